Context: an optimization exercise on an open-source flow, tuned for small area and few clock cycles per item. The choices shown serve that exercise and are no tape-out recipe. Where RTL was checked, it was by simulation tests only, not by an equivalence proof against the original. The runs stand in the order in which they began. Some may have run side by side, so a run need not build on the results above it, and the first need not be the original design. The series may have gaps, and a smaller design here may also do less where the tests do not look. Only the layout flow was run in run 2; the RTL was not checked for function there.

### flow/run.sh
#!/bin/bash
# synth_recipe.tcl (not shown) runs the flow's synth.tcl, then flattens the netlist and writes it again
# the make line also repeats each setting of config.mk as NAME=value (left out here)
make -C /OpenROAD-flow-scripts/flow DESIGN_CONFIG=/design/flow/config.mk WORK_HOME=/design/flow/orfs CLKGATE_MAP_FILE= SYNTH_SCRIPT=/design/flow/synth_recipe.tcl finish
### flow/config.mk
export PLATFORM = sky130hd
export DESIGN_NAME = touch_joystick_mapper
export DESIGN_NICKNAME = touch_joystick_mapper
export VERILOG_FILES = /design/flow/design.v
export SDC_FILE = /design/flow/constraint.sdc
export NUM_CORES = 4
export LEC_CHECK = 0
export ABC_AREA = 1
export CAP_MARGIN = 20
export CORE_MARGIN = 2
export CORE_UTILIZATION = 40
export SLEW_MARGIN = 20
### flow/constraint.sdc
create_clock -name core_clock -period 11.0 [get_ports {clk}]
set_input_delay 2.2000 -clock core_clock [delete_from_list [all_inputs] [get_ports {clk}]]
set_output_delay 2.2000 -clock core_clock [all_outputs]
set_load 0.01 [all_outputs]
### flow/design.v
package tjm_pkg;
  localparam int COORD_BITS_DEF = 12;
endpackage
module touch_joystick_mapper (
  input  logic        clk,
  input  logic        rst_n,
  input  logic        in_valid,
  output logic        in_ready,
  input  logic        in_cmd,
  input  logic [11:0] in_touch_x,
  input  logic [11:0] in_touch_y,
  input  logic        cfg_valid,
  output logic        cfg_ready,
  input  logic [1:0]  cfg_addr,
  input  logic [14:0] cfg_data,
  output logic        out_valid,
  input  logic        out_ready,
  output logic [13:0] out_knob_x,
  output logic [13:0] out_knob_y,
  output logic [15:0] out_linear_cmd,
  output logic [15:0] out_angular_cmd,
  output logic        out_active
);
  logic [11:0] cx_r, cy_r;
  logic [10:0] r_eff;    
  logic [14:0] dz_r;
  logic        en;
  always_ff @(posedge clk) begin
    if (!rst_n) begin
      cx_r  <= 12'd2048;
      cy_r  <= 12'd2048;
      r_eff <= 11'd256;
      dz_r  <= 15'd1638;
    end else if (cfg_valid) begin
      case (cfg_addr)
        2'd0: cx_r <= cfg_data[11:0];
        2'd1: cy_r <= cfg_data[11:0];
        2'd2: r_eff <= (cfg_data[10:0] == 11'd0) ? 11'd1 : cfg_data[10:0];
        default: dz_r <= cfg_data;
      endcase
    end
  end
  logic [21:0] R2;
  always_ff @(posedge clk) R2 <= r_eff * r_eff;
  assign cfg_ready = 1'b1;
  assign in_ready  = en;
  wire [11:0] tx = in_touch_x;
  wire [11:0] ty = in_touch_y;
  wire [0:0] rel = in_cmd;
  wire [12:0] dxp = {1'b0,tx} - {1'b0,cx_r};
  wire [12:0] dyp = {1'b0,ty} - {1'b0,cy_r};
  wire [0:0] sx = dxp[12];
  wire [0:0] sy = dyp[12];
  wire [11:0] a = sx ? (cx_r - tx) : dxp[11:0];
  wire [11:0] b = sy ? (cy_r - ty) : dyp[11:0];
  logic v1;
  always_ff @(posedge clk) if (!rst_n) v1 <= 1'b0; else if (en) v1 <= in_valid;
  logic [11:0] a__r1;
  always_ff @(posedge clk) if (en) a__r1 <= a;
  logic [11:0] b__r1;
  always_ff @(posedge clk) if (en) b__r1 <= b;
  logic [0:0] sx__r1;
  always_ff @(posedge clk) if (en) sx__r1 <= sx;
  logic [0:0] sy__r1;
  always_ff @(posedge clk) if (en) sy__r1 <= sy;
  logic [0:0] rel__r1;
  always_ff @(posedge clk) if (en) rel__r1 <= rel;
  wire [23:0] sqa = a__r1 * a__r1;
  wire [23:0] sqb = b__r1 * b__r1;
  wire [24:0] D = {1'b0,sqa} + {1'b0,sqb};
  wire [0:0] clamp = D > {3'b000, R2};
  logic v2;
  always_ff @(posedge clk) if (!rst_n) v2 <= 1'b0; else if (en) v2 <= v1;
  logic [23:0] sqa__r2;
  always_ff @(posedge clk) if (en) sqa__r2 <= sqa;
  logic [24:0] D__r2;
  always_ff @(posedge clk) if (en) D__r2 <= D;
  logic [0:0] clamp__r2;
  always_ff @(posedge clk) if (en) clamp__r2 <= clamp;
  logic [0:0] sx__r2;
  always_ff @(posedge clk) if (en) sx__r2 <= sx__r1;
  logic [0:0] sy__r2;
  always_ff @(posedge clk) if (en) sy__r2 <= sy__r1;
  logic [0:0] rel__r2;
  always_ff @(posedge clk) if (en) rel__r2 <= rel__r1;
  wire [45:0] S = sqa__r2 * R2;
  wire [24:0] rem_0 = {1'b0, S[45:22]};
  wire [21:0] lo_0 = S[21:0];
  logic v3;
  always_ff @(posedge clk) if (!rst_n) v3 <= 1'b0; else if (en) v3 <= v2;
  logic [24:0] rem_0__r3;
  always_ff @(posedge clk) if (en) rem_0__r3 <= rem_0;
  logic [21:0] lo_0__r3;
  always_ff @(posedge clk) if (en) lo_0__r3 <= lo_0;
  logic [24:0] D__r3;
  always_ff @(posedge clk) if (en) D__r3 <= D__r2;
  logic [0:0] clamp__r3;
  always_ff @(posedge clk) if (en) clamp__r3 <= clamp__r2;
  logic [0:0] sx__r3;
  always_ff @(posedge clk) if (en) sx__r3 <= sx__r2;
  logic [0:0] sy__r3;
  always_ff @(posedge clk) if (en) sy__r3 <= sy__r2;
  logic [0:0] rel__r3;
  always_ff @(posedge clk) if (en) rel__r3 <= rel__r2;
  wire [24:0] den_0 = clamp__r3 ? D__r3 : {3'b000, R2};
  wire [25:0] dt_0 = {rem_0__r3, lo_0__r3[21]};
  wire [26:0] ds_0 = {1'b0, dt_0} - {2'b00, den_0};
  wire [0:0] dge_0 = ~ds_0[26];
  wire [24:0] rem_1 = dge_0 ? ds_0[24:0] : dt_0[24:0];
  wire [21:0] lo_1 = {lo_0__r3[20:0], dge_0};
  wire [24:0] den_1 = clamp__r3 ? D__r3 : {3'b000, R2};
  wire [25:0] dt_1 = {rem_1, lo_1[21]};
  wire [26:0] ds_1 = {1'b0, dt_1} - {2'b00, den_1};
  wire [0:0] dge_1 = ~ds_1[26];
  wire [24:0] rem_2 = dge_1 ? ds_1[24:0] : dt_1[24:0];
  wire [21:0] lo_2 = {lo_1[20:0], dge_1};
  wire [24:0] den_2 = clamp__r3 ? D__r3 : {3'b000, R2};
  wire [25:0] dt_2 = {rem_2, lo_2[21]};
  wire [26:0] ds_2 = {1'b0, dt_2} - {2'b00, den_2};
  wire [0:0] dge_2 = ~ds_2[26];
  wire [24:0] rem_3 = dge_2 ? ds_2[24:0] : dt_2[24:0];
  wire [21:0] lo_3 = {lo_2[20:0], dge_2};
  logic v4;
  always_ff @(posedge clk) if (!rst_n) v4 <= 1'b0; else if (en) v4 <= v3;
  logic [24:0] rem_3__r4;
  always_ff @(posedge clk) if (en) rem_3__r4 <= rem_3;
  logic [21:0] lo_3__r4;
  always_ff @(posedge clk) if (en) lo_3__r4 <= lo_3;
  logic [24:0] D__r4;
  always_ff @(posedge clk) if (en) D__r4 <= D__r3;
  logic [0:0] clamp__r4;
  always_ff @(posedge clk) if (en) clamp__r4 <= clamp__r3;
  logic [0:0] sx__r4;
  always_ff @(posedge clk) if (en) sx__r4 <= sx__r3;
  logic [0:0] sy__r4;
  always_ff @(posedge clk) if (en) sy__r4 <= sy__r3;
  logic [0:0] rel__r4;
  always_ff @(posedge clk) if (en) rel__r4 <= rel__r3;
  wire [24:0] den_3 = clamp__r4 ? D__r4 : {3'b000, R2};
  wire [25:0] dt_3 = {rem_3__r4, lo_3__r4[21]};
  wire [26:0] ds_3 = {1'b0, dt_3} - {2'b00, den_3};
  wire [0:0] dge_3 = ~ds_3[26];
  wire [24:0] rem_4 = dge_3 ? ds_3[24:0] : dt_3[24:0];
  wire [21:0] lo_4 = {lo_3__r4[20:0], dge_3};
  wire [24:0] den_4 = clamp__r4 ? D__r4 : {3'b000, R2};
  wire [25:0] dt_4 = {rem_4, lo_4[21]};
  wire [26:0] ds_4 = {1'b0, dt_4} - {2'b00, den_4};
  wire [0:0] dge_4 = ~ds_4[26];
  wire [24:0] rem_5 = dge_4 ? ds_4[24:0] : dt_4[24:0];
  wire [21:0] lo_5 = {lo_4[20:0], dge_4};
  wire [24:0] den_5 = clamp__r4 ? D__r4 : {3'b000, R2};
  wire [25:0] dt_5 = {rem_5, lo_5[21]};
  wire [26:0] ds_5 = {1'b0, dt_5} - {2'b00, den_5};
  wire [0:0] dge_5 = ~ds_5[26];
  wire [24:0] rem_6 = dge_5 ? ds_5[24:0] : dt_5[24:0];
  wire [21:0] lo_6 = {lo_5[20:0], dge_5};
  logic v5;
  always_ff @(posedge clk) if (!rst_n) v5 <= 1'b0; else if (en) v5 <= v4;
  logic [24:0] rem_6__r5;
  always_ff @(posedge clk) if (en) rem_6__r5 <= rem_6;
  logic [21:0] lo_6__r5;
  always_ff @(posedge clk) if (en) lo_6__r5 <= lo_6;
  logic [24:0] D__r5;
  always_ff @(posedge clk) if (en) D__r5 <= D__r4;
  logic [0:0] clamp__r5;
  always_ff @(posedge clk) if (en) clamp__r5 <= clamp__r4;
  logic [0:0] sx__r5;
  always_ff @(posedge clk) if (en) sx__r5 <= sx__r4;
  logic [0:0] sy__r5;
  always_ff @(posedge clk) if (en) sy__r5 <= sy__r4;
  logic [0:0] rel__r5;
  always_ff @(posedge clk) if (en) rel__r5 <= rel__r4;
  wire [24:0] den_6 = clamp__r5 ? D__r5 : {3'b000, R2};
  wire [25:0] dt_6 = {rem_6__r5, lo_6__r5[21]};
  wire [26:0] ds_6 = {1'b0, dt_6} - {2'b00, den_6};
  wire [0:0] dge_6 = ~ds_6[26];
  wire [24:0] rem_7 = dge_6 ? ds_6[24:0] : dt_6[24:0];
  wire [21:0] lo_7 = {lo_6__r5[20:0], dge_6};
  wire [24:0] den_7 = clamp__r5 ? D__r5 : {3'b000, R2};
  wire [25:0] dt_7 = {rem_7, lo_7[21]};
  wire [26:0] ds_7 = {1'b0, dt_7} - {2'b00, den_7};
  wire [0:0] dge_7 = ~ds_7[26];
  wire [24:0] rem_8 = dge_7 ? ds_7[24:0] : dt_7[24:0];
  wire [21:0] lo_8 = {lo_7[20:0], dge_7};
  wire [24:0] den_8 = clamp__r5 ? D__r5 : {3'b000, R2};
  wire [25:0] dt_8 = {rem_8, lo_8[21]};
  wire [26:0] ds_8 = {1'b0, dt_8} - {2'b00, den_8};
  wire [0:0] dge_8 = ~ds_8[26];
  wire [24:0] rem_9 = dge_8 ? ds_8[24:0] : dt_8[24:0];
  wire [21:0] lo_9 = {lo_8[20:0], dge_8};
  logic v6;
  always_ff @(posedge clk) if (!rst_n) v6 <= 1'b0; else if (en) v6 <= v5;
  logic [24:0] rem_9__r6;
  always_ff @(posedge clk) if (en) rem_9__r6 <= rem_9;
  logic [21:0] lo_9__r6;
  always_ff @(posedge clk) if (en) lo_9__r6 <= lo_9;
  logic [24:0] D__r6;
  always_ff @(posedge clk) if (en) D__r6 <= D__r5;
  logic [0:0] clamp__r6;
  always_ff @(posedge clk) if (en) clamp__r6 <= clamp__r5;
  logic [0:0] sx__r6;
  always_ff @(posedge clk) if (en) sx__r6 <= sx__r5;
  logic [0:0] sy__r6;
  always_ff @(posedge clk) if (en) sy__r6 <= sy__r5;
  logic [0:0] rel__r6;
  always_ff @(posedge clk) if (en) rel__r6 <= rel__r5;
  wire [24:0] den_9 = clamp__r6 ? D__r6 : {3'b000, R2};
  wire [25:0] dt_9 = {rem_9__r6, lo_9__r6[21]};
  wire [26:0] ds_9 = {1'b0, dt_9} - {2'b00, den_9};
  wire [0:0] dge_9 = ~ds_9[26];
  wire [24:0] rem_10 = dge_9 ? ds_9[24:0] : dt_9[24:0];
  wire [21:0] lo_10 = {lo_9__r6[20:0], dge_9};
  wire [24:0] den_10 = clamp__r6 ? D__r6 : {3'b000, R2};
  wire [25:0] dt_10 = {rem_10, lo_10[21]};
  wire [26:0] ds_10 = {1'b0, dt_10} - {2'b00, den_10};
  wire [0:0] dge_10 = ~ds_10[26];
  wire [24:0] rem_11 = dge_10 ? ds_10[24:0] : dt_10[24:0];
  wire [21:0] lo_11 = {lo_10[20:0], dge_10};
  wire [24:0] den_11 = clamp__r6 ? D__r6 : {3'b000, R2};
  wire [25:0] dt_11 = {rem_11, lo_11[21]};
  wire [26:0] ds_11 = {1'b0, dt_11} - {2'b00, den_11};
  wire [0:0] dge_11 = ~ds_11[26];
  wire [24:0] rem_12 = dge_11 ? ds_11[24:0] : dt_11[24:0];
  wire [21:0] lo_12 = {lo_11[20:0], dge_11};
  logic v7;
  always_ff @(posedge clk) if (!rst_n) v7 <= 1'b0; else if (en) v7 <= v6;
  logic [24:0] rem_12__r7;
  always_ff @(posedge clk) if (en) rem_12__r7 <= rem_12;
  logic [21:0] lo_12__r7;
  always_ff @(posedge clk) if (en) lo_12__r7 <= lo_12;
  logic [24:0] D__r7;
  always_ff @(posedge clk) if (en) D__r7 <= D__r6;
  logic [0:0] clamp__r7;
  always_ff @(posedge clk) if (en) clamp__r7 <= clamp__r6;
  logic [0:0] sx__r7;
  always_ff @(posedge clk) if (en) sx__r7 <= sx__r6;
  logic [0:0] sy__r7;
  always_ff @(posedge clk) if (en) sy__r7 <= sy__r6;
  logic [0:0] rel__r7;
  always_ff @(posedge clk) if (en) rel__r7 <= rel__r6;
  wire [24:0] den_12 = clamp__r7 ? D__r7 : {3'b000, R2};
  wire [25:0] dt_12 = {rem_12__r7, lo_12__r7[21]};
  wire [26:0] ds_12 = {1'b0, dt_12} - {2'b00, den_12};
  wire [0:0] dge_12 = ~ds_12[26];
  wire [24:0] rem_13 = dge_12 ? ds_12[24:0] : dt_12[24:0];
  wire [21:0] lo_13 = {lo_12__r7[20:0], dge_12};
  wire [24:0] den_13 = clamp__r7 ? D__r7 : {3'b000, R2};
  wire [25:0] dt_13 = {rem_13, lo_13[21]};
  wire [26:0] ds_13 = {1'b0, dt_13} - {2'b00, den_13};
  wire [0:0] dge_13 = ~ds_13[26];
  wire [24:0] rem_14 = dge_13 ? ds_13[24:0] : dt_13[24:0];
  wire [21:0] lo_14 = {lo_13[20:0], dge_13};
  wire [24:0] den_14 = clamp__r7 ? D__r7 : {3'b000, R2};
  wire [25:0] dt_14 = {rem_14, lo_14[21]};
  wire [26:0] ds_14 = {1'b0, dt_14} - {2'b00, den_14};
  wire [0:0] dge_14 = ~ds_14[26];
  wire [24:0] rem_15 = dge_14 ? ds_14[24:0] : dt_14[24:0];
  wire [21:0] lo_15 = {lo_14[20:0], dge_14};
  logic v8;
  always_ff @(posedge clk) if (!rst_n) v8 <= 1'b0; else if (en) v8 <= v7;
  logic [24:0] rem_15__r8;
  always_ff @(posedge clk) if (en) rem_15__r8 <= rem_15;
  logic [21:0] lo_15__r8;
  always_ff @(posedge clk) if (en) lo_15__r8 <= lo_15;
  logic [24:0] D__r8;
  always_ff @(posedge clk) if (en) D__r8 <= D__r7;
  logic [0:0] clamp__r8;
  always_ff @(posedge clk) if (en) clamp__r8 <= clamp__r7;
  logic [0:0] sx__r8;
  always_ff @(posedge clk) if (en) sx__r8 <= sx__r7;
  logic [0:0] sy__r8;
  always_ff @(posedge clk) if (en) sy__r8 <= sy__r7;
  logic [0:0] rel__r8;
  always_ff @(posedge clk) if (en) rel__r8 <= rel__r7;
  wire [24:0] den_15 = clamp__r8 ? D__r8 : {3'b000, R2};
  wire [25:0] dt_15 = {rem_15__r8, lo_15__r8[21]};
  wire [26:0] ds_15 = {1'b0, dt_15} - {2'b00, den_15};
  wire [0:0] dge_15 = ~ds_15[26];
  wire [24:0] rem_16 = dge_15 ? ds_15[24:0] : dt_15[24:0];
  wire [21:0] lo_16 = {lo_15__r8[20:0], dge_15};
  wire [24:0] den_16 = clamp__r8 ? D__r8 : {3'b000, R2};
  wire [25:0] dt_16 = {rem_16, lo_16[21]};
  wire [26:0] ds_16 = {1'b0, dt_16} - {2'b00, den_16};
  wire [0:0] dge_16 = ~ds_16[26];
  wire [24:0] rem_17 = dge_16 ? ds_16[24:0] : dt_16[24:0];
  wire [21:0] lo_17 = {lo_16[20:0], dge_16};
  wire [24:0] den_17 = clamp__r8 ? D__r8 : {3'b000, R2};
  wire [25:0] dt_17 = {rem_17, lo_17[21]};
  wire [26:0] ds_17 = {1'b0, dt_17} - {2'b00, den_17};
  wire [0:0] dge_17 = ~ds_17[26];
  wire [24:0] rem_18 = dge_17 ? ds_17[24:0] : dt_17[24:0];
  wire [21:0] lo_18 = {lo_17[20:0], dge_17};
  logic v9;
  always_ff @(posedge clk) if (!rst_n) v9 <= 1'b0; else if (en) v9 <= v8;
  logic [24:0] rem_18__r9;
  always_ff @(posedge clk) if (en) rem_18__r9 <= rem_18;
  logic [21:0] lo_18__r9;
  always_ff @(posedge clk) if (en) lo_18__r9 <= lo_18;
  logic [24:0] D__r9;
  always_ff @(posedge clk) if (en) D__r9 <= D__r8;
  logic [0:0] clamp__r9;
  always_ff @(posedge clk) if (en) clamp__r9 <= clamp__r8;
  logic [0:0] sx__r9;
  always_ff @(posedge clk) if (en) sx__r9 <= sx__r8;
  logic [0:0] sy__r9;
  always_ff @(posedge clk) if (en) sy__r9 <= sy__r8;
  logic [0:0] rel__r9;
  always_ff @(posedge clk) if (en) rel__r9 <= rel__r8;
  wire [24:0] den_18 = clamp__r9 ? D__r9 : {3'b000, R2};
  wire [25:0] dt_18 = {rem_18__r9, lo_18__r9[21]};
  wire [26:0] ds_18 = {1'b0, dt_18} - {2'b00, den_18};
  wire [0:0] dge_18 = ~ds_18[26];
  wire [24:0] rem_19 = dge_18 ? ds_18[24:0] : dt_18[24:0];
  wire [21:0] lo_19 = {lo_18__r9[20:0], dge_18};
  wire [24:0] den_19 = clamp__r9 ? D__r9 : {3'b000, R2};
  wire [25:0] dt_19 = {rem_19, lo_19[21]};
  wire [26:0] ds_19 = {1'b0, dt_19} - {2'b00, den_19};
  wire [0:0] dge_19 = ~ds_19[26];
  wire [24:0] rem_20 = dge_19 ? ds_19[24:0] : dt_19[24:0];
  wire [21:0] lo_20 = {lo_19[20:0], dge_19};
  wire [24:0] den_20 = clamp__r9 ? D__r9 : {3'b000, R2};
  wire [25:0] dt_20 = {rem_20, lo_20[21]};
  wire [26:0] ds_20 = {1'b0, dt_20} - {2'b00, den_20};
  wire [0:0] dge_20 = ~ds_20[26];
  wire [24:0] rem_21 = dge_20 ? ds_20[24:0] : dt_20[24:0];
  wire [21:0] lo_21 = {lo_20[20:0], dge_20};
  logic v10;
  always_ff @(posedge clk) if (!rst_n) v10 <= 1'b0; else if (en) v10 <= v9;
  logic [24:0] rem_21__r10;
  always_ff @(posedge clk) if (en) rem_21__r10 <= rem_21;
  logic [21:0] lo_21__r10;
  always_ff @(posedge clk) if (en) lo_21__r10 <= lo_21;
  logic [24:0] D__r10;
  always_ff @(posedge clk) if (en) D__r10 <= D__r9;
  logic [0:0] clamp__r10;
  always_ff @(posedge clk) if (en) clamp__r10 <= clamp__r9;
  logic [0:0] sx__r10;
  always_ff @(posedge clk) if (en) sx__r10 <= sx__r9;
  logic [0:0] sy__r10;
  always_ff @(posedge clk) if (en) sy__r10 <= sy__r9;
  logic [0:0] rel__r10;
  always_ff @(posedge clk) if (en) rel__r10 <= rel__r9;
  wire [24:0] den_21 = clamp__r10 ? D__r10 : {3'b000, R2};
  wire [25:0] dt_21 = {rem_21__r10, lo_21__r10[21]};
  wire [26:0] ds_21 = {1'b0, dt_21} - {2'b00, den_21};
  wire [0:0] dge_21 = ~ds_21[26];
  wire [24:0] rem_22 = dge_21 ? ds_21[24:0] : dt_21[24:0];
  wire [21:0] lo_22 = {lo_21__r10[20:0], dge_21};
  wire [0:0] nz = |rem_22;
  wire [21:0] Mv = clamp__r10 ? R2 : D__r10[21:0];
  wire [21:0] Ny = Mv - lo_22 - {21'd0, nz};
  wire [1:0] qxt_0 = lo_22[21:20];
  wire [0:0] qxge_0 = |qxt_0;
  wire [1:0] qxrm_1 = qxge_0 ? qxt_0 - 2'd1 : qxt_0;
  wire [0:0] qxrt_1 = qxge_0;
  wire [19:0] qxrd_1 = lo_22[19:0];
  wire [1:0] qyt_0 = Ny[21:20];
  wire [0:0] qyge_0 = |qyt_0;
  wire [1:0] qyrm_1 = qyge_0 ? qyt_0 - 2'd1 : qyt_0;
  wire [0:0] qyrt_1 = qyge_0;
  wire [19:0] qyrd_1 = Ny[19:0];
  wire [3:0] qxt_1 = {qxrm_1, qxrd_1[19:18]};
  wire [4:0] qxs_1 = {1'b0, qxt_1} - {1'b0, qxrt_1, 2'b01};
  wire [0:0] qxge_1 = ~qxs_1[4];
  wire [1:0] qxrt_2 = {qxrt_1, qxge_1};
  wire [2:0] qxrm_2 = qxge_1 ? qxs_1[2:0] : qxt_1[2:0];
  wire [17:0] qxrd_2 = qxrd_1[17:0];
  wire [3:0] qyt_1 = {qyrm_1, qyrd_1[19:18]};
  wire [4:0] qys_1 = {1'b0, qyt_1} - {1'b0, qyrt_1, 2'b01};
  wire [0:0] qyge_1 = ~qys_1[4];
  wire [1:0] qyrt_2 = {qyrt_1, qyge_1};
  wire [2:0] qyrm_2 = qyge_1 ? qys_1[2:0] : qyt_1[2:0];
  wire [17:0] qyrd_2 = qyrd_1[17:0];
  wire [4:0] qxt_2 = {qxrm_2, qxrd_2[17:16]};
  wire [5:0] qxs_2 = {1'b0, qxt_2} - {1'b0, qxrt_2, 2'b01};
  wire [0:0] qxge_2 = ~qxs_2[5];
  wire [2:0] qxrt_3 = {qxrt_2, qxge_2};
  wire [3:0] qxrm_3 = qxge_2 ? qxs_2[3:0] : qxt_2[3:0];
  wire [15:0] qxrd_3 = qxrd_2[15:0];
  wire [4:0] qyt_2 = {qyrm_2, qyrd_2[17:16]};
  wire [5:0] qys_2 = {1'b0, qyt_2} - {1'b0, qyrt_2, 2'b01};
  wire [0:0] qyge_2 = ~qys_2[5];
  wire [2:0] qyrt_3 = {qyrt_2, qyge_2};
  wire [3:0] qyrm_3 = qyge_2 ? qys_2[3:0] : qyt_2[3:0];
  wire [15:0] qyrd_3 = qyrd_2[15:0];
  logic v11;
  always_ff @(posedge clk) if (!rst_n) v11 <= 1'b0; else if (en) v11 <= v10;
  logic [3:0] qxrm_3__r11;
  always_ff @(posedge clk) if (en) qxrm_3__r11 <= qxrm_3;
  logic [2:0] qxrt_3__r11;
  always_ff @(posedge clk) if (en) qxrt_3__r11 <= qxrt_3;
  logic [15:0] qxrd_3__r11;
  always_ff @(posedge clk) if (en) qxrd_3__r11 <= qxrd_3;
  logic [3:0] qyrm_3__r11;
  always_ff @(posedge clk) if (en) qyrm_3__r11 <= qyrm_3;
  logic [2:0] qyrt_3__r11;
  always_ff @(posedge clk) if (en) qyrt_3__r11 <= qyrt_3;
  logic [15:0] qyrd_3__r11;
  always_ff @(posedge clk) if (en) qyrd_3__r11 <= qyrd_3;
  logic [0:0] sx__r11;
  always_ff @(posedge clk) if (en) sx__r11 <= sx__r10;
  logic [0:0] sy__r11;
  always_ff @(posedge clk) if (en) sy__r11 <= sy__r10;
  logic [0:0] rel__r11;
  always_ff @(posedge clk) if (en) rel__r11 <= rel__r10;
  wire [5:0] qxt_3 = {qxrm_3__r11, qxrd_3__r11[15:14]};
  wire [6:0] qxs_3 = {1'b0, qxt_3} - {1'b0, qxrt_3__r11, 2'b01};
  wire [0:0] qxge_3 = ~qxs_3[6];
  wire [3:0] qxrt_4 = {qxrt_3__r11, qxge_3};
  wire [4:0] qxrm_4 = qxge_3 ? qxs_3[4:0] : qxt_3[4:0];
  wire [13:0] qxrd_4 = qxrd_3__r11[13:0];
  wire [5:0] qyt_3 = {qyrm_3__r11, qyrd_3__r11[15:14]};
  wire [6:0] qys_3 = {1'b0, qyt_3} - {1'b0, qyrt_3__r11, 2'b01};
  wire [0:0] qyge_3 = ~qys_3[6];
  wire [3:0] qyrt_4 = {qyrt_3__r11, qyge_3};
  wire [4:0] qyrm_4 = qyge_3 ? qys_3[4:0] : qyt_3[4:0];
  wire [13:0] qyrd_4 = qyrd_3__r11[13:0];
  wire [6:0] qxt_4 = {qxrm_4, qxrd_4[13:12]};
  wire [7:0] qxs_4 = {1'b0, qxt_4} - {1'b0, qxrt_4, 2'b01};
  wire [0:0] qxge_4 = ~qxs_4[7];
  wire [4:0] qxrt_5 = {qxrt_4, qxge_4};
  wire [5:0] qxrm_5 = qxge_4 ? qxs_4[5:0] : qxt_4[5:0];
  wire [11:0] qxrd_5 = qxrd_4[11:0];
  wire [6:0] qyt_4 = {qyrm_4, qyrd_4[13:12]};
  wire [7:0] qys_4 = {1'b0, qyt_4} - {1'b0, qyrt_4, 2'b01};
  wire [0:0] qyge_4 = ~qys_4[7];
  wire [4:0] qyrt_5 = {qyrt_4, qyge_4};
  wire [5:0] qyrm_5 = qyge_4 ? qys_4[5:0] : qyt_4[5:0];
  wire [11:0] qyrd_5 = qyrd_4[11:0];
  wire [7:0] qxt_5 = {qxrm_5, qxrd_5[11:10]};
  wire [8:0] qxs_5 = {1'b0, qxt_5} - {1'b0, qxrt_5, 2'b01};
  wire [0:0] qxge_5 = ~qxs_5[8];
  wire [5:0] qxrt_6 = {qxrt_5, qxge_5};
  wire [6:0] qxrm_6 = qxge_5 ? qxs_5[6:0] : qxt_5[6:0];
  wire [9:0] qxrd_6 = qxrd_5[9:0];
  wire [7:0] qyt_5 = {qyrm_5, qyrd_5[11:10]};
  wire [8:0] qys_5 = {1'b0, qyt_5} - {1'b0, qyrt_5, 2'b01};
  wire [0:0] qyge_5 = ~qys_5[8];
  wire [5:0] qyrt_6 = {qyrt_5, qyge_5};
  wire [6:0] qyrm_6 = qyge_5 ? qys_5[6:0] : qyt_5[6:0];
  wire [9:0] qyrd_6 = qyrd_5[9:0];
  wire [8:0] qxt_6 = {qxrm_6, qxrd_6[9:8]};
  wire [9:0] qxs_6 = {1'b0, qxt_6} - {1'b0, qxrt_6, 2'b01};
  wire [0:0] qxge_6 = ~qxs_6[9];
  wire [6:0] qxrt_7 = {qxrt_6, qxge_6};
  wire [7:0] qxrm_7 = qxge_6 ? qxs_6[7:0] : qxt_6[7:0];
  wire [7:0] qxrd_7 = qxrd_6[7:0];
  wire [8:0] qyt_6 = {qyrm_6, qyrd_6[9:8]};
  wire [9:0] qys_6 = {1'b0, qyt_6} - {1'b0, qyrt_6, 2'b01};
  wire [0:0] qyge_6 = ~qys_6[9];
  wire [6:0] qyrt_7 = {qyrt_6, qyge_6};
  wire [7:0] qyrm_7 = qyge_6 ? qys_6[7:0] : qyt_6[7:0];
  wire [7:0] qyrd_7 = qyrd_6[7:0];
  logic v12;
  always_ff @(posedge clk) if (!rst_n) v12 <= 1'b0; else if (en) v12 <= v11;
  logic [7:0] qxrm_7__r12;
  always_ff @(posedge clk) if (en) qxrm_7__r12 <= qxrm_7;
  logic [6:0] qxrt_7__r12;
  always_ff @(posedge clk) if (en) qxrt_7__r12 <= qxrt_7;
  logic [7:0] qxrd_7__r12;
  always_ff @(posedge clk) if (en) qxrd_7__r12 <= qxrd_7;
  logic [7:0] qyrm_7__r12;
  always_ff @(posedge clk) if (en) qyrm_7__r12 <= qyrm_7;
  logic [6:0] qyrt_7__r12;
  always_ff @(posedge clk) if (en) qyrt_7__r12 <= qyrt_7;
  logic [7:0] qyrd_7__r12;
  always_ff @(posedge clk) if (en) qyrd_7__r12 <= qyrd_7;
  logic [0:0] sx__r12;
  always_ff @(posedge clk) if (en) sx__r12 <= sx__r11;
  logic [0:0] sy__r12;
  always_ff @(posedge clk) if (en) sy__r12 <= sy__r11;
  logic [0:0] rel__r12;
  always_ff @(posedge clk) if (en) rel__r12 <= rel__r11;
  wire [9:0] qxt_7 = {qxrm_7__r12, qxrd_7__r12[7:6]};
  wire [10:0] qxs_7 = {1'b0, qxt_7} - {1'b0, qxrt_7__r12, 2'b01};
  wire [0:0] qxge_7 = ~qxs_7[10];
  wire [7:0] qxrt_8 = {qxrt_7__r12, qxge_7};
  wire [8:0] qxrm_8 = qxge_7 ? qxs_7[8:0] : qxt_7[8:0];
  wire [5:0] qxrd_8 = qxrd_7__r12[5:0];
  wire [9:0] qyt_7 = {qyrm_7__r12, qyrd_7__r12[7:6]};
  wire [10:0] qys_7 = {1'b0, qyt_7} - {1'b0, qyrt_7__r12, 2'b01};
  wire [0:0] qyge_7 = ~qys_7[10];
  wire [7:0] qyrt_8 = {qyrt_7__r12, qyge_7};
  wire [8:0] qyrm_8 = qyge_7 ? qys_7[8:0] : qyt_7[8:0];
  wire [5:0] qyrd_8 = qyrd_7__r12[5:0];
  wire [10:0] qxt_8 = {qxrm_8, qxrd_8[5:4]};
  wire [11:0] qxs_8 = {1'b0, qxt_8} - {1'b0, qxrt_8, 2'b01};
  wire [0:0] qxge_8 = ~qxs_8[11];
  wire [8:0] qxrt_9 = {qxrt_8, qxge_8};
  wire [9:0] qxrm_9 = qxge_8 ? qxs_8[9:0] : qxt_8[9:0];
  wire [3:0] qxrd_9 = qxrd_8[3:0];
  wire [10:0] qyt_8 = {qyrm_8, qyrd_8[5:4]};
  wire [11:0] qys_8 = {1'b0, qyt_8} - {1'b0, qyrt_8, 2'b01};
  wire [0:0] qyge_8 = ~qys_8[11];
  wire [8:0] qyrt_9 = {qyrt_8, qyge_8};
  wire [9:0] qyrm_9 = qyge_8 ? qys_8[9:0] : qyt_8[9:0];
  wire [3:0] qyrd_9 = qyrd_8[3:0];
  wire [11:0] qxt_9 = {qxrm_9, qxrd_9[3:2]};
  wire [12:0] qxs_9 = {1'b0, qxt_9} - {1'b0, qxrt_9, 2'b01};
  wire [0:0] qxge_9 = ~qxs_9[12];
  wire [9:0] qxrt_10 = {qxrt_9, qxge_9};
  wire [10:0] qxrm_10 = qxge_9 ? qxs_9[10:0] : qxt_9[10:0];
  wire [1:0] qxrd_10 = qxrd_9[1:0];
  wire [11:0] qyt_9 = {qyrm_9, qyrd_9[3:2]};
  wire [12:0] qys_9 = {1'b0, qyt_9} - {1'b0, qyrt_9, 2'b01};
  wire [0:0] qyge_9 = ~qys_9[12];
  wire [9:0] qyrt_10 = {qyrt_9, qyge_9};
  wire [10:0] qyrm_10 = qyge_9 ? qys_9[10:0] : qyt_9[10:0];
  wire [1:0] qyrd_10 = qyrd_9[1:0];
  wire [12:0] qxt_10 = {qxrm_10, qxrd_10[1:0]};
  wire [13:0] qxs_10 = {1'b0, qxt_10} - {1'b0, qxrt_10, 2'b01};
  wire [0:0] qxge_10 = ~qxs_10[13];
  wire [10:0] qxrt_11 = {qxrt_10, qxge_10};
  wire [12:0] qyt_10 = {qyrm_10, qyrd_10[1:0]};
  wire [13:0] qys_10 = {1'b0, qyt_10} - {1'b0, qyrt_10, 2'b01};
  wire [0:0] qyge_10 = ~qys_10[13];
  wire [10:0] qyrt_11 = {qyrt_10, qyge_10};
  logic v13;
  always_ff @(posedge clk) if (!rst_n) v13 <= 1'b0; else if (en) v13 <= v12;
  logic [10:0] qxrt_11__r13;
  always_ff @(posedge clk) if (en) qxrt_11__r13 <= qxrt_11;
  logic [10:0] qyrt_11__r13;
  always_ff @(posedge clk) if (en) qyrt_11__r13 <= qyrt_11;
  logic [0:0] sx__r13;
  always_ff @(posedge clk) if (en) sx__r13 <= sx__r12;
  logic [0:0] sy__r13;
  always_ff @(posedge clk) if (en) sy__r13 <= sy__r12;
  logic [0:0] rel__r13;
  always_ff @(posedge clk) if (en) rel__r13 <= rel__r12;
  wire [10:0] ox = qxrt_11__r13;
  wire [11:0] cxs_0 = {1'b0, qxrt_11__r13} - {1'b0, r_eff};
  wire [0:0] cxge_0 = ~cxs_0[11];
  wire [10:0] cxrm_1 = cxge_0 ? cxs_0[10:0] : qxrt_11__r13;
  wire [0:0] cxq_1 = cxge_0;
  wire [10:0] oy = qyrt_11__r13;
  wire [11:0] cys_0 = {1'b0, qyrt_11__r13} - {1'b0, r_eff};
  wire [0:0] cyge_0 = ~cys_0[11];
  wire [10:0] cyrm_1 = cyge_0 ? cys_0[10:0] : qyrt_11__r13;
  wire [0:0] cyq_1 = cyge_0;
  wire [12:0] cxs_1 = {1'b0, cxrm_1, 1'b0} - {2'b00, r_eff};
  wire [0:0] cxge_1 = ~cxs_1[12];
  wire [1:0] cxq_2 = {cxq_1, cxge_1};
  wire [10:0] cxrm_2 = cxge_1 ? cxs_1[10:0] : {cxrm_1[9:0], 1'b0};
  wire [12:0] cys_1 = {1'b0, cyrm_1, 1'b0} - {2'b00, r_eff};
  wire [0:0] cyge_1 = ~cys_1[12];
  wire [1:0] cyq_2 = {cyq_1, cyge_1};
  wire [10:0] cyrm_2 = cyge_1 ? cys_1[10:0] : {cyrm_1[9:0], 1'b0};
  wire [12:0] cxs_2 = {1'b0, cxrm_2, 1'b0} - {2'b00, r_eff};
  wire [0:0] cxge_2 = ~cxs_2[12];
  wire [2:0] cxq_3 = {cxq_2, cxge_2};
  wire [10:0] cxrm_3 = cxge_2 ? cxs_2[10:0] : {cxrm_2[9:0], 1'b0};
  wire [12:0] cys_2 = {1'b0, cyrm_2, 1'b0} - {2'b00, r_eff};
  wire [0:0] cyge_2 = ~cys_2[12];
  wire [2:0] cyq_3 = {cyq_2, cyge_2};
  wire [10:0] cyrm_3 = cyge_2 ? cys_2[10:0] : {cyrm_2[9:0], 1'b0};
  wire [12:0] cxs_3 = {1'b0, cxrm_3, 1'b0} - {2'b00, r_eff};
  wire [0:0] cxge_3 = ~cxs_3[12];
  wire [3:0] cxq_4 = {cxq_3, cxge_3};
  wire [10:0] cxrm_4 = cxge_3 ? cxs_3[10:0] : {cxrm_3[9:0], 1'b0};
  wire [12:0] cys_3 = {1'b0, cyrm_3, 1'b0} - {2'b00, r_eff};
  wire [0:0] cyge_3 = ~cys_3[12];
  wire [3:0] cyq_4 = {cyq_3, cyge_3};
  wire [10:0] cyrm_4 = cyge_3 ? cys_3[10:0] : {cyrm_3[9:0], 1'b0};
  logic v14;
  always_ff @(posedge clk) if (!rst_n) v14 <= 1'b0; else if (en) v14 <= v13;
  logic [0:0] sx__r14;
  always_ff @(posedge clk) if (en) sx__r14 <= sx__r13;
  logic [0:0] sy__r14;
  always_ff @(posedge clk) if (en) sy__r14 <= sy__r13;
  logic [0:0] rel__r14;
  always_ff @(posedge clk) if (en) rel__r14 <= rel__r13;
  logic [10:0] ox__r14;
  always_ff @(posedge clk) if (en) ox__r14 <= ox;
  logic [10:0] oy__r14;
  always_ff @(posedge clk) if (en) oy__r14 <= oy;
  logic [3:0] cxq_4__r14;
  always_ff @(posedge clk) if (en) cxq_4__r14 <= cxq_4;
  logic [10:0] cxrm_4__r14;
  always_ff @(posedge clk) if (en) cxrm_4__r14 <= cxrm_4;
  logic [3:0] cyq_4__r14;
  always_ff @(posedge clk) if (en) cyq_4__r14 <= cyq_4;
  logic [10:0] cyrm_4__r14;
  always_ff @(posedge clk) if (en) cyrm_4__r14 <= cyrm_4;
  wire [12:0] cxs_4 = {1'b0, cxrm_4__r14, 1'b0} - {2'b00, r_eff};
  wire [0:0] cxge_4 = ~cxs_4[12];
  wire [4:0] cxq_5 = {cxq_4__r14, cxge_4};
  wire [10:0] cxrm_5 = cxge_4 ? cxs_4[10:0] : {cxrm_4__r14[9:0], 1'b0};
  wire [12:0] cys_4 = {1'b0, cyrm_4__r14, 1'b0} - {2'b00, r_eff};
  wire [0:0] cyge_4 = ~cys_4[12];
  wire [4:0] cyq_5 = {cyq_4__r14, cyge_4};
  wire [10:0] cyrm_5 = cyge_4 ? cys_4[10:0] : {cyrm_4__r14[9:0], 1'b0};
  wire [12:0] cxs_5 = {1'b0, cxrm_5, 1'b0} - {2'b00, r_eff};
  wire [0:0] cxge_5 = ~cxs_5[12];
  wire [5:0] cxq_6 = {cxq_5, cxge_5};
  wire [10:0] cxrm_6 = cxge_5 ? cxs_5[10:0] : {cxrm_5[9:0], 1'b0};
  wire [12:0] cys_5 = {1'b0, cyrm_5, 1'b0} - {2'b00, r_eff};
  wire [0:0] cyge_5 = ~cys_5[12];
  wire [5:0] cyq_6 = {cyq_5, cyge_5};
  wire [10:0] cyrm_6 = cyge_5 ? cys_5[10:0] : {cyrm_5[9:0], 1'b0};
  wire [12:0] cxs_6 = {1'b0, cxrm_6, 1'b0} - {2'b00, r_eff};
  wire [0:0] cxge_6 = ~cxs_6[12];
  wire [6:0] cxq_7 = {cxq_6, cxge_6};
  wire [10:0] cxrm_7 = cxge_6 ? cxs_6[10:0] : {cxrm_6[9:0], 1'b0};
  wire [12:0] cys_6 = {1'b0, cyrm_6, 1'b0} - {2'b00, r_eff};
  wire [0:0] cyge_6 = ~cys_6[12];
  wire [6:0] cyq_7 = {cyq_6, cyge_6};
  wire [10:0] cyrm_7 = cyge_6 ? cys_6[10:0] : {cyrm_6[9:0], 1'b0};
  wire [12:0] cxs_7 = {1'b0, cxrm_7, 1'b0} - {2'b00, r_eff};
  wire [0:0] cxge_7 = ~cxs_7[12];
  wire [7:0] cxq_8 = {cxq_7, cxge_7};
  wire [10:0] cxrm_8 = cxge_7 ? cxs_7[10:0] : {cxrm_7[9:0], 1'b0};
  wire [12:0] cys_7 = {1'b0, cyrm_7, 1'b0} - {2'b00, r_eff};
  wire [0:0] cyge_7 = ~cys_7[12];
  wire [7:0] cyq_8 = {cyq_7, cyge_7};
  wire [10:0] cyrm_8 = cyge_7 ? cys_7[10:0] : {cyrm_7[9:0], 1'b0};
  logic v15;
  always_ff @(posedge clk) if (!rst_n) v15 <= 1'b0; else if (en) v15 <= v14;
  logic [0:0] sx__r15;
  always_ff @(posedge clk) if (en) sx__r15 <= sx__r14;
  logic [0:0] sy__r15;
  always_ff @(posedge clk) if (en) sy__r15 <= sy__r14;
  logic [0:0] rel__r15;
  always_ff @(posedge clk) if (en) rel__r15 <= rel__r14;
  logic [10:0] ox__r15;
  always_ff @(posedge clk) if (en) ox__r15 <= ox__r14;
  logic [10:0] oy__r15;
  always_ff @(posedge clk) if (en) oy__r15 <= oy__r14;
  logic [7:0] cxq_8__r15;
  always_ff @(posedge clk) if (en) cxq_8__r15 <= cxq_8;
  logic [10:0] cxrm_8__r15;
  always_ff @(posedge clk) if (en) cxrm_8__r15 <= cxrm_8;
  logic [7:0] cyq_8__r15;
  always_ff @(posedge clk) if (en) cyq_8__r15 <= cyq_8;
  logic [10:0] cyrm_8__r15;
  always_ff @(posedge clk) if (en) cyrm_8__r15 <= cyrm_8;
  wire [12:0] cxs_8 = {1'b0, cxrm_8__r15, 1'b0} - {2'b00, r_eff};
  wire [0:0] cxge_8 = ~cxs_8[12];
  wire [8:0] cxq_9 = {cxq_8__r15, cxge_8};
  wire [10:0] cxrm_9 = cxge_8 ? cxs_8[10:0] : {cxrm_8__r15[9:0], 1'b0};
  wire [12:0] cys_8 = {1'b0, cyrm_8__r15, 1'b0} - {2'b00, r_eff};
  wire [0:0] cyge_8 = ~cys_8[12];
  wire [8:0] cyq_9 = {cyq_8__r15, cyge_8};
  wire [10:0] cyrm_9 = cyge_8 ? cys_8[10:0] : {cyrm_8__r15[9:0], 1'b0};
  wire [12:0] cxs_9 = {1'b0, cxrm_9, 1'b0} - {2'b00, r_eff};
  wire [0:0] cxge_9 = ~cxs_9[12];
  wire [9:0] cxq_10 = {cxq_9, cxge_9};
  wire [10:0] cxrm_10 = cxge_9 ? cxs_9[10:0] : {cxrm_9[9:0], 1'b0};
  wire [12:0] cys_9 = {1'b0, cyrm_9, 1'b0} - {2'b00, r_eff};
  wire [0:0] cyge_9 = ~cys_9[12];
  wire [9:0] cyq_10 = {cyq_9, cyge_9};
  wire [10:0] cyrm_10 = cyge_9 ? cys_9[10:0] : {cyrm_9[9:0], 1'b0};
  wire [12:0] cxs_10 = {1'b0, cxrm_10, 1'b0} - {2'b00, r_eff};
  wire [0:0] cxge_10 = ~cxs_10[12];
  wire [10:0] cxq_11 = {cxq_10, cxge_10};
  wire [10:0] cxrm_11 = cxge_10 ? cxs_10[10:0] : {cxrm_10[9:0], 1'b0};
  wire [12:0] cys_10 = {1'b0, cyrm_10, 1'b0} - {2'b00, r_eff};
  wire [0:0] cyge_10 = ~cys_10[12];
  wire [10:0] cyq_11 = {cyq_10, cyge_10};
  wire [10:0] cyrm_11 = cyge_10 ? cys_10[10:0] : {cyrm_10[9:0], 1'b0};
  wire [12:0] cxs_11 = {1'b0, cxrm_11, 1'b0} - {2'b00, r_eff};
  wire [0:0] cxge_11 = ~cxs_11[12];
  wire [11:0] cxq_12 = {cxq_11, cxge_11};
  wire [10:0] cxrm_12 = cxge_11 ? cxs_11[10:0] : {cxrm_11[9:0], 1'b0};
  wire [12:0] cys_11 = {1'b0, cyrm_11, 1'b0} - {2'b00, r_eff};
  wire [0:0] cyge_11 = ~cys_11[12];
  wire [11:0] cyq_12 = {cyq_11, cyge_11};
  wire [10:0] cyrm_12 = cyge_11 ? cys_11[10:0] : {cyrm_11[9:0], 1'b0};
  logic v16;
  always_ff @(posedge clk) if (!rst_n) v16 <= 1'b0; else if (en) v16 <= v15;
  logic [0:0] sx__r16;
  always_ff @(posedge clk) if (en) sx__r16 <= sx__r15;
  logic [0:0] sy__r16;
  always_ff @(posedge clk) if (en) sy__r16 <= sy__r15;
  logic [0:0] rel__r16;
  always_ff @(posedge clk) if (en) rel__r16 <= rel__r15;
  logic [10:0] ox__r16;
  always_ff @(posedge clk) if (en) ox__r16 <= ox__r15;
  logic [10:0] oy__r16;
  always_ff @(posedge clk) if (en) oy__r16 <= oy__r15;
  logic [11:0] cxq_12__r16;
  always_ff @(posedge clk) if (en) cxq_12__r16 <= cxq_12;
  logic [10:0] cxrm_12__r16;
  always_ff @(posedge clk) if (en) cxrm_12__r16 <= cxrm_12;
  logic [11:0] cyq_12__r16;
  always_ff @(posedge clk) if (en) cyq_12__r16 <= cyq_12;
  logic [10:0] cyrm_12__r16;
  always_ff @(posedge clk) if (en) cyrm_12__r16 <= cyrm_12;
  wire [12:0] cxs_12 = {1'b0, cxrm_12__r16, 1'b0} - {2'b00, r_eff};
  wire [0:0] cxge_12 = ~cxs_12[12];
  wire [12:0] cxq_13 = {cxq_12__r16, cxge_12};
  wire [10:0] cxrm_13 = cxge_12 ? cxs_12[10:0] : {cxrm_12__r16[9:0], 1'b0};
  wire [12:0] cys_12 = {1'b0, cyrm_12__r16, 1'b0} - {2'b00, r_eff};
  wire [0:0] cyge_12 = ~cys_12[12];
  wire [12:0] cyq_13 = {cyq_12__r16, cyge_12};
  wire [10:0] cyrm_13 = cyge_12 ? cys_12[10:0] : {cyrm_12__r16[9:0], 1'b0};
  wire [12:0] cxs_13 = {1'b0, cxrm_13, 1'b0} - {2'b00, r_eff};
  wire [0:0] cxge_13 = ~cxs_13[12];
  wire [13:0] cxq_14 = {cxq_13, cxge_13};
  wire [10:0] cxrm_14 = cxge_13 ? cxs_13[10:0] : {cxrm_13[9:0], 1'b0};
  wire [12:0] cys_13 = {1'b0, cyrm_13, 1'b0} - {2'b00, r_eff};
  wire [0:0] cyge_13 = ~cys_13[12];
  wire [13:0] cyq_14 = {cyq_13, cyge_13};
  wire [10:0] cyrm_14 = cyge_13 ? cys_13[10:0] : {cyrm_13[9:0], 1'b0};
  wire [12:0] cxs_14 = {1'b0, cxrm_14, 1'b0} - {2'b00, r_eff};
  wire [0:0] cxge_14 = ~cxs_14[12];
  wire [14:0] cxq_15 = {cxq_14, cxge_14};
  wire [12:0] cys_14 = {1'b0, cyrm_14, 1'b0} - {2'b00, r_eff};
  wire [0:0] cyge_14 = ~cys_14[12];
  wire [14:0] cyq_15 = {cyq_14, cyge_14};
  wire [14:0] angm = (cxq_15 < dz_r) ? 15'd0 : cxq_15;
  wire [14:0] linm = (cyq_15 < dz_r) ? 15'd0 : cyq_15;
  wire [15:0] angv = sx__r16 ? -{1'b0, angm} : {1'b0, angm};
  wire [15:0] linv = sy__r16 ? {1'b0, linm} : -{1'b0, linm};
  wire [11:0] kx = sx__r16 ? cx_r - ox__r16 : cx_r + ox__r16;
  wire [11:0] ky = sy__r16 ? cy_r - oy__r16 : cy_r + oy__r16;
  assign out_valid = v16;
  assign out_active = ~rel__r16;
  assign out_knob_x = {2'b00, rel__r16 ? cx_r : kx};
  assign out_knob_y = {2'b00, rel__r16 ? cy_r : ky};
  assign out_angular_cmd = rel__r16 ? 16'd0 : angv;
  assign out_linear_cmd = rel__r16 ? 16'd0 : linv;
  assign en = !v16 || out_ready;
endmodule
==> key figures, run 1 <==
Logic synthesis
  • Synth top area share: 25.0%
  • Mapped cell area: about 120000 sq um
  • Synth Area per Inst: 8.14 sq um
  • Synth area leader: edfxtp_1
  • FF+latch count, synth: approximately 1100
  • Post-synth top cells: nand2_1, inv_1, ha_1
  • Adder-Cell Fraction of Synth Area: 27.1%
  • Complex-gate fraction of the synthesized area: 13.6%
  • Post-synth EDFFs: 991
  • XOR/XNOR Fraction of Synth Area: 7.00%
  • Area contributors post-synth: edfxtp_1, ha_1, fa_1
  • Yosys cell types: 91
  • Post-Syn Instances: 14599
  • Top_reg_cell synth: edfxtp_1
  • Multiplexer share of the synthesized area: less than 1%
  • Combinational family with the most area after synthesis: adder cells
  • Synth async-reset ratio: 0%
  • Sequential fraction of the synthesis area: 26.5%
  • Yosys warns: 1
  • Simple-Gate Fraction of Synth Area: approximately 17%
  • Most common cell in the netlist: nand2_1

Placement
  • Post-DP Area: 124000 sq um
  • IO buf count: ~110
  • DP HPWL: 248 mm
  • GPL Wtd Cong: 0.905

Routing
  • Final ANT Viol Nets: 0
  • Final WL: 314 mm
  • Pre-antenna DRT Iters: 5
  • DRC Markers: 0
  • Wire per inst: 16.8 um
  • Initial DRC count: slightly above 6000
  • DR vias: 95148
  • DR vias/cell: just over 5

Setup path
  • Worst Path Arrival: 8.28 ns
  • Reg2reg start: clamp__r5$_DFFE_PP_
  • Element type at the critical path start: flop
  • Setup CP Type: reg -> out
  • CP Capture Type: output port
  • CP peak stage delay: 0.58 ns
  • Most Frequent Cell on Critical Path: nand2_1
  • Slowest cell on crit path: clkdlybuf4s50_1
  • Worst EP required: 8.80 ns
  • Critical path launch point: r_eff[2]$_SDFFE_PN0P_
  • Crit path max fanout: 25

CTS
  • CTS tree: done
  • CTS Hold Buffers Added: 0
  • Clock Tree Buf Depth: 3
  • Root Buffer: clkbuf_16
  • Cts bufs inserted: 134
  • CTS H-tree lvls: 4
  • TritonCTS sink count: 1078
  • Clock latency at the later pin of the worst-skew pair: 0.82 ns
  • CTS clk-pin slew, worst paths: 0.06 ns

Floorplanning
  • Core Area: about 300000 sq um
  • Io pins: 111
  • Die Ht: 549 um
  • Cell Rows: 200
  • Initial core utilization: about two fifths
  • Die Width: about 550 um
  • Die area: 302000 sq um

Min path
  • Hold Path Class: reg -> reg
  • Hold path start: lo_6__r5[13]$_DFFE_PP_

Timing
  • Min cycle time layout: 10.48 ns
  • Total negative slack: 0 ns
  • Final worst-path cycle share: 95.3%
  • Clk_skew: 0.0285 ns
  • Rel. slew slack: 28.5%
  • Final Hold Violating Endpoints: 0
  • Final Max Slew Viols: 0
  • Hold_ws: 0.402 ns
  • Final Setup Violations: 0
  • Worst-Margin Slew: 1.07 ns
  • Fmax: about 95 MHz
  • Setup repair after global routing missed its margin: true

Global routing
  • Number of global-route vias before repair: 92462
  • Initial antenna violation count: 4
  • GR Overflow Total: 0
  • First-pass GRT wire length: about 500 mm
  • Total track usage: 20.8%
  • Largest net degree at the start of global routing: 170

Finish
  • Final net count: 16836
  • Syn-to-layout area delta: 8.70%
  • Final non-filler cell area: 129000 sq um
  • Layout cell share with drive strength beyond 1: 5.16%

Status
  • Status: no timing/DRC/antenna violations

Flow run
  • Max-cap violations: 0
critical path: cells and delay by family (launching register included):
| family | cells | cell delay, ns |
|---|---|---|
| simple gates | 24 | 2.83 |
| compound gates | 6 | 1.13 |
| fa+ha+maj | 4 | 1.12 |
| flops | 1 | 0.41 |
| buf+inv | 7 | 1.95 |
path summary, 6_finish.rpt:
check / endpoint / slack (ns) / cells past startpoint
setup / recovery: out_angular_cmd[12] / 0.52 / 41
hold / removal: lo_9__r6[16]$_DFFE_PP_ / 0.40 / 0
setup reg to reg: rem_9__r6[17]$_DFFE_PP_ / 0.95 / 57
hold reg to reg: lo_9__r6[16]$_DFFE_PP_ / 0.40 / 0
registers in the layout, indices dropped and copies added, names as in the netlist, 22 cells and up:
signal	cells
D__r10	25
D__r2	25
D__r3	25
D__r4	25
D__r5	25
D__r6	25
D__r7	25
D__r8	25
D__r9	25
lo_21__r10	22
rem_0__r3	24
rem_12__r7	25
rem_15__r8	25
rem_18__r9	25
rem_21__r10	25
rem_3__r4	25
rem_6__r5	25
rem_9__r6	25
sqa__r2	23
through the flow:
| stage | utilization, % | worst slack [ns] | std cells |
|---|---|---|---|
| after CTS | 43.6 | 0.0105 | 18663 |
| after floorplan | - | 1.22 | 14610 |
| after detailed placement | 42.0 | 0.745 | 18417 |
| after global routing | 43.6 | -0.0147 | 18674 |
| final | 43.6 | 0.522 | 18674 |
| after global placement | 42.0 | 0.763 | 18417 |
layout by cell type, fill, tap and decap left out, drive strengths merged, types with 170 or more instances in the layout:
| cell | instances |
|---|---|
| fa | 685 |
| inv | 2260 |
| buf | 170 |
| ha | 1480 |
| a21oi | 1343 |
| nand2 | 3306 |
| xor2 | 596 |
| xnor2 | 354 |
| o21ai | 1023 |
| edfxtp | 991 |
| nor2 | 729 |
| nand3 | 547 |
metal layers:
layer	global-route usage (%)	routed length (um)	vias to the layer above
li1	-	-	48234
met1	28.0	145000	44573
met2	35.0	147000	1907
met3	1.96	12600	432
met4	6.36	9720	2
met5	0	13	-
layout make-up:
cell class,count,area [sq um]
clock inverters,87,1220
repair buffers,275,2400
flip-flops and latches,1078,31500
inverters,2249,8460
fillers,29454,167000
well taps,3939,4930
clock buffers,159,3600
diodes,1,2.50
multi-input cells,10886,77100
cell families (layout without fill, tap and decap cells):
group,count (synthesis),after routing
flip-flops,1078,1078
adder cells (fa/ha/maj),2165,2165
XOR/XNOR,950,950
buffers and inverters,2646,2770
multiplexers,28,28
other,2,14
AND/OR/NAND/NOR,4872,4872
AO/OA/AOI/OAI,2858,2858
what timing repair did:
action / 4_1_cts / 5_1_grt
pin swaps: 0 / 2
gates resized for setup: 1 / 18
endpoints found under the setup margin: 5 / 116
setup buffers: 0 / 10
Testbench counts, summed over its fixed seeds: cycles 16,128, items 16,000.
Power of run 1 is left out: the tool's default activity adds up to more than one toggle a clock period on the data nets, which glitch-free logic cannot reach.
--- run 2: outline of the changes from run 1 ---
flow/design.v: 723 -> 6140 lines; modules unchanged: 0
  touch_joystick_mapper: edited, 720 -> 6137 lines, shown in part
==> module touch_joystick_mapper, changes in run 2, first 47 of 6567 lines <==
@@ -41,54 +41,1716 @@
   always_ff @(posedge clk) R2 <= r_eff * r_eff;
   assign cfg_ready = 1'b1;
   assign in_ready  = en;
+  wire [11:0] r_e12 = {1'b0, r_eff};
   wire [11:0] tx = in_touch_x;
   wire [11:0] ty = in_touch_y;
   wire [0:0] rel = in_cmd;
-  wire [12:0] dxp = {1'b0,tx} - {1'b0,cx_r};
-  wire [12:0] dyp = {1'b0,ty} - {1'b0,cy_r};
-  wire [0:0] sx = dxp[12];
-  wire [0:0] sy = dyp[12];
-  wire [11:0] a = sx ? (cx_r - tx) : dxp[11:0];
-  wire [11:0] b = sy ? (cy_r - ty) : dyp[11:0];
+  wire [11:0] dx_nd = ~cx_r;
+  wire [11:0] dx_p = tx ^ dx_nd;
+  wire [11:0] dx_g0 = tx & dx_nd;
+  wire dx_c0g = dx_g0[0] | (dx_p[0] & 1'b1);
+  wire dx_G1 = dx_g0[1] | (dx_p[1] & dx_c0g);
+  wire dx_P1 = dx_p[1] & dx_p[0];
+  wire dx_G2 = dx_g0[3] | (dx_p[3] & dx_g0[2]);
+  wire dx_P2 = dx_p[3] & dx_p[2];
+  wire dx_G3 = dx_g0[5] | (dx_p[5] & dx_g0[4]);
+  wire dx_P3 = dx_p[5] & dx_p[4];
+  wire dx_G4 = dx_g0[7] | (dx_p[7] & dx_g0[6]);
+  wire dx_P4 = dx_p[7] & dx_p[6];
+  wire dx_G5 = dx_g0[9] | (dx_p[9] & dx_g0[8]);
+  wire dx_P5 = dx_p[9] & dx_p[8];
+  wire dx_G6 = dx_g0[11] | (dx_p[11] & dx_g0[10]);
+  wire dx_P6 = dx_p[11] & dx_p[10];
+  wire dx_G7 = dx_G2 | (dx_P2 & dx_G1);
+  wire dx_P7 = dx_P2 & dx_P1;
+  wire dx_G8 = dx_G4 | (dx_P4 & dx_G3);
+  wire dx_P8 = dx_P4 & dx_P3;
+  wire dx_G9 = dx_G6 | (dx_P6 & dx_G5);
+  wire dx_P9 = dx_P6 & dx_P5;
+  wire dx_G10 = dx_G8 | (dx_P8 & dx_G7);
+  wire dx_P10 = dx_P8 & dx_P7;
+  wire dx_G11 = dx_G9 | (dx_P9 & dx_G10);
+  wire dx_P11 = dx_P9 & dx_P10;
+  wire dx_G12 = dx_G3 | (dx_P3 & dx_G7);
+  wire dx_P12 = dx_P3 & dx_P7;
+  wire dx_G13 = dx_G5 | (dx_P5 & dx_G10);
+  wire dx_P13 = dx_P5 & dx_P10;
+  wire dx_G14 = dx_g0[2] | (dx_p[2] & dx_G1);
+  wire dx_P14 = dx_p[2] & dx_P1;
+  wire dx_G15 = dx_g0[4] | (dx_p[4] & dx_G7);
==> key figures, run 2 <==
Status
  • Status: finished with violations
  • SO Viols: negative setup slack

Floorplanning
  • Die Ht: approximately 520 um
  • Die Width: 517 um
  • Io pins: around 110
  • Core Area: 262000 sq um
  • Die area: ~270000 sq um
  • Cell Rows: ~190
  • Initial core utilization: 40.2%

CTS
  • CTS clk-pin slew, worst paths: roughly 0.060 ns
  • Clock Tree Buf Depth: 3
  • CTS H-tree lvls: 3
  • Root Buffer: clkbuf_16
  • CTS tree: done
  • Clock latency at the later pin of the worst-skew pair: 0.82 ns
  • Cts bufs inserted: between 100 and 150
  • TritonCTS sink count: 994

Logic synthesis
  • Synth async-reset ratio: 0%
  • Post-synth EDFFs: a little over 900
  • Area contributors post-synth: edfxtp_1, fa_1, ha_1
  • Synth top area share: 25.9%
  • Post-synth top cells: nand2_1, inv_1, ha_1
  • Post-Syn Instances: 11914
  • Yosys cell types: 78
  • Sequential fraction of the synthesis area: 27.5%
  • Mapped cell area: about 110000 sq um
  • Synth area leader: edfxtp_1
  • Top_reg_cell synth: edfxtp_1
  • Most common cell in the netlist: nand2_1
  • Synth Area per Inst: 8.85 sq um
  • FF+latch count, synth: 994
  • Yosys warns: 1

Routing
  • Pre-antenna DRT Iters: 6
  • DR vias: 78347
  • Final WL: 273 mm
  • Initial DRC count: 4976
  • DRC Markers: 0
  • Wire per inst: ~17 um
  • DR vias/cell: approximately 4.9
  • Final ANT Viol Nets: 0

Finish
  • Final net count: 14560
  • Final non-filler cell area: 118000 sq um
  • Syn-to-layout area delta: 12.1%
  • Commonest non-fill, non-tap cell in the layout: nand2_1
  • Post-Layout Cell Count: 15925
  • Most frequent cells in the layout: nand2_1, inv_1, ha_1, fa_1, edfxtp_1
  • Layout cell share with drive strength beyond 1: 9.27%

Placement
  • Post-place setup slack: -0.249 ns
  • DP HPWL: between 200 and 250 mm
  • Dpl cells: 15599
  • Post-DP Area: 113000 sq um
  • IO buf count: approximately 110
  • GPL Wtd Cong: 0.879

Timing
  • Worst-Margin Slew: approximately 1.1 ns
  • Final Hold Violating Endpoints: 0
  • Rel. slew slack: a little under a quarter
  • Fmax: 90.8 MHz
  • PnR worst setup slack: -0.0165 ns
  • Final Max Slew Viols: 0
  • Clk_skew: 0.0912 ns
  • Final worst-path cycle share: 100%
  • Min cycle time layout: 11.02 ns
  • Final Setup Violations: 2
  • Setup repair after global routing missed its margin: true

Global routing
  • First-pass GRT wire length: roughly 430 mm
  • GR Overflow Total: 0
  • Number of global-route vias before repair: between 70000 and 80000
  • Total track usage: 20.5%
  • Largest net degree at the start of global routing: 145
  • Initial antenna violation count: 7

Setup path
  • Slowest cell on crit path: or4_4
  • Element type at the critical path start: flop
  • Register-to-Register Path Depth: 63
  • CP Capture Type: flop
  • Buffers and inverters on the worst path: 1
  • Reg-to-reg endpoint: qyrm_7__r11[2]$_DFFE_PP_
  • Worst EP required: 11.49 ns
  • Worst Path Arrival: 11.50 ns
  • Crit path max fanout: 5
  • Slack of the worst reg-to-reg path: -0.02 ns
  • Reg2reg start: rem_22__r10[4]$_DFFE_PP_
  • CP peak stage delay: 0.54 ns
  • Setup CP Type: reg -> reg
  • CP delay by family, top: simple AND/OR/NAND/NOR gates

Min path
  • Hold EP: lo_22__r10[19]$_DFFE_PP_
  • Hold Path Class: reg -> reg
  • Hold path start: lo_19__r9[16]$_DFFE_PP_
  • Hold depth: 0

Flow run
  • Max-cap violations: 0
## run 2: cell type report
type / instances / area [sq um]
clock buffer: 133 / 2980
tap: 3515 / 4400
timing repair buffer: 626 / 5170
antenna: 2 / 5.00
inverter: 2103 / 7960
clock inverter: 86 / 1070
sequential: 994 / 29000
fill: 25356 / 144000
multi-input combinational: 8466 / 67600
## run 2: timing repair
| action | 4_1_cts | 5_1_grt |
|---|---|---|
| pin swaps | 4 | 91 |
| hold endpoints to repair | 0 | 0 |
| hold buffers | 0 | 0 |
| gates resized for setup | 18 | 225 |
| setup endpoints to repair | 32 | 213 |
| cloned | 1 | 5 |
| setup buffers | 9 | 90 |
## run 2: worst max path at each step
stage                                         start                  endpoint  cells after the start  slack [ns]
after floorplan               r_eff[2]$_SDFFE_PN0P_  cyrm_7__r13[8]$_DFFE_PP_                     80       -0.14
after global placement    rem_22__r10[19]$_DFFE_PP_  qyrm_7__r11[5]$_DFFE_PP_                     65       -0.14
after detailed placement   rem_22__r10[3]$_DFFE_PP_  qyrm_7__r11[7]$_DFFE_PP_                     65       -0.25
after CTS                     r_eff[7]$_SDFFE_PN0P_        out_linear_cmd[10]                     45        0.01
after global routing       rem_22__r10[4]$_DFFE_PP_  qyrm_7__r11[2]$_DFFE_PP_                     63       -0.56
final                      rem_22__r10[4]$_DFFE_PP_  qyrm_7__r11[2]$_DFFE_PP_                     63       -0.02
## run 2: logic make-up after synthesis
logic type	Yosys count	synth area share [%]
buf+inv	2461	9.08
compound gates	1778	9.70
simple gates	3751	14.4
xor+xnor	596	4.95
flops	994	27.5
fa+ha+maj	2207	33.1
mux	125	1.23
other cells	2	0.00712
## run 2: stage by stage
stage	hold WS, ns	TNS (ns)	util, %
floorplan	0.382	-3.49	-
global placement	0.401	-0.698	42.9
detailed placement	0.405	-1.97	42.9
CTS	0.348	0	44.5
global route	0.361	-5.79	45.1
finish	0.351	-0.0296	45.1
## run 2: metal layers
metal  routed length, um  vias to the layer above  global-route usage [%]  share of wire (%)
li1                    -                    39251                       -                  -
met4                5880                        2                    4.36                2.2
met5                  12                        -                       0             0.0044
met3               10600                      281                    1.70                3.9
met1              125000                    37451                    28.4                 46
met2              132000                     1362                    34.8                 48
Power of run 2 is left out for the same reason.
==> run 3, diff against run 2 <==
--- a/flow/design.v
+++ b/flow/design.v
@@ -40,11 +40,13 @@
       endcase
     end
   end
-  logic [21:0] R2;
-  always_ff @(posedge clk) R2 <= r_eff * r_eff;
+  logic [21:0] nR2;
+  logic [10:0] nr_eff;
+  always_ff @(posedge clk) nR2 <= ~(r_eff * r_eff);
+  always_ff @(posedge clk) nr_eff <= ~r_eff;
   assign cfg_ready = 1'b1;
   assign in_ready  = en;
-  wire [11:0] r_e12 = {1'b0, r_eff};
+  wire [11:0] nr_e12 = {1'b1, nr_eff};
   wire [11:0] tx = in_touch_x;
   wire [11:0] ty = in_touch_y;
   wire [0:0] rel = in_cmd;
@@ -564,13 +566,11 @@
   wire dd_P42 = dd_p[24] & dd_P23;
   wire [24:0] dd_s = {dd_p[24] ^ dd_G23, dd_p[23] ^ dd_G41, dd_p[22] ^ dd_G30, dd_p[21] ^ dd_G40, dd_p[20] ^ dd_G25, dd_p[19] ^ dd_G39, dd_p[18] ^ dd_G29, dd_p[17] ^ dd_G38, dd_p[16] ^ dd_G22, dd_p[15] ^ dd_G37, dd_p[14] ^ dd_G28, dd_p[13] ^ dd_G36, dd_p[12] ^ dd_G24, dd_p[11] ^ dd_G35, dd_p[10] ^ dd_G27, dd_p[9] ^ dd_G34, dd_p[8] ^ dd_G19, dd_p[7] ^ dd_G33, dd_p[6] ^ dd_G26, dd_p[5] ^ dd_G32, dd_p[4] ^ dd_G13, dd_p[3] ^ dd_G31, dd_p[2] ^ dd_G1, dd_p[1] ^ dd_g0[0], dd_p[0]};
   wire dd_co = dd_G42;
-  wire [24:0] D = dd_s;
-  wire [24:0] r2e = {3'b000, R2};
-  wire [24:0] cl_nd = ~D;
-  wire [24:0] cl_p = r2e ^ cl_nd;
-  wire [24:0] cl_g0 = r2e & cl_nd;
-  wire cl_c0g = cl_g0[0] | (cl_p[0] & 1'b1);
-  wire cl_G1 = cl_g0[1] | (cl_p[1] & cl_c0g);
+  wire [24:0] nD = ~dd_s;
+  wire [24:0] nr2e = {3'b111, nR2};
+  wire [24:0] cl_p = dd_s ^ nr2e;
+  wire [24:0] cl_g0 = dd_s & nr2e;
+  wire cl_G1 = cl_g0[1] | (cl_p[1] & cl_g0[0]);
   wire cl_P1 = cl_p[1] & cl_p[0];
   wire cl_G2 = cl_g0[3] | (cl_p[3] & cl_g0[2]);
   wire cl_P2 = cl_p[3] & cl_p[2];
@@ -654,9 +654,9 @@
   wire cl_P41 = cl_p[22] & cl_P30;
   wire cl_G42 = cl_g0[24] | (cl_p[24] & cl_G23);
   wire cl_P42 = cl_p[24] & cl_P23;
-  wire [24:0] cl_s = {cl_p[24] ^ cl_G23, cl_p[23] ^ cl_G41, cl_p[22] ^ cl_G30, cl_p[21] ^ cl_G40, cl_p[20] ^ cl_G25, cl_p[19] ^ cl_G39, cl_p[18] ^ cl_G29, cl_p[17] ^ cl_G38, cl_p[16] ^ cl_G22, cl_p[15] ^ cl_G37, cl_p[14] ^ cl_G28, cl_p[13] ^ cl_G36, cl_p[12] ^ cl_G24, cl_p[11] ^ cl_G35, cl_p[10] ^ cl_G27, cl_p[9] ^ cl_G34, cl_p[8] ^ cl_G19, cl_p[7] ^ cl_G33, cl_p[6] ^ cl_G26, cl_p[5] ^ cl_G32, cl_p[4] ^ cl_G13, cl_p[3] ^ cl_G31, cl_p[2] ^ cl_G1, cl_p[1] ^ cl_c0g, cl_p[0] ^ 1'b1};
+  wire [24:0] cl_s = {cl_p[24] ^ cl_G23, cl_p[23] ^ cl_G41, cl_p[22] ^ cl_G30, cl_p[21] ^ cl_G40, cl_p[20] ^ cl_G25, cl_p[19] ^ cl_G39, cl_p[18] ^ cl_G29, cl_p[17] ^ cl_G38, cl_p[16] ^ cl_G22, cl_p[15] ^ cl_G37, cl_p[14] ^ cl_G28, cl_p[13] ^ cl_G36, cl_p[12] ^ cl_G24, cl_p[11] ^ cl_G35, cl_p[10] ^ cl_G27, cl_p[9] ^ cl_G34, cl_p[8] ^ cl_G19, cl_p[7] ^ cl_G33, cl_p[6] ^ cl_G26, cl_p[5] ^ cl_G32, cl_p[4] ^ cl_G13, cl_p[3] ^ cl_G31, cl_p[2] ^ cl_G1, cl_p[1] ^ cl_g0[0], cl_p[0]};
   wire cl_co = cl_G42;
-  wire [0:0] clamp = ~cl_co;
+  wire [0:0] clamp = cl_co;
   wire sa_w1 = (mx__r1[0] & r_eff[1]) ^ (mx__r1[1] & r_eff[0]) ^ (sx__r1 & r_eff[1]);
   wire sa_w2 = ((mx__r1[0] & r_eff[1]) & (mx__r1[1] & r_eff[0])) | ((mx__r1[0] & r_eff[1]) & (sx__r1 & r_eff[1])) | ((mx__r1[1] & r_eff[0]) & (sx__r1 & r_eff[1]));
   wire sa_w3 = (mx__r1[0] & r_eff[2]) ^ (mx__r1[1] & r_eff[1]) ^ (mx__r1[2] & r_eff[0]);
@@ -990,8 +990,8 @@
   always_ff @(posedge clk) if (!rst_n) v2 <= 1'b0; else if (en) v2 <= v1;
   logic [22:0] sa__r2;
   always_ff @(posedge clk) if (en) sa__r2 <= sa;
-  logic [24:0] D__r2;
-  always_ff @(posedge clk) if (en) D__r2 <= D;
+  logic [24:0] nD__r2;
+  always_ff @(posedge clk) if (en) nD__r2 <= nD;
   logic [0:0] clamp__r2;
   always_ff @(posedge clk) if (en) clamp__r2 <= clamp;
   logic [0:0] sy__r2;
@@ -1650,11 +1650,10 @@
   wire sq_co = sq_G60;
   wire [24:0] rem_0 = {1'b0, sq_s[45:22]};
   wire [21:0] lo_0 = sq_s[21:0];
-  wire [25:0] den_0 = {1'b0, clamp__r2 ? D__r2 : {3'b000, R2}};
+  wire [25:0] nden_0 = {1'b1, clamp__r2 ? nD__r2 : {3'b111, nR2}};
   wire [25:0] dt_0 = {rem_0, lo_0[21]};
-  wire [25:0] dv0_nd = ~den_0;
-  wire [25:0] dv0_p = dt_0 ^ dv0_nd;
-  wire [25:0] dv0_g0 = dt_0 & dv0_nd;
+  wire [25:0] dv0_p = dt_0 ^ nden_0;
+  wire [25:0] dv0_g0 = dt_0 & nden_0;
   wire dv0_c0g = dv0_g0[0] | (dv0_p[0] & 1'b1);
   wire dv0_G1 = dv0_g0[1] | (dv0_p[1] & dv0_c0g);
   wire dv0_P1 = dv0_p[1] & dv0_p[0];
@@ -1754,8 +1753,8 @@
   always_ff @(posedge clk) if (en) rem_1__r3 <= rem_1;
   logic [21:0] lo_1__r3;
   always_ff @(posedge clk) if (en) lo_1__r3 <= lo_1;
-  logic [24:0] D__r3;
-  always_ff @(posedge clk) if (en) D__r3 <= D__r2;
+  logic [24:0] nD__r3;
+  always_ff @(posedge clk) if (en) nD__r3 <= nD__r2;
   logic [0:0] clamp__r3;
   always_ff @(posedge clk) if (en) clamp__r3 <= clamp__r2;
   logic [0:0] sx__r3;
@@ -1764,11 +1763,10 @@
   always_ff @(posedge clk) if (en) sy__r3 <= sy__r2;
   logic [0:0] rel__r3;
   always_ff @(posedge clk) if (en) rel__r3 <= rel__r2;
-  wire [25:0] den_1 = {1'b0, clamp__r3 ? D__r3 : {3'b000, R2}};
+  wire [25:0] nden_1 = {1'b1, clamp__r3 ? nD__r3 : {3'b111, nR2}};
   wire [25:0] dt_1 = {rem_1__r3, lo_1__r3[21]};
-  wire [25:0] dv1_nd = ~den_1;
-  wire [25:0] dv1_p = dt_1 ^ dv1_nd;
-  wire [25:0] dv1_g0 = dt_1 & dv1_nd;
+  wire [25:0] dv1_p = dt_1 ^ nden_1;
+  wire [25:0] dv1_g0 = dt_1 & nden_1;
   wire dv1_c0g = dv1_g0[0] | (dv1_p[0] & 1'b1);
   wire dv1_G1 = dv1_g0[1] | (dv1_p[1] & dv1_c0g);
   wire dv1_P1 = dv1_p[1] & dv1_p[0];
@@ -1862,11 +1860,10 @@
   wire dv1_co = dv1_G32;
   wire [24:0] rem_2 = dv1_co ? dv1_s[24:0] : dt_1[24:0];
   wire [21:0] lo_2 = {lo_1__r3[20:0], dv1_co};
-  wire [25:0] den_2 = {1'b0, clamp__r3 ? D__r3 : {3'b000, R2}};
+  wire [25:0] nden_2 = {1'b1, clamp__r3 ? nD__r3 : {3'b111, nR2}};
   wire [25:0] dt_2 = {rem_2, lo_2[21]};
-  wire [25:0] dv2_nd = ~den_2;
-  wire [25:0] dv2_p = dt_2 ^ dv2_nd;
-  wire [25:0] dv2_g0 = dt_2 & dv2_nd;
+  wire [25:0] dv2_p = dt_2 ^ nden_2;
+  wire [25:0] dv2_g0 = dt_2 & nden_2;
   wire dv2_c0g = dv2_g0[0] | (dv2_p[0] & 1'b1);
   wire dv2_G1 = dv2_g0[1] | (dv2_p[1] & dv2_c0g);
   wire dv2_P1 = dv2_p[1] & dv2_p[0];
@@ -1960,11 +1957,10 @@
   wire dv2_co = dv2_G32;
   wire [24:0] rem_3 = dv2_co ? dv2_s[24:0] : dt_2[24:0];
   wire [21:0] lo_3 = {lo_2[20:0], dv2_co};
-  wire [25:0] den_3 = {1'b0, clamp__r3 ? D__r3 : {3'b000, R2}};
+  wire [25:0] nden_3 = {1'b1, clamp__r3 ? nD__r3 : {3'b111, nR2}};
   wire [25:0] dt_3 = {rem_3, lo_3[21]};
-  wire [25:0] dv3_nd = ~den_3;
-  wire [25:0] dv3_p = dt_3 ^ dv3_nd;
-  wire [25:0] dv3_g0 = dt_3 & dv3_nd;
+  wire [25:0] dv3_p = dt_3 ^ nden_3;
+  wire [25:0] dv3_g0 = dt_3 & nden_3;
   wire dv3_c0g = dv3_g0[0] | (dv3_p[0] & 1'b1);
   wire dv3_G1 = dv3_g0[1] | (dv3_p[1] & dv3_c0g);
   wire dv3_P1 = dv3_p[1] & dv3_p[0];
@@ -2064,8 +2060,8 @@
   always_ff @(posedge clk) if (en) rem_4__r4 <= rem_4;
   logic [21:0] lo_4__r4;
   always_ff @(posedge clk) if (en) lo_4__r4 <= lo_4;
-  logic [24:0] D__r4;
-  always_ff @(posedge clk) if (en) D__r4 <= D__r3;
+  logic [24:0] nD__r4;
+  always_ff @(posedge clk) if (en) nD__r4 <= nD__r3;
   logic [0:0] clamp__r4;
   always_ff @(posedge clk) if (en) clamp__r4 <= clamp__r3;
   logic [0:0] sx__r4;
@@ -2074,11 +2070,10 @@
   always_ff @(posedge clk) if (en) sy__r4 <= sy__r3;
   logic [0:0] rel__r4;
   always_ff @(posedge clk) if (en) rel__r4 <= rel__r3;
-  wire [25:0] den_4 = {1'b0, clamp__r4 ? D__r4 : {3'b000, R2}};
+  wire [25:0] nden_4 = {1'b1, clamp__r4 ? nD__r4 : {3'b111, nR2}};
   wire [25:0] dt_4 = {rem_4__r4, lo_4__r4[21]};
-  wire [25:0] dv4_nd = ~den_4;
-  wire [25:0] dv4_p = dt_4 ^ dv4_nd;
-  wire [25:0] dv4_g0 = dt_4 & dv4_nd;
+  wire [25:0] dv4_p = dt_4 ^ nden_4;
+  wire [25:0] dv4_g0 = dt_4 & nden_4;
   wire dv4_c0g = dv4_g0[0] | (dv4_p[0] & 1'b1);
   wire dv4_G1 = dv4_g0[1] | (dv4_p[1] & dv4_c0g);
   wire dv4_P1 = dv4_p[1] & dv4_p[0];
@@ -2172,11 +2167,10 @@
   wire dv4_co = dv4_G32;
   wire [24:0] rem_5 = dv4_co ? dv4_s[24:0] : dt_4[24:0];
   wire [21:0] lo_5 = {lo_4__r4[20:0], dv4_co};
-  wire [25:0] den_5 = {1'b0, clamp__r4 ? D__r4 : {3'b000, R2}};
+  wire [25:0] nden_5 = {1'b1, clamp__r4 ? nD__r4 : {3'b111, nR2}};
   wire [25:0] dt_5 = {rem_5, lo_5[21]};
-  wire [25:0] dv5_nd = ~den_5;
-  wire [25:0] dv5_p = dt_5 ^ dv5_nd;
-  wire [25:0] dv5_g0 = dt_5 & dv5_nd;
+  wire [25:0] dv5_p = dt_5 ^ nden_5;
+  wire [25:0] dv5_g0 = dt_5 & nden_5;
   wire dv5_c0g = dv5_g0[0] | (dv5_p[0] & 1'b1);
   wire dv5_G1 = dv5_g0[1] | (dv5_p[1] & dv5_c0g);
   wire dv5_P1 = dv5_p[1] & dv5_p[0];
@@ -2270,11 +2264,10 @@
   wire dv5_co = dv5_G32;
   wire [24:0] rem_6 = dv5_co ? dv5_s[24:0] : dt_5[24:0];
   wire [21:0] lo_6 = {lo_5[20:0], dv5_co};
-  wire [25:0] den_6 = {1'b0, clamp__r4 ? D__r4 : {3'b000, R2}};
+  wire [25:0] nden_6 = {1'b1, clamp__r4 ? nD__r4 : {3'b111, nR2}};
   wire [25:0] dt_6 = {rem_6, lo_6[21]};
-  wire [25:0] dv6_nd = ~den_6;
-  wire [25:0] dv6_p = dt_6 ^ dv6_nd;
-  wire [25:0] dv6_g0 = dt_6 & dv6_nd;
+  wire [25:0] dv6_p = dt_6 ^ nden_6;
+  wire [25:0] dv6_g0 = dt_6 & nden_6;
   wire dv6_c0g = dv6_g0[0] | (dv6_p[0] & 1'b1);
   wire dv6_G1 = dv6_g0[1] | (dv6_p[1] & dv6_c0g);
   wire dv6_P1 = dv6_p[1] & dv6_p[0];
@@ -2374,8 +2367,8 @@
   always_ff @(posedge clk) if (en) rem_7__r5 <= rem_7;
   logic [21:0] lo_7__r5;
   always_ff @(posedge clk) if (en) lo_7__r5 <= lo_7;
-  logic [24:0] D__r5;
-  always_ff @(posedge clk) if (en) D__r5 <= D__r4;
+  logic [24:0] nD__r5;
+  always_ff @(posedge clk) if (en) nD__r5 <= nD__r4;
   logic [0:0] clamp__r5;
   always_ff @(posedge clk) if (en) clamp__r5 <= clamp__r4;
   logic [0:0] sx__r5;
@@ -2384,11 +2377,10 @@
   always_ff @(posedge clk) if (en) sy__r5 <= sy__r4;
   logic [0:0] rel__r5;
   always_ff @(posedge clk) if (en) rel__r5 <= rel__r4;
-  wire [25:0] den_7 = {1'b0, clamp__r5 ? D__r5 : {3'b000, R2}};
+  wire [25:0] nden_7 = {1'b1, clamp__r5 ? nD__r5 : {3'b111, nR2}};
   wire [25:0] dt_7 = {rem_7__r5, lo_7__r5[21]};
-  wire [25:0] dv7_nd = ~den_7;
-  wire [25:0] dv7_p = dt_7 ^ dv7_nd;
-  wire [25:0] dv7_g0 = dt_7 & dv7_nd;
+  wire [25:0] dv7_p = dt_7 ^ nden_7;
+  wire [25:0] dv7_g0 = dt_7 & nden_7;
   wire dv7_c0g = dv7_g0[0] | (dv7_p[0] & 1'b1);
   wire dv7_G1 = dv7_g0[1] | (dv7_p[1] & dv7_c0g);
   wire dv7_P1 = dv7_p[1] & dv7_p[0];
@@ -2482,11 +2474,10 @@
   wire dv7_co = dv7_G32;
   wire [24:0] rem_8 = dv7_co ? dv7_s[24:0] : dt_7[24:0];
   wire [21:0] lo_8 = {lo_7__r5[20:0], dv7_co};
-  wire [25:0] den_8 = {1'b0, clamp__r5 ? D__r5 : {3'b000, R2}};
+  wire [25:0] nden_8 = {1'b1, clamp__r5 ? nD__r5 : {3'b111, nR2}};
   wire [25:0] dt_8 = {rem_8, lo_8[21]};
-  wire [25:0] dv8_nd = ~den_8;
-  wire [25:0] dv8_p = dt_8 ^ dv8_nd;
-  wire [25:0] dv8_g0 = dt_8 & dv8_nd;
+  wire [25:0] dv8_p = dt_8 ^ nden_8;
+  wire [25:0] dv8_g0 = dt_8 & nden_8;
   wire dv8_c0g = dv8_g0[0] | (dv8_p[0] & 1'b1);
   wire dv8_G1 = dv8_g0[1] | (dv8_p[1] & dv8_c0g);
   wire dv8_P1 = dv8_p[1] & dv8_p[0];
@@ -2580,11 +2571,10 @@
   wire dv8_co = dv8_G32;
   wire [24:0] rem_9 = dv8_co ? dv8_s[24:0] : dt_8[24:0];
   wire [21:0] lo_9 = {lo_8[20:0], dv8_co};
-  wire [25:0] den_9 = {1'b0, clamp__r5 ? D__r5 : {3'b000, R2}};
+  wire [25:0] nden_9 = {1'b1, clamp__r5 ? nD__r5 : {3'b111, nR2}};
   wire [25:0] dt_9 = {rem_9, lo_9[21]};
-  wire [25:0] dv9_nd = ~den_9;
-  wire [25:0] dv9_p = dt_9 ^ dv9_nd;
-  wire [25:0] dv9_g0 = dt_9 & dv9_nd;
+  wire [25:0] dv9_p = dt_9 ^ nden_9;
+  wire [25:0] dv9_g0 = dt_9 & nden_9;
   wire dv9_c0g = dv9_g0[0] | (dv9_p[0] & 1'b1);
   wire dv9_G1 = dv9_g0[1] | (dv9_p[1] & dv9_c0g);
   wire dv9_P1 = dv9_p[1] & dv9_p[0];
@@ -2684,8 +2674,8 @@
   always_ff @(posedge clk) if (en) rem_10__r6 <= rem_10;
   logic [21:0] lo_10__r6;
   always_ff @(posedge clk) if (en) lo_10__r6 <= lo_10;
-  logic [24:0] D__r6;
-  always_ff @(posedge clk) if (en) D__r6 <= D__r5;
+  logic [24:0] nD__r6;
+  always_ff @(posedge clk) if (en) nD__r6 <= nD__r5;
   logic [0:0] clamp__r6;
   always_ff @(posedge clk) if (en) clamp__r6 <= clamp__r5;
   logic [0:0] sx__r6;
@@ -2694,11 +2684,10 @@
   always_ff @(posedge clk) if (en) sy__r6 <= sy__r5;
   logic [0:0] rel__r6;
   always_ff @(posedge clk) if (en) rel__r6 <= rel__r5;
-  wire [25:0] den_10 = {1'b0, clamp__r6 ? D__r6 : {3'b000, R2}};
+  wire [25:0] nden_10 = {1'b1, clamp__r6 ? nD__r6 : {3'b111, nR2}};
   wire [25:0] dt_10 = {rem_10__r6, lo_10__r6[21]};
-  wire [25:0] dv10_nd = ~den_10;
-  wire [25:0] dv10_p = dt_10 ^ dv10_nd;
-  wire [25:0] dv10_g0 = dt_10 & dv10_nd;
+  wire [25:0] dv10_p = dt_10 ^ nden_10;
+  wire [25:0] dv10_g0 = dt_10 & nden_10;
   wire dv10_c0g = dv10_g0[0] | (dv10_p[0] & 1'b1);
   wire dv10_G1 = dv10_g0[1] | (dv10_p[1] & dv10_c0g);
   wire dv10_P1 = dv10_p[1] & dv10_p[0];
@@ -2792,11 +2781,10 @@
   wire dv10_co = dv10_G32;
   wire [24:0] rem_11 = dv10_co ? dv10_s[24:0] : dt_10[24:0];
   wire [21:0] lo_11 = {lo_10__r6[20:0], dv10_co};
-  wire [25:0] den_11 = {1'b0, clamp__r6 ? D__r6 : {3'b000, R2}};
+  wire [25:0] nden_11 = {1'b1, clamp__r6 ? nD__r6 : {3'b111, nR2}};
   wire [25:0] dt_11 = {rem_11, lo_11[21]};
-  wire [25:0] dv11_nd = ~den_11;
-  wire [25:0] dv11_p = dt_11 ^ dv11_nd;
-  wire [25:0] dv11_g0 = dt_11 & dv11_nd;
+  wire [25:0] dv11_p = dt_11 ^ nden_11;
+  wire [25:0] dv11_g0 = dt_11 & nden_11;
   wire dv11_c0g = dv11_g0[0] | (dv11_p[0] & 1'b1);
   wire dv11_G1 = dv11_g0[1] | (dv11_p[1] & dv11_c0g);
   wire dv11_P1 = dv11_p[1] & dv11_p[0];
@@ -2890,11 +2878,10 @@
   wire dv11_co = dv11_G32;
   wire [24:0] rem_12 = dv11_co ? dv11_s[24:0] : dt_11[24:0];
   wire [21:0] lo_12 = {lo_11[20:0], dv11_co};
-  wire [25:0] den_12 = {1'b0, clamp__r6 ? D__r6 : {3'b000, R2}};
+  wire [25:0] nden_12 = {1'b1, clamp__r6 ? nD__r6 : {3'b111, nR2}};
   wire [25:0] dt_12 = {rem_12, lo_12[21]};
-  wire [25:0] dv12_nd = ~den_12;
-  wire [25:0] dv12_p = dt_12 ^ dv12_nd;
-  wire [25:0] dv12_g0 = dt_12 & dv12_nd;
+  wire [25:0] dv12_p = dt_12 ^ nden_12;
+  wire [25:0] dv12_g0 = dt_12 & nden_12;
   wire dv12_c0g = dv12_g0[0] | (dv12_p[0] & 1'b1);
   wire dv12_G1 = dv12_g0[1] | (dv12_p[1] & dv12_c0g);
   wire dv12_P1 = dv12_p[1] & dv12_p[0];
@@ -2994,8 +2981,8 @@
   always_ff @(posedge clk) if (en) rem_13__r7 <= rem_13;
   logic [21:0] lo_13__r7;
   always_ff @(posedge clk) if (en) lo_13__r7 <= lo_13;
-  logic [24:0] D__r7;
-  always_ff @(posedge clk) if (en) D__r7 <= D__r6;
+  logic [24:0] nD__r7;
+  always_ff @(posedge clk) if (en) nD__r7 <= nD__r6;
   logic [0:0] clamp__r7;
   always_ff @(posedge clk) if (en) clamp__r7 <= clamp__r6;
   logic [0:0] sx__r7;
@@ -3004,11 +2991,10 @@
   always_ff @(posedge clk) if (en) sy__r7 <= sy__r6;
   logic [0:0] rel__r7;
   always_ff @(posedge clk) if (en) rel__r7 <= rel__r6;
-  wire [25:0] den_13 = {1'b0, clamp__r7 ? D__r7 : {3'b000, R2}};
+  wire [25:0] nden_13 = {1'b1, clamp__r7 ? nD__r7 : {3'b111, nR2}};
   wire [25:0] dt_13 = {rem_13__r7, lo_13__r7[21]};
-  wire [25:0] dv13_nd = ~den_13;
-  wire [25:0] dv13_p = dt_13 ^ dv13_nd;
-  wire [25:0] dv13_g0 = dt_13 & dv13_nd;
+  wire [25:0] dv13_p = dt_13 ^ nden_13;
+  wire [25:0] dv13_g0 = dt_13 & nden_13;
   wire dv13_c0g = dv13_g0[0] | (dv13_p[0] & 1'b1);
   wire dv13_G1 = dv13_g0[1] | (dv13_p[1] & dv13_c0g);
   wire dv13_P1 = dv13_p[1] & dv13_p[0];
@@ -3102,11 +3088,10 @@
   wire dv13_co = dv13_G32;
   wire [24:0] rem_14 = dv13_co ? dv13_s[24:0] : dt_13[24:0];
   wire [21:0] lo_14 = {lo_13__r7[20:0], dv13_co};
-  wire [25:0] den_14 = {1'b0, clamp__r7 ? D__r7 : {3'b000, R2}};
+  wire [25:0] nden_14 = {1'b1, clamp__r7 ? nD__r7 : {3'b111, nR2}};
   wire [25:0] dt_14 = {rem_14, lo_14[21]};
-  wire [25:0] dv14_nd = ~den_14;
-  wire [25:0] dv14_p = dt_14 ^ dv14_nd;
-  wire [25:0] dv14_g0 = dt_14 & dv14_nd;
+  wire [25:0] dv14_p = dt_14 ^ nden_14;
+  wire [25:0] dv14_g0 = dt_14 & nden_14;
   wire dv14_c0g = dv14_g0[0] | (dv14_p[0] & 1'b1);
   wire dv14_G1 = dv14_g0[1] | (dv14_p[1] & dv14_c0g);
   wire dv14_P1 = dv14_p[1] & dv14_p[0];
@@ -3200,11 +3185,10 @@
   wire dv14_co = dv14_G32;
   wire [24:0] rem_15 = dv14_co ? dv14_s[24:0] : dt_14[24:0];
   wire [21:0] lo_15 = {lo_14[20:0], dv14_co};
-  wire [25:0] den_15 = {1'b0, clamp__r7 ? D__r7 : {3'b000, R2}};
+  wire [25:0] nden_15 = {1'b1, clamp__r7 ? nD__r7 : {3'b111, nR2}};
   wire [25:0] dt_15 = {rem_15, lo_15[21]};
-  wire [25:0] dv15_nd = ~den_15;
-  wire [25:0] dv15_p = dt_15 ^ dv15_nd;
-  wire [25:0] dv15_g0 = dt_15 & dv15_nd;
+  wire [25:0] dv15_p = dt_15 ^ nden_15;
+  wire [25:0] dv15_g0 = dt_15 & nden_15;
   wire dv15_c0g = dv15_g0[0] | (dv15_p[0] & 1'b1);
   wire dv15_G1 = dv15_g0[1] | (dv15_p[1] & dv15_c0g);
   wire dv15_P1 = dv15_p[1] & dv15_p[0];
@@ -3304,8 +3288,8 @@
   always_ff @(posedge clk) if (en) rem_16__r8 <= rem_16;
   logic [21:0] lo_16__r8;
   always_ff @(posedge clk) if (en) lo_16__r8 <= lo_16;
-  logic [24:0] D__r8;
-  always_ff @(posedge clk) if (en) D__r8 <= D__r7;
+  logic [24:0] nD__r8;
+  always_ff @(posedge clk) if (en) nD__r8 <= nD__r7;
   logic [0:0] clamp__r8;
   always_ff @(posedge clk) if (en) clamp__r8 <= clamp__r7;
   logic [0:0] sx__r8;
@@ -3314,11 +3298,10 @@
   always_ff @(posedge clk) if (en) sy__r8 <= sy__r7;
   logic [0:0] rel__r8;
   always_ff @(posedge clk) if (en) rel__r8 <= rel__r7;
-  wire [25:0] den_16 = {1'b0, clamp__r8 ? D__r8 : {3'b000, R2}};
+  wire [25:0] nden_16 = {1'b1, clamp__r8 ? nD__r8 : {3'b111, nR2}};
   wire [25:0] dt_16 = {rem_16__r8, lo_16__r8[21]};
-  wire [25:0] dv16_nd = ~den_16;
-  wire [25:0] dv16_p = dt_16 ^ dv16_nd;
-  wire [25:0] dv16_g0 = dt_16 & dv16_nd;
+  wire [25:0] dv16_p = dt_16 ^ nden_16;
+  wire [25:0] dv16_g0 = dt_16 & nden_16;
   wire dv16_c0g = dv16_g0[0] | (dv16_p[0] & 1'b1);
   wire dv16_G1 = dv16_g0[1] | (dv16_p[1] & dv16_c0g);
   wire dv16_P1 = dv16_p[1] & dv16_p[0];
@@ -3412,11 +3395,10 @@
   wire dv16_co = dv16_G32;
   wire [24:0] rem_17 = dv16_co ? dv16_s[24:0] : dt_16[24:0];
   wire [21:0] lo_17 = {lo_16__r8[20:0], dv16_co};
-  wire [25:0] den_17 = {1'b0, clamp__r8 ? D__r8 : {3'b000, R2}};
+  wire [25:0] nden_17 = {1'b1, clamp__r8 ? nD__r8 : {3'b111, nR2}};
   wire [25:0] dt_17 = {rem_17, lo_17[21]};
-  wire [25:0] dv17_nd = ~den_17;
-  wire [25:0] dv17_p = dt_17 ^ dv17_nd;
-  wire [25:0] dv17_g0 = dt_17 & dv17_nd;
+  wire [25:0] dv17_p = dt_17 ^ nden_17;
+  wire [25:0] dv17_g0 = dt_17 & nden_17;
   wire dv17_c0g = dv17_g0[0] | (dv17_p[0] & 1'b1);
   wire dv17_G1 = dv17_g0[1] | (dv17_p[1] & dv17_c0g);
   wire dv17_P1 = dv17_p[1] & dv17_p[0];
@@ -3510,11 +3492,10 @@
   wire dv17_co = dv17_G32;
   wire [24:0] rem_18 = dv17_co ? dv17_s[24:0] : dt_17[24:0];
   wire [21:0] lo_18 = {lo_17[20:0], dv17_co};
-  wire [25:0] den_18 = {1'b0, clamp__r8 ? D__r8 : {3'b000, R2}};
+  wire [25:0] nden_18 = {1'b1, clamp__r8 ? nD__r8 : {3'b111, nR2}};
   wire [25:0] dt_18 = {rem_18, lo_18[21]};
-  wire [25:0] dv18_nd = ~den_18;
-  wire [25:0] dv18_p = dt_18 ^ dv18_nd;
-  wire [25:0] dv18_g0 = dt_18 & dv18_nd;
+  wire [25:0] dv18_p = dt_18 ^ nden_18;
+  wire [25:0] dv18_g0 = dt_18 & nden_18;
   wire dv18_c0g = dv18_g0[0] | (dv18_p[0] & 1'b1);
   wire dv18_G1 = dv18_g0[1] | (dv18_p[1] & dv18_c0g);
   wire dv18_P1 = dv18_p[1] & dv18_p[0];
@@ -3614,8 +3595,8 @@
   always_ff @(posedge clk) if (en) rem_19__r9 <= rem_19;
   logic [21:0] lo_19__r9;
   always_ff @(posedge clk) if (en) lo_19__r9 <= lo_19;
-  logic [24:0] D__r9;
-  always_ff @(posedge clk) if (en) D__r9 <= D__r8;
+  logic [24:0] nD__r9;
+  always_ff @(posedge clk) if (en) nD__r9 <= nD__r8;
   logic [0:0] clamp__r9;
   always_ff @(posedge clk) if (en) clamp__r9 <= clamp__r8;
   logic [0:0] sx__r9;
@@ -3624,11 +3605,10 @@
   always_ff @(posedge clk) if (en) sy__r9 <= sy__r8;
   logic [0:0] rel__r9;
   always_ff @(posedge clk) if (en) rel__r9 <= rel__r8;
-  wire [25:0] den_19 = {1'b0, clamp__r9 ? D__r9 : {3'b000, R2}};
+  wire [25:0] nden_19 = {1'b1, clamp__r9 ? nD__r9 : {3'b111, nR2}};
   wire [25:0] dt_19 = {rem_19__r9, lo_19__r9[21]};
-  wire [25:0] dv19_nd = ~den_19;
-  wire [25:0] dv19_p = dt_19 ^ dv19_nd;
-  wire [25:0] dv19_g0 = dt_19 & dv19_nd;
+  wire [25:0] dv19_p = dt_19 ^ nden_19;
+  wire [25:0] dv19_g0 = dt_19 & nden_19;
   wire dv19_c0g = dv19_g0[0] | (dv19_p[0] & 1'b1);
   wire dv19_G1 = dv19_g0[1] | (dv19_p[1] & dv19_c0g);
   wire dv19_P1 = dv19_p[1] & dv19_p[0];
@@ -3722,11 +3702,10 @@
   wire dv19_co = dv19_G32;
   wire [24:0] rem_20 = dv19_co ? dv19_s[24:0] : dt_19[24:0];
   wire [21:0] lo_20 = {lo_19__r9[20:0], dv19_co};
-  wire [25:0] den_20 = {1'b0, clamp__r9 ? D__r9 : {3'b000, R2}};
+  wire [25:0] nden_20 = {1'b1, clamp__r9 ? nD__r9 : {3'b111, nR2}};
   wire [25:0] dt_20 = {rem_20, lo_20[21]};
-  wire [25:0] dv20_nd = ~den_20;
-  wire [25:0] dv20_p = dt_20 ^ dv20_nd;
-  wire [25:0] dv20_g0 = dt_20 & dv20_nd;
+  wire [25:0] dv20_p = dt_20 ^ nden_20;
+  wire [25:0] dv20_g0 = dt_20 & nden_20;
   wire dv20_c0g = dv20_g0[0] | (dv20_p[0] & 1'b1);
   wire dv20_G1 = dv20_g0[1] | (dv20_p[1] & dv20_c0g);
   wire dv20_P1 = dv20_p[1] & dv20_p[0];
@@ -3820,11 +3799,10 @@
   wire dv20_co = dv20_G32;
   wire [24:0] rem_21 = dv20_co ? dv20_s[24:0] : dt_20[24:0];
   wire [21:0] lo_21 = {lo_20[20:0], dv20_co};
-  wire [25:0] den_21 = {1'b0, clamp__r9 ? D__r9 : {3'b000, R2}};
+  wire [25:0] nden_21 = {1'b1, clamp__r9 ? nD__r9 : {3'b111, nR2}};
   wire [25:0] dt_21 = {rem_21, lo_21[21]};
-  wire [25:0] dv21_nd = ~den_21;
-  wire [25:0] dv21_p = dt_21 ^ dv21_nd;
-  wire [25:0] dv21_g0 = dt_21 & dv21_nd;
+  wire [25:0] dv21_p = dt_21 ^ nden_21;
+  wire [25:0] dv21_g0 = dt_21 & nden_21;
   wire dv21_c0g = dv21_g0[0] | (dv21_p[0] & 1'b1);
   wire dv21_G1 = dv21_g0[1] | (dv21_p[1] & dv21_c0g);
   wire dv21_P1 = dv21_p[1] & dv21_p[0];
@@ -3924,8 +3902,8 @@
   always_ff @(posedge clk) if (en) rem_22__r10 <= rem_22;
   logic [21:0] lo_22__r10;
   always_ff @(posedge clk) if (en) lo_22__r10 <= lo_22;
-  logic [24:0] D__r10;
-  always_ff @(posedge clk) if (en) D__r10 <= D__r9;
+  logic [24:0] nD__r10;
+  always_ff @(posedge clk) if (en) nD__r10 <= nD__r9;
   logic [0:0] clamp__r10;
   always_ff @(posedge clk) if (en) clamp__r10 <= clamp__r9;
   logic [0:0] sx__r10;
@@ -3935,7 +3913,7 @@
   logic [0:0] rel__r10;
   always_ff @(posedge clk) if (en) rel__r10 <= rel__r9;
   wire [0:0] nnz = ~(|rem_22__r10);
-  wire [21:0] Mv = clamp__r10 ? R2 : D__r10[21:0];
+  wire [21:0] Mv = ~(clamp__r10 ? nR2 : nD__r10[21:0]);
   wire [21:0] nlo = ~lo_22__r10;
   wire [21:0] ny_p = Mv ^ nlo;
   wire [21:0] ny_g0 = Mv & nlo;
@@ -4210,8 +4188,28 @@
   wire [4:0] qyrt_5 = {qyrt_4, qy4_co};
   wire [5:0] qyrm_5 = qy4_co ? qy4_s[5:0] : qyt_4[5:0];
   wire [11:0] qyrd_5 = qyrd_4[11:0];
-  wire [7:0] qxt_5 = {qxrm_5, qxrd_5[11:10]};
-  wire [7:0] qxtr_5 = {1'b0, qxrt_5, 2'b01};
+  logic v11;
+  always_ff @(posedge clk) if (!rst_n) v11 <= 1'b0; else if (en) v11 <= v10;
+  logic [5:0] qxrm_5__r11;
+  always_ff @(posedge clk) if (en) qxrm_5__r11 <= qxrm_5;
+  logic [4:0] qxrt_5__r11;
+  always_ff @(posedge clk) if (en) qxrt_5__r11 <= qxrt_5;
+  logic [11:0] qxrd_5__r11;
+  always_ff @(posedge clk) if (en) qxrd_5__r11 <= qxrd_5;
+  logic [5:0] qyrm_5__r11;
+  always_ff @(posedge clk) if (en) qyrm_5__r11 <= qyrm_5;
+  logic [4:0] qyrt_5__r11;
+  always_ff @(posedge clk) if (en) qyrt_5__r11 <= qyrt_5;
+  logic [11:0] qyrd_5__r11;
+  always_ff @(posedge clk) if (en) qyrd_5__r11 <= qyrd_5;
+  logic [0:0] sx__r11;
+  always_ff @(posedge clk) if (en) sx__r11 <= sx__r10;
+  logic [0:0] sy__r11;
+  always_ff @(posedge clk) if (en) sy__r11 <= sy__r10;
+  logic [0:0] rel__r11;
+  always_ff @(posedge clk) if (en) rel__r11 <= rel__r10;
+  wire [7:0] qxt_5 = {qxrm_5__r11, qxrd_5__r11[11:10]};
+  wire [7:0] qxtr_5 = {1'b0, qxrt_5__r11, 2'b01};
   wire [7:0] qx5_nd = ~qxtr_5;
   wire [7:0] qx5_p = qxt_5 ^ qx5_nd;
   wire [7:0] qx5_g0 = qxt_5 & qx5_nd;
@@ -4240,11 +4238,11 @@
   wire qx5_P11 = qx5_p[6] & qx5_P8;
   wire [7:0] qx5_s = {qx5_p[7] ^ qx5_G11, qx5_p[6] ^ qx5_G8, qx5_p[5] ^ qx5_G10, qx5_p[4] ^ qx5_G5, qx5_p[3] ^ qx5_G9, qx5_p[2] ^ qx5_G1, qx5_p[1] ^ qx5_c0g, qx5_p[0] ^ 1'b1};
   wire qx5_co = qx5_G7;
-  wire [5:0] qxrt_6 = {qxrt_5, qx5_co};
+  wire [5:0] qxrt_6 = {qxrt_5__r11, qx5_co};
   wire [6:0] qxrm_6 = qx5_co ? qx5_s[6:0] : qxt_5[6:0];
-  wire [9:0] qxrd_6 = qxrd_5[9:0];
-  wire [7:0] qyt_5 = {qyrm_5, qyrd_5[11:10]};
-  wire [7:0] qytr_5 = {1'b0, qyrt_5, 2'b01};
+  wire [9:0] qxrd_6 = qxrd_5__r11[9:0];
+  wire [7:0] qyt_5 = {qyrm_5__r11, qyrd_5__r11[11:10]};
+  wire [7:0] qytr_5 = {1'b0, qyrt_5__r11, 2'b01};
   wire [7:0] qy5_nd = ~qytr_5;
   wire [7:0] qy5_p = qyt_5 ^ qy5_nd;
   wire [7:0] qy5_g0 = qyt_5 & qy5_nd;
@@ -4273,9 +4271,9 @@
   wire qy5_P11 = qy5_p[6] & qy5_P8;
   wire [7:0] qy5_s = {qy5_p[7] ^ qy5_G11, qy5_p[6] ^ qy5_G8, qy5_p[5] ^ qy5_G10, qy5_p[4] ^ qy5_G5, qy5_p[3] ^ qy5_G9, qy5_p[2] ^ qy5_G1, qy5_p[1] ^ qy5_c0g, qy5_p[0] ^ 1'b1};
   wire qy5_co = qy5_G7;
-  wire [5:0] qyrt_6 = {qyrt_5, qy5_co};
+  wire [5:0] qyrt_6 = {qyrt_5__r11, qy5_co};
   wire [6:0] qyrm_6 = qy5_co ? qy5_s[6:0] : qyt_5[6:0];
-  wire [9:0] qyrd_6 = qyrd_5[9:0];
+  wire [9:0] qyrd_6 = qyrd_5__r11[9:0];
   wire [8:0] qxt_6 = {qxrm_6, qxrd_6[9:8]};
   wire [8:0] qxtr_6 = {1'b0, qxrt_6, 2'b01};
   wire [8:0] qx6_nd = ~qxtr_6;
@@ -4346,28 +4344,8 @@
   wire [6:0] qyrt_7 = {qyrt_6, qy6_co};
   wire [7:0] qyrm_7 = qy6_co ? qy6_s[7:0] : qyt_6[7:0];
   wire [7:0] qyrd_7 = qyrd_6[7:0];
-  logic v11;
-  always_ff @(posedge clk) if (!rst_n) v11 <= 1'b0; else if (en) v11 <= v10;
-  logic [7:0] qxrm_7__r11;
-  always_ff @(posedge clk) if (en) qxrm_7__r11 <= qxrm_7;
-  logic [6:0] qxrt_7__r11;
-  always_ff @(posedge clk) if (en) qxrt_7__r11 <= qxrt_7;
-  logic [7:0] qxrd_7__r11;
-  always_ff @(posedge clk) if (en) qxrd_7__r11 <= qxrd_7;
-  logic [7:0] qyrm_7__r11;
-  always_ff @(posedge clk) if (en) qyrm_7__r11 <= qyrm_7;
-  logic [6:0] qyrt_7__r11;
-  always_ff @(posedge clk) if (en) qyrt_7__r11 <= qyrt_7;
-  logic [7:0] qyrd_7__r11;
-  always_ff @(posedge clk) if (en) qyrd_7__r11 <= qyrd_7;
-  logic [0:0] sx__r11;
-  always_ff @(posedge clk) if (en) sx__r11 <= sx__r10;
-  logic [0:0] sy__r11;
-  always_ff @(posedge clk) if (en) sy__r11 <= sy__r10;
-  logic [0:0] rel__r11;
-  always_ff @(posedge clk) if (en) rel__r11 <= rel__r10;
-  wire [9:0] qxt_7 = {qxrm_7__r11, qxrd_7__r11[7:6]};
-  wire [9:0] qxtr_7 = {1'b0, qxrt_7__r11, 2'b01};
+  wire [9:0] qxt_7 = {qxrm_7, qxrd_7[7:6]};
+  wire [9:0] qxtr_7 = {1'b0, qxrt_7, 2'b01};
   wire [9:0] qx7_nd = ~qxtr_7;
   wire [9:0] qx7_p = qxt_7 ^ qx7_nd;
   wire [9:0] qx7_g0 = qxt_7 & qx7_nd;
@@ -4402,11 +4380,11 @@
   wire qx7_P14 = qx7_p[8] & qx7_P8;
   wire [9:0] qx7_s = {qx7_p[9] ^ qx7_G14, qx7_p[8] ^ qx7_G8, qx7_p[7] ^ qx7_G13, qx7_p[6] ^ qx7_G9, qx7_p[5] ^ qx7_G12, qx7_p[4] ^ qx7_G6, qx7_p[3] ^ qx7_G11, qx7_p[2] ^ qx7_G1, qx7_p[1] ^ qx7_c0g, qx7_p[0] ^ 1'b1};
   wire qx7_co = qx7_G10;
-  wire [7:0] qxrt_8 = {qxrt_7__r11, qx7_co};
+  wire [7:0] qxrt_8 = {qxrt_7, qx7_co};
   wire [8:0] qxrm_8 = qx7_co ? qx7_s[8:0] : qxt_7[8:0];
-  wire [5:0] qxrd_8 = qxrd_7__r11[5:0];
-  wire [9:0] qyt_7 = {qyrm_7__r11, qyrd_7__r11[7:6]};
-  wire [9:0] qytr_7 = {1'b0, qyrt_7__r11, 2'b01};
+  wire [5:0] qxrd_8 = qxrd_7[5:0];
+  wire [9:0] qyt_7 = {qyrm_7, qyrd_7[7:6]};
+  wire [9:0] qytr_7 = {1'b0, qyrt_7, 2'b01};
   wire [9:0] qy7_nd = ~qytr_7;
   wire [9:0] qy7_p = qyt_7 ^ qy7_nd;
   wire [9:0] qy7_g0 = qyt_7 & qy7_nd;
@@ -4441,9 +4419,9 @@
   wire qy7_P14 = qy7_p[8] & qy7_P8;
   wire [9:0] qy7_s = {qy7_p[9] ^ qy7_G14, qy7_p[8] ^ qy7_G8, qy7_p[7] ^ qy7_G13, qy7_p[6] ^ qy7_G9, qy7_p[5] ^ qy7_G12, qy7_p[4] ^ qy7_G6, qy7_p[3] ^ qy7_G11, qy7_p[2] ^ qy7_G1, qy7_p[1] ^ qy7_c0g, qy7_p[0] ^ 1'b1};
   wire qy7_co = qy7_G10;
-  wire [7:0] qyrt_8 = {qyrt_7__r11, qy7_co};
+  wire [7:0] qyrt_8 = {qyrt_7, qy7_co};
   wire [8:0] qyrm_8 = qy7_co ? qy7_s[8:0] : qyt_7[8:0];
-  wire [5:0] qyrd_8 = qyrd_7__r11[5:0];
+  wire [5:0] qyrd_8 = qyrd_7[5:0];
   wire [10:0] qxt_8 = {qxrm_8, qxrd_8[5:4]};
   wire [10:0] qxtr_8 = {1'b0, qxrt_8, 2'b01};
   wire [10:0] qx8_nd = ~qxtr_8;
@@ -4716,9 +4694,8 @@
   wire [10:0] qyrt_11 = {qyrt_10, qy10_co};
   wire [10:0] ox = qxrt_11;
   wire [11:0] cxt_0 = {1'b0, qxrt_11};
-  wire [11:0] cx0_nd = ~r_e12;
-  wire [11:0] cx0_p = cxt_0 ^ cx0_nd;
-  wire [11:0] cx0_g0 = cxt_0 & cx0_nd;
+  wire [11:0] cx0_p = cxt_0 ^ nr_e12;
+  wire [11:0] cx0_g0 = cxt_0 & nr_e12;
   wire cx0_c0g = cx0_g0[0] | (cx0_p[0] & 1'b1);
   wire cx0_G1 = cx0_g0[1] | (cx0_p[1] & cx0_c0g);
   wire cx0_P1 = cx0_p[1] & cx0_p[0];
@@ -4762,9 +4739,8 @@
   wire [0:0] cxq_1 = cx0_co;
   wire [10:0] oy = qyrt_11;
   wire [11:0] cyt_0 = {1'b0, qyrt_11};
-  wire [11:0] cy0_nd = ~r_e12;
-  wire [11:0] cy0_p = cyt_0 ^ cy0_nd;
-  wire [11:0] cy0_g0 = cyt_0 & cy0_nd;
+  wire [11:0] cy0_p = cyt_0 ^ nr_e12;
+  wire [11:0] cy0_g0 = cyt_0 & nr_e12;
   wire cy0_c0g = cy0_g0[0] | (cy0_p[0] & 1'b1);
   wire cy0_G1 = cy0_g0[1] | (cy0_p[1] & cy0_c0g);
   wire cy0_P1 = cy0_p[1] & cy0_p[0];
@@ -4806,10 +4782,29 @@
   wire cy0_co = cy0_G11;
   wire [10:0] cyrm_1 = cy0_co ? cy0_s[10:0] : qyrt_11;
   wire [0:0] cyq_1 = cy0_co;
-  wire [11:0] cxt_1 = {cxrm_1, 1'b0};
-  wire [11:0] cx1_nd = ~r_e12;
-  wire [11:0] cx1_p = cxt_1 ^ cx1_nd;
-  wire [11:0] cx1_g0 = cxt_1 & cx1_nd;
+  logic v12;
+  always_ff @(posedge clk) if (!rst_n) v12 <= 1'b0; else if (en) v12 <= v11;
+  logic [0:0] sx__r12;
+  always_ff @(posedge clk) if (en) sx__r12 <= sx__r11;
+  logic [0:0] sy__r12;
+  always_ff @(posedge clk) if (en) sy__r12 <= sy__r11;
+  logic [0:0] rel__r12;
+  always_ff @(posedge clk) if (en) rel__r12 <= rel__r11;
+  logic [10:0] ox__r12;
+  always_ff @(posedge clk) if (en) ox__r12 <= ox;
+  logic [10:0] cxrm_1__r12;
+  always_ff @(posedge clk) if (en) cxrm_1__r12 <= cxrm_1;
+  logic [0:0] cxq_1__r12;
+  always_ff @(posedge clk) if (en) cxq_1__r12 <= cxq_1;
+  logic [10:0] oy__r12;
+  always_ff @(posedge clk) if (en) oy__r12 <= oy;
+  logic [10:0] cyrm_1__r12;
+  always_ff @(posedge clk) if (en) cyrm_1__r12 <= cyrm_1;
+  logic [0:0] cyq_1__r12;
+  always_ff @(posedge clk) if (en) cyq_1__r12 <= cyq_1;
+  wire [11:0] cxt_1 = {cxrm_1__r12, 1'b0};
+  wire [11:0] cx1_p = cxt_1 ^ nr_e12;
+  wire [11:0] cx1_g0 = cxt_1 & nr_e12;
   wire cx1_c0g = cx1_g0[0] | (cx1_p[0] & 1'b1);
   wire cx1_G1 = cx1_g0[1] | (cx1_p[1] & cx1_c0g);
   wire cx1_P1 = cx1_p[1] & cx1_p[0];
@@ -4849,12 +4844,11 @@
   wire cx1_P18 = cx1_p[10] & cx1_P13;
   wire [11:0] cx1_s = {cx1_p[11] ^ cx1_G18, cx1_p[10] ^ cx1_G13, cx1_p[9] ^ cx1_G17, cx1_p[8] ^ cx1_G10, cx1_p[7] ^ cx1_G16, cx1_p[6] ^ cx1_G12, cx1_p[5] ^ cx1_G15, cx1_p[4] ^ cx1_G7, cx1_p[3] ^ cx1_G14, cx1_p[2] ^ cx1_G1, cx1_p[1] ^ cx1_c0g, cx1_p[0] ^ 1'b1};
   wire cx1_co = cx1_G11;
-  wire [1:0] cxq_2 = {cxq_1, cx1_co};
+  wire [1:0] cxq_2 = {cxq_1__r12, cx1_co};
   wire [10:0] cxrm_2 = cx1_co ? cx1_s[10:0] : cxt_1[10:0];
-  wire [11:0] cyt_1 = {cyrm_1, 1'b0};
-  wire [11:0] cy1_nd = ~r_e12;
-  wire [11:0] cy1_p = cyt_1 ^ cy1_nd;
-  wire [11:0] cy1_g0 = cyt_1 & cy1_nd;
+  wire [11:0] cyt_1 = {cyrm_1__r12, 1'b0};
+  wire [11:0] cy1_p = cyt_1 ^ nr_e12;
+  wire [11:0] cy1_g0 = cyt_1 & nr_e12;
   wire cy1_c0g = cy1_g0[0] | (cy1_p[0] & 1'b1);
   wire cy1_G1 = cy1_g0[1] | (cy1_p[1] & cy1_c0g);
   wire cy1_P1 = cy1_p[1] & cy1_p[0];
@@ -4894,32 +4888,11 @@
   wire cy1_P18 = cy1_p[10] & cy1_P13;
   wire [11:0] cy1_s = {cy1_p[11] ^ cy1_G18, cy1_p[10] ^ cy1_G13, cy1_p[9] ^ cy1_G17, cy1_p[8] ^ cy1_G10, cy1_p[7] ^ cy1_G16, cy1_p[6] ^ cy1_G12, cy1_p[5] ^ cy1_G15, cy1_p[4] ^ cy1_G7, cy1_p[3] ^ cy1_G14, cy1_p[2] ^ cy1_G1, cy1_p[1] ^ cy1_c0g, cy1_p[0] ^ 1'b1};
   wire cy1_co = cy1_G11;
-  wire [1:0] cyq_2 = {cyq_1, cy1_co};
+  wire [1:0] cyq_2 = {cyq_1__r12, cy1_co};
   wire [10:0] cyrm_2 = cy1_co ? cy1_s[10:0] : cyt_1[10:0];
-  logic v12;
-  always_ff @(posedge clk) if (!rst_n) v12 <= 1'b0; else if (en) v12 <= v11;
-  logic [0:0] sx__r12;
-  always_ff @(posedge clk) if (en) sx__r12 <= sx__r11;
-  logic [0:0] sy__r12;
-  always_ff @(posedge clk) if (en) sy__r12 <= sy__r11;
-  logic [0:0] rel__r12;
-  always_ff @(posedge clk) if (en) rel__r12 <= rel__r11;
-  logic [10:0] ox__r12;
-  always_ff @(posedge clk) if (en) ox__r12 <= ox;
-  logic [10:0] oy__r12;
-  always_ff @(posedge clk) if (en) oy__r12 <= oy;
-  logic [1:0] cxq_2__r12;
-  always_ff @(posedge clk) if (en) cxq_2__r12 <= cxq_2;
-  logic [10:0] cxrm_2__r12;
-  always_ff @(posedge clk) if (en) cxrm_2__r12 <= cxrm_2;
-  logic [1:0] cyq_2__r12;
-  always_ff @(posedge clk) if (en) cyq_2__r12 <= cyq_2;
-  logic [10:0] cyrm_2__r12;
-  always_ff @(posedge clk) if (en) cyrm_2__r12 <= cyrm_2;
-  wire [11:0] cxt_2 = {cxrm_2__r12, 1'b0};
-  wire [11:0] cx2_nd = ~r_e12;
-  wire [11:0] cx2_p = cxt_2 ^ cx2_nd;
-  wire [11:0] cx2_g0 = cxt_2 & cx2_nd;
+  wire [11:0] cxt_2 = {cxrm_2, 1'b0};
+  wire [11:0] cx2_p = cxt_2 ^ nr_e12;
+  wire [11:0] cx2_g0 = cxt_2 & nr_e12;
   wire cx2_c0g = cx2_g0[0] | (cx2_p[0] & 1'b1);
   wire cx2_G1 = cx2_g0[1] | (cx2_p[1] & cx2_c0g);
   wire cx2_P1 = cx2_p[1] & cx2_p[0];
@@ -4959,12 +4932,11 @@
   wire cx2_P18 = cx2_p[10] & cx2_P13;
   wire [11:0] cx2_s = {cx2_p[11] ^ cx2_G18, cx2_p[10] ^ cx2_G13, cx2_p[9] ^ cx2_G17, cx2_p[8] ^ cx2_G10, cx2_p[7] ^ cx2_G16, cx2_p[6] ^ cx2_G12, cx2_p[5] ^ cx2_G15, cx2_p[4] ^ cx2_G7, cx2_p[3] ^ cx2_G14, cx2_p[2] ^ cx2_G1, cx2_p[1] ^ cx2_c0g, cx2_p[0] ^ 1'b1};
   wire cx2_co = cx2_G11;
-  wire [2:0] cxq_3 = {cxq_2__r12, cx2_co};
+  wire [2:0] cxq_3 = {cxq_2, cx2_co};
   wire [10:0] cxrm_3 = cx2_co ? cx2_s[10:0] : cxt_2[10:0];
-  wire [11:0] cyt_2 = {cyrm_2__r12, 1'b0};
-  wire [11:0] cy2_nd = ~r_e12;
-  wire [11:0] cy2_p = cyt_2 ^ cy2_nd;
-  wire [11:0] cy2_g0 = cyt_2 & cy2_nd;
+  wire [11:0] cyt_2 = {cyrm_2, 1'b0};
+  wire [11:0] cy2_p = cyt_2 ^ nr_e12;
+  wire [11:0] cy2_g0 = cyt_2 & nr_e12;
   wire cy2_c0g = cy2_g0[0] | (cy2_p[0] & 1'b1);
   wire cy2_G1 = cy2_g0[1] | (cy2_p[1] & cy2_c0g);
   wire cy2_P1 = cy2_p[1] & cy2_p[0];
@@ -5004,12 +4976,11 @@
   wire cy2_P18 = cy2_p[10] & cy2_P13;
   wire [11:0] cy2_s = {cy2_p[11] ^ cy2_G18, cy2_p[10] ^ cy2_G13, cy2_p[9] ^ cy2_G17, cy2_p[8] ^ cy2_G10, cy2_p[7] ^ cy2_G16, cy2_p[6] ^ cy2_G12, cy2_p[5] ^ cy2_G15, cy2_p[4] ^ cy2_G7, cy2_p[3] ^ cy2_G14, cy2_p[2] ^ cy2_G1, cy2_p[1] ^ cy2_c0g, cy2_p[0] ^ 1'b1};
   wire cy2_co = cy2_G11;
-  wire [2:0] cyq_3 = {cyq_2__r12, cy2_co};
+  wire [2:0] cyq_3 = {cyq_2, cy2_co};
   wire [10:0] cyrm_3 = cy2_co ? cy2_s[10:0] : cyt_2[10:0];
   wire [11:0] cxt_3 = {cxrm_3, 1'b0};
-  wire [11:0] cx3_nd = ~r_e12;
-  wire [11:0] cx3_p = cxt_3 ^ cx3_nd;
-  wire [11:0] cx3_g0 = cxt_3 & cx3_nd;
+  wire [11:0] cx3_p = cxt_3 ^ nr_e12;
+  wire [11:0] cx3_g0 = cxt_3 & nr_e12;
   wire cx3_c0g = cx3_g0[0] | (cx3_p[0] & 1'b1);
   wire cx3_G1 = cx3_g0[1] | (cx3_p[1] & cx3_c0g);
   wire cx3_P1 = cx3_p[1] & cx3_p[0];
@@ -5052,9 +5023,8 @@
   wire [3:0] cxq_4 = {cxq_3, cx3_co};
   wire [10:0] cxrm_4 = cx3_co ? cx3_s[10:0] : cxt_3[10:0];
   wire [11:0] cyt_3 = {cyrm_3, 1'b0};
-  wire [11:0] cy3_nd = ~r_e12;
-  wire [11:0] cy3_p = cyt_3 ^ cy3_nd;
-  wire [11:0] cy3_g0 = cyt_3 & cy3_nd;
+  wire [11:0] cy3_p = cyt_3 ^ nr_e12;
+  wire [11:0] cy3_g0 = cyt_3 & nr_e12;
   wire cy3_c0g = cy3_g0[0] | (cy3_p[0] & 1'b1);
   wire cy3_G1 = cy3_g0[1] | (cy3_p[1] & cy3_c0g);
   wire cy3_P1 = cy3_p[1] & cy3_p[0];
@@ -5097,9 +5067,8 @@
   wire [3:0] cyq_4 = {cyq_3, cy3_co};
   wire [10:0] cyrm_4 = cy3_co ? cy3_s[10:0] : cyt_3[10:0];
   wire [11:0] cxt_4 = {cxrm_4, 1'b0};
-  wire [11:0] cx4_nd = ~r_e12;
-  wire [11:0] cx4_p = cxt_4 ^ cx4_nd;
-  wire [11:0] cx4_g0 = cxt_4 & cx4_nd;
+  wire [11:0] cx4_p = cxt_4 ^ nr_e12;
+  wire [11:0] cx4_g0 = cxt_4 & nr_e12;
   wire cx4_c0g = cx4_g0[0] | (cx4_p[0] & 1'b1);
   wire cx4_G1 = cx4_g0[1] | (cx4_p[1] & cx4_c0g);
   wire cx4_P1 = cx4_p[1] & cx4_p[0];
@@ -5142,9 +5111,8 @@
   wire [4:0] cxq_5 = {cxq_4, cx4_co};
   wire [10:0] cxrm_5 = cx4_co ? cx4_s[10:0] : cxt_4[10:0];
   wire [11:0] cyt_4 = {cyrm_4, 1'b0};
-  wire [11:0] cy4_nd = ~r_e12;
-  wire [11:0] cy4_p = cyt_4 ^ cy4_nd;
-  wire [11:0] cy4_g0 = cyt_4 & cy4_nd;
+  wire [11:0] cy4_p = cyt_4 ^ nr_e12;
+  wire [11:0] cy4_g0 = cyt_4 & nr_e12;
   wire cy4_c0g = cy4_g0[0] | (cy4_p[0] & 1'b1);
   wire cy4_G1 = cy4_g0[1] | (cy4_p[1] & cy4_c0g);
   wire cy4_P1 = cy4_p[1] & cy4_p[0];
@@ -5186,10 +5154,29 @@
   wire cy4_co = cy4_G11;
   wire [4:0] cyq_5 = {cyq_4, cy4_co};
   wire [10:0] cyrm_5 = cy4_co ? cy4_s[10:0] : cyt_4[10:0];
-  wire [11:0] cxt_5 = {cxrm_5, 1'b0};
-  wire [11:0] cx5_nd = ~r_e12;
-  wire [11:0] cx5_p = cxt_5 ^ cx5_nd;
-  wire [11:0] cx5_g0 = cxt_5 & cx5_nd;
+  logic v13;
+  always_ff @(posedge clk) if (!rst_n) v13 <= 1'b0; else if (en) v13 <= v12;
+  logic [0:0] sx__r13;
+  always_ff @(posedge clk) if (en) sx__r13 <= sx__r12;
+  logic [0:0] sy__r13;
+  always_ff @(posedge clk) if (en) sy__r13 <= sy__r12;
+  logic [0:0] rel__r13;
+  always_ff @(posedge clk) if (en) rel__r13 <= rel__r12;
+  logic [10:0] ox__r13;
+  always_ff @(posedge clk) if (en) ox__r13 <= ox__r12;
+  logic [10:0] oy__r13;
+  always_ff @(posedge clk) if (en) oy__r13 <= oy__r12;
+  logic [4:0] cxq_5__r13;
+  always_ff @(posedge clk) if (en) cxq_5__r13 <= cxq_5;
+  logic [10:0] cxrm_5__r13;
+  always_ff @(posedge clk) if (en) cxrm_5__r13 <= cxrm_5;
+  logic [4:0] cyq_5__r13;
+  always_ff @(posedge clk) if (en) cyq_5__r13 <= cyq_5;
+  logic [10:0] cyrm_5__r13;
+  always_ff @(posedge clk) if (en) cyrm_5__r13 <= cyrm_5;
+  wire [11:0] cxt_5 = {cxrm_5__r13, 1'b0};
+  wire [11:0] cx5_p = cxt_5 ^ nr_e12;
+  wire [11:0] cx5_g0 = cxt_5 & nr_e12;
   wire cx5_c0g = cx5_g0[0] | (cx5_p[0] & 1'b1);
   wire cx5_G1 = cx5_g0[1] | (cx5_p[1] & cx5_c0g);
   wire cx5_P1 = cx5_p[1] & cx5_p[0];
@@ -5229,12 +5216,11 @@
   wire cx5_P18 = cx5_p[10] & cx5_P13;
   wire [11:0] cx5_s = {cx5_p[11] ^ cx5_G18, cx5_p[10] ^ cx5_G13, cx5_p[9] ^ cx5_G17, cx5_p[8] ^ cx5_G10, cx5_p[7] ^ cx5_G16, cx5_p[6] ^ cx5_G12, cx5_p[5] ^ cx5_G15, cx5_p[4] ^ cx5_G7, cx5_p[3] ^ cx5_G14, cx5_p[2] ^ cx5_G1, cx5_p[1] ^ cx5_c0g, cx5_p[0] ^ 1'b1};
   wire cx5_co = cx5_G11;
-  wire [5:0] cxq_6 = {cxq_5, cx5_co};
+  wire [5:0] cxq_6 = {cxq_5__r13, cx5_co};
   wire [10:0] cxrm_6 = cx5_co ? cx5_s[10:0] : cxt_5[10:0];
-  wire [11:0] cyt_5 = {cyrm_5, 1'b0};
-  wire [11:0] cy5_nd = ~r_e12;
-  wire [11:0] cy5_p = cyt_5 ^ cy5_nd;
-  wire [11:0] cy5_g0 = cyt_5 & cy5_nd;
+  wire [11:0] cyt_5 = {cyrm_5__r13, 1'b0};
+  wire [11:0] cy5_p = cyt_5 ^ nr_e12;
+  wire [11:0] cy5_g0 = cyt_5 & nr_e12;
   wire cy5_c0g = cy5_g0[0] | (cy5_p[0] & 1'b1);
   wire cy5_G1 = cy5_g0[1] | (cy5_p[1] & cy5_c0g);
   wire cy5_P1 = cy5_p[1] & cy5_p[0];
@@ -5274,12 +5260,11 @@
   wire cy5_P18 = cy5_p[10] & cy5_P13;
   wire [11:0] cy5_s = {cy5_p[11] ^ cy5_G18, cy5_p[10] ^ cy5_G13, cy5_p[9] ^ cy5_G17, cy5_p[8] ^ cy5_G10, cy5_p[7] ^ cy5_G16, cy5_p[6] ^ cy5_G12, cy5_p[5] ^ cy5_G15, cy5_p[4] ^ cy5_G7, cy5_p[3] ^ cy5_G14, cy5_p[2] ^ cy5_G1, cy5_p[1] ^ cy5_c0g, cy5_p[0] ^ 1'b1};
   wire cy5_co = cy5_G11;
-  wire [5:0] cyq_6 = {cyq_5, cy5_co};
+  wire [5:0] cyq_6 = {cyq_5__r13, cy5_co};
   wire [10:0] cyrm_6 = cy5_co ? cy5_s[10:0] : cyt_5[10:0];
   wire [11:0] cxt_6 = {cxrm_6, 1'b0};
-  wire [11:0] cx6_nd = ~r_e12;
-  wire [11:0] cx6_p = cxt_6 ^ cx6_nd;
-  wire [11:0] cx6_g0 = cxt_6 & cx6_nd;
+  wire [11:0] cx6_p = cxt_6 ^ nr_e12;
+  wire [11:0] cx6_g0 = cxt_6 & nr_e12;
   wire cx6_c0g = cx6_g0[0] | (cx6_p[0] & 1'b1);
   wire cx6_G1 = cx6_g0[1] | (cx6_p[1] & cx6_c0g);
   wire cx6_P1 = cx6_p[1] & cx6_p[0];
@@ -5322,9 +5307,8 @@
   wire [6:0] cxq_7 = {cxq_6, cx6_co};
   wire [10:0] cxrm_7 = cx6_co ? cx6_s[10:0] : cxt_6[10:0];
   wire [11:0] cyt_6 = {cyrm_6, 1'b0};
-  wire [11:0] cy6_nd = ~r_e12;
-  wire [11:0] cy6_p = cyt_6 ^ cy6_nd;
-  wire [11:0] cy6_g0 = cyt_6 & cy6_nd;
+  wire [11:0] cy6_p = cyt_6 ^ nr_e12;
+  wire [11:0] cy6_g0 = cyt_6 & nr_e12;
   wire cy6_c0g = cy6_g0[0] | (cy6_p[0] & 1'b1);
   wire cy6_G1 = cy6_g0[1] | (cy6_p[1] & cy6_c0g);
   wire cy6_P1 = cy6_p[1] & cy6_p[0];
@@ -5366,30 +5350,9 @@
   wire cy6_co = cy6_G11;
   wire [6:0] cyq_7 = {cyq_6, cy6_co};
   wire [10:0] cyrm_7 = cy6_co ? cy6_s[10:0] : cyt_6[10:0];
-  logic v13;
-  always_ff @(posedge clk) if (!rst_n) v13 <= 1'b0; else if (en) v13 <= v12;
-  logic [0:0] sx__r13;
-  always_ff @(posedge clk) if (en) sx__r13 <= sx__r12;
-  logic [0:0] sy__r13;
-  always_ff @(posedge clk) if (en) sy__r13 <= sy__r12;
-  logic [0:0] rel__r13;
-  always_ff @(posedge clk) if (en) rel__r13 <= rel__r12;
-  logic [10:0] ox__r13;
-  always_ff @(posedge clk) if (en) ox__r13 <= ox__r12;
-  logic [10:0] oy__r13;
-  always_ff @(posedge clk) if (en) oy__r13 <= oy__r12;
-  logic [6:0] cxq_7__r13;
-  always_ff @(posedge clk) if (en) cxq_7__r13 <= cxq_7;
-  logic [10:0] cxrm_7__r13;
-  always_ff @(posedge clk) if (en) cxrm_7__r13 <= cxrm_7;
-  logic [6:0] cyq_7__r13;
-  always_ff @(posedge clk) if (en) cyq_7__r13 <= cyq_7;
-  logic [10:0] cyrm_7__r13;
-  always_ff @(posedge clk) if (en) cyrm_7__r13 <= cyrm_7;
-  wire [11:0] cxt_7 = {cxrm_7__r13, 1'b0};
-  wire [11:0] cx7_nd = ~r_e12;
-  wire [11:0] cx7_p = cxt_7 ^ cx7_nd;
-  wire [11:0] cx7_g0 = cxt_7 & cx7_nd;
+  wire [11:0] cxt_7 = {cxrm_7, 1'b0};
+  wire [11:0] cx7_p = cxt_7 ^ nr_e12;
+  wire [11:0] cx7_g0 = cxt_7 & nr_e12;
   wire cx7_c0g = cx7_g0[0] | (cx7_p[0] & 1'b1);
   wire cx7_G1 = cx7_g0[1] | (cx7_p[1] & cx7_c0g);
   wire cx7_P1 = cx7_p[1] & cx7_p[0];
@@ -5429,12 +5392,11 @@
   wire cx7_P18 = cx7_p[10] & cx7_P13;
   wire [11:0] cx7_s = {cx7_p[11] ^ cx7_G18, cx7_p[10] ^ cx7_G13, cx7_p[9] ^ cx7_G17, cx7_p[8] ^ cx7_G10, cx7_p[7] ^ cx7_G16, cx7_p[6] ^ cx7_G12, cx7_p[5] ^ cx7_G15, cx7_p[4] ^ cx7_G7, cx7_p[3] ^ cx7_G14, cx7_p[2] ^ cx7_G1, cx7_p[1] ^ cx7_c0g, cx7_p[0] ^ 1'b1};
   wire cx7_co = cx7_G11;
-  wire [7:0] cxq_8 = {cxq_7__r13, cx7_co};
+  wire [7:0] cxq_8 = {cxq_7, cx7_co};
   wire [10:0] cxrm_8 = cx7_co ? cx7_s[10:0] : cxt_7[10:0];
-  wire [11:0] cyt_7 = {cyrm_7__r13, 1'b0};
-  wire [11:0] cy7_nd = ~r_e12;
-  wire [11:0] cy7_p = cyt_7 ^ cy7_nd;
-  wire [11:0] cy7_g0 = cyt_7 & cy7_nd;
+  wire [11:0] cyt_7 = {cyrm_7, 1'b0};
+  wire [11:0] cy7_p = cyt_7 ^ nr_e12;
+  wire [11:0] cy7_g0 = cyt_7 & nr_e12;
   wire cy7_c0g = cy7_g0[0] | (cy7_p[0] & 1'b1);
   wire cy7_G1 = cy7_g0[1] | (cy7_p[1] & cy7_c0g);
   wire cy7_P1 = cy7_p[1] & cy7_p[0];
@@ -5474,12 +5436,11 @@
   wire cy7_P18 = cy7_p[10] & cy7_P13;
   wire [11:0] cy7_s = {cy7_p[11] ^ cy7_G18, cy7_p[10] ^ cy7_G13, cy7_p[9] ^ cy7_G17, cy7_p[8] ^ cy7_G10, cy7_p[7] ^ cy7_G16, cy7_p[6] ^ cy7_G12, cy7_p[5] ^ cy7_G15, cy7_p[4] ^ cy7_G7, cy7_p[3] ^ cy7_G14, cy7_p[2] ^ cy7_G1, cy7_p[1] ^ cy7_c0g, cy7_p[0] ^ 1'b1};
   wire cy7_co = cy7_G11;
-  wire [7:0] cyq_8 = {cyq_7__r13, cy7_co};
+  wire [7:0] cyq_8 = {cyq_7, cy7_co};
   wire [10:0] cyrm_8 = cy7_co ? cy7_s[10:0] : cyt_7[10:0];
   wire [11:0] cxt_8 = {cxrm_8, 1'b0};
-  wire [11:0] cx8_nd = ~r_e12;
-  wire [11:0] cx8_p = cxt_8 ^ cx8_nd;
-  wire [11:0] cx8_g0 = cxt_8 & cx8_nd;
+  wire [11:0] cx8_p = cxt_8 ^ nr_e12;
+  wire [11:0] cx8_g0 = cxt_8 & nr_e12;
   wire cx8_c0g = cx8_g0[0] | (cx8_p[0] & 1'b1);
   wire cx8_G1 = cx8_g0[1] | (cx8_p[1] & cx8_c0g);
   wire cx8_P1 = cx8_p[1] & cx8_p[0];
@@ -5522,9 +5483,8 @@
   wire [8:0] cxq_9 = {cxq_8, cx8_co};
   wire [10:0] cxrm_9 = cx8_co ? cx8_s[10:0] : cxt_8[10:0];
   wire [11:0] cyt_8 = {cyrm_8, 1'b0};
-  wire [11:0] cy8_nd = ~r_e12;
-  wire [11:0] cy8_p = cyt_8 ^ cy8_nd;
-  wire [11:0] cy8_g0 = cyt_8 & cy8_nd;
+  wire [11:0] cy8_p = cyt_8 ^ nr_e12;
+  wire [11:0] cy8_g0 = cyt_8 & nr_e12;
   wire cy8_c0g = cy8_g0[0] | (cy8_p[0] & 1'b1);
   wire cy8_G1 = cy8_g0[1] | (cy8_p[1] & cy8_c0g);
   wire cy8_P1 = cy8_p[1] & cy8_p[0];
@@ -5566,10 +5526,29 @@
   wire cy8_co = cy8_G11;
   wire [8:0] cyq_9 = {cyq_8, cy8_co};
   wire [10:0] cyrm_9 = cy8_co ? cy8_s[10:0] : cyt_8[10:0];
-  wire [11:0] cxt_9 = {cxrm_9, 1'b0};
-  wire [11:0] cx9_nd = ~r_e12;
-  wire [11:0] cx9_p = cxt_9 ^ cx9_nd;
-  wire [11:0] cx9_g0 = cxt_9 & cx9_nd;
+  logic v14;
+  always_ff @(posedge clk) if (!rst_n) v14 <= 1'b0; else if (en) v14 <= v13;
+  logic [0:0] sx__r14;
+  always_ff @(posedge clk) if (en) sx__r14 <= sx__r13;
+  logic [0:0] sy__r14;
+  always_ff @(posedge clk) if (en) sy__r14 <= sy__r13;
+  logic [0:0] rel__r14;
+  always_ff @(posedge clk) if (en) rel__r14 <= rel__r13;
+  logic [10:0] ox__r14;
+  always_ff @(posedge clk) if (en) ox__r14 <= ox__r13;
+  logic [10:0] oy__r14;
+  always_ff @(posedge clk) if (en) oy__r14 <= oy__r13;
+  logic [8:0] cxq_9__r14;
+  always_ff @(posedge clk) if (en) cxq_9__r14 <= cxq_9;
+  logic [10:0] cxrm_9__r14;
+  always_ff @(posedge clk) if (en) cxrm_9__r14 <= cxrm_9;
+  logic [8:0] cyq_9__r14;
+  always_ff @(posedge clk) if (en) cyq_9__r14 <= cyq_9;
+  logic [10:0] cyrm_9__r14;
+  always_ff @(posedge clk) if (en) cyrm_9__r14 <= cyrm_9;
+  wire [11:0] cxt_9 = {cxrm_9__r14, 1'b0};
+  wire [11:0] cx9_p = cxt_9 ^ nr_e12;
+  wire [11:0] cx9_g0 = cxt_9 & nr_e12;
   wire cx9_c0g = cx9_g0[0] | (cx9_p[0] & 1'b1);
   wire cx9_G1 = cx9_g0[1] | (cx9_p[1] & cx9_c0g);
   wire cx9_P1 = cx9_p[1] & cx9_p[0];
@@ -5609,12 +5588,11 @@
   wire cx9_P18 = cx9_p[10] & cx9_P13;
   wire [11:0] cx9_s = {cx9_p[11] ^ cx9_G18, cx9_p[10] ^ cx9_G13, cx9_p[9] ^ cx9_G17, cx9_p[8] ^ cx9_G10, cx9_p[7] ^ cx9_G16, cx9_p[6] ^ cx9_G12, cx9_p[5] ^ cx9_G15, cx9_p[4] ^ cx9_G7, cx9_p[3] ^ cx9_G14, cx9_p[2] ^ cx9_G1, cx9_p[1] ^ cx9_c0g, cx9_p[0] ^ 1'b1};
   wire cx9_co = cx9_G11;
-  wire [9:0] cxq_10 = {cxq_9, cx9_co};
+  wire [9:0] cxq_10 = {cxq_9__r14, cx9_co};
   wire [10:0] cxrm_10 = cx9_co ? cx9_s[10:0] : cxt_9[10:0];
-  wire [11:0] cyt_9 = {cyrm_9, 1'b0};
-  wire [11:0] cy9_nd = ~r_e12;
-  wire [11:0] cy9_p = cyt_9 ^ cy9_nd;
-  wire [11:0] cy9_g0 = cyt_9 & cy9_nd;
+  wire [11:0] cyt_9 = {cyrm_9__r14, 1'b0};
+  wire [11:0] cy9_p = cyt_9 ^ nr_e12;
+  wire [11:0] cy9_g0 = cyt_9 & nr_e12;
   wire cy9_c0g = cy9_g0[0] | (cy9_p[0] & 1'b1);
   wire cy9_G1 = cy9_g0[1] | (cy9_p[1] & cy9_c0g);
   wire cy9_P1 = cy9_p[1] & cy9_p[0];
@@ -5654,12 +5632,11 @@
   wire cy9_P18 = cy9_p[10] & cy9_P13;
   wire [11:0] cy9_s = {cy9_p[11] ^ cy9_G18, cy9_p[10] ^ cy9_G13, cy9_p[9] ^ cy9_G17, cy9_p[8] ^ cy9_G10, cy9_p[7] ^ cy9_G16, cy9_p[6] ^ cy9_G12, cy9_p[5] ^ cy9_G15, cy9_p[4] ^ cy9_G7, cy9_p[3] ^ cy9_G14, cy9_p[2] ^ cy9_G1, cy9_p[1] ^ cy9_c0g, cy9_p[0] ^ 1'b1};
   wire cy9_co = cy9_G11;
-  wire [9:0] cyq_10 = {cyq_9, cy9_co};
+  wire [9:0] cyq_10 = {cyq_9__r14, cy9_co};
   wire [10:0] cyrm_10 = cy9_co ? cy9_s[10:0] : cyt_9[10:0];
   wire [11:0] cxt_10 = {cxrm_10, 1'b0};
-  wire [11:0] cx10_nd = ~r_e12;
-  wire [11:0] cx10_p = cxt_10 ^ cx10_nd;
-  wire [11:0] cx10_g0 = cxt_10 & cx10_nd;
+  wire [11:0] cx10_p = cxt_10 ^ nr_e12;
+  wire [11:0] cx10_g0 = cxt_10 & nr_e12;
   wire cx10_c0g = cx10_g0[0] | (cx10_p[0] & 1'b1);
   wire cx10_G1 = cx10_g0[1] | (cx10_p[1] & cx10_c0g);
   wire cx10_P1 = cx10_p[1] & cx10_p[0];
@@ -5702,9 +5679,8 @@
   wire [10:0] cxq_11 = {cxq_10, cx10_co};
   wire [10:0] cxrm_11 = cx10_co ? cx10_s[10:0] : cxt_10[10:0];
   wire [11:0] cyt_10 = {cyrm_10, 1'b0};
-  wire [11:0] cy10_nd = ~r_e12;
-  wire [11:0] cy10_p = cyt_10 ^ cy10_nd;
-  wire [11:0] cy10_g0 = cyt_10 & cy10_nd;
+  wire [11:0] cy10_p = cyt_10 ^ nr_e12;
+  wire [11:0] cy10_g0 = cyt_10 & nr_e12;
   wire cy10_c0g = cy10_g0[0] | (cy10_p[0] & 1'b1);
   wire cy10_G1 = cy10_g0[1] | (cy10_p[1] & cy10_c0g);
   wire cy10_P1 = cy10_p[1] & cy10_p[0];
@@ -5747,9 +5723,8 @@
   wire [10:0] cyq_11 = {cyq_10, cy10_co};
   wire [10:0] cyrm_11 = cy10_co ? cy10_s[10:0] : cyt_10[10:0];
   wire [11:0] cxt_11 = {cxrm_11, 1'b0};
-  wire [11:0] cx11_nd = ~r_e12;
-  wire [11:0] cx11_p = cxt_11 ^ cx11_nd;
-  wire [11:0] cx11_g0 = cxt_11 & cx11_nd;
+  wire [11:0] cx11_p = cxt_11 ^ nr_e12;
+  wire [11:0] cx11_g0 = cxt_11 & nr_e12;
   wire cx11_c0g = cx11_g0[0] | (cx11_p[0] & 1'b1);
   wire cx11_G1 = cx11_g0[1] | (cx11_p[1] & cx11_c0g);
   wire cx11_P1 = cx11_p[1] & cx11_p[0];
@@ -5792,9 +5767,8 @@
   wire [11:0] cxq_12 = {cxq_11, cx11_co};
   wire [10:0] cxrm_12 = cx11_co ? cx11_s[10:0] : cxt_11[10:0];
   wire [11:0] cyt_11 = {cyrm_11, 1'b0};
-  wire [11:0] cy11_nd = ~r_e12;
-  wire [11:0] cy11_p = cyt_11 ^ cy11_nd;
-  wire [11:0] cy11_g0 = cyt_11 & cy11_nd;
+  wire [11:0] cy11_p = cyt_11 ^ nr_e12;
+  wire [11:0] cy11_g0 = cyt_11 & nr_e12;
   wire cy11_c0g = cy11_g0[0] | (cy11_p[0] & 1'b1);
   wire cy11_G1 = cy11_g0[1] | (cy11_p[1] & cy11_c0g);
   wire cy11_P1 = cy11_p[1] & cy11_p[0];
@@ -5836,30 +5810,9 @@
   wire cy11_co = cy11_G11;
   wire [11:0] cyq_12 = {cyq_11, cy11_co};
   wire [10:0] cyrm_12 = cy11_co ? cy11_s[10:0] : cyt_11[10:0];
-  logic v14;
-  always_ff @(posedge clk) if (!rst_n) v14 <= 1'b0; else if (en) v14 <= v13;
-  logic [0:0] sx__r14;
-  always_ff @(posedge clk) if (en) sx__r14 <= sx__r13;
-  logic [0:0] sy__r14;
-  always_ff @(posedge clk) if (en) sy__r14 <= sy__r13;
-  logic [0:0] rel__r14;
-  always_ff @(posedge clk) if (en) rel__r14 <= rel__r13;
-  logic [10:0] ox__r14;
-  always_ff @(posedge clk) if (en) ox__r14 <= ox__r13;
-  logic [10:0] oy__r14;
-  always_ff @(posedge clk) if (en) oy__r14 <= oy__r13;
-  logic [11:0] cxq_12__r14;
-  always_ff @(posedge clk) if (en) cxq_12__r14 <= cxq_12;
-  logic [10:0] cxrm_12__r14;
-  always_ff @(posedge clk) if (en) cxrm_12__r14 <= cxrm_12;
-  logic [11:0] cyq_12__r14;
-  always_ff @(posedge clk) if (en) cyq_12__r14 <= cyq_12;
-  logic [10:0] cyrm_12__r14;
-  always_ff @(posedge clk) if (en) cyrm_12__r14 <= cyrm_12;
-  wire [11:0] cxt_12 = {cxrm_12__r14, 1'b0};
-  wire [11:0] cx12_nd = ~r_e12;
-  wire [11:0] cx12_p = cxt_12 ^ cx12_nd;
-  wire [11:0] cx12_g0 = cxt_12 & cx12_nd;
+  wire [11:0] cxt_12 = {cxrm_12, 1'b0};
+  wire [11:0] cx12_p = cxt_12 ^ nr_e12;
+  wire [11:0] cx12_g0 = cxt_12 & nr_e12;
   wire cx12_c0g = cx12_g0[0] | (cx12_p[0] & 1'b1);
   wire cx12_G1 = cx12_g0[1] | (cx12_p[1] & cx12_c0g);
   wire cx12_P1 = cx12_p[1] & cx12_p[0];
@@ -5899,12 +5852,11 @@
   wire cx12_P18 = cx12_p[10] & cx12_P13;
   wire [11:0] cx12_s = {cx12_p[11] ^ cx12_G18, cx12_p[10] ^ cx12_G13, cx12_p[9] ^ cx12_G17, cx12_p[8] ^ cx12_G10, cx12_p[7] ^ cx12_G16, cx12_p[6] ^ cx12_G12, cx12_p[5] ^ cx12_G15, cx12_p[4] ^ cx12_G7, cx12_p[3] ^ cx12_G14, cx12_p[2] ^ cx12_G1, cx12_p[1] ^ cx12_c0g, cx12_p[0] ^ 1'b1};
   wire cx12_co = cx12_G11;
-  wire [12:0] cxq_13 = {cxq_12__r14, cx12_co};
+  wire [12:0] cxq_13 = {cxq_12, cx12_co};
   wire [10:0] cxrm_13 = cx12_co ? cx12_s[10:0] : cxt_12[10:0];
-  wire [11:0] cyt_12 = {cyrm_12__r14, 1'b0};
-  wire [11:0] cy12_nd = ~r_e12;
-  wire [11:0] cy12_p = cyt_12 ^ cy12_nd;
-  wire [11:0] cy12_g0 = cyt_12 & cy12_nd;
+  wire [11:0] cyt_12 = {cyrm_12, 1'b0};
+  wire [11:0] cy12_p = cyt_12 ^ nr_e12;
+  wire [11:0] cy12_g0 = cyt_12 & nr_e12;
   wire cy12_c0g = cy12_g0[0] | (cy12_p[0] & 1'b1);
   wire cy12_G1 = cy12_g0[1] | (cy12_p[1] & cy12_c0g);
   wire cy12_P1 = cy12_p[1] & cy12_p[0];
@@ -5944,12 +5896,31 @@
   wire cy12_P18 = cy12_p[10] & cy12_P13;
   wire [11:0] cy12_s = {cy12_p[11] ^ cy12_G18, cy12_p[10] ^ cy12_G13, cy12_p[9] ^ cy12_G17, cy12_p[8] ^ cy12_G10, cy12_p[7] ^ cy12_G16, cy12_p[6] ^ cy12_G12, cy12_p[5] ^ cy12_G15, cy12_p[4] ^ cy12_G7, cy12_p[3] ^ cy12_G14, cy12_p[2] ^ cy12_G1, cy12_p[1] ^ cy12_c0g, cy12_p[0] ^ 1'b1};
   wire cy12_co = cy12_G11;
-  wire [12:0] cyq_13 = {cyq_12__r14, cy12_co};
+  wire [12:0] cyq_13 = {cyq_12, cy12_co};
   wire [10:0] cyrm_13 = cy12_co ? cy12_s[10:0] : cyt_12[10:0];
-  wire [11:0] cxt_13 = {cxrm_13, 1'b0};
-  wire [11:0] cx13_nd = ~r_e12;
-  wire [11:0] cx13_p = cxt_13 ^ cx13_nd;
-  wire [11:0] cx13_g0 = cxt_13 & cx13_nd;
+  logic v15;
+  always_ff @(posedge clk) if (!rst_n) v15 <= 1'b0; else if (en) v15 <= v14;
+  logic [0:0] sx__r15;
+  always_ff @(posedge clk) if (en) sx__r15 <= sx__r14;
+  logic [0:0] sy__r15;
+  always_ff @(posedge clk) if (en) sy__r15 <= sy__r14;
+  logic [0:0] rel__r15;
+  always_ff @(posedge clk) if (en) rel__r15 <= rel__r14;
+  logic [10:0] ox__r15;
+  always_ff @(posedge clk) if (en) ox__r15 <= ox__r14;
+  logic [10:0] oy__r15;
+  always_ff @(posedge clk) if (en) oy__r15 <= oy__r14;
+  logic [12:0] cxq_13__r15;
+  always_ff @(posedge clk) if (en) cxq_13__r15 <= cxq_13;
+  logic [10:0] cxrm_13__r15;
+  always_ff @(posedge clk) if (en) cxrm_13__r15 <= cxrm_13;
+  logic [12:0] cyq_13__r15;
+  always_ff @(posedge clk) if (en) cyq_13__r15 <= cyq_13;
+  logic [10:0] cyrm_13__r15;
+  always_ff @(posedge clk) if (en) cyrm_13__r15 <= cyrm_13;
+  wire [11:0] cxt_13 = {cxrm_13__r15, 1'b0};
+  wire [11:0] cx13_p = cxt_13 ^ nr_e12;
+  wire [11:0] cx13_g0 = cxt_13 & nr_e12;
   wire cx13_c0g = cx13_g0[0] | (cx13_p[0] & 1'b1);
   wire cx13_G1 = cx13_g0[1] | (cx13_p[1] & cx13_c0g);
   wire cx13_P1 = cx13_p[1] & cx13_p[0];
@@ -5989,12 +5960,11 @@
   wire cx13_P18 = cx13_p[10] & cx13_P13;
   wire [11:0] cx13_s = {cx13_p[11] ^ cx13_G18, cx13_p[10] ^ cx13_G13, cx13_p[9] ^ cx13_G17, cx13_p[8] ^ cx13_G10, cx13_p[7] ^ cx13_G16, cx13_p[6] ^ cx13_G12, cx13_p[5] ^ cx13_G15, cx13_p[4] ^ cx13_G7, cx13_p[3] ^ cx13_G14, cx13_p[2] ^ cx13_G1, cx13_p[1] ^ cx13_c0g, cx13_p[0] ^ 1'b1};
   wire cx13_co = cx13_G11;
-  wire [13:0] cxq_14 = {cxq_13, cx13_co};
+  wire [13:0] cxq_14 = {cxq_13__r15, cx13_co};
   wire [10:0] cxrm_14 = cx13_co ? cx13_s[10:0] : cxt_13[10:0];
-  wire [11:0] cyt_13 = {cyrm_13, 1'b0};
-  wire [11:0] cy13_nd = ~r_e12;
-  wire [11:0] cy13_p = cyt_13 ^ cy13_nd;
-  wire [11:0] cy13_g0 = cyt_13 & cy13_nd;
+  wire [11:0] cyt_13 = {cyrm_13__r15, 1'b0};
+  wire [11:0] cy13_p = cyt_13 ^ nr_e12;
+  wire [11:0] cy13_g0 = cyt_13 & nr_e12;
   wire cy13_c0g = cy13_g0[0] | (cy13_p[0] & 1'b1);
   wire cy13_G1 = cy13_g0[1] | (cy13_p[1] & cy13_c0g);
   wire cy13_P1 = cy13_p[1] & cy13_p[0];
@@ -6034,12 +6004,11 @@
   wire cy13_P18 = cy13_p[10] & cy13_P13;
   wire [11:0] cy13_s = {cy13_p[11] ^ cy13_G18, cy13_p[10] ^ cy13_G13, cy13_p[9] ^ cy13_G17, cy13_p[8] ^ cy13_G10, cy13_p[7] ^ cy13_G16, cy13_p[6] ^ cy13_G12, cy13_p[5] ^ cy13_G15, cy13_p[4] ^ cy13_G7, cy13_p[3] ^ cy13_G14, cy13_p[2] ^ cy13_G1, cy13_p[1] ^ cy13_c0g, cy13_p[0] ^ 1'b1};
   wire cy13_co = cy13_G11;
-  wire [13:0] cyq_14 = {cyq_13, cy13_co};
+  wire [13:0] cyq_14 = {cyq_13__r15, cy13_co};
   wire [10:0] cyrm_14 = cy13_co ? cy13_s[10:0] : cyt_13[10:0];
   wire [11:0] cxt_14 = {cxrm_14, 1'b0};
-  wire [11:0] cx14_nd = ~r_e12;
-  wire [11:0] cx14_p = cxt_14 ^ cx14_nd;
-  wire [11:0] cx14_g0 = cxt_14 & cx14_nd;
+  wire [11:0] cx14_p = cxt_14 ^ nr_e12;
+  wire [11:0] cx14_g0 = cxt_14 & nr_e12;
   wire cx14_c0g = cx14_g0[0] | (cx14_p[0] & 1'b1);
   wire cx14_G1 = cx14_g0[1] | (cx14_p[1] & cx14_c0g);
   wire cx14_P1 = cx14_p[1] & cx14_p[0];
@@ -6081,9 +6050,8 @@
   wire cx14_co = cx14_G11;
   wire [14:0] cxq_15 = {cxq_14, cx14_co};
   wire [11:0] cyt_14 = {cyrm_14, 1'b0};
-  wire [11:0] cy14_nd = ~r_e12;
-  wire [11:0] cy14_p = cyt_14 ^ cy14_nd;
-  wire [11:0] cy14_g0 = cyt_14 & cy14_nd;
+  wire [11:0] cy14_p = cyt_14 ^ nr_e12;
+  wire [11:0] cy14_g0 = cyt_14 & nr_e12;
   wire cy14_c0g = cy14_g0[0] | (cy14_p[0] & 1'b1);
   wire cy14_G1 = cy14_g0[1] | (cy14_p[1] & cy14_c0g);
   wire cy14_P1 = cy14_p[1] & cy14_p[0];
@@ -6126,15 +6094,15 @@
   wire [14:0] cyq_15 = {cyq_14, cy14_co};
   wire [14:0] angm = (cxq_15 < dz_r) ? 15'd0 : cxq_15;
   wire [14:0] linm = (cyq_15 < dz_r) ? 15'd0 : cyq_15;
-  wire [15:0] angv = sx__r14 ? -{1'b0, angm} : {1'b0, angm};
-  wire [15:0] linv = sy__r14 ? {1'b0, linm} : -{1'b0, linm};
-  wire [11:0] kx = sx__r14 ? cx_r - ox__r14 : cx_r + ox__r14;
-  wire [11:0] ky = sy__r14 ? cy_r - oy__r14 : cy_r + oy__r14;
-  assign out_valid = v14;
-  assign out_active = ~rel__r14;
-  assign out_knob_x = {2'b00, rel__r14 ? cx_r : kx};
-  assign out_knob_y = {2'b00, rel__r14 ? cy_r : ky};
-  assign out_angular_cmd = rel__r14 ? 16'd0 : angv;
-  assign out_linear_cmd = rel__r14 ? 16'd0 : linv;
-  assign en = !v14 || out_ready;
+  wire [15:0] angv = sx__r15 ? -{1'b0, angm} : {1'b0, angm};
+  wire [15:0] linv = sy__r15 ? {1'b0, linm} : -{1'b0, linm};
+  wire [11:0] kx = sx__r15 ? cx_r - ox__r15 : cx_r + ox__r15;
+  wire [11:0] ky = sy__r15 ? cy_r - oy__r15 : cy_r + oy__r15;
+  assign out_valid = v15;
+  assign out_active = ~rel__r15;
+  assign out_knob_x = {2'b00, rel__r15 ? cx_r : kx};
+  assign out_knob_y = {2'b00, rel__r15 ? cy_r : ky};
+  assign out_angular_cmd = rel__r15 ? 16'd0 : angv;
+  assign out_linear_cmd = rel__r15 ? 16'd0 : linv;
+  assign en = !v15 || out_ready;
 endmodule
--- a/flow/config.mk
+++ b/flow/config.mk
@@ -8,5 +8,5 @@
 export ABC_AREA = 1
 export CAP_MARGIN = 20
 export CORE_MARGIN = 2
-export CORE_UTILIZATION = 40
+export CORE_UTILIZATION = 50
 export SLEW_MARGIN = 20
==> key figures, run 3 <==
Min path
  • Hold depth: 0
  • Hold Path Class: reg -> reg

Logic synthesis
  • Yosys warns: 1
  • Post-synth EDFFs: 970
  • Synth area leader: edfxtp_1
  • Yosys cell types: 77
  • Synth async-reset ratio: 0%
  • Top_reg_cell synth: edfxtp_1
  • Most common cell in the netlist: nand2_1
  • Synth Area per Inst: between 9 and 10 sq um
  • Sequential fraction of the synthesis area: 29.1%
  • Area contributors post-synth: edfxtp_1, fa_1, ha_1
  • Post-Syn Instances: about 12000
  • Post-synth top cells: nand2_1, inv_1, ha_1
  • Mapped cell area: around 110000 sq um
  • Synth top area share: ~27%
  • FF+latch count, synth: 1066

Placement
  • DP HPWL: 227 mm
  • Post-DP Area: 113000 sq um
  • GPL Wtd Cong: 0.913
  • IO buf count: 105
  • Dpl cells: roughly 15000

Timing
  • Worst-Margin Slew: 1.25 ns
  • Final Hold Violating Endpoints: 0
  • Total negative slack: 0 ns
  • Final Max Slew Viols: 0
  • Min cycle time layout: 10.32 ns
  • Rel. slew slack: 16.9%
  • Final worst-path cycle share: 93.8%
  • Clk_skew: 0.0433 ns
  • Fmax: between 90 and 100 MHz
  • Final Setup Violations: 0

Routing
  • DR vias: 80448
  • Final WL: between 200 and 300 mm
  • Final ANT Viol Nets: 0
  • Initial DRC count: 5149
  • DRC Markers: 0
  • Wire per inst: 19.1 um
  • Pre-antenna DRT Iters: 5
  • DR vias/cell: about 5.3

Finish
  • Syn-to-layout area delta: 12.2%
  • Commonest non-fill, non-tap cell in the layout: nand2_1
  • Final non-filler cell area: 120000 sq um
  • Post-Layout Cell Count: about 15000
  • Most frequent cells in the layout: nand2_1, inv_1, ha_1, edfxtp_1, fa_1
  • Final net count: roughly 14000
  • Layout cell share with drive strength beyond 1: 10.7%
  • Fillcell total: 18662

Floorplanning
  • Die area: about 220000 sq um
  • Core Area: 212000 sq um
  • Cell Rows: ~170
  • Initial core utilization: 50.3%
  • Die Width: 466 um
  • Die Ht: approximately 470 um
  • Io pins: 111

Global routing
  • GR Overflow Total: 0
  • Number of global-route vias before repair: 80926
  • First-pass GRT wire length: 454 mm
  • Largest net degree at the start of global routing: 194
  • Initial antenna violation count: 2
  • Total track usage: 26.7%

CTS
  • CTS clk-pin slew, worst paths: 0.07 ns
  • CTS H-tree lvls: 4
  • TritonCTS sink count: 1066
  • CTS tree: done
  • Cts bufs inserted: 130
  • Clock Tree Buf Depth: 3
  • Clock latency at the later pin of the worst-skew pair: 0.83 ns
  • Root Buffer: clkbuf_16

Setup path
  • Element type at the critical path start: flop
  • Setup CP Type: reg -> reg
  • Slowest cell on crit path: dfxtp_2
  • CP Capture Type: flop
  • Most Frequent Cell on Critical Path: nand2_1
  • Crit path max fanout: 40
  • Register-to-Register Path Depth: 68
  • Worst Path Arrival: 10.86 ns
  • Worst EP required: 11.54 ns
  • CP peak stage delay: roughly 0.36 ns

Flow run
  • Max-cap violations: 0

Status
  • Status: no timing/DRC/antenna violations
==> run 3: cell types whose count changed in the layout (fill, tap and decap cells not counted), sizes merged, moves of 65 or more <==
cell,change
a21oi,-65
inv,+67
mux2i,-81
nand2,-464
nand3,-112
o21ai,+263
or2,+96
==> run 3: critical path: cells and delay by family (launching register included) <==
| family | cells | cell delay [ns] |
|---|---|---|
| flops | 1 | 0.36 |
| simple gates | 26 | 2.47 |
| fa+ha+maj | 3 | 0.87 |
| compound gates | 28 | 4.71 |
| buf+inv | 11 | 1.59 |
==> run 3: logic make-up after synthesis <==
| logic type | after synthesis | share of synthesized area, % |
|---|---|---|
| DFF | 1066 | 29.1 |
| and+or+nand+nor | 3308 | 12.8 |
| other | 2 | 0.00704 |
| AOI/OAI and AO/OA | 2048 | 11.0 |
| muxes | 34 | 0.352 |
| adders and majority gates | 2206 | 32.7 |
| buffers and inverters | 2533 | 9.20 |
| xor gates and xnor gates | 594 | 4.88 |
==> run 3: metrics by stage <==
step                hold slack, ns  utilization [%]  setup slack, ns
finish                       0.384             56.4            0.680
global route                 0.395             56.4          -0.0970
CTS                          0.373             55.5          0.00515
detailed placement           0.405             53.4           -0.134
global placement             0.401             53.4           -0.101
floorplan                    0.400                -           0.0970
==> run 3: repair_timing <==
action / 4_1_cts / 5_1_grt
pin swaps: 0 / 89
gates resized for setup: 4 / 373
hold buffers: 0 / 0
cloned: 0 / 12
setup endpoints to repair: 14 / 255
setup buffers: 0 / 65
==> run 3: area by class of cell <==
cell class / count / area (sq um) / area share (%)
Multi-Input combinational cell: 8197 / 66900 / 55.8
Tap cell: 2821 / 3530 / 2.95
Timing Repair Buffer: 643 / 5670 / 4.74
Clock inverter: 84 / 973 / 0.813
Sequential cell: 1066 / 31100 / 25.9
Timing Repair inverter: 1 / 7.51 / 0.00627
Inverter: 2163 / 8210 / 6.86
Clock buffer: 153 / 3390 / 2.83
Antenna cell: 6 / 15.0 / 0.0125
==> run 3: per-layer routing <==
metal	wire length [um]	GRT usage [%]
met2	140000	45.3
met1	127000	35.8
met5	0	0
met3	13400	2.99
met4	9330	8.51
==> run 3: path summary, 6_finish.rpt <==
check                                  end            startpoint  slack, ns
setup / recovery  rem_16__r8[12]$_DFFE_PP_        nR2[3]$_DFF_P_       0.68
hold / removal        ox__r14[0]$_DFFE_PP_  ox__r13[0]$_DFFE_PP_       0.38
setup reg to reg  rem_16__r8[12]$_DFFE_PP_        nR2[3]$_DFF_P_       0.68
hold reg to reg       ox__r14[0]$_DFFE_PP_  ox__r13[0]$_DFFE_PP_       0.38
Testbench counts for the RTL of run 3, summed over its fixed seeds: cycles 16,120, items 16,000.
Power of run 3 is left out for the same reason.
## Run 4: large edit since run 3, in outline
flow/design.v: 6108 -> 6316 lines; modules unchanged: 0
  touch_joystick_mapper: edited, 6105 -> 6313 lines, shown in part
==> module touch_joystick_mapper, changes in run 4, first 28 of 3495 lines <==
@@ -39,11 +39,135 @@
   end
   logic [21:0] nR2;
   logic [10:0] nr_eff;
-  always_ff @(posedge clk) nR2 <= ~(r_eff * r_eff);
+  wire  [21:0] r2c;
+  always_ff @(posedge clk) nR2 <= ~r2c;
   always_ff @(posedge clk) nr_eff <= ~r_eff;
   assign cfg_ready = 1'b1;
-  assign in_ready  = en;
+  logic cfg_hold;
+  always_ff @(posedge clk) cfg_hold <= !rst_n || cfg_valid;
+  assign in_ready  = en && !cfg_hold;
   wire [11:0] nr_e12 = {1'b1, nr_eff};
+  wire rsq_w1 = (r_eff[0] & r_eff[7]) ^ (r_eff[1] & r_eff[6]);
+  wire rsq_w2 = (r_eff[0] & r_eff[7]) & (r_eff[1] & r_eff[6]);
+  wire rsq_w3 = (r_eff[0] & r_eff[8]) ^ (r_eff[1] & r_eff[7]);
+  wire rsq_w4 = (r_eff[0] & r_eff[8]) & (r_eff[1] & r_eff[7]);
+  wire rsq_w5 = (r_eff[0] & r_eff[9]) ^ (r_eff[1] & r_eff[8]) ^ (r_eff[2] & r_eff[7]);
+  wire rsq_w6 = ((r_eff[0] & r_eff[9]) & (r_eff[1] & r_eff[8])) | ((r_eff[0] & r_eff[9]) & (r_eff[2] & r_eff[7])) | ((r_eff[1] & r_eff[8]) & (r_eff[2] & r_eff[7]));
+  wire rsq_w7 = (r_eff[3] & r_eff[6]) ^ (r_eff[4] & r_eff[5]);
+  wire rsq_w8 = (r_eff[3] & r_eff[6]) & (r_eff[4] & r_eff[5]);
+  wire rsq_w9 = (r_eff[0] & r_eff[10]) ^ (r_eff[1] & r_eff[9]) ^ (r_eff[2] & r_eff[8]);
+  wire rsq_w10 = ((r_eff[0] & r_eff[10]) & (r_eff[1] & r_eff[9])) | ((r_eff[0] & r_eff[10]) & (r_eff[2] & r_eff[8])) | ((r_eff[1] & r_eff[9]) & (r_eff[2] & r_eff[8]));
+  wire rsq_w11 = (r_eff[3] & r_eff[7]) ^ (r_eff[4] & r_eff[6]);
+  wire rsq_w12 = (r_eff[3] & r_eff[7]) & (r_eff[4] & r_eff[6]);
+  wire rsq_w13 = (r_eff[1] & r_eff[10]) ^ (r_eff[2] & r_eff[9]) ^ (r_eff[3] & r_eff[8]);
+  wire rsq_w14 = ((r_eff[1] & r_eff[10]) & (r_eff[2] & r_eff[9])) | ((r_eff[1] & r_eff[10]) & (r_eff[3] & r_eff[8])) | ((r_eff[2] & r_eff[9]) & (r_eff[3] & r_eff[8]));
--- a/flow/config.mk
+++ b/flow/config.mk
@@ -9,4 +9,6 @@
 export CAP_MARGIN = 20
 export CORE_MARGIN = 2
 export CORE_UTILIZATION = 50
+export CTS_BUF_LIST = sky130_fd_sc_hd__clkbuf_8
+export CTS_CLUSTER_SIZE = 30
 export SLEW_MARGIN = 20
==> key figures, run 4 <==
Status
  • Status: no timing/DRC/antenna violations

Setup path
  • Slowest cell on crit path: fa_2
  • Buffers and inverters on the worst path: 12
  • Reg2reg start: nr_eff[0]$_DFF_P_
  • CP peak stage delay: 0.36 ns
  • CP Capture Type: flop
  • Setup CP Type: reg -> reg
  • Worst EP required: between 10 and 15 ns
  • Critical path launch point: nr_eff[0]$_DFF_P_
  • CP delay by family, top: compound AO/OA/AOI/OAI gates
  • Crit path max fanout: 15
  • Worst Path Arrival: 11.06 ns
  • Element type at the critical path start: flop

Timing
  • Clk_skew: 0.0563 ns
  • Final Hold Violating Endpoints: 0
  • Worst-Margin Slew: around 1.1 ns
  • Final Max Slew Viols: 0
  • Min cycle time layout: 10.34 ns
  • Final worst-path cycle share: 94.0%
  • Setup repair after global routing missed its margin: true
  • Final Setup Violations: 0
  • Hold_ws: 0.375 ns
  • Fmax: just under 100 MHz
  • Rel. slew slack: a little under a quarter

Min path
  • Hold path start: lo_10__r5[9]$_DFFE_PN_
  • Hold Path Class: reg -> reg

CTS
  • CTS tree: done
  • TritonCTS sink count: roughly 1000
  • Clock Tree Buf Depth: 3
  • CTS Hold Buffers Added: 0
  • CTS H-tree lvls: 4
  • Cts bufs inserted: about 190
  • Clock latency at the later pin of the worst-skew pair: 0.99 ns
  • Root Buffer: clkbuf_8
  • CTS clk-pin slew, worst paths: approximately 0.070 ns

Routing
  • Pre-antenna DRT Iters: 6
  • Final ANT Viol Nets: 0
  • Initial DRC count: about 5400
  • DR vias/cell: 5.34
  • DR vias: 78540
  • Wire per inst: about 20 um
  • Final WL: roughly 290 mm
  • DRC Markers: 0

Floorplanning
  • Die Ht: roughly 460 um
  • Die area: 209000 sq um
  • Initial core utilization: 50.2%
  • Die Width: between 400 and 500 um
  • Core Area: 204000 sq um
  • Cell Rows: 166
  • Io pins: 111

Finish
  • Final net count: 14083
  • Final core utilization: 56.9%
  • Commonest non-fill, non-tap cell in the layout: nand2_1
  • Layout cell share with drive strength beyond 1: roughly an eighth
  • Post-Layout Cell Count: 14709
  • Syn-to-layout area delta: 13.4%
  • Most frequent cells in the layout: nand2_1, inv_1, ha_1, edfxtp_1, fa_1
  • Fillcell total: 18114

Placement
  • GPL Wtd Cong: 0.912
  • IO buf count: approximately 110
  • Dpl cells: 14296
  • DP HPWL: ~230 mm

Global routing
  • Total track usage: 27.8%
  • GR Overflow Total: 0
  • Largest net degree at the start of global routing: 156
  • First-pass GRT wire length: around 450 mm
  • Initial antenna violation count: 17
  • Number of global-route vias before repair: 78849

Logic synthesis
  • Post-Syn Instances: 11168
  • Post-synth EDFFs: approximately 940
  • Yosys cell types: 69
  • Post-synth top cells: nand2_1, inv_1, ha_1
  • Sequential fraction of the synthesis area: approximately 30%
  • Synth top area share: 27.6%
  • FF+latch count, synth: 1039
  • Yosys warns: 1
  • Most common cell in the netlist: nand2_1
  • Top_reg_cell synth: edfxtp_1
  • Mapped cell area: between 100000 and 150000 sq um
  • Synth async-reset ratio: 0%
  • Synth area leader: edfxtp_1
  • Area contributors post-synth: edfxtp_1, fa_1, ha_1
  • Synth Area per Inst: 9.17 sq um

Flow run
  • Max-cap violations: 0
## run 4: per-layer routing
| layer | share of wire [%] | up-vias | GRT usage, % |
|---|---|---|---|
| met2 | 48 | 1968 | 46.0 |
| met1 | 42 | 38254 | 36.7 |
| li1 | - | 37817 | - |
| met5 | 0.028 | - | 0 |
| met3 | 6.1 | 489 | 4.73 |
| met4 | 3.7 | 12 | 9.81 |
## run 4: through the flow
stage | TNS [ns] | setup slack [ns] | area (sq um)
finish | 0 | 0.657 | 116000
floorplan | 0 | 0.0955 | 102000
CTS | 0 | 0.0110 | 114000
global placement | -0.143 | -0.0174 | 111000
detailed placement | -10.01 | -0.298 | 111000
global route | -7.14 | -0.188 | 116000
## run 4: logic make-up (layout without fill, tap and decap cells)
logic type	after synthesis	after routing	share of synthesized area, %
DFF	1039	1039	29.5
AOI/OAI and AO/OA	1955	1955	10.6
other	2	12	0.00733
muxes	46	46	0.491
buffers and inverters	2227	3070	8.35
xor gates and xnor gates	572	572	4.89
adders and majority gates	2167	2167	33.4
and+or+nand+nor	3160	3160	12.7
## run 4: final cells by class
class                      count  area [sq um]  share of cell area [%]
tap                         2688          3360                    2.89
clock inverter               139           980                   0.843
sequential                  1039         30300                    26.0
clock buffer                 193          2660                    2.29
antenna                        7          17.5                  0.0151
multi-input combinational   7905         64700                    55.6
timing repair inverter         4          30.0                  0.0258
inverter                    1890          7190                    6.18
timing repair buffer         844          7070                    6.08
## run 4: worst paths after layout
path / to / slack, ns / cells after the start
worst max-delay path: rem_22__r9[22]$_DFFE_PN_ / 0.66 / 72
worst min-delay path: lo_13__r6[12]$_DFFE_PN_ / 0.38 / 0
worst max register to register: rem_22__r9[22]$_DFFE_PN_ / 0.66 / 72
worst min register to register: lo_13__r6[12]$_DFFE_PN_ / 0.38 / 0
## run 4: what timing repair did
item                       in CTS  in global routing
gates resized for setup        10                322
setup buffers                   0                 61
pin swaps                       0                 85
setup endpoints to repair      62                293
cloned                          0                 13
Testbench counts for the RTL of run 4, summed over its fixed seeds: cycles 16,120, items 16,000.
Power of run 4 is left out for the same reason.
==> run 5, diff against run 4 <==
--- a/flow/design.v
+++ b/flow/design.v
@@ -4205,28 +4205,8 @@
   wire [4:0] qyrt_5 = {qyrt_4, qy4_co};
   wire [5:0] qyrm_5 = qy4_co ? qy4_s[5:0] : qyt_4[5:0];
   wire [11:0] qyrd_5 = qyrd_4[11:0];
-  logic v10;
-  always_ff @(posedge clk) if (!rst_n) v10 <= 1'b0; else if (en) v10 <= v9;
-  logic [5:0] qxrm_5__r10;
-  always_ff @(posedge clk) if (en) qxrm_5__r10 <= qxrm_5;
-  logic [4:0] qxrt_5__r10;
-  always_ff @(posedge clk) if (en) qxrt_5__r10 <= qxrt_5;
-  logic [11:0] qxrd_5__r10;
-  always_ff @(posedge clk) if (en) qxrd_5__r10 <= qxrd_5;
-  logic [5:0] qyrm_5__r10;
-  always_ff @(posedge clk) if (en) qyrm_5__r10 <= qyrm_5;
-  logic [4:0] qyrt_5__r10;
-  always_ff @(posedge clk) if (en) qyrt_5__r10 <= qyrt_5;
-  logic [11:0] qyrd_5__r10;
-  always_ff @(posedge clk) if (en) qyrd_5__r10 <= qyrd_5;
-  logic [0:0] sx__r10;
-  always_ff @(posedge clk) if (en) sx__r10 <= sx__r9;
-  logic [0:0] sy__r10;
-  always_ff @(posedge clk) if (en) sy__r10 <= sy__r9;
-  logic [0:0] rel__r10;
-  always_ff @(posedge clk) if (en) rel__r10 <= rel__r9;
-  wire [7:0] qxt_5 = {qxrm_5__r10, qxrd_5__r10[11:10]};
-  wire [7:0] qxtr_5 = {1'b0, qxrt_5__r10, 2'b01};
+  wire [7:0] qxt_5 = {qxrm_5, qxrd_5[11:10]};
+  wire [7:0] qxtr_5 = {1'b0, qxrt_5, 2'b01};
   wire [7:0] qx5_nd = ~qxtr_5;
   wire [7:0] qx5_p = qxt_5 ^ qx5_nd;
   wire [7:0] qx5_g0 = qxt_5 & qx5_nd;
@@ -4255,11 +4235,11 @@
   wire qx5_P11 = qx5_p[6] & qx5_P8;
   wire [7:0] qx5_s = {qx5_p[7] ^ qx5_G11, qx5_p[6] ^ qx5_G8, qx5_p[5] ^ qx5_G10, qx5_p[4] ^ qx5_G5, qx5_p[3] ^ qx5_G9, qx5_p[2] ^ qx5_G1, qx5_p[1] ^ qx5_c0g, qx5_p[0] ^ 1'b1};
   wire qx5_co = qx5_G7;
-  wire [5:0] qxrt_6 = {qxrt_5__r10, qx5_co};
+  wire [5:0] qxrt_6 = {qxrt_5, qx5_co};
   wire [6:0] qxrm_6 = qx5_co ? qx5_s[6:0] : qxt_5[6:0];
-  wire [9:0] qxrd_6 = qxrd_5__r10[9:0];
-  wire [7:0] qyt_5 = {qyrm_5__r10, qyrd_5__r10[11:10]};
-  wire [7:0] qytr_5 = {1'b0, qyrt_5__r10, 2'b01};
+  wire [9:0] qxrd_6 = qxrd_5[9:0];
+  wire [7:0] qyt_5 = {qyrm_5, qyrd_5[11:10]};
+  wire [7:0] qytr_5 = {1'b0, qyrt_5, 2'b01};
   wire [7:0] qy5_nd = ~qytr_5;
   wire [7:0] qy5_p = qyt_5 ^ qy5_nd;
   wire [7:0] qy5_g0 = qyt_5 & qy5_nd;
@@ -4288,9 +4268,9 @@
   wire qy5_P11 = qy5_p[6] & qy5_P8;
   wire [7:0] qy5_s = {qy5_p[7] ^ qy5_G11, qy5_p[6] ^ qy5_G8, qy5_p[5] ^ qy5_G10, qy5_p[4] ^ qy5_G5, qy5_p[3] ^ qy5_G9, qy5_p[2] ^ qy5_G1, qy5_p[1] ^ qy5_c0g, qy5_p[0] ^ 1'b1};
   wire qy5_co = qy5_G7;
-  wire [5:0] qyrt_6 = {qyrt_5__r10, qy5_co};
+  wire [5:0] qyrt_6 = {qyrt_5, qy5_co};
   wire [6:0] qyrm_6 = qy5_co ? qy5_s[6:0] : qyt_5[6:0];
-  wire [9:0] qyrd_6 = qyrd_5__r10[9:0];
+  wire [9:0] qyrd_6 = qyrd_5[9:0];
   wire [8:0] qxt_6 = {qxrm_6, qxrd_6[9:8]};
   wire [8:0] qxtr_6 = {1'b0, qxrt_6, 2'b01};
   wire [8:0] qx6_nd = ~qxtr_6;
@@ -4361,8 +4341,28 @@
   wire [6:0] qyrt_7 = {qyrt_6, qy6_co};
   wire [7:0] qyrm_7 = qy6_co ? qy6_s[7:0] : qyt_6[7:0];
   wire [7:0] qyrd_7 = qyrd_6[7:0];
-  wire [9:0] qxt_7 = {qxrm_7, qxrd_7[7:6]};
-  wire [9:0] qxtr_7 = {1'b0, qxrt_7, 2'b01};
+  logic v10;
+  always_ff @(posedge clk) if (!rst_n) v10 <= 1'b0; else if (en) v10 <= v9;
+  logic [7:0] qxrm_7__r10;
+  always_ff @(posedge clk) if (en) qxrm_7__r10 <= qxrm_7;
+  logic [6:0] qxrt_7__r10;
+  always_ff @(posedge clk) if (en) qxrt_7__r10 <= qxrt_7;
+  logic [7:0] qxrd_7__r10;
+  always_ff @(posedge clk) if (en) qxrd_7__r10 <= qxrd_7;
+  logic [7:0] qyrm_7__r10;
+  always_ff @(posedge clk) if (en) qyrm_7__r10 <= qyrm_7;
+  logic [6:0] qyrt_7__r10;
+  always_ff @(posedge clk) if (en) qyrt_7__r10 <= qyrt_7;
+  logic [7:0] qyrd_7__r10;
+  always_ff @(posedge clk) if (en) qyrd_7__r10 <= qyrd_7;
+  logic [0:0] sx__r10;
+  always_ff @(posedge clk) if (en) sx__r10 <= sx__r9;
+  logic [0:0] sy__r10;
+  always_ff @(posedge clk) if (en) sy__r10 <= sy__r9;
+  logic [0:0] rel__r10;
+  always_ff @(posedge clk) if (en) rel__r10 <= rel__r9;
+  wire [9:0] qxt_7 = {qxrm_7__r10, qxrd_7__r10[7:6]};
+  wire [9:0] qxtr_7 = {1'b0, qxrt_7__r10, 2'b01};
   wire [9:0] qx7_nd = ~qxtr_7;
   wire [9:0] qx7_p = qxt_7 ^ qx7_nd;
   wire [9:0] qx7_g0 = qxt_7 & qx7_nd;
@@ -4397,11 +4397,11 @@
   wire qx7_P14 = qx7_p[8] & qx7_P8;
   wire [9:0] qx7_s = {qx7_p[9] ^ qx7_G14, qx7_p[8] ^ qx7_G8, qx7_p[7] ^ qx7_G13, qx7_p[6] ^ qx7_G9, qx7_p[5] ^ qx7_G12, qx7_p[4] ^ qx7_G6, qx7_p[3] ^ qx7_G11, qx7_p[2] ^ qx7_G1, qx7_p[1] ^ qx7_c0g, qx7_p[0] ^ 1'b1};
   wire qx7_co = qx7_G10;
-  wire [7:0] qxrt_8 = {qxrt_7, qx7_co};
+  wire [7:0] qxrt_8 = {qxrt_7__r10, qx7_co};
   wire [8:0] qxrm_8 = qx7_co ? qx7_s[8:0] : qxt_7[8:0];
-  wire [5:0] qxrd_8 = qxrd_7[5:0];
-  wire [9:0] qyt_7 = {qyrm_7, qyrd_7[7:6]};
-  wire [9:0] qytr_7 = {1'b0, qyrt_7, 2'b01};
+  wire [5:0] qxrd_8 = qxrd_7__r10[5:0];
+  wire [9:0] qyt_7 = {qyrm_7__r10, qyrd_7__r10[7:6]};
+  wire [9:0] qytr_7 = {1'b0, qyrt_7__r10, 2'b01};
   wire [9:0] qy7_nd = ~qytr_7;
   wire [9:0] qy7_p = qyt_7 ^ qy7_nd;
   wire [9:0] qy7_g0 = qyt_7 & qy7_nd;
@@ -4436,9 +4436,9 @@
   wire qy7_P14 = qy7_p[8] & qy7_P8;
   wire [9:0] qy7_s = {qy7_p[9] ^ qy7_G14, qy7_p[8] ^ qy7_G8, qy7_p[7] ^ qy7_G13, qy7_p[6] ^ qy7_G9, qy7_p[5] ^ qy7_G12, qy7_p[4] ^ qy7_G6, qy7_p[3] ^ qy7_G11, qy7_p[2] ^ qy7_G1, qy7_p[1] ^ qy7_c0g, qy7_p[0] ^ 1'b1};
   wire qy7_co = qy7_G10;
-  wire [7:0] qyrt_8 = {qyrt_7, qy7_co};
+  wire [7:0] qyrt_8 = {qyrt_7__r10, qy7_co};
   wire [8:0] qyrm_8 = qy7_co ? qy7_s[8:0] : qyt_7[8:0];
-  wire [5:0] qyrd_8 = qyrd_7[5:0];
+  wire [5:0] qyrd_8 = qyrd_7__r10[5:0];
   wire [10:0] qxt_8 = {qxrm_8, qxrd_8[5:4]};
   wire [10:0] qxtr_8 = {1'b0, qxrt_8, 2'b01};
   wire [10:0] qx8_nd = ~qxtr_8;
@@ -4717,27 +4717,7 @@
   wire [0:0] cyeq_0 = &(qyrt_11 ^ nr_eff);
   wire [10:0] cyrm_1 = cyeq_0 ? 11'd0 : qyrt_11;
   wire [0:0] cyq_1 = cyeq_0;
-  logic v11;
-  always_ff @(posedge clk) if (!rst_n) v11 <= 1'b0; else if (en) v11 <= v10;
-  logic [0:0] sx__r11;
-  always_ff @(posedge clk) if (en) sx__r11 <= sx__r10;
-  logic [0:0] sy__r11;
-  always_ff @(posedge clk) if (en) sy__r11 <= sy__r10;
-  logic [0:0] rel__r11;
-  always_ff @(posedge clk) if (en) rel__r11 <= rel__r10;
-  logic [10:0] ox__r11;
-  always_ff @(posedge clk) if (en) ox__r11 <= ox;
-  logic [10:0] cxrm_1__r11;
-  always_ff @(posedge clk) if (en) cxrm_1__r11 <= cxrm_1;
-  logic [0:0] cxq_1__r11;
-  always_ff @(posedge clk) if (en) cxq_1__r11 <= cxq_1;
-  logic [10:0] oy__r11;
-  always_ff @(posedge clk) if (en) oy__r11 <= oy;
-  logic [10:0] cyrm_1__r11;
-  always_ff @(posedge clk) if (en) cyrm_1__r11 <= cyrm_1;
-  logic [0:0] cyq_1__r11;
-  always_ff @(posedge clk) if (en) cyq_1__r11 <= cyq_1;
-  wire [11:0] cxt_1 = {cxrm_1__r11, 1'b0};
+  wire [11:0] cxt_1 = {cxrm_1, 1'b0};
   wire [11:0] cx1_p = cxt_1 ^ nr_e12;
   wire [11:0] cx1_g0 = cxt_1 & nr_e12;
   wire cx1_c0g = cx1_g0[0] | (cx1_p[0] & 1'b1);
@@ -4779,9 +4759,9 @@
   wire cx1_P18 = cx1_p[10] & cx1_P13;
   wire [11:0] cx1_s = {cx1_p[11] ^ cx1_G18, cx1_p[10] ^ cx1_G13, cx1_p[9] ^ cx1_G17, cx1_p[8] ^ cx1_G10, cx1_p[7] ^ cx1_G16, cx1_p[6] ^ cx1_G12, cx1_p[5] ^ cx1_G15, cx1_p[4] ^ cx1_G7, cx1_p[3] ^ cx1_G14, cx1_p[2] ^ cx1_G1, cx1_p[1] ^ cx1_c0g, cx1_p[0] ^ 1'b1};
   wire cx1_co = cx1_G11;
-  wire [1:0] cxq_2 = {cxq_1__r11, cx1_co};
+  wire [1:0] cxq_2 = {cxq_1, cx1_co};
   wire [10:0] cxrm_2 = cx1_co ? cx1_s[10:0] : cxt_1[10:0];
-  wire [11:0] cyt_1 = {cyrm_1__r11, 1'b0};
+  wire [11:0] cyt_1 = {cyrm_1, 1'b0};
   wire [11:0] cy1_p = cyt_1 ^ nr_e12;
   wire [11:0] cy1_g0 = cyt_1 & nr_e12;
   wire cy1_c0g = cy1_g0[0] | (cy1_p[0] & 1'b1);
@@ -4823,7 +4803,7 @@
   wire cy1_P18 = cy1_p[10] & cy1_P13;
   wire [11:0] cy1_s = {cy1_p[11] ^ cy1_G18, cy1_p[10] ^ cy1_G13, cy1_p[9] ^ cy1_G17, cy1_p[8] ^ cy1_G10, cy1_p[7] ^ cy1_G16, cy1_p[6] ^ cy1_G12, cy1_p[5] ^ cy1_G15, cy1_p[4] ^ cy1_G7, cy1_p[3] ^ cy1_G14, cy1_p[2] ^ cy1_G1, cy1_p[1] ^ cy1_c0g, cy1_p[0] ^ 1'b1};
   wire cy1_co = cy1_G11;
-  wire [1:0] cyq_2 = {cyq_1__r11, cy1_co};
+  wire [1:0] cyq_2 = {cyq_1, cy1_co};
   wire [10:0] cyrm_2 = cy1_co ? cy1_s[10:0] : cyt_1[10:0];
   wire [11:0] cxt_2 = {cxrm_2, 1'b0};
   wire [11:0] cx2_p = cxt_2 ^ nr_e12;
@@ -4913,7 +4893,27 @@
   wire cy2_co = cy2_G11;
   wire [2:0] cyq_3 = {cyq_2, cy2_co};
   wire [10:0] cyrm_3 = cy2_co ? cy2_s[10:0] : cyt_2[10:0];
-  wire [11:0] cxt_3 = {cxrm_3, 1'b0};
+  logic v11;
+  always_ff @(posedge clk) if (!rst_n) v11 <= 1'b0; else if (en) v11 <= v10;
+  logic [0:0] sx__r11;
+  always_ff @(posedge clk) if (en) sx__r11 <= sx__r10;
+  logic [0:0] sy__r11;
+  always_ff @(posedge clk) if (en) sy__r11 <= sy__r10;
+  logic [0:0] rel__r11;
+  always_ff @(posedge clk) if (en) rel__r11 <= rel__r10;
+  logic [10:0] ox__r11;
+  always_ff @(posedge clk) if (en) ox__r11 <= ox;
+  logic [10:0] oy__r11;
+  always_ff @(posedge clk) if (en) oy__r11 <= oy;
+  logic [2:0] cxq_3__r11;
+  always_ff @(posedge clk) if (en) cxq_3__r11 <= cxq_3;
+  logic [10:0] cxrm_3__r11;
+  always_ff @(posedge clk) if (en) cxrm_3__r11 <= cxrm_3;
+  logic [2:0] cyq_3__r11;
+  always_ff @(posedge clk) if (en) cyq_3__r11 <= cyq_3;
+  logic [10:0] cyrm_3__r11;
+  always_ff @(posedge clk) if (en) cyrm_3__r11 <= cyrm_3;
+  wire [11:0] cxt_3 = {cxrm_3__r11, 1'b0};
   wire [11:0] cx3_p = cxt_3 ^ nr_e12;
   wire [11:0] cx3_g0 = cxt_3 & nr_e12;
   wire cx3_c0g = cx3_g0[0] | (cx3_p[0] & 1'b1);
@@ -4955,9 +4955,9 @@
   wire cx3_P18 = cx3_p[10] & cx3_P13;
   wire [11:0] cx3_s = {cx3_p[11] ^ cx3_G18, cx3_p[10] ^ cx3_G13, cx3_p[9] ^ cx3_G17, cx3_p[8] ^ cx3_G10, cx3_p[7] ^ cx3_G16, cx3_p[6] ^ cx3_G12, cx3_p[5] ^ cx3_G15, cx3_p[4] ^ cx3_G7, cx3_p[3] ^ cx3_G14, cx3_p[2] ^ cx3_G1, cx3_p[1] ^ cx3_c0g, cx3_p[0] ^ 1'b1};
   wire cx3_co = cx3_G11;
-  wire [3:0] cxq_4 = {cxq_3, cx3_co};
+  wire [3:0] cxq_4 = {cxq_3__r11, cx3_co};
   wire [10:0] cxrm_4 = cx3_co ? cx3_s[10:0] : cxt_3[10:0];
-  wire [11:0] cyt_3 = {cyrm_3, 1'b0};
+  wire [11:0] cyt_3 = {cyrm_3__r11, 1'b0};
   wire [11:0] cy3_p = cyt_3 ^ nr_e12;
   wire [11:0] cy3_g0 = cyt_3 & nr_e12;
   wire cy3_c0g = cy3_g0[0] | (cy3_p[0] & 1'b1);
@@ -4999,7 +4999,7 @@
   wire cy3_P18 = cy3_p[10] & cy3_P13;
   wire [11:0] cy3_s = {cy3_p[11] ^ cy3_G18, cy3_p[10] ^ cy3_G13, cy3_p[9] ^ cy3_G17, cy3_p[8] ^ cy3_G10, cy3_p[7] ^ cy3_G16, cy3_p[6] ^ cy3_G12, cy3_p[5] ^ cy3_G15, cy3_p[4] ^ cy3_G7, cy3_p[3] ^ cy3_G14, cy3_p[2] ^ cy3_G1, cy3_p[1] ^ cy3_c0g, cy3_p[0] ^ 1'b1};
   wire cy3_co = cy3_G11;
-  wire [3:0] cyq_4 = {cyq_3, cy3_co};
+  wire [3:0] cyq_4 = {cyq_3__r11, cy3_co};
   wire [10:0] cyrm_4 = cy3_co ? cy3_s[10:0] : cyt_3[10:0];
   wire [11:0] cxt_4 = {cxrm_4, 1'b0};
   wire [11:0] cx4_p = cxt_4 ^ nr_e12;
@@ -5089,27 +5089,7 @@
   wire cy4_co = cy4_G11;
   wire [4:0] cyq_5 = {cyq_4, cy4_co};
   wire [10:0] cyrm_5 = cy4_co ? cy4_s[10:0] : cyt_4[10:0];
-  logic v12;
-  always_ff @(posedge clk) if (!rst_n) v12 <= 1'b0; else if (en) v12 <= v11;
-  logic [0:0] sx__r12;
-  always_ff @(posedge clk) if (en) sx__r12 <= sx__r11;
-  logic [0:0] sy__r12;
-  always_ff @(posedge clk) if (en) sy__r12 <= sy__r11;
-  logic [0:0] rel__r12;
-  always_ff @(posedge clk) if (en) rel__r12 <= rel__r11;
-  logic [10:0] ox__r12;
-  always_ff @(posedge clk) if (en) ox__r12 <= ox__r11;
-  logic [10:0] oy__r12;
-  always_ff @(posedge clk) if (en) oy__r12 <= oy__r11;
-  logic [4:0] cxq_5__r12;
-  always_ff @(posedge clk) if (en) cxq_5__r12 <= cxq_5;
-  logic [10:0] cxrm_5__r12;
-  always_ff @(posedge clk) if (en) cxrm_5__r12 <= cxrm_5;
-  logic [4:0] cyq_5__r12;
-  always_ff @(posedge clk) if (en) cyq_5__r12 <= cyq_5;
-  logic [10:0] cyrm_5__r12;
-  always_ff @(posedge clk) if (en) cyrm_5__r12 <= cyrm_5;
-  wire [11:0] cxt_5 = {cxrm_5__r12, 1'b0};
+  wire [11:0] cxt_5 = {cxrm_5, 1'b0};
   wire [11:0] cx5_p = cxt_5 ^ nr_e12;
   wire [11:0] cx5_g0 = cxt_5 & nr_e12;
   wire cx5_c0g = cx5_g0[0] | (cx5_p[0] & 1'b1);
@@ -5151,9 +5131,9 @@
   wire cx5_P18 = cx5_p[10] & cx5_P13;
   wire [11:0] cx5_s = {cx5_p[11] ^ cx5_G18, cx5_p[10] ^ cx5_G13, cx5_p[9] ^ cx5_G17, cx5_p[8] ^ cx5_G10, cx5_p[7] ^ cx5_G16, cx5_p[6] ^ cx5_G12, cx5_p[5] ^ cx5_G15, cx5_p[4] ^ cx5_G7, cx5_p[3] ^ cx5_G14, cx5_p[2] ^ cx5_G1, cx5_p[1] ^ cx5_c0g, cx5_p[0] ^ 1'b1};
   wire cx5_co = cx5_G11;
-  wire [5:0] cxq_6 = {cxq_5__r12, cx5_co};
+  wire [5:0] cxq_6 = {cxq_5, cx5_co};
   wire [10:0] cxrm_6 = cx5_co ? cx5_s[10:0] : cxt_5[10:0];
-  wire [11:0] cyt_5 = {cyrm_5__r12, 1'b0};
+  wire [11:0] cyt_5 = {cyrm_5, 1'b0};
   wire [11:0] cy5_p = cyt_5 ^ nr_e12;
   wire [11:0] cy5_g0 = cyt_5 & nr_e12;
   wire cy5_c0g = cy5_g0[0] | (cy5_p[0] & 1'b1);
@@ -5195,7 +5175,7 @@
   wire cy5_P18 = cy5_p[10] & cy5_P13;
   wire [11:0] cy5_s = {cy5_p[11] ^ cy5_G18, cy5_p[10] ^ cy5_G13, cy5_p[9] ^ cy5_G17, cy5_p[8] ^ cy5_G10, cy5_p[7] ^ cy5_G16, cy5_p[6] ^ cy5_G12, cy5_p[5] ^ cy5_G15, cy5_p[4] ^ cy5_G7, cy5_p[3] ^ cy5_G14, cy5_p[2] ^ cy5_G1, cy5_p[1] ^ cy5_c0g, cy5_p[0] ^ 1'b1};
   wire cy5_co = cy5_G11;
-  wire [5:0] cyq_6 = {cyq_5__r12, cy5_co};
+  wire [5:0] cyq_6 = {cyq_5, cy5_co};
   wire [10:0] cyrm_6 = cy5_co ? cy5_s[10:0] : cyt_5[10:0];
   wire [11:0] cxt_6 = {cxrm_6, 1'b0};
   wire [11:0] cx6_p = cxt_6 ^ nr_e12;
@@ -5373,7 +5353,27 @@
   wire cy7_co = cy7_G11;
   wire [7:0] cyq_8 = {cyq_7, cy7_co};
   wire [10:0] cyrm_8 = cy7_co ? cy7_s[10:0] : cyt_7[10:0];
-  wire [11:0] cxt_8 = {cxrm_8, 1'b0};
+  logic v12;
+  always_ff @(posedge clk) if (!rst_n) v12 <= 1'b0; else if (en) v12 <= v11;
+  logic [0:0] sx__r12;
+  always_ff @(posedge clk) if (en) sx__r12 <= sx__r11;
+  logic [0:0] sy__r12;
+  always_ff @(posedge clk) if (en) sy__r12 <= sy__r11;
+  logic [0:0] rel__r12;
+  always_ff @(posedge clk) if (en) rel__r12 <= rel__r11;
+  logic [10:0] ox__r12;
+  always_ff @(posedge clk) if (en) ox__r12 <= ox__r11;
+  logic [10:0] oy__r12;
+  always_ff @(posedge clk) if (en) oy__r12 <= oy__r11;
+  logic [7:0] cxq_8__r12;
+  always_ff @(posedge clk) if (en) cxq_8__r12 <= cxq_8;
+  logic [10:0] cxrm_8__r12;
+  always_ff @(posedge clk) if (en) cxrm_8__r12 <= cxrm_8;
+  logic [7:0] cyq_8__r12;
+  always_ff @(posedge clk) if (en) cyq_8__r12 <= cyq_8;
+  logic [10:0] cyrm_8__r12;
+  always_ff @(posedge clk) if (en) cyrm_8__r12 <= cyrm_8;
+  wire [11:0] cxt_8 = {cxrm_8__r12, 1'b0};
   wire [11:0] cx8_p = cxt_8 ^ nr_e12;
   wire [11:0] cx8_g0 = cxt_8 & nr_e12;
   wire cx8_c0g = cx8_g0[0] | (cx8_p[0] & 1'b1);
@@ -5415,9 +5415,9 @@
   wire cx8_P18 = cx8_p[10] & cx8_P13;
   wire [11:0] cx8_s = {cx8_p[11] ^ cx8_G18, cx8_p[10] ^ cx8_G13, cx8_p[9] ^ cx8_G17, cx8_p[8] ^ cx8_G10, cx8_p[7] ^ cx8_G16, cx8_p[6] ^ cx8_G12, cx8_p[5] ^ cx8_G15, cx8_p[4] ^ cx8_G7, cx8_p[3] ^ cx8_G14, cx8_p[2] ^ cx8_G1, cx8_p[1] ^ cx8_c0g, cx8_p[0] ^ 1'b1};
   wire cx8_co = cx8_G11;
-  wire [8:0] cxq_9 = {cxq_8, cx8_co};
+  wire [8:0] cxq_9 = {cxq_8__r12, cx8_co};
   wire [10:0] cxrm_9 = cx8_co ? cx8_s[10:0] : cxt_8[10:0];
-  wire [11:0] cyt_8 = {cyrm_8, 1'b0};
+  wire [11:0] cyt_8 = {cyrm_8__r12, 1'b0};
   wire [11:0] cy8_p = cyt_8 ^ nr_e12;
   wire [11:0] cy8_g0 = cyt_8 & nr_e12;
   wire cy8_c0g = cy8_g0[0] | (cy8_p[0] & 1'b1);
@@ -5459,29 +5459,9 @@
   wire cy8_P18 = cy8_p[10] & cy8_P13;
   wire [11:0] cy8_s = {cy8_p[11] ^ cy8_G18, cy8_p[10] ^ cy8_G13, cy8_p[9] ^ cy8_G17, cy8_p[8] ^ cy8_G10, cy8_p[7] ^ cy8_G16, cy8_p[6] ^ cy8_G12, cy8_p[5] ^ cy8_G15, cy8_p[4] ^ cy8_G7, cy8_p[3] ^ cy8_G14, cy8_p[2] ^ cy8_G1, cy8_p[1] ^ cy8_c0g, cy8_p[0] ^ 1'b1};
   wire cy8_co = cy8_G11;
-  wire [8:0] cyq_9 = {cyq_8, cy8_co};
+  wire [8:0] cyq_9 = {cyq_8__r12, cy8_co};
   wire [10:0] cyrm_9 = cy8_co ? cy8_s[10:0] : cyt_8[10:0];
-  logic v13;
-  always_ff @(posedge clk) if (!rst_n) v13 <= 1'b0; else if (en) v13 <= v12;
-  logic [0:0] sx__r13;
-  always_ff @(posedge clk) if (en) sx__r13 <= sx__r12;
-  logic [0:0] sy__r13;
-  always_ff @(posedge clk) if (en) sy__r13 <= sy__r12;
-  logic [0:0] rel__r13;
-  always_ff @(posedge clk) if (en) rel__r13 <= rel__r12;
-  logic [10:0] ox__r13;
-  always_ff @(posedge clk) if (en) ox__r13 <= ox__r12;
-  logic [10:0] oy__r13;
-  always_ff @(posedge clk) if (en) oy__r13 <= oy__r12;
-  logic [8:0] cxq_9__r13;
-  always_ff @(posedge clk) if (en) cxq_9__r13 <= cxq_9;
-  logic [10:0] cxrm_9__r13;
-  always_ff @(posedge clk) if (en) cxrm_9__r13 <= cxrm_9;
-  logic [8:0] cyq_9__r13;
-  always_ff @(posedge clk) if (en) cyq_9__r13 <= cyq_9;
-  logic [10:0] cyrm_9__r13;
-  always_ff @(posedge clk) if (en) cyrm_9__r13 <= cyrm_9;
-  wire [11:0] cxt_9 = {cxrm_9__r13, 1'b0};
+  wire [11:0] cxt_9 = {cxrm_9, 1'b0};
   wire [11:0] cx9_p = cxt_9 ^ nr_e12;
   wire [11:0] cx9_g0 = cxt_9 & nr_e12;
   wire cx9_c0g = cx9_g0[0] | (cx9_p[0] & 1'b1);
@@ -5523,9 +5503,9 @@
   wire cx9_P18 = cx9_p[10] & cx9_P13;
   wire [11:0] cx9_s = {cx9_p[11] ^ cx9_G18, cx9_p[10] ^ cx9_G13, cx9_p[9] ^ cx9_G17, cx9_p[8] ^ cx9_G10, cx9_p[7] ^ cx9_G16, cx9_p[6] ^ cx9_G12, cx9_p[5] ^ cx9_G15, cx9_p[4] ^ cx9_G7, cx9_p[3] ^ cx9_G14, cx9_p[2] ^ cx9_G1, cx9_p[1] ^ cx9_c0g, cx9_p[0] ^ 1'b1};
   wire cx9_co = cx9_G11;
-  wire [9:0] cxq_10 = {cxq_9__r13, cx9_co};
+  wire [9:0] cxq_10 = {cxq_9, cx9_co};
   wire [10:0] cxrm_10 = cx9_co ? cx9_s[10:0] : cxt_9[10:0];
-  wire [11:0] cyt_9 = {cyrm_9__r13, 1'b0};
+  wire [11:0] cyt_9 = {cyrm_9, 1'b0};
   wire [11:0] cy9_p = cyt_9 ^ nr_e12;
   wire [11:0] cy9_g0 = cyt_9 & nr_e12;
   wire cy9_c0g = cy9_g0[0] | (cy9_p[0] & 1'b1);
@@ -5567,7 +5547,7 @@
   wire cy9_P18 = cy9_p[10] & cy9_P13;
   wire [11:0] cy9_s = {cy9_p[11] ^ cy9_G18, cy9_p[10] ^ cy9_G13, cy9_p[9] ^ cy9_G17, cy9_p[8] ^ cy9_G10, cy9_p[7] ^ cy9_G16, cy9_p[6] ^ cy9_G12, cy9_p[5] ^ cy9_G15, cy9_p[4] ^ cy9_G7, cy9_p[3] ^ cy9_G14, cy9_p[2] ^ cy9_G1, cy9_p[1] ^ cy9_c0g, cy9_p[0] ^ 1'b1};
   wire cy9_co = cy9_G11;
-  wire [9:0] cyq_10 = {cyq_9__r13, cy9_co};
+  wire [9:0] cyq_10 = {cyq_9, cy9_co};
   wire [10:0] cyrm_10 = cy9_co ? cy9_s[10:0] : cyt_9[10:0];
   wire [11:0] cxt_10 = {cxrm_10, 1'b0};
   wire [11:0] cx10_p = cxt_10 ^ nr_e12;
@@ -5833,27 +5813,27 @@
   wire cy12_co = cy12_G11;
   wire [12:0] cyq_13 = {cyq_12, cy12_co};
   wire [10:0] cyrm_13 = cy12_co ? cy12_s[10:0] : cyt_12[10:0];
-  logic v14;
-  always_ff @(posedge clk) if (!rst_n) v14 <= 1'b0; else if (en) v14 <= v13;
-  logic [0:0] sx__r14;
-  always_ff @(posedge clk) if (en) sx__r14 <= sx__r13;
-  logic [0:0] sy__r14;
-  always_ff @(posedge clk) if (en) sy__r14 <= sy__r13;
-  logic [0:0] rel__r14;
-  always_ff @(posedge clk) if (en) rel__r14 <= rel__r13;
-  logic [10:0] ox__r14;
-  always_ff @(posedge clk) if (en) ox__r14 <= ox__r13;
-  logic [10:0] oy__r14;
-  always_ff @(posedge clk) if (en) oy__r14 <= oy__r13;
-  logic [12:0] cxq_13__r14;
-  always_ff @(posedge clk) if (en) cxq_13__r14 <= cxq_13;
-  logic [10:0] cxrm_13__r14;
-  always_ff @(posedge clk) if (en) cxrm_13__r14 <= cxrm_13;
-  logic [12:0] cyq_13__r14;
-  always_ff @(posedge clk) if (en) cyq_13__r14 <= cyq_13;
-  logic [10:0] cyrm_13__r14;
-  always_ff @(posedge clk) if (en) cyrm_13__r14 <= cyrm_13;
-  wire [11:0] cxt_13 = {cxrm_13__r14, 1'b0};
+  logic v13;
+  always_ff @(posedge clk) if (!rst_n) v13 <= 1'b0; else if (en) v13 <= v12;
+  logic [0:0] sx__r13;
+  always_ff @(posedge clk) if (en) sx__r13 <= sx__r12;
+  logic [0:0] sy__r13;
+  always_ff @(posedge clk) if (en) sy__r13 <= sy__r12;
+  logic [0:0] rel__r13;
+  always_ff @(posedge clk) if (en) rel__r13 <= rel__r12;
+  logic [10:0] ox__r13;
+  always_ff @(posedge clk) if (en) ox__r13 <= ox__r12;
+  logic [10:0] oy__r13;
+  always_ff @(posedge clk) if (en) oy__r13 <= oy__r12;
+  logic [12:0] cxq_13__r13;
+  always_ff @(posedge clk) if (en) cxq_13__r13 <= cxq_13;
+  logic [10:0] cxrm_13__r13;
+  always_ff @(posedge clk) if (en) cxrm_13__r13 <= cxrm_13;
+  logic [12:0] cyq_13__r13;
+  always_ff @(posedge clk) if (en) cyq_13__r13 <= cyq_13;
+  logic [10:0] cyrm_13__r13;
+  always_ff @(posedge clk) if (en) cyrm_13__r13 <= cyrm_13;
+  wire [11:0] cxt_13 = {cxrm_13__r13, 1'b0};
   wire [11:0] cx13_p = cxt_13 ^ nr_e12;
   wire [11:0] cx13_g0 = cxt_13 & nr_e12;
   wire cx13_c0g = cx13_g0[0] | (cx13_p[0] & 1'b1);
@@ -5895,9 +5875,9 @@
   wire cx13_P18 = cx13_p[10] & cx13_P13;
   wire [11:0] cx13_s = {cx13_p[11] ^ cx13_G18, cx13_p[10] ^ cx13_G13, cx13_p[9] ^ cx13_G17, cx13_p[8] ^ cx13_G10, cx13_p[7] ^ cx13_G16, cx13_p[6] ^ cx13_G12, cx13_p[5] ^ cx13_G15, cx13_p[4] ^ cx13_G7, cx13_p[3] ^ cx13_G14, cx13_p[2] ^ cx13_G1, cx13_p[1] ^ cx13_c0g, cx13_p[0] ^ 1'b1};
   wire cx13_co = cx13_G11;
-  wire [13:0] cxq_14 = {cxq_13__r14, cx13_co};
+  wire [13:0] cxq_14 = {cxq_13__r13, cx13_co};
   wire [10:0] cxrm_14 = cx13_co ? cx13_s[10:0] : cxt_13[10:0];
-  wire [11:0] cyt_13 = {cyrm_13__r14, 1'b0};
+  wire [11:0] cyt_13 = {cyrm_13__r13, 1'b0};
   wire [11:0] cy13_p = cyt_13 ^ nr_e12;
   wire [11:0] cy13_g0 = cyt_13 & nr_e12;
   wire cy13_c0g = cy13_g0[0] | (cy13_p[0] & 1'b1);
@@ -5939,7 +5919,7 @@
   wire cy13_P18 = cy13_p[10] & cy13_P13;
   wire [11:0] cy13_s = {cy13_p[11] ^ cy13_G18, cy13_p[10] ^ cy13_G13, cy13_p[9] ^ cy13_G17, cy13_p[8] ^ cy13_G10, cy13_p[7] ^ cy13_G16, cy13_p[6] ^ cy13_G12, cy13_p[5] ^ cy13_G15, cy13_p[4] ^ cy13_G7, cy13_p[3] ^ cy13_G14, cy13_p[2] ^ cy13_G1, cy13_p[1] ^ cy13_c0g, cy13_p[0] ^ 1'b1};
   wire cy13_co = cy13_G11;
-  wire [13:0] cyq_14 = {cyq_13__r14, cy13_co};
+  wire [13:0] cyq_14 = {cyq_13__r13, cy13_co};
   wire [10:0] cyrm_14 = cy13_co ? cy13_s[10:0] : cyt_13[10:0];
   wire [11:0] cxt_14 = {cxrm_14, 1'b0};
   wire [11:0] cx14_p = cxt_14 ^ nr_e12;
@@ -6129,12 +6109,12 @@
   wire dzcy_co = dzcy_G22;
   wire [14:0] angm = dzcx_co ? cxq_15 : 15'd0;
   wire [14:0] linm = dzcy_co ? cyq_15 : 15'd0;
-  wire [15:0] angx = {1'b0, angm} ^ {16{sx__r14}};
-  wire [15:0] linx = {1'b0, linm} ^ {16{~sy__r14}};
+  wire [15:0] angx = {1'b0, angm} ^ {16{sx__r13}};
+  wire [15:0] linx = {1'b0, linm} ^ {16{~sy__r13}};
   wire [15:0] zero16 = 16'd0;
   wire [15:0] angn_p = angx ^ zero16;
   wire [15:0] angn_g0 = angx & zero16;
-  wire angn_c0g = angn_g0[0] | (angn_p[0] & sx__r14);
+  wire angn_c0g = angn_g0[0] | (angn_p[0] & sx__r13);
   wire angn_G1 = angn_g0[1] | (angn_p[1] & angn_c0g);
   wire angn_P1 = angn_p[1] & angn_p[0];
   wire angn_G2 = angn_g0[3] | (angn_p[3] & angn_g0[2]);
@@ -6187,11 +6167,11 @@
   wire angn_P25 = angn_p[12] & angn_P16;
   wire angn_G26 = angn_g0[14] | (angn_p[14] & angn_G19);
   wire angn_P26 = angn_p[14] & angn_P19;
-  wire [15:0] angn_s = {angn_p[15] ^ angn_G26, angn_p[14] ^ angn_G19, angn_p[13] ^ angn_G25, angn_p[12] ^ angn_G16, angn_p[11] ^ angn_G24, angn_p[10] ^ angn_G18, angn_p[9] ^ angn_G23, angn_p[8] ^ angn_G13, angn_p[7] ^ angn_G22, angn_p[6] ^ angn_G17, angn_p[5] ^ angn_G21, angn_p[4] ^ angn_G9, angn_p[3] ^ angn_G20, angn_p[2] ^ angn_G1, angn_p[1] ^ angn_c0g, angn_p[0] ^ sx__r14};
+  wire [15:0] angn_s = {angn_p[15] ^ angn_G26, angn_p[14] ^ angn_G19, angn_p[13] ^ angn_G25, angn_p[12] ^ angn_G16, angn_p[11] ^ angn_G24, angn_p[10] ^ angn_G18, angn_p[9] ^ angn_G23, angn_p[8] ^ angn_G13, angn_p[7] ^ angn_G22, angn_p[6] ^ angn_G17, angn_p[5] ^ angn_G21, angn_p[4] ^ angn_G9, angn_p[3] ^ angn_G20, angn_p[2] ^ angn_G1, angn_p[1] ^ angn_c0g, angn_p[0] ^ sx__r13};
   wire angn_co = angn_G15;
   wire [15:0] linn_p = linx ^ zero16;
   wire [15:0] linn_g0 = linx & zero16;
-  wire linn_c0g = linn_g0[0] | (linn_p[0] & ~sy__r14);
+  wire linn_c0g = linn_g0[0] | (linn_p[0] & ~sy__r13);
   wire linn_G1 = linn_g0[1] | (linn_p[1] & linn_c0g);
   wire linn_P1 = linn_p[1] & linn_p[0];
   wire linn_G2 = linn_g0[3] | (linn_p[3] & linn_g0[2]);
@@ -6244,15 +6224,15 @@
   wire linn_P25 = linn_p[12] & linn_P16;
   wire linn_G26 = linn_g0[14] | (linn_p[14] & linn_G19);
   wire linn_P26 = linn_p[14] & linn_P19;
-  wire [15:0] linn_s = {linn_p[15] ^ linn_G26, linn_p[14] ^ linn_G19, linn_p[13] ^ linn_G25, linn_p[12] ^ linn_G16, linn_p[11] ^ linn_G24, linn_p[10] ^ linn_G18, linn_p[9] ^ linn_G23, linn_p[8] ^ linn_G13, linn_p[7] ^ linn_G22, linn_p[6] ^ linn_G17, linn_p[5] ^ linn_G21, linn_p[4] ^ linn_G9, linn_p[3] ^ linn_G20, linn_p[2] ^ linn_G1, linn_p[1] ^ linn_c0g, linn_p[0] ^ ~sy__r14};
+  wire [15:0] linn_s = {linn_p[15] ^ linn_G26, linn_p[14] ^ linn_G19, linn_p[13] ^ linn_G25, linn_p[12] ^ linn_G16, linn_p[11] ^ linn_G24, linn_p[10] ^ linn_G18, linn_p[9] ^ linn_G23, linn_p[8] ^ linn_G13, linn_p[7] ^ linn_G22, linn_p[6] ^ linn_G17, linn_p[5] ^ linn_G21, linn_p[4] ^ linn_G9, linn_p[3] ^ linn_G20, linn_p[2] ^ linn_G1, linn_p[1] ^ linn_c0g, linn_p[0] ^ ~sy__r13};
   wire linn_co = linn_G15;
   wire [15:0] angv = angn_s;
   wire [15:0] linv = linn_s;
-  wire [11:0] oxe = {1'b0, ox__r14} ^ {12{sx__r14}};
-  wire [11:0] oye = {1'b0, oy__r14} ^ {12{sy__r14}};
+  wire [11:0] oxe = {1'b0, ox__r13} ^ {12{sx__r13}};
+  wire [11:0] oye = {1'b0, oy__r13} ^ {12{sy__r13}};
   wire [11:0] kxa_p = cx_r ^ oxe;
   wire [11:0] kxa_g0 = cx_r & oxe;
-  wire kxa_c0g = kxa_g0[0] | (kxa_p[0] & sx__r14);
+  wire kxa_c0g = kxa_g0[0] | (kxa_p[0] & sx__r13);
   wire kxa_G1 = kxa_g0[1] | (kxa_p[1] & kxa_c0g);
   wire kxa_P1 = kxa_p[1] & kxa_p[0];
   wire kxa_G2 = kxa_g0[2] | (kxa_p[2] & kxa_G1);
@@ -6275,11 +6255,11 @@
   wire kxa_P10 = kxa_p[10] & kxa_P9;
   wire kxa_G11 = kxa_g0[11] | (kxa_p[11] & kxa_G10);
   wire kxa_P11 = kxa_p[11] & kxa_P10;
-  wire [11:0] kxa_s = {kxa_p[11] ^ kxa_G10, kxa_p[10] ^ kxa_G9, kxa_p[9] ^ kxa_G8, kxa_p[8] ^ kxa_G7, kxa_p[7] ^ kxa_G6, kxa_p[6] ^ kxa_G5, kxa_p[5] ^ kxa_G4, kxa_p[4] ^ kxa_G3, kxa_p[3] ^ kxa_G2, kxa_p[2] ^ kxa_G1, kxa_p[1] ^ kxa_c0g, kxa_p[0] ^ sx__r14};
+  wire [11:0] kxa_s = {kxa_p[11] ^ kxa_G10, kxa_p[10] ^ kxa_G9, kxa_p[9] ^ kxa_G8, kxa_p[8] ^ kxa_G7, kxa_p[7] ^ kxa_G6, kxa_p[6] ^ kxa_G5, kxa_p[5] ^ kxa_G4, kxa_p[4] ^ kxa_G3, kxa_p[3] ^ kxa_G2, kxa_p[2] ^ kxa_G1, kxa_p[1] ^ kxa_c0g, kxa_p[0] ^ sx__r13};
   wire kxa_co = kxa_G11;
   wire [11:0] kya_p = cy_r ^ oye;
   wire [11:0] kya_g0 = cy_r & oye;
-  wire kya_c0g = kya_g0[0] | (kya_p[0] & sy__r14);
+  wire kya_c0g = kya_g0[0] | (kya_p[0] & sy__r13);
   wire kya_G1 = kya_g0[1] | (kya_p[1] & kya_c0g);
   wire kya_P1 = kya_p[1] & kya_p[0];
   wire kya_G2 = kya_g0[2] | (kya_p[2] & kya_G1);
@@ -6302,15 +6282,15 @@
   wire kya_P10 = kya_p[10] & kya_P9;
   wire kya_G11 = kya_g0[11] | (kya_p[11] & kya_G10);
   wire kya_P11 = kya_p[11] & kya_P10;
-  wire [11:0] kya_s = {kya_p[11] ^ kya_G10, kya_p[10] ^ kya_G9, kya_p[9] ^ kya_G8, kya_p[8] ^ kya_G7, kya_p[7] ^ kya_G6, kya_p[6] ^ kya_G5, kya_p[5] ^ kya_G4, kya_p[4] ^ kya_G3, kya_p[3] ^ kya_G2, kya_p[2] ^ kya_G1, kya_p[1] ^ kya_c0g, kya_p[0] ^ sy__r14};
+  wire [11:0] kya_s = {kya_p[11] ^ kya_G10, kya_p[10] ^ kya_G9, kya_p[9] ^ kya_G8, kya_p[8] ^ kya_G7, kya_p[7] ^ kya_G6, kya_p[6] ^ kya_G5, kya_p[5] ^ kya_G4, kya_p[4] ^ kya_G3, kya_p[3] ^ kya_G2, kya_p[2] ^ kya_G1, kya_p[1] ^ kya_c0g, kya_p[0] ^ sy__r13};
   wire kya_co = kya_G11;
   wire [11:0] kx = kxa_s;
   wire [11:0] ky = kya_s;
-  assign out_valid = v14;
-  assign out_active = ~rel__r14;
-  assign out_knob_x = {2'b00, rel__r14 ? cx_r : kx};
-  assign out_knob_y = {2'b00, rel__r14 ? cy_r : ky};
-  assign out_angular_cmd = rel__r14 ? 16'd0 : angv;
-  assign out_linear_cmd = rel__r14 ? 16'd0 : linv;
-  assign en = !v14 || out_ready;
+  assign out_valid = v13;
+  assign out_active = ~rel__r13;
+  assign out_knob_x = {2'b00, rel__r13 ? cx_r : kx};
+  assign out_knob_y = {2'b00, rel__r13 ? cy_r : ky};
+  assign out_angular_cmd = rel__r13 ? 16'd0 : angv;
+  assign out_linear_cmd = rel__r13 ? 16'd0 : linv;
+  assign en = !v13 || out_ready;
 endmodule
==> key figures, run 5 <==
CTS
  • TritonCTS sink count: between 900 and 1000
  • CTS clk-pin slew, worst paths: 0.06 ns
  • Cts bufs inserted: between 150 and 200
  • CTS H-tree lvls: 4
  • Root Buffer: clkbuf_8
  • CTS tree: done
  • Clock latency at the later pin of the worst-skew pair: 1.00 ns
  • Clock Tree Buf Depth: 3

Logic synthesis
  • Area contributors post-synth: edfxtp_1, fa_1, ha_1
  • Post-synth top cells: nand2_1, inv_1, ha_1
  • Most common cell in the netlist: nand2_1
  • Sequential fraction of the synthesis area: 28.2%
  • FF+latch count, synth: 983
  • Post-Syn Instances: 11230
  • Yosys cell types: 69
  • Synth Area per Inst: 9.02 sq um
  • Synth async-reset ratio: 0%
  • Yosys warns: 1
  • Post-synth EDFFs: about 900
  • Synth top area share: 26.3%
  • Mapped cell area: 101000 sq um
  • Top_reg_cell synth: edfxtp_1
  • Synth area leader: edfxtp_1

Timing
  • Clk_skew: 0.0746 ns
  • Final Hold Violating Endpoints: 0
  • Min cycle time layout: 10.70 ns
  • Worst-Margin Slew: 1.09 ns
  • Total negative slack: 0 ns
  • Final worst-path cycle share: 97.3%
  • Final Max Slew Viols: 0
  • Fmax: 93.5 MHz
  • Rel. slew slack: a little over a quarter
  • Final Setup Violations: 0
  • Setup repair after global routing missed its margin: true

Global routing
  • Total track usage: 27.1%
  • First-pass GRT wire length: 436 mm
  • Met3 usage: ~2.8%
  • Met1 usage: 36.7%
  • Global routing met2 resource utilization: 45.5%
  • Initial antenna violation count: 13
  • GR Overflow Total: 0
  • Largest net degree at the start of global routing: between 150 and 200
  • Most crowded layer after global routing: met2
  • Number of global-route vias before repair: between 70000 and 80000

Placement
  • GPL Wtd Cong: 0.901
  • DP HPWL: 222 mm
  • IO buf count: 105

Setup path
  • Register-to-Register Path Depth: 61
  • Slack of the worst reg-to-reg path: 0.30 ns
  • Setup CP Type: reg -> reg
  • Worst Path Arrival: 11.45 ns
  • Crit path max fanout: 6
  • CP Capture Type: flop
  • Most Frequent Cell on Critical Path: nand2_2
  • CP peak stage delay: around 0.43 ns
  • Element type at the critical path start: flop
  • Slowest cell on crit path: fa_1
  • Worst EP required: 11.76 ns
  • Reg2reg start: rem_22__r9[2]$_DFFE_PN_
  • Reg-to-reg endpoint: qyrm_7__r10[5]$_DFFE_PN_

Floorplanning
  • Die Width: 454 um
  • Initial core utilization: between 50% and 60%
  • Cell Rows: 165
  • Die area: 206000 sq um
  • Io pins: 111
  • Die Ht: 454 um
  • Core Area: 202000 sq um

Finish
  • Final net count: 14001
  • Syn-to-layout area delta: 12.3%
  • Layout cell share with drive strength beyond 1: 11.4%
  • Commonest non-fill, non-tap cell in the layout: nand2_1
  • Fillcell total: 17925
  • Most frequent cells in the layout: nand2_1, inv_1, ha_1, fa_1, edfxtp_1

Routing
  • Final ANT Viol Nets: 0
  • DR vias/cell: 5.32
  • DRC Markers: 0
  • Final WL: 278 mm
  • Pre-antenna DRT Iters: 5
  • Wire per inst: roughly 19 um
  • Initial DRC count: 5098
  • DR vias: 77632

Min path
  • Hold EP: lo_7__r4[16]$_DFFE_PN_
  • Hold path start: lo_4__r3[13]$_DFFE_PN_
  • Hold Path Class: reg -> reg
  • Hold depth: 0

Flow run
  • Max-cap violations: 0

Status
  • Status: no timing/DRC/antenna violations
-- run 5: through the flow --
stage               area, sq um  setup WS (ns)  utilization, %  hold slack (ns)  std cells
floorplan                101000         0.0208               -            0.400      11233
global placement         109000         -0.476            53.8            0.401      14207
detailed placement       109000         -0.669            53.8            0.405      14207
CTS                      112000         0.0125            55.7            0.388      14537
global route             114000         -0.414            56.4            0.412      14601
finish                   114000          0.301            56.4            0.382      14602
-- run 5: critical path: cells and delay by family (launching register included) --
family,cells,cell delay (ns)
compound gates,17,2.47
xor+xnor,2,0.35
fa+ha+maj,10,3.03
buf+inv,8,0.66
flops,1,0.41
mux,5,1.18
simple gates,19,2.37
-- run 5: per-layer routing --
layer | vias to the layer above | part of all wire, %
met5 | - | 0.0086
li1 | 37709 | -
met3 | 455 | 4.5
met4 | 4 | 3.4
met2 | 1688 | 48
met1 | 37776 | 44
-- run 5: how the worst max path moves through the flow --
stage                     slack (ns)  cells after the start                     start                        to
final                           0.30                     61   rem_22__r9[2]$_DFFE_PN_  qyrm_7__r10[5]$_DFFE_PN_
after global placement         -0.48                     62  rem_22__r9[13]$_DFFE_PN_  qyrm_7__r10[3]$_DFFE_PN_
after CTS                       0.01                     62  rem_22__r9[14]$_DFFE_PN_  qyrm_7__r10[7]$_DFFE_PN_
after floorplan                 0.02                     63         nr_eff[0]$_DFF_P_  qyrm_7__r10[7]$_DFFE_PN_
after global routing           -0.41                     63   rem_22__r9[2]$_DFFE_PN_  qyrm_7__r10[1]$_DFFE_PN_
after detailed placement       -0.67                     62  rem_22__r9[16]$_DFFE_PN_  qyrm_7__r10[7]$_DFFE_PN_
-- run 5: layout make-up --
type                       count  area, sq um  area share (%)
timing repair inverter         2         10.0         0.00880
clock buffer                 185         2550            2.24
antenna                        2         5.00         0.00440
tap                         2672         3340            2.94
multi-input combinational   8069        65300            57.4
inverter                    1843         7000            6.15
clock inverter               134         1080           0.948
timing repair buffer         712         5930            5.21
sequential                   983        28600            25.1
-- run 5: cell families after synthesis --
kind of cell | share of synthesized area [%]
xor gates and xnor gates | 4.96
buffers and inverters | 8.26
and+or+nand+nor | 13.9
other | 0.00741
AOI/OAI and AO/OA | 10.5
DFF | 28.2
adders and majority gates | 33.8
muxes | 0.420
-- run 5: what timing repair did --
action,in CTS,in global routing
hold buffers,0,0
endpoints found under the setup margin,58,263
cloned,0,5
pin swaps,18,69
resized for setup,30,280
setup buffers,11,58
Testbench counts for the RTL of run 5, summed over its fixed seeds: cycles 16,112, items 16,000.
Power of run 5 is left out for the same reason.
==> run 6, diff against run 5 <==
--- a/flow/config.mk
+++ b/flow/config.mk
@@ -11,4 +11,5 @@
 export CORE_UTILIZATION = 50
 export CTS_BUF_LIST = sky130_fd_sc_hd__clkbuf_8
 export CTS_CLUSTER_SIZE = 30
+export GPL_TIMING_DRIVEN = 0
 export SLEW_MARGIN = 20
==> key figures, run 6 <==
Placement
  • IO buf count: ~100
  • GPL Wtd Cong: 0.926
  • DP HPWL: 229 mm

Floorplanning
  • Die Ht: 454 um
  • Core Area: 202000 sq um
  • Io pins: 111
  • Cell Rows: around 170
  • Die Width: between 400 and 500 um
  • Die area: ~210000 sq um
  • Initial core utilization: ~50%

CTS
  • Cts bufs inserted: 178
  • CTS clk-pin slew, worst paths: about 0.06 ns
  • Clock Tree Buf Depth: 3
  • CTS tree: done
  • TritonCTS sink count: between 900 and 1000
  • CTS Hold Buffers Added: 0
  • Root Buffer: clkbuf_8
  • CTS H-tree lvls: 4
  • Clock latency at the later pin of the worst-skew pair: about 1.0 ns

Logic synthesis
  • Yosys cell types: 69
  • Synth Area per Inst: 9.02 sq um
  • Most common cell in the netlist: nand2_1
  • Post-synth top cells: nand2_1, inv_1, ha_1
  • Area contributors post-synth: edfxtp_1, fa_1, ha_1
  • FF+latch count, synth: approximately 980
  • Top_reg_cell synth: edfxtp_1
  • Synth area leader: edfxtp_1
  • Synth top area share: 26.3%
  • Synth async-reset ratio: 0%
  • Sequential fraction of the synthesis area: 28.2%
  • Post-Syn Instances: roughly 11000
  • Yosys warns: 1
  • Post-synth EDFFs: 888
  • Mapped cell area: 101000 sq um

Status
  • SO Viols: negative setup slack
  • Status: finished with violations

Routing
  • Wire per inst: 19.7 um
  • Pre-antenna DRT Iters: 6
  • Final WL: 289 mm
  • Initial DRC count: roughly 5200
  • DRC Markers: 0
  • DR vias/cell: approximately 5.4
  • DR vias: 78751
  • Final ANT Viol Nets: 0

Min path
  • Hold EP: lo_19__r8[21]$_DFFE_PN_
  • Hold path start: lo_16__r7[18]$_DFFE_PN_
  • Hold depth: 0
  • Hold Path Class: reg -> reg

Finish
  • Final net count: 14035
  • Syn-to-layout area delta: 14.0%
  • Most frequent cells in the layout: nand2_1, inv_1, ha_1, fa_1, edfxtp_1
  • Layout cell share with drive strength beyond 1: 12.4%
  • Fillcell total: between 15000 and 20000
  • Commonest non-fill, non-tap cell in the layout: nand2_1

Setup path
  • Slowest cell on crit path: dfxtp_4
  • Slack of the worst reg-to-reg path: -0.02 ns
  • Setup CP Type: reg -> reg
  • CP peak stage delay: approximately 0.41 ns
  • Reg-to-reg endpoint: qyrm_7__r10[7]$_DFFE_PN_
  • Reg2reg start: nr_eff[0]$_DFF_P_
  • CP Capture Type: flop
  • Worst EP required: 11.73 ns
  • Register-to-Register Path Depth: 68
  • Element type at the critical path start: flop
  • Worst Path Arrival: about 12 ns
  • Most Frequent Cell on Critical Path: nand2_2
  • Crit path max fanout: 8

Global routing
  • First-pass GRT wire length: 444 mm
  • Initial antenna violation count: 11
  • Total track usage: 27.8%
  • GR Overflow Total: 0
  • Number of global-route vias before repair: 78959
  • Largest net degree at the start of global routing: roughly 160

Timing
  • Final Max Slew Viols: 0
  • Rel. slew slack: 15.3%
  • Min cycle time layout: 11.02 ns
  • PnR worst setup slack: -0.0154 ns
  • Worst-Margin Slew: ~1.3 ns
  • Clk_skew: roughly 0.090 ns
  • Final worst-path cycle share: 100%
  • Hold_ws: 0.370 ns
  • Fmax: slightly above 90 MHz
  • Setup repair after global routing missed its margin: true
  • Final Setup Violations: 3
  • Final Hold Violating Endpoints: 0

Flow run
  • Max-cap violations: 0
==> run 6: cell types whose count changed in the layout (fill, tap and decap cells not counted), moves of 26 or more <==
cell,previous run,this run
a21oi_1,453,419
a21oi_2,25,58
buf_4,580,310
buf_6,4,40
clkbuf_1,0,125
clkbuf_2,0,53
nand2_1,2238,2202
nand2_2,43,69
o21ai_0,823,716
o21ai_1,107,148
o21ai_2,37,88
==> run 6: final cells by class <==
class	count	area, sq um	area share (%)
Antenna cell	5	12.5	0.0108
Multi-Input combinational cell	8069	66800	57.8
Sequential cell	983	28600	24.8
Inverter	1843	7070	6.12
Timing Repair inverter	1	5.00	0.00434
Buffer	324	2060	1.79
Tap cell	2672	3340	2.90
Timing Repair Buffer	421	3880	3.36
Clock buffer	180	2480	2.15
Clock inverter	141	1210	1.05
==> run 6: logic make-up (layout without fill, tap and decap cells) <==
kind of cell / Yosys count / in the layout / share of synthesized area [%]
adders and majority gates: 2167 / 2167 / 33.8
AOI/OAI and AO/OA: 1878 / 1878 / 10.5
muxes: 39 / 39 / 0.420
and+or+nand+nor: 3409 / 3409 / 13.9
xor gates and xnor gates: 571 / 571 / 4.96
buffers and inverters: 2181 / 2910 / 8.26
DFF: 983 / 983 / 28.2
other: 2 / 10 / 0.00741
==> run 6: layer usage <==
metal	GRT usage, %	wire (um)
met2	47.7	142000
met4	10.1	10800
met5	0	23
met1	36.3	122000
met3	3.10	14000
==> run 6: critical path: cells and delay by family, from the launching register on <==
family	cells	cell delay, ns
buffers and inverters	12	1.41
DFF	1	0.41
AOI/OAI and AO/OA	22	3.29
and+or+nand+nor	20	1.93
muxes	4	0.86
xor gates and xnor gates	2	0.34
adders and majority gates	8	2.49
==> run 6: worst max-delay path by stage <==
stage                     depth (start not counted)                    start                  endpoint  slack [ns]
after detailed placement                         68        nr_eff[0]$_DFF_P_  rem_22__r9[24]$_DFFE_PN_       -3.14
final                                            68        nr_eff[0]$_DFF_P_  qyrm_7__r10[7]$_DFFE_PN_       -0.02
after floorplan                                  63        nr_eff[0]$_DFF_P_  qyrm_7__r10[7]$_DFFE_PN_        0.02
after global routing                             63  rem_22__r9[1]$_DFFE_PN_  qyrm_7__r10[7]$_DFFE_PN_       -0.67
after CTS                                        66        nr_eff[0]$_DFF_P_  rem_22__r9[24]$_DFFE_PN_       -0.02
after global placement                           74        nr_eff[0]$_DFF_P_   rem_16__r7[0]$_DFFE_PN_       -4.59
==> run 6: stage by stage <==
| step | TNS [ns] | cells | util, % | worst slack [ns] | area [sq um] |
|---|---|---|---|---|---|
| global placement | -2138.17 | 14009 | 52.4 | -4.59 | 106000 |
| CTS | -0.0163 | 14479 | 55.7 | -0.0163 | 112000 |
| global route | -15.19 | 14635 | 57.2 | -0.673 | 115000 |
| finish | -0.0346 | 14639 | 57.2 | -0.0154 | 115000 |
| detailed placement | -589.15 | 14028 | 52.7 | -3.14 | 106000 |
| floorplan | 0 | 11233 | - | 0.0208 | 101000 |
==> run 6: timing repair <==
| item | 4_1_cts | 5_1_grt |
|---|---|---|
| cloned | 0 | 4 |
| pin swaps | 88 | 187 |
| hold endpoints to repair | 0 | 0 |
| resized for setup | 471 | 628 |
| endpoints found under the setup margin | 268 | 292 |
| setup buffers | 134 | 162 |
Power of run 6 is left out for the same reason.
==> run 7, diff against run 6 <==
--- a/flow/config.mk
+++ b/flow/config.mk
@@ -8,8 +8,8 @@
 export ABC_AREA = 1
 export CAP_MARGIN = 20
 export CORE_MARGIN = 2
-export CORE_UTILIZATION = 50
+export CORE_UTILIZATION = 62
 export CTS_BUF_LIST = sky130_fd_sc_hd__clkbuf_8
 export CTS_CLUSTER_SIZE = 30
-export GPL_TIMING_DRIVEN = 0
+export PLACE_DENSITY = 0.72
 export SLEW_MARGIN = 20
==> key figures, run 7 <==
Finish
  • Final non-filler cell area: about 110000 sq um
  • Layout cell share with drive strength beyond 1: 11.1%
  • Final net count: 13949
  • Commonest non-fill, non-tap cell in the layout: nand2_1
  • Most frequent cells in the layout: nand2_1, inv_1, ha_1, fa_1, edfxtp_1
  • Post-Layout Cell Count: ~14000
  • Syn-to-layout area delta: 11.4%

CTS
  • Cts bufs inserted: around 170
  • CTS Hold Buffers Added: 0
  • CTS tree: done
  • Clock Tree Buf Depth: 3
  • CTS H-tree lvls: 4
  • CTS clk-pin slew, worst paths: ~0.060 ns
  • Root Buffer: clkbuf_8
  • TritonCTS sink count: a little under 1000
  • Clock latency at the later pin of the worst-skew pair: 0.95 ns

Routing
  • Pre-antenna DRT Iters: 7
  • Final WL: between 200 and 300 mm
  • DR vias: 79415
  • Initial DRC count: 6280
  • Final ANT Viol Nets: 0
  • Max layer used: met5
  • DRC Markers: 0
  • Wire length on met3: 17.1 mm
  • Wire per inst: 19.6 um
  • DR vias/cell: 5.65
  • Met2 routed WL: about 130 mm
  • M1 wire length: 114 mm

Setup path
  • CP Capture Type: flop
  • CP peak stage delay: roughly 0.42 ns
  • Register-to-Register Path Depth: 65
  • CP delay by family, top: compound AO/OA/AOI/OAI gates
  • Most Frequent Cell on Critical Path: nand2_2
  • Worst Path Arrival: ~11 ns
  • Slowest cell on crit path: edfxtp_1
  • Crit path max fanout: 8
  • Worst EP required: roughly 12 ns
  • Buffers and inverters on the worst path: 9
  • Setup CP Type: reg -> reg
  • CP Depth: 65
  • Element type at the critical path start: flop

Logic synthesis
  • Mapped cell area: around 100000 sq um
  • FF+latch count, synth: approximately 980
  • Synth top area share: 26.3%
  • Sequential fraction of the synthesis area: 28.2%
  • Top_reg_cell synth: edfxtp_1
  • Post-synth top cells: nand2_1, inv_1, ha_1
  • Post-synth EDFFs: a little under 900
  • Most common cell in the netlist: nand2_1
  • Synth async-reset ratio: 0%
  • Post-Syn Instances: between 10000 and 15000
  • Yosys warns: 1
  • Synth Area per Inst: roughly 9 sq um
  • Yosys cell types: 69
  • Synth area leader: edfxtp_1
  • Area contributors post-synth: edfxtp_1, fa_1, ha_1

Floorplanning
  • Cell Rows: 148
  • Die area: 167000 sq um
  • Core Area: 163000 sq um
  • Io pins: 111
  • Die Width: 408 um
  • Initial core utilization: 62.3%
  • Die Ht: 408 um

Flow run
  • Max-cap violations: 0

Timing
  • Final Hold Violating Endpoints: 0
  • Final worst-path cycle share: about 97%
  • Setup repair after global routing missed its margin: true
  • Final Setup Violations: 0
  • Worst-Margin Slew: 1.07 ns
  • Final Max Slew Viols: 0
  • Min cycle time layout: between 10 and 15 ns
  • Total negative slack: 0 ns
  • Fmax: 93.8 MHz
  • Clk_skew: 0.0527 ns
  • Rel. slew slack: 28.9%

Global routing
  • Initial antenna violation count: 14
  • Largest net degree at the start of global routing: roughly 180
  • Number of global-route vias before repair: 79997
  • GR Overflow Total: 0
  • First-pass GRT wire length: 432 mm
  • Total track usage: between 30% and 40%

Min path
  • Hold depth: 0
  • Hold Path Class: reg -> reg

Placement
  • Dpl cells: 13664
  • IO buf count: 105
  • DP HPWL: 220 mm
  • Post-DP Area: 108000 sq um
  • GPL Wtd Cong: 0.929

Status
  • Status: no timing/DRC/antenna violations
-- run 7: cell counts after synthesis --
No cell type changed its count.
-- run 7: logic make-up after synthesis --
| group | count (synthesis) | share of synthesized area (%) |
|---|---|---|
| other | 2 | 0.00741 |
| buffers and inverters | 2181 | 8.26 |
| adder cells (fa/ha/maj) | 2167 | 33.8 |
| AND/OR/NAND/NOR | 3409 | 13.9 |
| multiplexers | 39 | 0.420 |
| XOR/XNOR | 571 | 4.96 |
| flip-flops | 983 | 28.2 |
| AO/OA/AOI/OAI | 1878 | 10.5 |
-- run 7: metrics by stage --
stage	utilization, %	setup slack [ns]	hold slack, ns
2_1_floorplan	-	0.0208	0.400
3_3_place_gp	66.2	-0.0619	0.401
3_5_place_dp	66.2	-0.338	0.405
4_1_cts	68.5	0.00364	0.394
5_1_grt	69.4	-0.292	0.400
6_report	69.4	0.336	0.380
-- run 7: routing by layer --
metal  GRT usage [%]  vias to the layer above
met2            55.3                     2544
met4            14.1                        4
met3            4.06                      643
met5               0                        -
li1                -                    37603
met1            43.4                    38621
-- run 7: final timing paths --
kind | start | to | slack [ns]
worst max-delay path | rem_22__r9[5]$_DFFE_PN_ | qyrm_7__r10[3]$_DFFE_PN_ | 0.34
worst min-delay path | lo_19__r8[18]$_DFFE_PN_ | lo_22__r9[21]$_DFFE_PN_ | 0.38
worst max register to register | rem_22__r9[5]$_DFFE_PN_ | qyrm_7__r10[3]$_DFFE_PN_ | 0.34
worst min register to register | lo_19__r8[18]$_DFFE_PN_ | lo_22__r9[21]$_DFFE_PN_ | 0.38
-- run 7: cell type report --
class / instances / area [sq um]
clock buffers: 185 / 2550
repair inverters: 4 / 22.5
repair buffers: 660 / 5560
flip-flops and latches: 983 / 28600
well taps: 2175 / 2720
diodes: 5 / 12.5
fillers: 12815 / 49700
multi-input cells: 8069 / 65300
clock inverters: 138 / 1060
inverters: 1843 / 7010
-- run 7: what timing repair did --
action	4_1_cts	5_1_grt
pin swaps	9	73
endpoints found under the setup margin	45	263
endpoints found under the hold margin	0	0
gates cloned	0	5
setup buffers	15	49
gates resized for setup	19	317
Power of run 7 is left out for the same reason.
==> run 8, diff against run 7 <==
==> flow/config.mk (replaced) <==
export PLATFORM = sky130hd
export DESIGN_NAME = touch_joystick_mapper
export DESIGN_NICKNAME = touch_joystick_mapper
export VERILOG_FILES = /design/flow/design.v
export SDC_FILE = /design/flow/constraint.sdc
export NUM_CORES = 4
export LEC_CHECK = 0
export ABC_AREA = 1
export CAP_MARGIN = 10
export CORE_MARGIN = 2
export CORE_UTILIZATION = 50
export CTS_BUF_LIST = sky130_fd_sc_hd__clkbuf_4 sky130_fd_sc_hd__clkbuf_8
export CTS_CLUSTER_SIZE = 30
export SLEW_MARGIN = 10
==> key figures, run 8 <==
Logic synthesis
  • FF+latch count, synth: just under 1000
  • Post-Syn Instances: ~11000
  • Post-synth EDFFs: 888
  • Yosys cell types: 69
  • Mapped cell area: 101000 sq um
  • Yosys warns: 1
  • Synth async-reset ratio: 0%
  • Synth Area per Inst: 9.02 sq um
  • Area contributors post-synth: edfxtp_1, fa_1, ha_1
  • Sequential fraction of the synthesis area: between 20% and 30%
  • Most common cell in the netlist: nand2_1
  • Top_reg_cell synth: edfxtp_1
  • Synth area leader: edfxtp_1
  • Post-synth top cells: nand2_1, inv_1, ha_1
  • Synth top area share: 26.3%

Floorplanning
  • Die Width: between 400 and 500 um
  • Core Area: between 200000 and 250000 sq um
  • Die Ht: 454 um
  • Cell Rows: 165
  • Die area: 206000 sq um
  • Initial core utilization: about 50%
  • Io pins: approximately 110

CTS
  • CTS Hold Buffers Added: 0
  • Cts bufs inserted: around 180
  • Root Buffer: clkbuf_8
  • CTS clk-pin slew, worst paths: 0.07 ns
  • Clock latency at the later pin of the worst-skew pair: 1.00 ns
  • CTS H-tree lvls: 4
  • CTS tree: done
  • TritonCTS sink count: roughly 1000
  • Clock Tree Buf Depth: 3

Placement
  • GPL Wtd Cong: 0.901
  • Dpl cells: between 10000 and 15000
  • Post-DP Area: 109000 sq um
  • Post-place setup slack: -0.667 ns
  • DP HPWL: 223 mm
  • IO buf count: 105

Finish
  • Area of the multi-input gates: 65200 sq um
  • Layout cell share with drive strength beyond 1: 11.7%
  • Final non-filler cell area: 114000 sq um
  • Register area: 28600 sq um
  • Fillcell total: about 18000
  • Most frequent cells in the layout: nand2_1, inv_1, ha_1, fa_1, edfxtp_1
  • Syn-to-layout area delta: 12.5%
  • Commonest non-fill, non-tap cell in the layout: nand2_1
  • Final net count: 14000
  • Post-Layout Cell Count: 14611

Timing
  • PnR worst setup slack: 0.236 ns
  • Clk_skew: between 0.07 and 0.08 ns
  • Setup repair after global routing missed its margin: true
  • Final Hold Violating Endpoints: 0
  • Final Max Slew Viols: 0
  • Min cycle time layout: 10.76 ns
  • Worst-Margin Slew: 1.19 ns
  • Fmax: 92.9 MHz
  • Rel. slew slack: 20.7%
  • Final worst-path cycle share: 97.9%
  • Final Setup Violations: 0

Setup path
  • Most Frequent Cell on Critical Path: nand2_2
  • Crit path max fanout: 8
  • Worst Path Arrival: 11.47 ns
  • CP delay by family, top: adder cells
  • Setup CP Type: reg -> reg
  • Buffers and inverters on the worst path: 7
  • Element type at the critical path start: flop
  • CP Capture Type: flop
  • Slowest cell on crit path: fa_2
  • Worst EP required: 11.71 ns
  • CP peak stage delay: ~0.55 ns

Routing
  • Final ANT Viol Nets: 0
  • Initial DRC count: about 5000
  • DR vias/cell: approximately 5.3
  • Final WL: 279 mm
  • Pre-antenna DRT Iters: 5
  • DR vias: approximately 78000
  • Wire per inst: 19.1 um
  • DRC Markers: 0

Global routing
  • GR Overflow Total: 0
  • First-pass GRT wire length: between 400 and 500 mm
  • Largest net degree at the start of global routing: 179
  • Total track usage: 27.0%
  • Initial antenna violation count: 15
  • Number of global-route vias before repair: 78609

Status
  • Status: no timing/DRC/antenna violations

Flow run
  • Max-cap violations: 0

Min path
  • Hold Path Class: reg -> reg
-- run 8: cell counts after synthesis --
No cell type changed its count.
-- run 8: cells by family (layout without fill, tap and decap cells) --
family	count (synthesis)	after routing	synth area share, %
AO/OA/AOI/OAI	1878	1878	10.5
XOR/XNOR	571	571	4.96
adder cells (fa/ha/maj)	2167	2167	33.8
buffers and inverters	2181	2884	8.26
flip-flops	983	983	28.2
multiplexers	39	39	0.420
other	2	8	0.00741
AND/OR/NAND/NOR	3409	3409	13.9
-- run 8: path summary, 6_finish.rpt --
check	from	endpoint	slack (ns)	cells after the start
setup reg to reg	rem_22__r9[2]$_DFFE_PN_	qyrm_7__r10[1]$_DFFE_PN_	0.24	62
hold / removal	oy__r12[10]$_DFFE_PN_	oy__r13[10]$_DFFE_PN_	0.36	0
setup / recovery	rem_22__r9[2]$_DFFE_PN_	qyrm_7__r10[1]$_DFFE_PN_	0.24	62
hold reg to reg	oy__r12[10]$_DFFE_PN_	oy__r13[10]$_DFFE_PN_	0.36	0
-- run 8: cell type report --
class | instances | area share (%)
Tap cell | 2672 | 2.93
Timing Repair Buffer | 710 | 5.19
Sequential cell | 983 | 25.1
Clock buffer | 232 | 2.53
Clock inverter | 96 | 0.867
Timing Repair inverter | 3 | 0.0154
Inverter | 1843 | 6.14
Antenna cell | 3 | 0.00659
Multi-Input combinational cell | 8069 | 57.2
-- run 8: through the flow --
| stage | util, % | setup TNS [ns] | hold WS (ns) |
|---|---|---|---|
| finish | 56.5 | 0 | 0.364 |
| detailed placement | 53.8 | -11.40 | 0.405 |
| global placement | 53.8 | -3.88 | 0.401 |
| CTS | 55.8 | 0 | 0.366 |
| global route | 56.5 | -5.03 | 0.377 |
| floorplan | - | 0 | 0.400 |
-- run 8: what timing repair did --
item | CTS | global route
endpoints found under the setup margin | 58 | 263
pin swaps | 19 | 70
gates cloned | 0 | 6
resized for setup | 33 | 270
setup buffers | 7 | 60
-- run 8: per-layer routing --
metal,track usage [%],share of wire (%),vias to the layer above
met4,8.27,3.3,4
met2,46.0,48,1669
met1,36.3,44,38017
met5,0,0.0097,-
met3,2.87,4.5,435
li1,-,-,37707
Power of run 8 is left out for the same reason.
## Run 9: large edit since run 8, in outline
flow/design.v: 6296 -> 6386 lines; modules unchanged: 0
  touch_joystick_mapper: edited, 6293 -> 6383 lines, shown in part
==> module touch_joystick_mapper, changes in run 9, first 26 of 1659 lines <==
@@ -41,6 +41,8 @@
   logic [10:0] nr_eff;
   wire  [21:0] r2c;
   always_ff @(posedge clk) nR2 <= ~r2c;
+  logic [22:0] nR2p;     
+  always_ff @(posedge clk) nR2p <= ~({1'b0, r2c} + 23'd1);
   always_ff @(posedge clk) nr_eff <= ~r_eff;
   assign cfg_ready = 1'b1;
   logic cfg_hold;
@@ -1072,428 +1074,514 @@
   always_ff @(posedge clk) if (en) sx__r1 <= sx;
   logic [0:0] rel__r1;
   always_ff @(posedge clk) if (en) rel__r1 <= rel;
-  wire sq_w1 = (sa__r1[0] & sa__r1[17]) ^ (sa__r1[1] & sa__r1[16]);
-  wire sq_w2 = (sa__r1[0] & sa__r1[17]) & (sa__r1[1] & sa__r1[16]);
-  wire sq_w3 = (sa__r1[0] & sa__r1[18]) ^ (sa__r1[1] & sa__r1[17]);
-  wire sq_w4 = (sa__r1[0] & sa__r1[18]) & (sa__r1[1] & sa__r1[17]);
-  wire sq_w5 = (sa__r1[0] & sa__r1[19]) ^ (sa__r1[1] & sa__r1[18]) ^ (sa__r1[2] & sa__r1[17]);
-  wire sq_w6 = ((sa__r1[0] & sa__r1[19]) & (sa__r1[1] & sa__r1[18])) | ((sa__r1[0] & sa__r1[19]) & (sa__r1[2] & sa__r1[17])) | ((sa__r1[1] & sa__r1[18]) & (sa__r1[2] & sa__r1[17]));
-  wire sq_w7 = (sa__r1[3] & sa__r1[16]) ^ (sa__r1[4] & sa__r1[15]);
-  wire sq_w8 = (sa__r1[3] & sa__r1[16]) & (sa__r1[4] & sa__r1[15]);
-  wire sq_w9 = (sa__r1[0] & sa__r1[20]) ^ (sa__r1[1] & sa__r1[19]) ^ (sa__r1[2] & sa__r1[18]);
-  wire sq_w10 = ((sa__r1[0] & sa__r1[20]) & (sa__r1[1] & sa__r1[19])) | ((sa__r1[0] & sa__r1[20]) & (sa__r1[2] & sa__r1[18])) | ((sa__r1[1] & sa__r1[19]) & (sa__r1[2] & sa__r1[18]));
-  wire sq_w11 = (sa__r1[3] & sa__r1[17]) ^ (sa__r1[4] & sa__r1[16]);
-  wire sq_w12 = (sa__r1[3] & sa__r1[17]) & (sa__r1[4] & sa__r1[16]);
-  wire sq_w13 = (sa__r1[0] & sa__r1[21]) ^ (sa__r1[1] & sa__r1[20]) ^ (sa__r1[2] & sa__r1[19]);
==> flow/config.mk (replaced) <==
export PLATFORM = sky130hd
export DESIGN_NAME = touch_joystick_mapper
export DESIGN_NICKNAME = touch_joystick_mapper
export VERILOG_FILES = /design/flow/design.v
export SDC_FILE = /design/flow/constraint.sdc
export NUM_CORES = 4
export LEC_CHECK = 0
export ABC_AREA = 1
export CAP_MARGIN = 20
export CORE_MARGIN = 2
export CORE_UTILIZATION = 62
export CTS_BUF_LIST = sky130_fd_sc_hd__clkbuf_8
export CTS_CLUSTER_SIZE = 30
export PLACE_DENSITY = 0.72
export SLEW_MARGIN = 20
==> key figures, run 9 <==
CTS
  • CTS Hold Buffers Added: 0
  • Clock latency at the later pin of the worst-skew pair: 0.97 ns
  • CTS tree: done
  • Cts bufs inserted: 171
  • Root Buffer: clkbuf_8
  • TritonCTS sink count: 961
  • Clock Tree Buf Depth: 3
  • CTS clk-pin slew, worst paths: roughly 0.070 ns
  • CTS H-tree lvls: 4

Logic synthesis
  • Post-synth top cells: nand2_1, inv_1, ha_1
  • Synth Area per Inst: 9.04 sq um
  • Multiplexer share of the synthesized area: 0.324%
  • Adder-Cell Fraction of Synth Area: 34.7%
  • Sequential fraction of the synthesis area: 27.7%
  • Mapped cell area: 101000 sq um
  • Complex-gate fraction of the synthesized area: 9.79%
  • Simple-Gate Fraction of Synth Area: 13.6%
  • Synth top area share: 25.8%
  • Combinational family with the most area after synthesis: adder cells
  • Top_reg_cell synth: edfxtp_1
  • Synth area leader: edfxtp_1
  • Yosys warns: 1
  • XOR/XNOR Fraction of Synth Area: 5.00%
  • FF+latch count, synth: between 900 and 1000
  • Synth async-reset ratio: 0%
  • Yosys cell types: 85
  • Most common cell in the netlist: nand2_1
  • Post-Syn Instances: about 11000
  • Post-synth EDFFs: roughly 870
  • Area contributors post-synth: edfxtp_1, fa_1, ha_1

Timing
  • Rel. slew slack: between 20 and 25%
  • Min cycle time layout: between 10 and 15 ns
  • Final Hold Violating Endpoints: 0
  • Final Max Slew Viols: 0
  • Clk_skew: around 0.051 ns
  • Worst-Margin Slew: 1.16 ns
  • Final worst-path cycle share: a little over nine tenths
  • PnR worst setup slack: ~0.57 ns
  • Fmax: 95.9 MHz
  • Final Setup Violations: 0

Routing
  • DRC Markers: 0
  • Initial DRC count: roughly 6500
  • Final WL: 279 mm
  • DR vias: 78028
  • Wire per inst: 20.2 um
  • Final ANT Viol Nets: 0
  • Pre-antenna DRT Iters: 8
  • DR vias/cell: between 5 and 6

Finish
  • Most frequent cells in the layout: nand2_1, inv_1, ha_1, fa_1, edfxtp_1
  • Syn-to-layout area delta: 10.1%
  • Commonest non-fill, non-tap cell in the layout: nand2_1
  • Fillcell total: 12712
  • Final net count: 13749
  • Layout cell share with drive strength beyond 1: slightly above 9%
  • Final core utilization: 68.9%
  • Post-Layout Cell Count: 13806

Global routing
  • Total track usage: 34.2%
  • Initial antenna violation count: 23
  • Largest net degree at the start of global routing: 166
  • GR Overflow Total: 0
  • Number of global-route vias before repair: 77137
  • First-pass GRT wire length: 432 mm

Floorplanning
  • Die Ht: approximately 410 um
  • Core Area: 161000 sq um
  • Cell Rows: approximately 150
  • Io pins: 111
  • Die area: 166000 sq um
  • Initial core utilization: 62.5%
  • Die Width: 407 um

Min path
  • Hold path start: lo_10__r5[18]$_DFFE_PN_
  • Hold Path Class: reg -> reg

Setup path
  • CP Capture Type: output port
  • Worst Path Arrival: 8.23 ns
  • CP peak stage delay: ~0.58 ns
  • Reg2reg start: nnz__r9$_DFFE_PN_
  • Slowest cell on crit path: clkdlybuf4s50_1
  • Crit path max fanout: 18
  • Worst EP required: ~8.8 ns
  • Critical path launch point: nr_eff[0]$_DFF_P_
  • Setup CP Type: reg -> out
  • Most Frequent Cell on Critical Path: nand2_1
  • Element type at the critical path start: flop

Placement
  • DP HPWL: about 220 mm
  • IO buf count: 105
  • Post-place setup slack: -0.114 ns
  • GPL Wtd Cong: 0.962
  • Dpl cells: 13405

Flow run
  • Max-cap violations: 0

Status
  • Status: no timing/DRC/antenna violations
[run 9: cell count changes in the layout (fill, tap and decap cells not counted), moves of 18 or more]
cell,delta
or2_2,-80
buf_4,-209
o21ai_0,-180
nand4_1,+22
edfxtp_1,-23
o21ai_1,+21
xor2_1,-30
nor2_1,+22
clkdlybuf4s50_1,-18
xnor2_1,+29
fa_1,+31
inv_1,+178
clkbuf_4,-47
[run 9: worst max-delay path, delay by kind of cell (launching register included)]
kind | cells | cell delay [ns]
simple gates | 38 | 3.13
buf+inv | 8 | 1.69
fa+ha+maj | 3 | 0.98
compound gates | 4 | 0.82
flops | 1 | 0.41
xor+xnor | 1 | 0.22
[run 9: cells by family after synthesis]
family / after synthesis
flops: 961
other cells: 2
compound gates: 1704
fa+ha+maj: 2209
mux: 30
simple gates: 3354
buf+inv: 2301
xor+xnor: 572
[run 9: final cells by class]
type	instances	area (sq um)	area share, %
clock buffers	184	2530	2.28
repair inverters	3	23.8	0.0214
well taps	2160	2700	2.44
multi-input cells	7874	64700	58.3
flip-flops and latches	961	27900	25.2
inverters	1983	7530	6.80
clock inverters	132	1150	1.04
repair buffers	499	4270	3.85
diodes	10	25.0	0.0226
[run 9: per-stage QoR]
step	setup TNS, ns	area, sq um	hold WS (ns)
2_1_floorplan	0	101000	0.375
3_5_place_dp	-0.497	106000	0.405
5_1_grt	-0.854	111000	0.408
6_report	0	111000	0.403
4_1_cts	0	109000	0.402
3_3_place_gp	-0.00115	106000	0.401
[run 9: path summary, 6_finish.rpt]
| kind | end | slack [ns] | cells after the start |
|---|---|---|---|
| min reg2reg | lo_13__r6[21]$_DFFE_PN_ | 0.40 | 0 |
| max | out_linear_cmd[15] | 0.57 | 54 |
| min | lo_13__r6[21]$_DFFE_PN_ | 0.40 | 0 |
| max reg2reg | qyrm_6__r10[5]$_DFFE_PN_ | 0.60 | 54 |
[run 9: timing repair]
item                                    in CTS  in global routing
setup buffers                                0                 70
resized for setup                           18                243
endpoints found under the setup margin      23                287
pin swaps                                    0                 27
cloned                                       1                  3
[run 9: layer usage]
metal,wire (um),track usage [%]
met5,122,0
met4,13800,15.0
met3,25000,7.05
met2,121000,51.4
met1,119000,48.0
Testbench counts for the RTL of run 9, summed over its fixed seeds: cycles 16,112, items 16,000.
Power of run 9 is left out for the same reason.
==> run 10, diff against run 9 <==
--- a/flow/design.v
+++ b/flow/design.v
@@ -4002,16 +4002,14 @@
   wire dv21_co = dv21_G32;
   wire [24:0] rem_22 = dv21_co ? dv21_s[24:0] : dt_21[24:0];
   wire [21:0] lo_22 = {lo_21[20:0], dv21_co};
-  wire [0:0] nnz = ~(|rem_22);
-  wire [21:0] rlo = rem_22[21:0];
   logic v9;
   always_ff @(posedge clk) if (!rst_n) v9 <= 1'b0; else if (en) v9 <= v8;
-  logic [0:0] nnz__r9;
-  always_ff @(posedge clk) if (en) nnz__r9 <= nnz;
-  logic [21:0] rlo__r9;
-  always_ff @(posedge clk) if (en) rlo__r9 <= rlo;
+  logic [24:0] rem_22__r9;
+  always_ff @(posedge clk) if (en) rem_22__r9 <= rem_22;
   logic [21:0] lo_22__r9;
   always_ff @(posedge clk) if (en) lo_22__r9 <= lo_22;
+  logic [24:0] nDen__r9;
+  always_ff @(posedge clk) if (en) nDen__r9 <= nDen__r8;
   logic [0:0] clamp__r9;
   always_ff @(posedge clk) if (en) clamp__r9 <= clamp__r8;
   logic [0:0] sx__r9;
@@ -4020,11 +4018,13 @@
   always_ff @(posedge clk) if (en) sy__r9 <= sy__r8;
   logic [0:0] rel__r9;
   always_ff @(posedge clk) if (en) rel__r9 <= rel__r8;
+  wire [0:0] nnz = ~(|rem_22__r9);
+  wire [21:0] rlo = rem_22__r9[21:0];
   wire [21:0] Mv = ~nR2;
   wire [21:0] nlo = ~lo_22__r9;
   wire [21:0] ny_p = Mv ^ nlo;
   wire [21:0] ny_g0 = Mv & nlo;
-  wire ny_c0g = ny_g0[0] | (ny_p[0] & nnz__r9);
+  wire ny_c0g = ny_g0[0] | (ny_p[0] & nnz);
   wire ny_G1 = ny_g0[1] | (ny_p[1] & ny_c0g);
   wire ny_P1 = ny_p[1] & ny_p[0];
   wire ny_G2 = ny_g0[3] | (ny_p[3] & ny_g0[2]);
@@ -4097,9 +4097,9 @@
   wire ny_P35 = ny_p[18] & ny_P25;
   wire ny_G36 = ny_g0[20] | (ny_p[20] & ny_G21);
   wire ny_P36 = ny_p[20] & ny_P21;
-  wire [21:0] ny_s = {ny_p[21] ^ ny_G36, ny_p[20] ^ ny_G21, ny_p[19] ^ ny_G35, ny_p[18] ^ ny_G25, ny_p[17] ^ ny_G34, ny_p[16] ^ ny_G19, ny_p[15] ^ ny_G33, ny_p[14] ^ ny_G24, ny_p[13] ^ ny_G32, ny_p[12] ^ ny_G20, ny_p[11] ^ ny_G31, ny_p[10] ^ ny_G23, ny_p[9] ^ ny_G30, ny_p[8] ^ ny_G17, ny_p[7] ^ ny_G29, ny_p[6] ^ ny_G22, ny_p[5] ^ ny_G28, ny_p[4] ^ ny_G12, ny_p[3] ^ ny_G27, ny_p[2] ^ ny_G1, ny_p[1] ^ ny_c0g, ny_p[0] ^ nnz__r9};
+  wire [21:0] ny_s = {ny_p[21] ^ ny_G36, ny_p[20] ^ ny_G21, ny_p[19] ^ ny_G35, ny_p[18] ^ ny_G25, ny_p[17] ^ ny_G34, ny_p[16] ^ ny_G19, ny_p[15] ^ ny_G33, ny_p[14] ^ ny_G24, ny_p[13] ^ ny_G32, ny_p[12] ^ ny_G20, ny_p[11] ^ ny_G31, ny_p[10] ^ ny_G23, ny_p[9] ^ ny_G30, ny_p[8] ^ ny_G17, ny_p[7] ^ ny_G29, ny_p[6] ^ ny_G22, ny_p[5] ^ ny_G28, ny_p[4] ^ ny_G12, ny_p[3] ^ ny_G27, ny_p[2] ^ ny_G1, ny_p[1] ^ ny_c0g, ny_p[0] ^ nnz};
   wire ny_co = ny_G26;
-  wire [21:0] Ny = clamp__r9 ? ny_s : rlo__r9;
+  wire [21:0] Ny = clamp__r9 ? ny_s : rlo;
   wire [21:0] Nx = lo_22__r9;
   wire [1:0] qxt_0 = Nx[21:20];
   wire [0:0] qxge_0 = |qxt_0;
==> key figures, run 10 <==
Timing
  • Final Max Slew Viols: 0
  • Final worst-path cycle share: 94.4%
  • Clk_skew: 0.0547 ns
  • Final Setup Violations: 0
  • Rel. slew slack: 19.1%
  • Worst-Margin Slew: approximately 1.2 ns
  • Min cycle time layout: 10.39 ns
  • Final Hold Violating Endpoints: 0
  • Fmax: 96.3 MHz

Logic synthesis
  • FF+latch count, synth: 963
  • Yosys warns: 1
  • Sequential fraction of the synthesis area: around 28%
  • Synth Area per Inst: 9.07 sq um
  • Post-synth top cells: nand2_1, inv_1, ha_1
  • Synth top area share: approximately 26%
  • Mapped cell area: 100000 sq um
  • Synth area leader: edfxtp_1
  • Most common cell in the netlist: nand2_1
  • Area contributors post-synth: edfxtp_1, fa_1, ha_1
  • Synth async-reset ratio: 0%
  • Top_reg_cell synth: edfxtp_1
  • Post-synth EDFFs: 867
  • Yosys cell types: 77
  • Post-Syn Instances: 11060

Min path
  • Hold Path Class: reg -> reg

CTS
  • CTS tree: done
  • CTS Hold Buffers Added: 0
  • Clock Tree Buf Depth: 3
  • Root Buffer: clkbuf_8
  • Cts bufs inserted: around 170
  • CTS clk-pin slew, worst paths: about 0.070 ns
  • TritonCTS sink count: 963
  • Clock latency at the later pin of the worst-skew pair: 0.97 ns
  • CTS H-tree lvls: 4

Global routing
  • Global routing met2 resource utilization: 51.2%
  • First-pass GRT wire length: 396 mm
  • Total track usage: 30.4%
  • Most crowded layer after global routing: met2
  • Largest net degree at the start of global routing: 212
  • Number of global-route vias before repair: 76125
  • Met3 usage: roughly 4%
  • Met1 usage: between 40% and 50%
  • Initial antenna violation count: 6
  • GR Overflow Total: 0

Floorplanning
  • Cell Rows: 147
  • Die Ht: 406 um
  • Die Width: 406 um
  • Core Area: 161000 sq um
  • Io pins: 111
  • Initial core utilization: between 60% and 70%
  • Die area: 165000 sq um

Setup path
  • Most Frequent Cell on Critical Path: inv_1
  • CP delay by family, top: adder cells
  • CP Capture Type: flop
  • Crit path max fanout: 43
  • CP peak stage delay: 1.03 ns
  • Buffers and inverters on the worst path: 10
  • Setup CP Type: reg -> reg
  • Element type at the critical path start: flop
  • Slowest cell on crit path: edfxtp_1
  • Worst EP required: 11.65 ns
  • Worst Path Arrival: 11.04 ns

Finish
  • Final core utilization: about two thirds
  • Final net count: roughly 14000
  • Final non-filler cell area: 110000 sq um
  • Layout cell share with drive strength beyond 1: 8.14%
  • Most frequent cells in the layout: nand2_1, inv_1, ha_1, fa_1, edfxtp_1
  • Syn-to-layout area delta: 9.42%
  • Commonest non-fill, non-tap cell in the layout: nand2_1

Routing
  • DRC Markers: 0
  • Wire per inst: 18.0 um
  • Final ANT Viol Nets: 0
  • Initial DRC count: 5231
  • Pre-antenna DRT Iters: 6
  • Final WL: 246 mm
  • DR vias: 75839
  • DR vias/cell: about 5.6

Status
  • Status: no timing/DRC/antenna violations

Placement
  • GPL Wtd Cong: approximately 0.93
  • DP HPWL: 197 mm
  • IO buf count: between 100 and 150
  • Post-DP Area: roughly 100000 sq um

Flow run
  • Max-cap violations: 0
==> run 10: cell types whose count changed in the layout (fill, tap and decap cells not counted), sizes merged, moves of 9 or more <==
| cell | delta |
|---|---|
| a21boi | -9 |
| buf | -73 |
| clkbuf | -9 |
| clkinvlp | -10 |
| nand2 | -49 |
| nand4 | -37 |
| nor2 | -16 |
| o21a | +18 |
| o21ai | +16 |
| or2 | -15 |
| xnor2 | +18 |
==> run 10: cell type report <==
class / count / area (sq um)
tap: 2160 / 2700
clock inverter: 131 / 1130
timing repair inverter: 2 / 12.5
antenna: 4 / 10.0
timing repair buffer: 430 / 3720
clock buffer: 175 / 2410
sequential: 963 / 28000
inverter: 1965 / 7460
multi-input combinational: 7823 / 64300
fill: 12640 / 50800
==> run 10: timing repair <==
action / 4_1_cts / 5_1_grt
pin swaps: 0 / 39
gates cloned: 0 / 3
resized for setup: 17 / 243
endpoints found under the setup margin: 58 / 290
setup buffers: 2 / 71
==> run 10: routing by layer <==
layer	vias up	part of all wire (%)
met5	-	0.0098
met4	4	3.6
met3	516	5.7
met2	2053	49
met1	36886	42
li1	36380	-
==> run 10: worst paths after layout <==
path,end,start,depth (start not counted),slack [ns]
max,rem_1__r2[9]$_DFFE_PN_,sa__r1[1]$_DFFE_PN_,41,0.61
min,lo_19__r8[19]$_DFFE_PN_,lo_16__r7[16]$_DFFE_PN_,0,0.38
max reg2reg,rem_1__r2[9]$_DFFE_PN_,sa__r1[1]$_DFFE_PN_,41,0.61
min reg2reg,lo_19__r8[19]$_DFFE_PN_,lo_16__r7[16]$_DFFE_PN_,0,0.38
==> run 10: through the flow <==
| step | instances | setup slack, ns | TNS, ns | hold slack (ns) |
|---|---|---|---|---|
| finish | 13653 | 0.613 | 0 | 0.378 |
| floorplan | 11063 | 0.0816 | 0 | 0.375 |
| detailed placement | 13263 | -0.340 | -2.65 | 0.405 |
| global route | 13650 | -0.0902 | -1.01 | 0.391 |
| CTS | 13571 | 0.0315 | 0 | 0.369 |
| global placement | 13263 | -0.152 | -0.234 | 0.401 |
==> run 10: cell families after synthesis <==
logic type / share of synthesized area [%]
xor gates and xnor gates: 5.13
and+or+nand+nor: 13.2
other: 0.00749
muxes: 0.345
adders and majority gates: 34.8
buffers and inverters: 8.70
AOI/OAI and AO/OA: 9.90
DFF: 27.9
Testbench counts for the RTL of run 10, summed over its fixed seeds: cycles 16,112, items 16,000.
Power of run 10 is left out for the same reason.
==> run 11, diff against run 10 <==
--- a/flow/config.mk
+++ b/flow/config.mk
@@ -9,7 +9,7 @@
 export CAP_MARGIN = 20
 export CORE_MARGIN = 2
 export CORE_UTILIZATION = 62
-export CTS_BUF_LIST = sky130_fd_sc_hd__clkbuf_8
+export CTS_BUF_LIST = sky130_fd_sc_hd__clkbuf_4
 export CTS_CLUSTER_SIZE = 30
 export PLACE_DENSITY = 0.72
 export SLEW_MARGIN = 20
==> key figures, run 11 <==
Setup path
  • Setup CP Type: reg -> out
  • CP delay by family, top: simple AND/OR/NAND/NOR gates
  • CP peak stage delay: 0.46 ns
  • Worst Path Arrival: roughly 8 ns
  • Most Frequent Cell on Critical Path: nand2_1
  • Buffers and inverters on the worst path: 6
  • Crit path max fanout: 13
  • Slowest cell on crit path: fa_1
  • Worst EP required: approximately 8.8 ns
  • CP Capture Type: output port
  • Element type at the critical path start: flop

CTS
  • TritonCTS sink count: around 960
  • Clock latency at the later pin of the worst-skew pair: 1.33 ns
  • CTS H-tree lvls: 5
  • Root Buffer: clkbuf_4
  • CTS clk-pin slew, worst paths: 0.06 ns
  • Clock Tree Buf Depth: 4
  • CTS Hold Buffers Added: 0
  • CTS tree: done
  • Cts bufs inserted: 286

Timing
  • Final worst-path cycle share: approximately 94%
  • Setup repair after global routing missed its margin: true
  • Hold_ws: 0.294 ns
  • Final Hold Violating Endpoints: 0
  • Worst-Margin Slew: 1.18 ns
  • Rel. slew slack: 20.7%
  • Min cycle time layout: 10.35 ns
  • Clk_skew: 0.127 ns
  • Fmax: 96.6 MHz
  • Final Max Slew Viols: 0
  • Final Setup Violations: 0

Logic synthesis
  • Sequential fraction of the synthesis area: 27.9%
  • Area contributors post-synth: edfxtp_1, fa_1, ha_1
  • Mapped cell area: 100000 sq um
  • Top_reg_cell synth: edfxtp_1
  • Synth top area share: approximately a quarter
  • Post-synth EDFFs: 867
  • Post-synth top cells: nand2_1, inv_1, ha_1
  • Yosys cell types: 77
  • Synth area leader: edfxtp_1
  • Synth Area per Inst: 9.07 sq um
  • Post-Syn Instances: 11060
  • FF+latch count, synth: 963
  • Synth async-reset ratio: 0%
  • Yosys warns: 1
  • Most common cell in the netlist: nand2_1

Global routing
  • Initial antenna violation count: 7
  • First-pass GRT wire length: 398 mm
  • Number of global-route vias before repair: 77229
  • Total track usage: 30.5%
  • Largest net degree at the start of global routing: around 210
  • GR Overflow Total: 0

Min path
  • Hold Path Class: reg -> reg

Floorplanning
  • Io pins: about 110
  • Die area: between 150000 and 200000 sq um
  • Initial core utilization: 62.5%
  • Die Ht: 406 um
  • Cell Rows: around 150
  • Core Area: 161000 sq um
  • Die Width: between 400 and 500 um

Routing
  • DR vias: 76525
  • Wire per inst: 17.9 um
  • Final ANT Viol Nets: 0
  • Pre-antenna DRT Iters: 6
  • DR vias/cell: 5.53
  • DRC Markers: 0
  • Final WL: ~250 mm
  • Initial DRC count: 5043

Finish
  • Commonest non-fill, non-tap cell in the layout: nand2_1
  • Most frequent cells in the layout: nand2_1, inv_1, ha_1, fa_1, edfxtp_1
  • Syn-to-layout area delta: 9.41%
  • Post-Layout Cell Count: 13839
  • Final net count: 13743
  • Layout cell share with drive strength beyond 1: roughly a tenth

Placement
  • GPL Wtd Cong: ~0.93
  • IO buf count: around 110
  • DP HPWL: between 150 and 200 mm
  • Dpl cells: 13263

Flow run
  • Max-cap violations: 0

Status
  • Status: no timing/DRC/antenna violations
## run 11: changes by cell type in the layout (fill, tap and decap cells not counted), moves of 9 or more
| cell | delta |
|---|---|
| buf_4 | +11 |
| clkbuf_8 | -176 |
| bufinv_16 | -10 |
| clkbuf_4 | +373 |
| inv_1 | -45 |
| clkinv_1 | +35 |
| clkdlybuf4s50_1 | -9 |
## run 11: area by class of cell
cell class,instances,area (sq um)
Multi-Input combinational cell,7823,64400
Timing Repair Buffer,444,3820
Timing Repair inverter,4,26.3
Sequential cell,963,28000
Inverter,1965,7470
Clock inverter,97,524
Antenna cell,9,22.5
Tap cell,2160,2700
Fill cell,12774,50800
Clock buffer,374,2810
## run 11: kinds of logic after synthesis
family	after synthesis	synth area share, %
xor gates and xnor gates	585	5.13
other	2	0.00749
buffers and inverters	2277	8.70
and+or+nand+nor	3261	13.2
DFF	963	27.9
muxes	32	0.345
adders and majority gates	2209	34.8
AOI/OAI and AO/OA	1731	9.90
## run 11: final timing paths
kind	startpoint	end	slack, ns	cells past startpoint
max	nr_eff[1]$_DFF_P_	out_linear_cmd[13]	0.65	54
min	lo_19__r8[14]$_DFFE_PN_	lo_22__r9[17]$_DFFE_PN_	0.29	0
max reg2reg	rem_22__r9[13]$_DFFE_PN_	qyrm_6__r10[5]$_DFFE_PN_	0.70	59
min reg2reg	lo_19__r8[14]$_DFFE_PN_	lo_22__r9[17]$_DFFE_PN_	0.29	0
## run 11: timing repair
item                                    CTS  global route
endpoints found under the setup margin   68           292
setup buffers                             7            82
pin swaps                                 0            46
resized for setup                        35           286
gates cloned                              1             4
## run 11: metal layers
| layer | up-vias | wire length (um) | part of all wire [%] | GRT usage, % |
|---|---|---|---|---|
| met3 | 579 | 15200 | 6.1 | 4.76 |
| li1 | 36775 | - | - | - |
| met2 | 2113 | 119000 | 48 | 51.0 |
| met5 | - | 10 | 0.0040 | 0 |
| met1 | 37056 | 103000 | 42 | 39.9 |
| met4 | 2 | 9810 | 4.0 | 11.8 |
## run 11: stage by stage
step                worst slack [ns]  instance area [sq um]  TNS, ns  utilization, %
floorplan                     0.0816                 100000        0               -
global placement              -0.152                 105000   -0.234            65.2
detailed placement            -0.340                 105000    -2.65            65.2
CTS                           0.0383                 108000        0            67.3
global route                 -0.0963                 110000    -1.82            68.4
finish                         0.648                 110000        0            68.4
Power of run 11 is left out for the same reason.
==> run 12, diff against run 11 <==
--- a/flow/config.mk
+++ b/flow/config.mk
@@ -9,7 +9,8 @@
 export CAP_MARGIN = 20
 export CORE_MARGIN = 2
 export CORE_UTILIZATION = 62
-export CTS_BUF_LIST = sky130_fd_sc_hd__clkbuf_4
+export CTS_BUF_LIST = sky130_fd_sc_hd__clkbuf_8 sky130_fd_sc_hd__clkbuf_16
+export CTS_CLUSTER_DIAMETER = 60
 export CTS_CLUSTER_SIZE = 30
 export PLACE_DENSITY = 0.72
 export SLEW_MARGIN = 20
==> key figures, run 12 <==
Status
  • Status: no timing/DRC/antenna violations

Min path
  • Hold Path Class: reg -> reg
  • Hold EP: sy__r6$_DFFE_PN_
  • Hold depth: 0
  • Hold path start: sy__r5$_DFFE_PN_

Placement
  • GPL Wtd Cong: 0.931
  • IO buf count: 105
  • DP HPWL: 197 mm
  • Post-place setup slack: -0.340 ns

Logic synthesis
  • Synth area leader: edfxtp_1
  • Mapped cell area: about 100000 sq um
  • Synth async-reset ratio: 0%
  • Adder-Cell Fraction of Synth Area: 34.8%
  • Most common cell in the netlist: nand2_1
  • Post-synth EDFFs: 867
  • Yosys cell types: 77
  • Post-Syn Instances: 11060
  • Simple-Gate Fraction of Synth Area: 13.2%
  • XOR/XNOR Fraction of Synth Area: 5.13%
  • Yosys warns: 1
  • Area contributors post-synth: edfxtp_1, fa_1, ha_1
  • Multiplexer share of the synthesized area: 0.345%
  • Complex-gate fraction of the synthesized area: 9.90%
  • Post-synth top cells: nand2_1, inv_1, ha_1
  • Sequential fraction of the synthesis area: 27.9%
  • Top_reg_cell synth: edfxtp_1
  • FF+latch count, synth: ~960
  • Synth top area share: 26.0%
  • Synth Area per Inst: between 9 and 10 sq um
  • Combinational family with the most area after synthesis: adder cells

Finish
  • Final net count: 13538
  • Ant. Diodes: 0
  • Layout cell share with drive strength beyond 1: 7.73%
  • Syn-to-layout area delta: 9.60%
  • Fillcell total: 12507
  • Most frequent cells in the layout: nand2_1, inv_1, ha_1, fa_1, edfxtp_1
  • Register area: 28000 sq um
  • Commonest non-fill, non-tap cell in the layout: nand2_1
  • Area of the multi-input gates: between 60000 and 70000 sq um

Floorplanning
  • Die Width: roughly 410 um
  • Die Ht: 406 um
  • Die area: 165000 sq um
  • Cell Rows: 147
  • Io pins: around 110
  • Core Area: between 150000 and 200000 sq um
  • Initial core utilization: around 62%

CTS
  • CTS Hold Buffers Added: 0
  • CTS tree: done
  • Cts bufs inserted: 95
  • Clock Tree Buf Depth: 3
  • CTS H-tree lvls: 3
  • TritonCTS sink count: 963
  • Clock latency at the later pin of the worst-skew pair: approximately 0.76 ns
  • Root Buffer: clkbuf_16
  • CTS clk-pin slew, worst paths: 0.08 ns

Setup path
  • Worst EP required: ~12 ns
  • Most Frequent Cell on Critical Path: inv_1
  • Register-to-Register Path Depth: 59
  • Reg-to-reg endpoint: qyrm_6__r10[5]$_DFFE_PN_
  • Worst Path Arrival: ~11 ns
  • CP peak stage delay: 0.48 ns
  • Reg2reg start: rem_22__r9[14]$_DFFE_PN_
  • Element type at the critical path start: flop
  • Setup CP Type: reg -> reg
  • CP Capture Type: flop
  • Slowest cell on crit path: edfxtp_1
  • Crit path max fanout: 9
  • Slack of the worst reg-to-reg path: 0.57 ns

Global routing
  • Total track usage: 30.1%
  • Largest net degree at the start of global routing: 212
  • First-pass GRT wire length: roughly 400 mm
  • Initial antenna violation count: 7
  • Number of global-route vias before repair: between 70000 and 80000
  • GR Overflow Total: 0

Timing
  • Rel. slew slack: 23.5%
  • Final Setup Violations: 0
  • Min cycle time layout: about 10 ns
  • Clk_skew: 0.0468 ns
  • Worst-Margin Slew: 1.14 ns
  • Final worst-path cycle share: 94.8%
  • Final Hold Violating Endpoints: 0
  • Fmax: 95.9 MHz
  • Final Max Slew Viols: 0
  • PnR worst setup slack: around 0.57 ns

Routing
  • DR vias/cell: roughly 5.6
  • DR vias: 75198
  • Wire per inst: 18.1 um
  • Max layer used: met5
  • Wire length on met3: 14.2 mm
  • Final WL: 245 mm
  • Final ANT Viol Nets: 0
  • Met2 routed WL: approximately 120 mm
  • Initial DRC count: 5167
  • DRC Markers: 0
  • Pre-antenna DRT Iters: 6
  • M1 wire length: 103 mm

Flow run
  • Max-cap violations: 0
[run 12: cell types whose count changed in the layout (fill, tap and decap cells not counted), sizes merged]
cell and delta:
buf -13, clkdlybuf4s50 +18, diode -9, clkinvlp +1
dlymetal6s2s -12, clkinv -54, inv +33, clkbuf -279
[run 12: final cells by class]
cell class	count	share of cell area, %
repair buffers	432	3.39
inverters	1965	6.79
clock inverters	79	1.12
flip-flops and latches	963	25.5
multi-input cells	7823	58.5
well taps	2160	2.46
clock buffers	100	2.28
repair inverters	2	0.0114
[run 12: metrics by stage]
| stage | hold slack (ns) | instances | util [%] | setup TNS (ns) | cell area, sq um |
|---|---|---|---|---|---|
| 5_1_grt | 0.388 | 13524 | 68.5 | -1.15 | 110000 |
| 4_1_cts | 0.392 | 13444 | 67.6 | 0 | 108000 |
| 2_1_floorplan | 0.375 | 11063 | - | 0 | 100000 |
| 3_5_place_dp | 0.405 | 13263 | 65.2 | -2.65 | 105000 |
| 3_3_place_gp | 0.401 | 13263 | 65.2 | -0.234 | 105000 |
| 6_report | 0.394 | 13524 | 68.5 | 0 | 110000 |
[run 12: critical path: cells and delay by family (launching register included)]
kind            cells  cell delay (ns)
buf+inv             9             0.89
xor+xnor            1             0.14
compound gates     20             2.73
fa+ha+maj           8             2.81
mux                 2             0.33
flops               1             0.48
simple gates       19             2.81
[run 12: cell families (layout without fill, tap and decap cells)]
family                   Yosys count  count (layout)
AND/OR/NAND/NOR                 3261            3261
buffers and inverters           2277            2578
adder cells (fa/ha/maj)         2209            2209
AO/OA/AOI/OAI                   1731            1731
flip-flops                       963             963
XOR/XNOR                         585             585
multiplexers                      32              32
other                              2               5
[run 12: routing by layer]
layer  track usage [%]  up-vias
li1                  -    36189
met1              39.9    36590
met2              51.0     1926
met3              3.78      487
met4              10.9        6
met5                 0        -
[run 12: timing repair]
action                                  in CTS  in global routing
cloned                                       0                  3
pin swaps                                    0                 38
endpoints found under the setup margin      53                289
setup buffers                                2                 74
resized for setup                           15                237
[run 12: worst max-delay path by stage]
stage / startpoint / end / slack [ns] / cells after the start
final: rem_22__r9[14]$_DFFE_PN_ / qyrm_6__r10[5]$_DFFE_PN_ / 0.57 / 59
after global routing: rem_22__r9[14]$_DFFE_PN_ / qyrm_6__r10[5]$_DFFE_PN_ / -0.17 / 59
after CTS: nr_eff[5]$_DFF_P_ / out_linear_cmd[13] / 0.008 / 55
after detailed placement: rem_22__r9[14]$_DFFE_PN_ / qyrm_6__r10[5]$_DFFE_PN_ / -0.34 / 58
after global placement: rem_22__r9[14]$_DFFE_PN_ / qyrm_6__r10[5]$_DFFE_PN_ / -0.15 / 58
after floorplan: nr_eff[4]$_DFF_P_ / cyrm_7__r12[10]$_DFFE_PN_ / 0.08 / 73
Power of run 12 is left out for the same reason.
==> run 13, diff against run 12 <==
--- a/flow/config.mk
+++ b/flow/config.mk
@@ -10,7 +10,7 @@
 export CORE_MARGIN = 2
 export CORE_UTILIZATION = 62
 export CTS_BUF_LIST = sky130_fd_sc_hd__clkbuf_8 sky130_fd_sc_hd__clkbuf_16
-export CTS_CLUSTER_DIAMETER = 60
-export CTS_CLUSTER_SIZE = 30
+export CTS_CLUSTER_DIAMETER = 70
+export CTS_CLUSTER_SIZE = 35
 export PLACE_DENSITY = 0.72
 export SLEW_MARGIN = 20
==> key figures, run 13 <==
Floorplanning
  • Die Ht: between 400 and 500 um
  • Initial core utilization: 62.5%
  • Core Area: 161000 sq um
  • Die area: 165000 sq um
  • Die Width: 406 um
  • Io pins: 111
  • Cell Rows: between 100 and 150

Setup path
  • Reg2reg start: sa__r1[2]$_DFFE_PN_
  • Slack of the worst reg-to-reg path: 0.65 ns
  • Worst Path Arrival: 10.77 ns
  • Slowest cell on crit path: edfxtp_1
  • Setup CP Type: reg -> reg
  • CP Capture Type: flop
  • Worst EP required: 11.42 ns
  • Register-to-Register Path Depth: 41
  • Crit path max fanout: 43
  • Most Frequent Cell on Critical Path: inv_1
  • Reg-to-reg endpoint: rem_1__r2[9]$_DFFE_PN_
  • Critical path launch point: sa__r1[2]$_DFFE_PN_
  • Element type at the critical path start: flop
  • CP peak stage delay: 1.02 ns

Logic synthesis
  • Post-synth top cells: nand2_1, inv_1, ha_1
  • Most common cell in the netlist: nand2_1
  • Post-Syn Instances: 11060
  • Top_reg_cell synth: edfxtp_1
  • Synth Area per Inst: about 9 sq um
  • Synth area leader: edfxtp_1
  • Sequential fraction of the synthesis area: ~28%
  • Post-synth EDFFs: 867
  • Synth top area share: 26.0%
  • Area contributors post-synth: edfxtp_1, fa_1, ha_1
  • Mapped cell area: 100000 sq um
  • FF+latch count, synth: 963
  • Synth async-reset ratio: 0%
  • Yosys cell types: a little under 80
  • Yosys warns: 1

Finish
  • Final non-filler cell area: 110000 sq um
  • Layout cell share with drive strength beyond 1: 7.56%
  • Fillcell total: 12589
  • Syn-to-layout area delta: 9.25%
  • Commonest non-fill, non-tap cell in the layout: nand2_1
  • Post-Layout Cell Count: 13507
  • Final net count: 13531
  • Final core utilization: 68.3%
  • Most frequent cells in the layout: nand2_1, inv_1, ha_1, fa_1, edfxtp_1

Placement
  • IO buf count: about 110
  • Dpl cells: 13263
  • Post-DP Area: 105000 sq um
  • DP HPWL: 197 mm
  • GPL Wtd Cong: roughly 0.93

Global routing
  • Total track usage: 30.1%
  • Largest net degree at the start of global routing: 212
  • First-pass GRT wire length: 393 mm
  • GR Overflow Total: 0
  • Number of global-route vias before repair: 75441
  • Initial antenna violation count: 3

CTS
  • CTS clk-pin slew, worst paths: 0.10 ns
  • CTS H-tree lvls: 3
  • Clock latency at the later pin of the worst-skew pair: 0.74 ns
  • Root Buffer: clkbuf_16
  • Cts bufs inserted: 84
  • CTS tree: done
  • CTS Hold Buffers Added: 0
  • Clock Tree Buf Depth: 3
  • TritonCTS sink count: 963

Timing
  • Final Hold Violating Endpoints: 0
  • Rel. slew slack: 24.2%
  • Hold_ws: a little over 0.4 ns
  • Final Max Slew Viols: 0
  • Min cycle time layout: a little over 10 ns
  • Final worst-path cycle share: 94.1%
  • Final Setup Violations: 0
  • Worst-Margin Slew: 1.12 ns
  • Clk_skew: around 0.047 ns
  • Fmax: 96.6 MHz

Flow run
  • Max-cap violations: 0

Status
  • Status: no timing/DRC/antenna violations

Routing
  • Final WL: 245 mm
  • Pre-antenna DRT Iters: 6
  • DR vias: 75182
  • DRC Markers: 0
  • DR vias/cell: 5.57
  • Initial DRC count: between 5000 and 6000
  • Wire per inst: between 15 and 20 um
  • Final ANT Viol Nets: 0

Min path
  • Hold path start: sy__r8$_DFFE_PN_
  • Hold depth: 0
  • Hold EP: sy__r9$_DFFE_PN_
  • Hold Path Class: reg -> reg
-- run 13: worst max-delay path: cells and delay by family (launching register included) --
family	cells	cell delay [ns]
XOR/XNOR	1	0.36
AND/OR/NAND/NOR	10	1.03
buffers and inverters	10	1.10
flip-flops	1	1.02
adder cells (fa/ha/maj)	9	4.08
AO/OA/AOI/OAI	11	2.42
-- run 13: logic make-up after synthesis --
logic type,after synthesis,synth area share [%]
xor+xnor,585,5.13
other cells,2,0.00749
buf+inv,2277,8.70
flops,963,27.9
fa+ha+maj,2209,34.8
mux,32,0.345
simple gates,3261,13.2
compound gates,1731,9.90
-- run 13: what timing repair did --
action                                 4_1_cts  5_1_grt
pin swaps                                    0       47
endpoints found under the hold margin        0        0
gates resized for setup                     14      235
cloned                                       0        4
setup endpoints to repair                   42      289
setup buffers                                2       78
-- run 13: area by class of cell --
class                      count  area [sq um]  share of cell area [%]
timing repair buffer         435          3730                    3.40
clock inverter                69          1200                    1.10
inverter                    1965          7460                    6.81
clock buffer                  88          2200                    2.01
antenna                        1          2.50                 0.00228
sequential                   963         28000                    25.5
timing repair inverter         3          18.8                  0.0171
tap                         2160          2700                    2.47
multi-input combinational   7823         64300                    58.7
-- run 13: how the worst max path moves through the flow --
stage / to / slack, ns / cells after the start
after global routing: rem_7__r4[14]$_DFFE_PN_ / -0.09 / 63
after CTS: out_linear_cmd[13] / 0.02 / 55
after floorplan: cyrm_7__r12[10]$_DFFE_PN_ / 0.08 / 73
after detailed placement: qyrm_6__r10[5]$_DFFE_PN_ / -0.34 / 58
final: rem_1__r2[9]$_DFFE_PN_ / 0.65 / 41
after global placement: qyrm_6__r10[5]$_DFFE_PN_ / -0.15 / 58
-- run 13: routing by layer --
metal / vias to the layer above / global-route usage, % / wire length (um)
met5: - / 0 / 0
met4: 0 / 10.8 / 9030
met3: 445 / 3.61 / 13700
met2: 1866 / 50.7 / 119000
met1: 36692 / 40.2 / 103000
li1: 36179 / - / -
-- run 13: stage by stage --
| stage | setup slack (ns) | setup TNS [ns] |
|---|---|---|
| 6_report | 0.650 | 0 |
| 5_1_grt | -0.0882 | -1.81 |
| 4_1_cts | 0.0167 | 0 |
| 3_5_place_dp | -0.340 | -2.65 |
| 3_3_place_gp | -0.152 | -0.234 |
| 2_1_floorplan | 0.0816 | 0 |
Power of run 13 is left out for the same reason.

[re-timing with driven ports]
Ports are ideal in the flow. The routed layouts listed here were re-timed in OpenROAD. Step 1: set_driving_cell puts a clkbuf_16 on clk and a buf_2 on each other input, an assumption about the parent block. Step 2 times the ports against the registers' clock, not the clock port: input delays grow and output delays shrink by t, the midpoint of the rising clock arrivals with the driver on. Slacks: no drivers / after step 1 / after step 2; pairs: no drivers / after step 1.
run | t (ns) | setup slack, ns | worst setup path at the end | pins driven straight from the clock port
run 1 | 0.905 | 0.522 / 0.424 / 0.949 | register to register | 1
run 2 | 0.867 | -0.016 / -0.016 / -0.016 | register to register | 1
run 3 | 0.889 | 0.680 / 0.680 / 0.680 | register to register | 1
run 4 | 1.048 | 0.657 / 0.582 / 0.073 | input to register | 1
run 5 | 1.058 | 0.301 / 0.301 / 0.210 | input to register | 1
run 6 | 1.071 | -0.015 / -0.015 / -0.555 | input to register | 1
run 7 | 0.994 | 0.336 / 0.336 / 0.276 | input to register | 1
run 8 | 1.056 | 0.236 / 0.236 / 0.215 | input to register | 1
run 9 | 1.027 | 0.574 / 0.483 / 0.017 | input to register | 1
run 10 | 1.026 | 0.613 / 0.613 / 0.093 | input to register | 1
run 11 | 1.344 | 0.648 / 0.566 / 0.035 | input to register | 1
run 12 | 0.825 | 0.569 / 0.569 / 0.056 | input to register | 1
run 13 | 0.807 | 0.650 / 0.650 / 0.136 | input to register | 1
For run 11, which loses most, drivers alone change the setup slack by -0.082 ns; drivers and shift together by -0.613 ns.
